What follows belongs to an exercise in optimizing a design on an open flow for small area and a short achievable clock period; a production flow would make more cautious choices.
At most, simulation tests tie the RTL to the original design; equivalence was not proved.
The runs stand in the order in which they began. Some may have run side by side, so a run need not build on the results above it, and the first need not be the original design.
Some runs may be left out. An edit can pass the tests and still lose a function that they never use.
Only the layout flow was run in runs 4, 12 and 14; the RTL was not checked for function there.
Power figures rest on the tool's default switching activity, not on a simulated workload.

### design.v
module rvv_backend_mulmac_lanes #(
  parameter int unsigned NUM_LANE = 2,
  parameter int unsigned LAT      = 3,
  parameter int unsigned OP_W     = 32,
  parameter int unsigned TAG_W    = 6
) (
  input  logic                               clk,
  input  logic                               rst,
  input  logic                               trap_flush_rvv,
  input  logic [$clog2(NUM_LANE+1)-1:0]      rs2ex_fifo_cnt,
  input  logic [NUM_LANE*OP_W-1:0]           rs2ex_uop_a,
  input  logic [NUM_LANE*OP_W-1:0]           rs2ex_uop_b,
  input  logic [NUM_LANE-1:0]                rs2ex_uop_signed,
  input  logic [NUM_LANE*TAG_W-1:0]          rs2ex_uop_tag,
  output logic [NUM_LANE-1:0]                ex2rs_fifo_pop,
  output logic [NUM_LANE-1:0]                ex2rob_valid,
  output logic [NUM_LANE*2*OP_W-1:0]         ex2rob_result,
  output logic [NUM_LANE*TAG_W-1:0]          ex2rob_tag,
  input  logic [NUM_LANE-1:0]                rob2ex_ready
);
  localparam int unsigned CNT_W = $clog2(NUM_LANE + 1);
  localparam int unsigned RES_W = 2 * OP_W;
  logic [NUM_LANE-1:0] cand;
  logic [NUM_LANE-1:0] lane_rdy;
  logic [NUM_LANE-1:0] pop;
  logic                chain;
  always_comb begin
    cand  = '0;
    pop   = '0;
    chain = 1'b1;
    for (int i = 0; i < NUM_LANE; i++) begin
      cand[i] = (rs2ex_fifo_cnt > CNT_W'(i)) && !trap_flush_rvv && !rst;
      pop[i]  = cand[i] && lane_rdy[i] && chain;
      chain   = pop[i];
    end
  end
  assign ex2rs_fifo_pop = pop;
  for (genvar l = 0; l < NUM_LANE; l++) begin : g_lane
    logic [LAT-1:0]   vld_q;
    logic [RES_W-1:0] res_q [LAT];
    logic [TAG_W-1:0] tag_q [LAT];
    logic [OP_W-1:0]  op_a;
    logic [OP_W-1:0]  op_b;
    logic             sgn;
    logic [RES_W-1:0] a_ext;
    logic [RES_W-1:0] b_ext;
    logic [RES_W-1:0] prod;
    assign op_a  = rs2ex_uop_a[l*OP_W +: OP_W];
    assign op_b  = rs2ex_uop_b[l*OP_W +: OP_W];
    assign sgn   = rs2ex_uop_signed[l];
    assign a_ext = sgn ? {{OP_W{op_a[OP_W-1]}}, op_a} : {{OP_W{1'b0}}, op_a};
    assign b_ext = sgn ? {{OP_W{op_b[OP_W-1]}}, op_b} : {{OP_W{1'b0}}, op_b};
    assign prod  = a_ext * b_ext;
    assign lane_rdy[l] = !vld_q[LAT-1] || rob2ex_ready[l];
    always_ff @(posedge clk) begin
      if (rst) begin
        vld_q <= '0;
        for (int k = 0; k < LAT; k++) begin
          res_q[k] <= '0;
          tag_q[k] <= '0;
        end
      end else begin
        if (trap_flush_rvv) begin
          vld_q <= '0;
        end else if (lane_rdy[l]) begin
          vld_q[0] <= pop[l];
          for (int k = 1; k < LAT; k++) vld_q[k] <= vld_q[k-1];
        end
        if (lane_rdy[l]) begin
          res_q[0] <= prod;
          tag_q[0] <= rs2ex_uop_tag[l*TAG_W +: TAG_W];
          for (int k = 1; k < LAT; k++) begin
            res_q[k] <= res_q[k-1];
            tag_q[k] <= tag_q[k-1];
          end
        end
      end
    end
    assign ex2rob_valid[l]                   = vld_q[LAT-1] && !trap_flush_rvv;
    assign ex2rob_result[l*RES_W +: RES_W]   = res_q[LAT-1];
    assign ex2rob_tag[l*TAG_W +: TAG_W]      = tag_q[LAT-1];
  end
endmodule
### run.sh
#!/bin/bash
# synth_recipe.tcl (not shown) runs the flow's synth.tcl, then flattens the netlist and writes it again
# the make line also repeats each setting of config.mk as NAME=value (left out here)
make -C /OpenROAD-flow-scripts/flow DESIGN_CONFIG=/design/flow/config.mk WORK_HOME=/design/flow/orfs CLKGATE_MAP_FILE= SYNTH_SCRIPT=/design/flow/synth_recipe.tcl finish
### config.mk
export PLATFORM = sky130hd
export DESIGN_NAME = rvv_backend_mulmac_lanes
export DESIGN_NICKNAME = rvv_backend_mulmac_lanes
export VERILOG_FILES = /design/flow/design.v
export SDC_FILE = /design/flow/constraint.sdc
export NUM_CORES = 4
export LEC_CHECK = 0
export CAP_MARGIN = 20
export CORE_MARGIN = 2
export CORE_UTILIZATION = 40
export SLEW_MARGIN = 20
### constraint.sdc
create_clock -name core_clock -period 11.5 [get_ports {clk}]
set_input_delay 2.3000 -clock core_clock [delete_from_list [all_inputs] [get_ports {clk}]]
set_output_delay 2.3000 -clock core_clock [all_outputs]
set_load 0.01 [all_outputs]
==> summary.txt, run 1 <==
# TYPE chip_impl_metric gauge
chip_impl_metric{name="clock-sinks",unit=""} 426
chip_impl_metric{name="post-route-period-util",unit="%"} 96.34
chip_impl_metric{name="post_route_cells_drive_above_1_share",unit="%"} 5.107
chip_impl_info{name="synth-main-ff-cell",value="dfxtp_1"} 1
chip_impl_metric{name="cts_inserted_buffers",unit=""} 49
chip_impl_metric{name="grt_pass1_wl",unit="um"} 503900
chip_impl_info{name="yosys.area.top_type",value="fa_1"} 1
chip_impl_info{name="grt.busiest_layer",value="met2"} 1
chip_impl_info{name="timing.hold.worst.class",value="register to register"} 1
chip_impl_metric{name="finClkSkew",unit="ns"} 0.02222
chip_impl_metric{name="io_pins",unit=""} 293
chip_impl_metric{name="routed_wire_length_per_instance",unit="um"} 20.03
chip_impl_metric{name="post-cts-setup-buffers",unit=""} 0
chip_impl_metric{name="gr-usage-all-layers",unit="%"} 23.33
chip_impl_metric{name="die_w",unit="um"} 528.5
chip_impl_info{name="critical_path_class",value="input pin to register"} 1
chip_impl_metric{name="synth.top_cell.area_share",unit="%"} 51.58
chip_impl_metric{name="areaGrowthSynthToFinish",unit="%"} 10.78
chip_impl_metric{name="grt_antenna_before_repair",unit=""} 18
chip_impl_metric{name="routed_wirelength",unit="um"} 316300
chip_impl_metric{name="critical_path_peak_fanout",unit=""} 9
chip_impl_metric{name="post_drt_via_cell_ratio",unit=""} 4.957
chip_impl_metric{name="synth_seq_cells",unit=""} 426
chip_impl_metric{name="synth-warning-count",unit=""} 5
chip_impl_info{name="endpoint_kind",value="register"} 1
chip_impl_metric{name="critPathRequiredTime",unit="ns"} 11.98
chip_impl_metric{name="slowest_delay",unit="ns"} 0.72
chip_impl_metric{name="cts_hold_buf",unit=""} 0
chip_impl_metric{name="synth-async-reset-ratio",unit="%"} 0
chip_impl_metric{name="cts.repair.resized",unit=""} 0
chip_impl_metric{name="final.min_clock_period",unit="ns"} 11.08
chip_impl_metric{name="htree_levels",unit=""} 2
chip_impl_metric{name="finalHoldViolCount",unit=""} 0
chip_impl_metric{name="final.hold.worst_slack",unit="ns"} 0.4419
chip_impl_metric{name="timing.max_cap.violations",unit=""} 0
chip_impl_info{name="tritoncts",value="done"} 1
chip_impl_metric{name="detailedRoute.firstIterationViolations",unit=""} 5042
chip_impl_metric{name="gp_congestion",unit=""} 0.9633
chip_impl_metric{name="clock_tree.buffer_depth",unit=""} 3
chip_impl_info{name="run_status",value="no timing/DRC/antenna violations"} 1
chip_impl_metric{name="synth.net_count",unit=""} 15540
chip_impl_metric{name="grt_util_met1",unit="%"} 33.79
chip_impl_metric{name="antenna_violating_nets_post_route",unit=""} 0
chip_impl_metric{name="clkSlewWorstSetupHoldPaths",unit="ns"} 0.06
chip_impl_metric{name="setup-violations-final",unit=""} 0
chip_impl_metric{name="netlist_area",unit="um2"} 110000
chip_impl_info{name="element_type_at_the_critical_path_start",value="input pin"} 1
chip_impl_metric{name="synthCells",unit=""} 11930
chip_impl_metric{name="vias_in_the_first_global_route",unit=""} 84630
chip_impl_metric{name="remaining_drc_errors",unit=""} 0
chip_impl_metric{name="placement_rows",unit=""} 192
chip_impl_metric{name="core",unit="um2"} 273600
chip_impl_metric{name="avgSynthCellArea",unit="um2"} 9.222
chip_impl_metric{name="global_route.usage.met3",unit="%"} 2.887
chip_impl_metric{name="synth_edf_count",unit=""} 0
chip_impl_metric{name="use_met2",unit="%"} 37.92
chip_impl_info{name="grt_setup_unrepaired",value="no"} 1
chip_impl_metric{name="timing.max_slew.rel_slack",unit="%"} 27.93
chip_impl_metric{name="synthDistinctLibCells",unit=""} 94
chip_impl_metric{name="detailedPlacementHpwl",unit="um"} 269300
chip_impl_metric{name="globalRoute.totalOverflow",unit=""} 0
chip_impl_metric{name="pin_count_of_the_biggest_net_entering_global_routing",unit=""} 143
chip_impl_info{name="critPathMostFrequentCell",value="fa_1"} 1
chip_impl_metric{name="synth.yosys.seq_area_share",unit="%"} 7.750
chip_impl_metric{name="start_util",unit="%"} 40.22
chip_impl_metric{name="portBuffers",unit=""} 292
chip_impl_info{name="synth_area_leaders",value="fa_1 (52%), inv_1 (10%), dfxtp_1 (7.8%)"} 1
chip_impl_metric{name="fp.dieH",unit="um"} 528.5
chip_impl_metric{name="clk_latency_worst_skew_pair",unit="ns"} 0.59
chip_impl_metric{name="slew_violations",unit=""} 0
chip_impl_metric{name="overall_die_area",unit="um2"} 279300
chip_impl_metric{name="finish.net_count",unit=""} 15770
chip_impl_metric{name="drtPass1Iterations",unit=""} 6
chip_impl_info{name="cpMaxStageDelayCell",value="clkdlybuf4s50_1"} 1
chip_impl_info{name="clock-root-buffer",value="clkbuf_16"} 1
chip_impl_metric{name="num_vias",unit=""} 78290
chip_impl_metric{name="measured_slew_at_the_worst_slew_check_pin",unit="ns"} 1.081
chip_impl_metric{name="fmax",unit="MHz"} 90.26
chip_impl_metric{name="critical_path_arrival",unit="ns"} 11.56
## layout make-up
class | instances | area [um2]
Tap cell | 3589 | 4491
Sequential cell | 426 | 8528
Timing Repair Buffer | 788 | 7930
Multi-Input combinational cell | 7899 | 87990
Antenna cell | 5 | 12.51
Clock buffer | 66 | 1390
Clock inverter | 24 | 316.6
Inverter | 2997 | 11250
Fill cell | 26590 | 151700
## path summary, 6_finish.rpt
path	start	end	slack [ns]	cells past startpoint
min reg2reg	g_lane[1].tag_q[0][1]$_SDFFE_PP0N_	g_lane[1].tag_q[1][1]$_SDFFE_PP0N_	0.44	2
max	rs2ex_uop_a[20]	g_lane[0].res_q[0][42]$_SDFFE_PP0P_	0.42	31
max reg2reg	g_lane[0].vld_q[2]$_SDFFE_PP0P_	g_lane[0].res_q[0][31]$_SDFFE_PP0P_	8.61	5
min	g_lane[1].tag_q[0][1]$_SDFFE_PP0N_	g_lane[1].tag_q[1][1]$_SDFFE_PP0N_	0.44	2
## state kept, by name (all words and copies together), names as in the netlist
register / count
g_lane.res_q: 384
g_lane.tag_q: 36
g_lane.vld_q: 6
## layout by cell type, fill, tap and decap left out, types with 101 or more instances in the layout
master / netlist / routed
xnor2_1: 177 / 177
nor2_1: 104 / 104
a21oi_1: 510 / 510
buf_12: 0 / 101
buf_4: 1 / 394
ha_1: 623 / 623
fa_1: 2835 / 2835
clkdlybuf4s50_1: 0 / 290
inv_1: 2996 / 2996
a21o_1: 119 / 119
dfxtp_1: 426 / 426
nand2_1: 1817 / 1816
and2_1: 1140 / 1140
## layer usage
| metal | vias up | share of wire (%) | routed length [um] |
|---|---|---|---|
| met5 | - | 0.0066 | 21 |
| met4 | 4 | 2.0 | 6301 |
| met3 | 354 | 6.2 | 19570 |
| met2 | 2278 | 46 | 146100 |
| met1 | 40790 | 46 | 144300 |
| li1 | 34860 | - | - |
## Yosys cell counts (all sizes together) (8+ instances only)
| cell type | instances |
|---|---|
| inv | 2996 |
| fa | 2835 |
| nand2 | 1817 |
| and2 | 1140 |
| ha | 623 |
| clkbuf | 574 |
| a21oi | 513 |
| dfxtp | 426 |
| xnor2 | 177 |
| a21o | 119 |
| nor2 | 104 |
| o21ai | 75 |
| and3 | 72 |
| nand3 | 54 |
| xor2 | 51 |
| a211oi | 37 |
| buf | 36 |
| nor3 | 25 |
| nand4 | 23 |
| a31oi | 21 |
| o21bai | 21 |
| nand2b | 16 |
| o21a | 15 |
| nor2b | 13 |
| o211ai | 11 |
| or2 | 8 |
| or4 | 8 |
## stage by stage
| step | cells | setup TNS (ns) | worst slack [ns] | util, % | instance area (um2) |
|---|---|---|---|---|---|
| final | 15790 | 0 | 0.4208 | 44.55 | 121900 |
| after floorplan | 11930 | 0 | 0.3450 | - | 110000 |
| after detailed placement | 15700 | -0.9398 | -0.3490 | 43.91 | 120200 |
| after global routing | 15790 | 0 | 0.06112 | 44.55 | 121900 |
| after CTS | 15790 | 0 | 0.2491 | 44.54 | 121900 |
| after global placement | 15700 | -0.4018 | -0.3361 | 43.91 | 120200 |
## logic make-up (layout without fill, tap and decap cells)
logic type / after synthesis / in the layout / synth area share [%]
AO/OA/AOI/OAI: 894 / 894 / 4.951
XOR/XNOR: 228 / 228 / 1.815
adder cells (fa/ha/maj): 3463 / 3463 / 58.71
buffers and inverters: 3607 / 3875 / 12.32
flip-flops: 426 / 426 / 7.750
multiplexers: 2 / 2 / 0.01819
other: 0 / 5 / 0
AND/OR/NAND/NOR: 3312 / 3312 / 14.44
## worst max-delay path: cells and delay by family
kind	cells	cell delay [ns]
AO/OA/AOI/OAI	7	2.34
adder cells (fa/ha/maj)	11	5.16
buffers and inverters	11	1.40
AND/OR/NAND/NOR	2	0.34
Power of run 1 is not shown: default switching activity piles up to over one toggle a cycle in this logic, so the estimate is an artifact.
--- run 2: outline of the changes from run 1 ---
design.v: 83 -> 2540 lines; modules unchanged: 0
  rvv_backend_mulmac_lanes: edited, 83 -> 107 lines
  rvv_mulmac_benc: new, 20 lines
  rvv_mulmac_mul33: new, 2393 lines, shown in part
  rvv_mulmac_sel: new, 3 lines
  rvv_mulmac_xor: new, 3 lines
  rvv_mulmac_xnor: new, 3 lines
  rvv_mulmac_fa: new, 4 lines
  rvv_mulmac_ha: new, 4 lines
  rvv_mulmac_rdy: new, 3 lines
==> module rvv_backend_mulmac_lanes as of run 2 <==
module rvv_backend_mulmac_lanes #(
  parameter int unsigned NUM_LANE = 2,
  parameter int unsigned LAT      = 3,
  parameter int unsigned OP_W     = 32,
  parameter int unsigned TAG_W    = 6
) (
  input  logic                               clk,
  input  logic                               rst,
  input  logic                               trap_flush_rvv,
  input  logic [$clog2(NUM_LANE+1)-1:0]      rs2ex_fifo_cnt,
  input  logic [NUM_LANE*OP_W-1:0]           rs2ex_uop_a,
  input  logic [NUM_LANE*OP_W-1:0]           rs2ex_uop_b,
  input  logic [NUM_LANE-1:0]                rs2ex_uop_signed,
  input  logic [NUM_LANE*TAG_W-1:0]          rs2ex_uop_tag,
  output logic [NUM_LANE-1:0]                ex2rs_fifo_pop,
  output logic [NUM_LANE-1:0]                ex2rob_valid,
  output logic [NUM_LANE*2*OP_W-1:0]         ex2rob_result,
  output logic [NUM_LANE*TAG_W-1:0]          ex2rob_tag,
  input  logic [NUM_LANE-1:0]                rob2ex_ready
);
  localparam int unsigned CNT_W = $clog2(NUM_LANE + 1);
  localparam int unsigned RES_W = 2 * OP_W;
  localparam int unsigned LO_W  = 17;
  localparam int unsigned HI_W  = RES_W - LO_W;
  logic [NUM_LANE-1:0] cand;
  logic [NUM_LANE-1:0] lane_rdy;
  logic [NUM_LANE-1:0] pop;
  logic                chain;
  always_comb begin
    cand  = '0;
    pop   = '0;
    chain = 1'b1;
    for (int i = 0; i < NUM_LANE; i++) begin
      cand[i] = (rs2ex_fifo_cnt > CNT_W'(i)) && !trap_flush_rvv && !rst;
      pop[i]  = cand[i] && lane_rdy[i] && chain;
      chain   = pop[i];
    end
  end
  assign ex2rs_fifo_pop = pop;
  for (genvar l = 0; l < NUM_LANE; l++) begin : g_lane
    logic [2:0]       vld_q;
    logic             data_en;
    logic [32:0]      nax;
    logic [16:0]      nx1;
    logic [15:0]      nx2;
    logic [16:0]      neg;
    logic [32:0]      nax_q;
    logic [16:0]      nx1_q;
    logic [15:0]      nx2_q;
    logic [16:0]      neg_q;
    logic [RES_W-1:0] cs_s;
    logic [RES_W-1:0] cs_c;
    logic [LO_W:0]    lo_sum;
    logic [LO_W-1:0]  lo1_q;
    logic             cy1_q;
    logic [HI_W-1:0]  hs1_q;
    logic [HI_W-1:0]  hc1_q;
    logic [RES_W-1:0] res2_q;
    logic [TAG_W-1:0] tag_q [3];
    rvv_mulmac_rdy u_rdy (.vld(vld_q[2]), .ready(rob2ex_ready[l]), .rdy(lane_rdy[l]));
    rvv_mulmac_rdy u_den (.vld(vld_q[2]), .ready(rob2ex_ready[l]), .rdy(data_en));
    always_ff @(posedge clk) begin
      if (rst || trap_flush_rvv) begin
        vld_q <= '0;
      end else if (lane_rdy[l]) begin
        vld_q <= {vld_q[1:0], pop[l]};
      end
    end
    rvv_mulmac_benc u_benc (
      .a   (rs2ex_uop_a[l*OP_W +: OP_W]),
      .b   (rs2ex_uop_b[l*OP_W +: OP_W]),
      .sgn (rs2ex_uop_signed[l]),
      .nax (nax),
      .nx1 (nx1),
      .nx2 (nx2),
      .neg (neg)
    );
    rvv_mulmac_mul33 u_mul (
      .nax (nax_q),
      .nx1 (nx1_q),
      .nx2 (nx2_q),
      .neg (neg_q),
      .r0  (cs_s),
      .r1  (cs_c)
    );
    assign lo_sum = {1'b0, cs_s[LO_W-1:0]} + {1'b0, cs_c[LO_W-1:0]};
    always_ff @(posedge clk) begin
      if (data_en) begin
        nax_q    <= nax;
        nx1_q    <= nx1;
        nx2_q    <= nx2;
        neg_q    <= neg;
        tag_q[0] <= rs2ex_uop_tag[l*TAG_W +: TAG_W];
        lo1_q    <= lo_sum[LO_W-1:0];
        cy1_q    <= lo_sum[LO_W];
        hs1_q    <= cs_s[RES_W-1:LO_W];
        hc1_q    <= cs_c[RES_W-1:LO_W];
        tag_q[1] <= tag_q[0];
        res2_q   <= {hs1_q + hc1_q + HI_W'(cy1_q), lo1_q};
        tag_q[2] <= tag_q[1];
      end
    end
    assign ex2rob_valid[l]                 = vld_q[2] && !trap_flush_rvv;
    assign ex2rob_result[l*RES_W +: RES_W] = res2_q;
    assign ex2rob_tag[l*TAG_W +: TAG_W]    = tag_q[2];
  end
endmodule
==> module rvv_mulmac_benc as of run 2 <==
module rvv_mulmac_benc (
  input  logic [31:0] a,
  input  logic [31:0] b,
  input  logic        sgn,
  output logic [32:0] nax,
  output logic [16:0] nx1,
  output logic [15:0] nx2,
  output logic [16:0] neg
);
  logic [34:0] bx;
  assign nax = ~{sgn & a[31], a};
  assign bx  = {{2{sgn & b[31]}}, b, 1'b0};
  for (genvar j = 0; j < 17; j++) begin : g_dig
    assign neg[j] = bx[2*j+2];
    assign nx1[j] = ~(bx[2*j+1] ^ bx[2*j]);
    if (j < 16) begin : g_x2
      assign nx2[j] = ~((bx[2*j+2] & ~bx[2*j+1] & ~bx[2*j]) | (~bx[2*j+2] & bx[2*j+1] & bx[2*j]));
    end
  end
endmodule
==> module rvv_mulmac_mul33 as of run 2, first 30 of 2393 lines <==
module rvv_mulmac_mul33 (
  input  logic [32:0] nax,
  input  logic [16:0] nx1,
  input  logic [15:0] nx2,
  input  logic [16:0] neg,
  output logic [63:0] r0,
  output logic [63:0] r1
);
  logic [33:0] pp0;
  logic [33:0] sel0;
  assign sel0[0] = ~(nx1[0] | nax[0]);
  rvv_mulmac_xor u_pp0_0 (.a(sel0[0]), .b(neg[0]), .y(pp0[0]));
  rvv_mulmac_sel u_sel0_1 (.nx1(nx1[0]), .nx2(nx2[0]), .na(nax[1]), .nam(nax[0]), .y(sel0[1]));
  rvv_mulmac_xor u_pp0_1 (.a(sel0[1]), .b(neg[0]), .y(pp0[1]));
  rvv_mulmac_sel u_sel0_2 (.nx1(nx1[0]), .nx2(nx2[0]), .na(nax[2]), .nam(nax[1]), .y(sel0[2]));
  rvv_mulmac_xor u_pp0_2 (.a(sel0[2]), .b(neg[0]), .y(pp0[2]));
  rvv_mulmac_sel u_sel0_3 (.nx1(nx1[0]), .nx2(nx2[0]), .na(nax[3]), .nam(nax[2]), .y(sel0[3]));
  rvv_mulmac_xor u_pp0_3 (.a(sel0[3]), .b(neg[0]), .y(pp0[3]));
  rvv_mulmac_sel u_sel0_4 (.nx1(nx1[0]), .nx2(nx2[0]), .na(nax[4]), .nam(nax[3]), .y(sel0[4]));
  rvv_mulmac_xor u_pp0_4 (.a(sel0[4]), .b(neg[0]), .y(pp0[4]));
  rvv_mulmac_sel u_sel0_5 (.nx1(nx1[0]), .nx2(nx2[0]), .na(nax[5]), .nam(nax[4]), .y(sel0[5]));
  rvv_mulmac_xor u_pp0_5 (.a(sel0[5]), .b(neg[0]), .y(pp0[5]));
  rvv_mulmac_sel u_sel0_6 (.nx1(nx1[0]), .nx2(nx2[0]), .na(nax[6]), .nam(nax[5]), .y(sel0[6]));
  rvv_mulmac_xor u_pp0_6 (.a(sel0[6]), .b(neg[0]), .y(pp0[6]));
  rvv_mulmac_sel u_sel0_7 (.nx1(nx1[0]), .nx2(nx2[0]), .na(nax[7]), .nam(nax[6]), .y(sel0[7]));
  rvv_mulmac_xor u_pp0_7 (.a(sel0[7]), .b(neg[0]), .y(pp0[7]));
  rvv_mulmac_sel u_sel0_8 (.nx1(nx1[0]), .nx2(nx2[0]), .na(nax[8]), .nam(nax[7]), .y(sel0[8]));
  rvv_mulmac_xor u_pp0_8 (.a(sel0[8]), .b(neg[0]), .y(pp0[8]));
  rvv_mulmac_sel u_sel0_9 (.nx1(nx1[0]), .nx2(nx2[0]), .na(nax[9]), .nam(nax[8]), .y(sel0[9]));
  rvv_mulmac_xor u_pp0_9 (.a(sel0[9]), .b(neg[0]), .y(pp0[9]));
==> module rvv_mulmac_sel as of run 2 <==
module rvv_mulmac_sel (input logic nx1, input logic nx2, input logic na, input logic nam, output logic y);
  assign y = ~((nx1 | na) & (nx2 | nam));
endmodule
==> module rvv_mulmac_xor as of run 2 <==
module rvv_mulmac_xor (input logic a, input logic b, output logic y);
  assign y = a ^ b;
endmodule
==> module rvv_mulmac_xnor as of run 2 <==
module rvv_mulmac_xnor (input logic a, input logic b, output logic y);
  assign y = ~(a ^ b);
endmodule
==> module rvv_mulmac_fa as of run 2 <==
module rvv_mulmac_fa (input logic a, input logic b, input logic c, output logic s, output logic co);
  assign s  = a ^ b ^ c;
  assign co = (a & b) | (a & c) | (b & c);
endmodule
==> module rvv_mulmac_ha as of run 2 <==
module rvv_mulmac_ha (input logic a, input logic b, output logic s, output logic co);
  assign s  = a ^ b;
  assign co = a & b;
endmodule
==> module rvv_mulmac_rdy as of run 2 <==
module rvv_mulmac_rdy (input logic vld, input logic ready, output logic rdy);
  assign rdy = !vld || ready;
endmodule
--- a/config.mk
+++ b/config.mk
@@ -7,5 +7,8 @@
 export LEC_CHECK = 0
 export CAP_MARGIN = 20
 export CORE_MARGIN = 2
-export CORE_UTILIZATION = 40
+export CORE_UTILIZATION = 60
+export SETUP_SLACK_MARGIN = 5
 export SLEW_MARGIN = 20
+export SYNTH_HIERARCHICAL = 1
+export SYNTH_MINIMUM_KEEP_SIZE = 0
==> summary.txt, run 2 <==
# TYPE chip_impl_metric gauge
chip_impl_metric{name="post-route-period-util",unit="%"} 55.19
chip_impl_info{name="endpoint_kind",value="output pin"} 1
chip_impl_metric{name="synth.top_cell.area_share",unit="%"} 29.21
chip_impl_metric{name="final.min_clock_period",unit="ns"} 6.347
chip_impl_metric{name="antenna_violating_nets_post_route",unit=""} 0
chip_impl_info{name="registers.top_by_ff_count",value="g_lane.res2_q"} 1
chip_impl_info{name="layout.cells.most_common",value="xor2_1"} 1
chip_impl_info{name="timing.critical_path.max_delay_family",value="buffers and inverters"} 1
chip_impl_metric{name="gp_congestion",unit=""} 0.9099
chip_impl_metric{name="synthDistinctLibCells",unit=""} 89
chip_impl_metric{name="vias_in_the_first_global_route",unit=""} 51200
chip_impl_info{name="clock-root-buffer",value="clkbuf_16"} 1
chip_impl_metric{name="pin_count_of_the_biggest_net_entering_global_routing",unit=""} 170
chip_impl_metric{name="post_drt_via_cell_ratio",unit=""} 6.813
chip_impl_metric{name="routed_wirelength",unit="um"} 202100
chip_impl_metric{name="placement_rows",unit=""} 120
chip_impl_info{name="yosys.area.top_type",value="fa_1"} 1
chip_impl_metric{name="gr-usage-all-layers",unit="%"} 36.82
chip_impl_metric{name="grt_util_met1",unit="%"} 46.70
chip_impl_metric{name="finalHoldViolCount",unit=""} 0
chip_impl_metric{name="post-cts-setup-buffers",unit=""} 0
chip_impl_metric{name="synth_seq_cells",unit=""} 560
chip_impl_metric{name="clkSlewWorstSetupHoldPaths",unit="ns"} 0.06
chip_impl_metric{name="netlist_area",unit="um2"} 64410
chip_impl_metric{name="critical_path_peak_fanout",unit=""} 7
chip_impl_info{name="synth_area_leaders",value="fa_1 (29%), edfxtp_1 (26%), xor2_1 (16%)"} 1
chip_impl_metric{name="cp.buffers_inverters",unit=""} 2
chip_impl_info{name="critPathMostFrequentCell",value="clkdlybuf4s50_1"} 1
chip_impl_info{name="grt.busiest_layer",value="met2"} 1
chip_impl_metric{name="drtPass1Iterations",unit=""} 5
chip_impl_metric{name="grt_antenna_before_repair",unit=""} 4
chip_impl_metric{name="critPathRequiredTime",unit="ns"} 9.20
chip_impl_metric{name="fp.dieH",unit="um"} 331.7
chip_impl_metric{name="setup-tns-final",unit="ns"} 0
chip_impl_metric{name="portBuffers",unit=""} 292
chip_impl_info{name="timing.hold.worst.class",value="register to register"} 1
chip_impl_info{name="largest_registers",value="g_lane.res2_q (128), g_lane.hc1_q (94), g_lane.hs1_q (94)"} 1
chip_impl_metric{name="layoutNonFillerInstCount",unit=""} 7110
chip_impl_info{name="most-common-layout-cells",value="xor2_1 (1157), o22ai_1 (1058), fa_1 (940)"} 1
chip_impl_metric{name="grt_pass1_wl",unit="um"} 309200
chip_impl_metric{name="timing.max_cap.violations",unit=""} 0
chip_impl_metric{name="avgSynthCellArea",unit="um2"} 11.84
chip_impl_metric{name="use_met2",unit="%"} 57.70
chip_impl_metric{name="critical_path_arrival",unit="ns"} 4.05
chip_impl_metric{name="areaGrowthSynthToFinish",unit="%"} 8.925
chip_impl_info{name="grt_setup_unrepaired",value="no"} 1
chip_impl_metric{name="finish.net_count",unit=""} 6987
chip_impl_metric{name="detailedPlacementHpwl",unit="um"} 121600
chip_impl_metric{name="synth-async-reset-ratio",unit="%"} 0
chip_impl_metric{name="routed_wire_length_per_instance",unit="um"} 28.43
chip_impl_metric{name="dpl_worst_slack",unit="ns"} 5.079
chip_impl_info{name="cpMaxStageDelayCell",value="clkdlybuf4s50_1"} 1
chip_impl_info{name="tritoncts",value="done"} 1
chip_impl_metric{name="timing.max_slew.rel_slack",unit="%"} 34.19
chip_impl_metric{name="io_pins",unit=""} 293
chip_impl_metric{name="core",unit="um2"} 106800
chip_impl_metric{name="worst_slack",unit="ns"} 5.153
chip_impl_metric{name="remaining_drc_errors",unit=""} 0
chip_impl_info{name="worstPathCellList",value="clkdlybuf4s50_1, or2_2, nor3b_2, and3_1, clkdlybuf4s50_1"} 1
chip_impl_metric{name="detailedRoute.firstIterationViolations",unit=""} 6040
chip_impl_info{name="element_type_at_the_critical_path_start",value="input pin"} 1
chip_impl_metric{name="die_w",unit="um"} 331.7
chip_impl_metric{name="synth_edf_count",unit=""} 554
chip_impl_metric{name="slew_violations",unit=""} 0
chip_impl_metric{name="overall_die_area",unit="um2"} 110000
chip_impl_metric{name="finClkSkew",unit="ns"} 0.02518
chip_impl_metric{name="clk_latency_worst_skew_pair",unit="ns"} 0.66
chip_impl_info{name="synth_most_common_cell",value="xor2_1"} 1
chip_impl_metric{name="slowest_delay",unit="ns"} 0.54
chip_impl_metric{name="synth.yosys.seq_area_share",unit="%"} 26.01
chip_impl_info{name="yosys-top-cells-count",value="xor2_1 (1157), o22ai_1 (1058), fa_1 (940)"} 1
chip_impl_metric{name="cts_inserted_buffers",unit=""} 67
chip_impl_metric{name="dpl.cell_count",unit=""} 6992
chip_impl_metric{name="fmax",unit="MHz"} 157.6
chip_impl_metric{name="synth-warning-count",unit=""} 9
chip_impl_metric{name="post_route_cells_drive_above_1_share",unit="%"} 5.328
chip_impl_info{name="synth-main-ff-cell",value="edfxtp_1"} 1
chip_impl_metric{name="global_route.usage.met3",unit="%"} 12.17
chip_impl_metric{name="start_util",unit="%"} 60.34
chip_impl_info{name="run_status",value="no timing/DRC/antenna violations"} 1
chip_impl_metric{name="clock-sinks",unit=""} 560
chip_impl_metric{name="clock_tree.buffer_depth",unit=""} 3
chip_impl_info{name="critical_path_class",value="input pin to output pin"} 1
chip_impl_metric{name="htree_levels",unit=""} 3
chip_impl_metric{name="reg2reg_setup_slack",unit="ns"} 6.52
chip_impl_metric{name="setup-violations-final",unit=""} 0
chip_impl_metric{name="num_vias",unit=""} 48440
chip_impl_metric{name="synth.net_count",unit=""} 6769
chip_impl_metric{name="measured_slew_at_the_worst_slew_check_pin",unit="ns"} 0.9871
chip_impl_metric{name="synthCells",unit=""} 5440
chip_impl_metric{name="globalRoute.totalOverflow",unit=""} 0
chip_impl_metric{name="largest_register_ffs",unit=""} 128
==> run 2: per-module statistics from Yosys (local to each module, per instance) <==
module,cells,copies in the design,flops+latches,cell area (um2)
rvv_backend_mulmac_lanes,1472,1,560,23380
rvv_mulmac_benc,113,2,0,659.4
rvv_mulmac_fa,1,934,0,20.02
rvv_mulmac_ha,1,88,0,12.51
rvv_mulmac_mul33,254,2,0,1598
rvv_mulmac_rdy,1,4,0,6.256
rvv_mulmac_sel,1,1056,0,6.256
rvv_mulmac_xnor,1,32,0,8.758
rvv_mulmac_xor,1,1120,0,8.758
==> run 2: cells by family after synthesis <==
| family | Yosys count | share of synthesized area, % |
|---|---|---|
| simple gates | 455 | 3.448 |
| compound gates | 1420 | 14.14 |
| fa+ha+maj | 1180 | 33.88 |
| other cells | 2 | 0.01166 |
| flops | 560 | 26.01 |
| mux | 4 | 0.06216 |
| xor+xnor | 1290 | 17.54 |
| buf+inv | 529 | 4.909 |
==> run 2: what timing repair did <==
action,4_1_cts,5_1_grt
gates resized for setup,0,1
setup endpoints to repair,0,1
hold endpoints to repair,0,0
hold buffers,0,0
==> run 2: stage by stage <==
step	utilization [%]	instance area [um2]	hold WS, ns
after global routing	65.72	70160	0.4182
after detailed placement	63.76	68060	0.4045
final	65.73	70160	0.4125
after CTS	65.72	70160	0.4108
after floorplan	-	64420	0.4003
after global placement	63.76	68060	0.4005
==> run 2: final cells by class <==
class | count | area (um2)
fill | 8342 | 36590
sequential | 560 | 16760
tap | 1403 | 1755
clock inverter | 33 | 332.8
multi-input combinational | 4351 | 44520
timing repair buffer | 463 | 4232
inverter | 215 | 807.0
antenna | 1 | 2.502
clock buffer | 84 | 1762
==> run 2: path summary, 6_finish.rpt <==
kind,startpoint,end,cells after the start
hold reg to reg,g_lane[1].tag_q[0][3]$_DFFE_PP_,g_lane[1].tag_q[1][3]$_DFFE_PP_,0
hold / removal,g_lane[1].tag_q[0][3]$_DFFE_PP_,g_lane[1].tag_q[1][3]$_DFFE_PP_,0
setup / recovery,trap_flush_rvv,ex2rs_fifo_pop[1],5
setup reg to reg,g_lane[0].nax_q[18]$_DFFE_PP_,g_lane[0].hc1_q[17]$_DFFE_PP_,9
==> run 2: per-layer routing <==
metal | part of all wire, % | up-vias
li1 | - | 19960
met1 | 36 | 23930
met2 | 46 | 3609
met3 | 13 | 930
met4 | 4.9 | 8
met5 | 0.026 | -
Power of run 2 is not shown: the default activity estimate is doubtful for this run.
==> run 3, diff against run 2 <==
--- a/config.mk
+++ b/config.mk
@@ -7,7 +7,7 @@
 export LEC_CHECK = 0
 export CAP_MARGIN = 20
 export CORE_MARGIN = 2
-export CORE_UTILIZATION = 60
+export CORE_UTILIZATION = 70
 export SETUP_SLACK_MARGIN = 5
 export SLEW_MARGIN = 20
 export SYNTH_HIERARCHICAL = 1
==> summary.txt, run 3 <==
# TYPE chip_impl_metric gauge
chip_impl_info{name="run_status",value="no timing/DRC/antenna violations"} 1
chip_impl_metric{name="timing.max_slew.rel_slack",unit="%"} 31.31
chip_impl_info{name="tritoncts",value="done"} 1
chip_impl_metric{name="grt_pass1_wl",unit="um"} 298900
chip_impl_metric{name="setup-violations-final",unit=""} 0
chip_impl_metric{name="cts_hold_buf",unit=""} 0
chip_impl_metric{name="start_util",unit="%"} 70.49
chip_impl_info{name="most-common-layout-cells",value="xor2_1 (1157), o22ai_1 (1058), fa_1 (940)"} 1
chip_impl_metric{name="placement_rows",unit=""} 111
chip_impl_metric{name="post-route-period-util",unit="%"} 55.50
chip_impl_metric{name="detailedPlacementHpwl",unit="um"} 119400
chip_impl_metric{name="portBuffers",unit=""} 292
chip_impl_metric{name="fmax",unit="MHz"} 156.7
chip_impl_info{name="critical_path_class",value="input pin to output pin"} 1
chip_impl_metric{name="areaGrowthSynthToFinish",unit="%"} 8.385
chip_impl_info{name="timing.hold.worst.class",value="register to register"} 1
chip_impl_metric{name="critPathRequiredTime",unit="ns"} 9.20
chip_impl_metric{name="grt_antenna_before_repair",unit=""} 3
chip_impl_info{name="element_type_at_the_critical_path_start",value="input pin"} 1
chip_impl_metric{name="num_vias",unit=""} 49400
chip_impl_metric{name="clock-sinks",unit=""} 560
chip_impl_metric{name="fp.dieH",unit="um"} 307.4
chip_impl_metric{name="final.min_clock_period",unit="ns"} 6.383
chip_impl_metric{name="synth_edf_count",unit=""} 554
chip_impl_info{name="cpMaxStageDelayCell",value="clkdlybuf4s50_1"} 1
chip_impl_metric{name="synthDistinctLibCells",unit=""} 89
chip_impl_info{name="grt_setup_unrepaired",value="no"} 1
chip_impl_info{name="synth-main-ff-cell",value="edfxtp_1"} 1
chip_impl_metric{name="core",unit="um2"} 91390
chip_impl_metric{name="synthCells",unit=""} 5440
chip_impl_metric{name="cts_inserted_buffers",unit=""} 60
chip_impl_metric{name="clock_tree.buffer_depth",unit=""} 3
chip_impl_info{name="largest_registers",value="g_lane.res2_q (128), g_lane.hc1_q (94), g_lane.hs1_q (94)"} 1
chip_impl_info{name="layout.cells.most_common",value="xor2_1"} 1
chip_impl_metric{name="gp_congestion",unit=""} 0.9450
chip_impl_metric{name="synth_seq_cells",unit=""} 560
chip_impl_metric{name="synth.top_cell.area_share",unit="%"} 29.21
chip_impl_metric{name="finClkSkew",unit="ns"} 0.02610
chip_impl_metric{name="routed_wire_length_per_instance",unit="um"} 28.25
chip_impl_info{name="worstPathCellList",value="clkdlybuf4s50_1, or2_2, nor3b_1, and3_1, clkdlybuf4s50_1"} 1
chip_impl_info{name="synth_most_common_cell",value="xor2_1"} 1
chip_impl_metric{name="pin_count_of_the_biggest_net_entering_global_routing",unit=""} 156
chip_impl_info{name="clock-root-buffer",value="clkbuf_16"} 1
chip_impl_metric{name="overall_die_area",unit="um2"} 94460
chip_impl_metric{name="synth.net_count",unit=""} 6769
chip_impl_metric{name="critical_path_arrival",unit="ns"} 4.08
chip_impl_info{name="registers.top_by_ff_count",value="g_lane.res2_q"} 1
chip_impl_metric{name="synth-warning-count",unit=""} 9
chip_impl_metric{name="post_route_cells_drive_above_1_share",unit="%"} 5.436
chip_impl_metric{name="finalHoldViolCount",unit=""} 0
chip_impl_metric{name="final.fill_count",unit=""} 6045
chip_impl_metric{name="vias_in_the_first_global_route",unit=""} 52960
chip_impl_metric{name="slew_violations",unit=""} 0
chip_impl_metric{name="globalRoute.totalOverflow",unit=""} 0
chip_impl_info{name="yosys.area.top_type",value="fa_1"} 1
chip_impl_metric{name="finish.net_count",unit=""} 6980
chip_impl_metric{name="slowest_delay",unit="ns"} 0.53
chip_impl_metric{name="clk_latency_worst_skew_pair",unit="ns"} 0.70
chip_impl_metric{name="setup-tns-final",unit="ns"} 0
chip_impl_metric{name="timing.max_cap.violations",unit=""} 0
chip_impl_metric{name="synth-async-reset-ratio",unit="%"} 0
chip_impl_info{name="endpoint_kind",value="output pin"} 1
chip_impl_metric{name="cp.buffers_inverters",unit=""} 2
chip_impl_metric{name="clkSlewWorstSetupHoldPaths",unit="ns"} 0.06
chip_impl_metric{name="remaining_drc_errors",unit=""} 0
chip_impl_metric{name="avgSynthCellArea",unit="um2"} 11.84
chip_impl_metric{name="detailedRoute.firstIterationViolations",unit=""} 6887
chip_impl_metric{name="measured_slew_at_the_worst_slew_check_pin",unit="ns"} 1.030
chip_impl_metric{name="gr-usage-all-layers",unit="%"} 41.45
chip_impl_metric{name="synth.yosys.seq_area_share",unit="%"} 26.01
chip_impl_metric{name="io_pins",unit=""} 293
chip_impl_metric{name="netlist_area",unit="um2"} 64410
chip_impl_metric{name="die_w",unit="um"} 307.4
chip_impl_metric{name="post_drt_via_cell_ratio",unit=""} 7.170
chip_impl_metric{name="routed_wirelength",unit="um"} 194600
chip_impl_metric{name="cts.repair.resized",unit=""} 0
chip_impl_metric{name="critical_path_peak_fanout",unit=""} 7
chip_impl_metric{name="antenna_violating_nets_post_route",unit=""} 0
chip_impl_info{name="critPathMostFrequentCell",value="clkdlybuf4s50_1"} 1
chip_impl_metric{name="post-cts-setup-buffers",unit=""} 0
chip_impl_metric{name="htree_levels",unit=""} 2
chip_impl_info{name="yosys-top-cells-count",value="xor2_1 (1157), o22ai_1 (1058), fa_1 (940)"} 1
chip_impl_info{name="timing.critical_path.max_delay_family",value="buffers and inverters"} 1
chip_impl_metric{name="largest_register_ffs",unit=""} 128
chip_impl_info{name="synth_area_leaders",value="fa_1 (29%), edfxtp_1 (26%), xor2_1 (16%)"} 1
chip_impl_metric{name="drtPass1Iterations",unit=""} 7
[run 3: metrics by stage]
stage	area [um2]	setup slack [ns]	hold WS, ns	instances	utilization, %
2_1_floorplan	64420	5.188	0.4003	5440	-
3_3_place_gp	67780	5.084	0.4013	6775	74.17
3_5_place_dp	67780	5.111	0.4045	6775	74.17
4_1_cts	69810	5.108	0.4116	6889	76.39
5_1_grt	69810	5.030	0.4218	6889	76.39
6_report	69820	5.117	0.4137	6890	76.40
[run 3: area by class of cell]
class	count	area, um2	area share [%]
diodes	1	2.502	0.003584
well taps	1186	1484	2.125
repair buffers	463	4219	6.043
multi-input cells	4351	44510	63.76
clock buffers	74	1604	2.298
clock inverters	40	431.7	0.6183
inverters	215	807.0	1.156
flip-flops and latches	560	16760	24.00
[run 3: routing by layer]
layer	GRT usage [%]	up-vias	part of all wire (%)
met5	0	-	0.014
met4	23.49	4	7.1
met3	14.73	1347	15
met2	65.53	4205	45
met1	49.50	23900	33
li1	-	19950	-
[run 3: cell families (layout without fill, tap and decap cells)]
kind of cell	count (synthesis)	after routing	synth area share [%]
AO/OA/AOI/OAI	1420	1420	14.14
multiplexers	4	4	0.06216
adder cells (fa/ha/maj)	1180	1180	33.88
buffers and inverters	529	792	4.909
XOR/XNOR	1290	1290	17.54
AND/OR/NAND/NOR	455	455	3.448
other	2	3	0.01166
flip-flops	560	560	26.01
[run 3: path summary, 6_finish.rpt]
kind	from	to	slack, ns	cells past startpoint
setup reg to reg	g_lane[0].nax_q[12]$_DFFE_PP_	g_lane[0].cy1_q$_DFFE_PP_	6.71	13
hold / removal	g_lane[1].lo1_q[15]$_DFFE_PP_	g_lane[1].res2_q[15]$_DFFE_PP_	0.41	0
setup / recovery	trap_flush_rvv	ex2rs_fifo_pop[1]	5.12	5
hold reg to reg	g_lane[1].lo1_q[15]$_DFFE_PP_	g_lane[1].res2_q[15]$_DFFE_PP_	0.41	0
[run 3: worst register-to-register path, cell delays in order, from the launching register on]
cell and delay [ns]:
edfxtp_1 0.34, buf_4 0.50, o22ai_1 0.22, xor2_1 0.19, fa_1 0.53, fa_1 0.43
fa_1 0.54, fa_1 0.41, ha_1 0.35, a21o_1 0.19, a21o_1 0.17, a21oi_1 0.23
o21ai_0 0.20, a21o_1 0.24
[run 3: modules after synthesis, one instance, submodules excluded]
| module | copies in the design | cells | flops+latches |
|---|---|---|---|
| rvv_mulmac_fa | 934 | 1 | 0 |
| rvv_mulmac_sel | 1056 | 1 | 0 |
| rvv_mulmac_xnor | 32 | 1 | 0 |
| rvv_mulmac_rdy | 4 | 1 | 0 |
| rvv_backend_mulmac_lanes | 1 | 1472 | 560 |
| rvv_mulmac_ha | 88 | 1 | 0 |
| rvv_mulmac_mul33 | 2 | 254 | 0 |
| rvv_mulmac_benc | 2 | 113 | 0 |
| rvv_mulmac_xor | 1120 | 1 | 0 |
Power of run 3 is not shown: the default activity estimate is doubtful for this run.
==> run 4, diff against run 3 <==
--- a/design.v
+++ b/design.v
@@ -18,24 +18,18 @@
   output logic [NUM_LANE*TAG_W-1:0]          ex2rob_tag,
   input  logic [NUM_LANE-1:0]                rob2ex_ready
 );
-  localparam int unsigned CNT_W = $clog2(NUM_LANE + 1);
   localparam int unsigned RES_W = 2 * OP_W;
   localparam int unsigned LO_W  = 17;
   localparam int unsigned HI_W  = RES_W - LO_W;
-  logic [NUM_LANE-1:0] cand;
   logic [NUM_LANE-1:0] lane_rdy;
   logic [NUM_LANE-1:0] pop;
-  logic                chain;
-  always_comb begin
-    cand  = '0;
-    pop   = '0;
-    chain = 1'b1;
-    for (int i = 0; i < NUM_LANE; i++) begin
-      cand[i] = (rs2ex_fifo_cnt > CNT_W'(i)) && !trap_flush_rvv && !rst;
-      pop[i]  = cand[i] && lane_rdy[i] && chain;
-      chain   = pop[i];
-    end
-  end
+  rvv_mulmac_pop u_pop (
+    .cnt   (rs2ex_fifo_cnt),
+    .flush (trap_flush_rvv),
+    .rst   (rst),
+    .rdy   (lane_rdy),
+    .pop   (pop)
+  );
   assign ex2rs_fifo_pop = pop;
   for (genvar l = 0; l < NUM_LANE; l++) begin : g_lane
     logic [2:0]       vld_q;
@@ -2535,6 +2529,18 @@
   assign s  = a ^ b;
   assign co = a & b;
 endmodule
+module rvv_mulmac_pop (
+  input  logic [1:0] cnt,
+  input  logic       flush,
+  input  logic       rst,
+  input  logic [1:0] rdy,
+  output logic [1:0] pop
+);
+  logic go;
+  assign go     = !flush && !rst;
+  assign pop[0] = (cnt > 2'd0) && go && rdy[0];
+  assign pop[1] = (cnt > 2'd1) && go && rdy[0] && rdy[1];
+endmodule
 module rvv_mulmac_rdy (input logic vld, input logic ready, output logic rdy);
   assign rdy = !vld || ready;
 endmodule
==> flow/run.sh (new file) <==
#!/bin/bash
# The standard ORFS layout (standard.sh, unchanged synthesis), with two changes to how
# the layout is optimised: the setup repair aims for a larger slack margin, and the port
# buffers are plain buffers (buf_2) rather than delay buffers. The SDC is the standard flow's.
set -euo pipefail
bash standard.sh SETUP_SLACK_MARGIN=6.2 "BUFFER_PORTS_ARGS=-buffer_cell sky130_fd_sc_hd__buf_2" finish > standard_flow.log 2>&1
==> standard.sh (new file) <==
#!/bin/bash
# synth_recipe.tcl (not shown) runs the flow's synth.tcl, then flattens the netlist and writes it again
# the make line also repeats each setting of config.mk as NAME=value (left out here)
make -C /OpenROAD-flow-scripts/flow DESIGN_CONFIG=/design/flow/config.mk WORK_HOME=/design/flow/orfs CLKGATE_MAP_FILE= SYNTH_SCRIPT=/design/flow/synth_recipe.tcl "${@:-finish}"
--- a/config.mk
+++ b/config.mk
@@ -8,7 +8,6 @@
 export CAP_MARGIN = 20
 export CORE_MARGIN = 2
 export CORE_UTILIZATION = 70
-export SETUP_SLACK_MARGIN = 5
 export SLEW_MARGIN = 20
 export SYNTH_HIERARCHICAL = 1
 export SYNTH_MINIMUM_KEEP_SIZE = 0
removed: run.sh
==> summary.txt, run 4 <==
# TYPE chip_impl_metric gauge
chip_impl_info{name="run_status",value="no timing/DRC/antenna violations"} 1
chip_impl_metric{name="final.hold.worst_slack",unit="ns"} 0.4157
chip_impl_metric{name="clkSlewWorstSetupHoldPaths",unit="ns"} 0.06
chip_impl_metric{name="reg2reg_setup_slack",unit="ns"} 6.26
chip_impl_metric{name="clk_latency_worst_skew_pair",unit="ns"} 0.69
chip_impl_info{name="worstSetupStartpoint",value="rob2ex_ready[0]"} 1
chip_impl_metric{name="post-route-period-util",unit="%"} 46.20
chip_impl_info{name="yosys-top-cells-count",value="xor2_1 (1157), o22ai_1 (1058), fa_1 (940)"} 1
chip_impl_metric{name="routed_wirelength",unit="um"} 198500
chip_impl_info{name="synth_area_leaders",value="fa_1 (29%), edfxtp_1 (26%), xor2_1 (16%)"} 1
chip_impl_metric{name="final.min_clock_period",unit="ns"} 5.313
chip_impl_metric{name="final.fill_count",unit=""} 6183
chip_impl_metric{name="fmax",unit="MHz"} 188.2
chip_impl_metric{name="setup-tns-final",unit="ns"} 0
chip_impl_metric{name="placement_rows",unit=""} 110
chip_impl_metric{name="htree_levels",unit=""} 2
chip_impl_metric{name="finClkSkew",unit="ns"} 0.02945
chip_impl_metric{name="cts_hold_buf",unit=""} 0
chip_impl_metric{name="global_route.usage.met3",unit="%"} 15.86
chip_impl_metric{name="synth-warning-count",unit=""} 9
chip_impl_metric{name="critPathRequiredTime",unit="ns"} 9.20
chip_impl_info{name="element_type_at_the_critical_path_start",value="input pin"} 1
chip_impl_metric{name="gr-usage-all-layers",unit="%"} 42.58
chip_impl_metric{name="critical_path_peak_fanout",unit=""} 2
chip_impl_metric{name="finalHoldViolCount",unit=""} 0
chip_impl_metric{name="portBuffers",unit=""} 292
chip_impl_metric{name="drtPass1Iterations",unit=""} 6
chip_impl_info{name="layout.cells.most_common",value="xor2_1"} 1
chip_impl_metric{name="grt_antenna_before_repair",unit=""} 6
chip_impl_info{name="timing.hold.worst.class",value="register to register"} 1
chip_impl_metric{name="remaining_drc_errors",unit=""} 0
chip_impl_metric{name="dpl_worst_slack",unit="ns"} 6.028
chip_impl_info{name="yosys.area.top_type",value="fa_1"} 1
chip_impl_metric{name="synth.net_count",unit=""} 6740
chip_impl_metric{name="fp.dieH",unit="um"} 306.6
chip_impl_metric{name="post_drt_via_cell_ratio",unit=""} 7.224
chip_impl_metric{name="layoutNonFillerInstCount",unit=""} 6855
chip_impl_info{name="grt_setup_unrepaired",value="yes"} 1
chip_impl_info{name="critical_path_class",value="input pin to output pin"} 1
chip_impl_info{name="largest_registers",value="g_lane.res2_q (128), g_lane.hc1_q (94), g_lane.hs1_q (94)"} 1
chip_impl_metric{name="dpl.cell_count",unit=""} 6737
chip_impl_metric{name="slew_violations",unit=""} 0
chip_impl_metric{name="synth.top_cell.area_share",unit="%"} 29.37
chip_impl_metric{name="grt_pass1_wl",unit="um"} 303200
chip_impl_info{name="grt.busiest_layer",value="met2"} 1
chip_impl_metric{name="grt_util_met1",unit="%"} 51.61
chip_impl_metric{name="critical_path_arrival",unit="ns"} 3.01
chip_impl_metric{name="areaGrowthSynthToFinish",unit="%"} 6.184
chip_impl_metric{name="worst_slack",unit="ns"} 6.187
chip_impl_info{name="most-common-layout-cells",value="xor2_1 (1157), o22ai_1 (1058), fa_1 (940)"} 1
chip_impl_metric{name="post_route_cells_drive_above_1_share",unit="%"} 10.34
chip_impl_metric{name="clock_tree.buffer_depth",unit=""} 3
chip_impl_metric{name="multi_input_comb_area",unit="um2"} 44190
chip_impl_info{name="registers.top_by_ff_count",value="g_lane.res2_q"} 1
chip_impl_metric{name="synth_seq_cells",unit=""} 560
chip_impl_metric{name="use_met2",unit="%"} 66.41
chip_impl_metric{name="core",unit="um2"} 90420
chip_impl_info{name="min_from",value="g_lane[0].tag_q[0][1]$_DFFE_PP_"} 1
chip_impl_info{name="synth_most_common_cell",value="xor2_1"} 1
chip_impl_metric{name="start_util",unit="%"} 70.87
chip_impl_metric{name="largest_register_ffs",unit=""} 128
chip_impl_metric{name="timing.max_cap.violations",unit=""} 0
chip_impl_metric{name="overall_die_area",unit="um2"} 93980
chip_impl_metric{name="timing.max_slew.rel_slack",unit="%"} 28.63
chip_impl_metric{name="setup-violations-final",unit=""} 0
chip_impl_metric{name="globalRoute.totalOverflow",unit=""} 0
chip_impl_metric{name="clock-sinks",unit=""} 560
chip_impl_metric{name="synth-async-reset-ratio",unit="%"} 0
chip_impl_metric{name="synth.yosys.seq_area_share",unit="%"} 26.15
chip_impl_metric{name="synthDistinctLibCells",unit=""} 68
chip_impl_metric{name="routed_wire_length_per_instance",unit="um"} 28.95
chip_impl_info{name="endpoint_kind",value="output pin"} 1
chip_impl_info{name="crit-reg2reg-launch",value="g_lane[1].nax_q[11]$_DFFE_PP_"} 1
chip_impl_info{name="clock-root-buffer",value="clkbuf_16"} 1
chip_impl_info{name="synth-main-ff-cell",value="edfxtp_1"} 1
chip_impl_metric{name="layout.area.seq",unit="um2"} 16760
chip_impl_metric{name="detailedRoute.firstIterationViolations",unit=""} 7220
chip_impl_metric{name="pin_count_of_the_biggest_net_entering_global_routing",unit=""} 129
chip_impl_metric{name="die_w",unit="um"} 306.6
chip_impl_metric{name="avgSynthCellArea",unit="um2"} 11.84
chip_impl_metric{name="synthCells",unit=""} 5411
chip_impl_metric{name="measured_slew_at_the_worst_slew_check_pin",unit="ns"} 1.071
chip_impl_metric{name="vias_in_the_first_global_route",unit=""} 52270
chip_impl_metric{name="synth_edf_count",unit=""} 554
chip_impl_metric{name="detailedPlacementHpwl",unit="um"} 122200
chip_impl_metric{name="io_pins",unit=""} 293
chip_impl_metric{name="num_vias",unit=""} 49520
chip_impl_metric{name="antenna_violating_nets_post_route",unit=""} 0
chip_impl_info{name="tritoncts",value="done"} 1
chip_impl_metric{name="gp_congestion",unit=""} 0.9452
chip_impl_metric{name="finish.net_count",unit=""} 6955
chip_impl_metric{name="cts_inserted_buffers",unit=""} 61
chip_impl_metric{name="netlist_area",unit="um2"} 64080
[run 4: Yosys stat by module, one instance, submodules excluded]
| module | flops+latches | area [um2] | cells |
|---|---|---|---|
| rvv_backend_mulmac_lanes | 560 | 23020 | 1440 |
| rvv_mulmac_mul33 | 0 | 1598 | 254 |
| rvv_mulmac_benc | 0 | 659.4 | 113 |
| rvv_mulmac_pop | 0 | 26.28 | 3 |
| rvv_mulmac_fa | 0 | 20.02 | 1 |
| rvv_mulmac_ha | 0 | 12.51 | 1 |
| rvv_mulmac_xnor | 0 | 8.758 | 1 |
| rvv_mulmac_xor | 0 | 8.758 | 1 |
| rvv_mulmac_rdy | 0 | 6.256 | 1 |
| rvv_mulmac_sel | 0 | 6.256 | 1 |
[run 4: worst max-delay path: stages]
cell and delay, ns:
buf_6 0.07, nand2b_4 0.11, nor3b_4 0.20, and3_4 0.23
buf_6 0.10
[run 4: layout make-up]
cell class                 instances  area share, %
antenna                            3        0.01103
clock buffer                      82          2.449
clock inverter                    31         0.4891
inverter                         211          1.164
multi-input combinational       4322          64.95
sequential                       560          24.63
tap                             1176          2.162
timing repair buffer             470          4.148
[run 4: what timing repair did]
item | CTS | global route
gates cloned | 0 | 0
pin swaps | 1 | 1
setup buffers | 1 | 1
gates resized for setup | 6 | 0
endpoints found under the setup margin | 2 | 2
[run 4: worst paths after layout]
path,end,cells after the start
worst min register to register,g_lane[0].tag_q[1][1]$_DFFE_PP_,0
worst max register to register,g_lane[1].cy1_q$_DFFE_PP_,13
worst min-delay path,g_lane[0].tag_q[1][1]$_DFFE_PP_,0
worst max-delay path,ex2rs_fifo_pop[1],5
[run 4: metrics by stage]
step	area (um2)	util, %
after floorplan	64100	-
after global placement	65990	72.98
after detailed placement	65990	72.98
after CTS	68030	75.23
after global routing	68040	75.25
final	68040	75.25
[run 4: cell families (layout without fill, tap and decap cells)]
| kind of cell | after synthesis | after routing | share of synthesized area (%) |
|---|---|---|---|
| AOI/OAI and AO/OA | 1424 | 1424 | 13.93 |
| muxes | 6 | 6 | 0.09372 |
| and+or+nand+nor | 411 | 411 | 3.075 |
| buffers and inverters | 529 | 794 | 4.938 |
| other | 2 | 5 | 0.01172 |
| adders and majority gates | 1180 | 1180 | 34.05 |
| DFF | 560 | 560 | 26.15 |
| xor gates and xnor gates | 1299 | 1299 | 17.75 |
[run 4: metal layers]
| layer | up-vias | share of wire, % |
|---|---|---|
| li1 | 19820 | - |
| met4 | 10 | 7.1 |
| met1 | 24040 | 33 |
| met3 | 1354 | 15 |
| met5 | - | 0.14 |
| met2 | 4299 | 45 |
Power of run 4 is not shown: the default activity estimate is doubtful for this run.
==> run 5, diff against run 4 <==
--- a/design.v
+++ b/design.v
@@ -23,11 +23,13 @@
   localparam int unsigned HI_W  = RES_W - LO_W;
   logic [NUM_LANE-1:0] lane_rdy;
   logic [NUM_LANE-1:0] pop;
+  logic [NUM_LANE-1:0] head_vld;
   rvv_mulmac_pop u_pop (
     .cnt   (rs2ex_fifo_cnt),
     .flush (trap_flush_rvv),
     .rst   (rst),
-    .rdy   (lane_rdy),
+    .vld   (head_vld),
+    .ready (rob2ex_ready),
     .pop   (pop)
   );
   assign ex2rs_fifo_pop = pop;
@@ -49,8 +51,10 @@
     logic             cy1_q;
     logic [HI_W-1:0]  hs1_q;
     logic [HI_W-1:0]  hc1_q;
+    logic [HI_W-1:0]  hi_sum;
     logic [RES_W-1:0] res2_q;
     logic [TAG_W-1:0] tag_q [3];
+    assign head_vld[l] = vld_q[2];
     rvv_mulmac_rdy u_rdy (.vld(vld_q[2]), .ready(rob2ex_ready[l]), .rdy(lane_rdy[l]));
     rvv_mulmac_rdy u_den (.vld(vld_q[2]), .ready(rob2ex_ready[l]), .rdy(data_en));
     always_ff @(posedge clk) begin
@@ -78,6 +82,7 @@
       .r1  (cs_c)
     );
     assign lo_sum = {1'b0, cs_s[LO_W-1:0]} + {1'b0, cs_c[LO_W-1:0]};
+    rvv_mulmac_addhi u_addhi (.a(hs1_q), .b(hc1_q), .ci(cy1_q), .s(hi_sum));
     always_ff @(posedge clk) begin
       if (data_en) begin
         nax_q    <= nax;
@@ -90,7 +95,7 @@
         hs1_q    <= cs_s[RES_W-1:LO_W];
         hc1_q    <= cs_c[RES_W-1:LO_W];
         tag_q[1] <= tag_q[0];
-        res2_q   <= {hs1_q + hc1_q + HI_W'(cy1_q), lo1_q};
+        res2_q   <= {hi_sum, lo1_q};
         tag_q[2] <= tag_q[1];
       end
     end
@@ -2512,6 +2517,164 @@
   assign r0[63] = t1051;
   assign r1[63] = t1052;
 endmodule
+module rvv_mulmac_addhi (
+  input  logic [46:0] a,
+  input  logic [46:0] b,
+  input  logic        ci,
+  output logic [46:0] s
+);
+  logic [46:0] g, t;
+  logic [47:0] c;
+  assign g = a & b;
+  assign t = a | b;
+  logic bg0, bp0;
+  assign bg0 = g[3] | (t[3] & (g[2] | (t[2] & (g[1] | (t[1] & (g[0]))))));
+  assign bp0 = t[0] & t[1] & t[2] & t[3];
+  logic bg1, bp1;
+  assign bg1 = g[7] | (t[7] & (g[6] | (t[6] & (g[5] | (t[5] & (g[4]))))));
+  assign bp1 = t[4] & t[5] & t[6] & t[7];
+  logic bg2, bp2;
+  assign bg2 = g[11] | (t[11] & (g[10] | (t[10] & (g[9] | (t[9] & (g[8]))))));
+  assign bp2 = t[8] & t[9] & t[10] & t[11];
+  logic bg3, bp3;
+  assign bg3 = g[15] | (t[15] & (g[14] | (t[14] & (g[13] | (t[13] & (g[12]))))));
+  assign bp3 = t[12] & t[13] & t[14] & t[15];
+  logic bg4, bp4;
+  assign bg4 = g[19] | (t[19] & (g[18] | (t[18] & (g[17] | (t[17] & (g[16]))))));
+  assign bp4 = t[16] & t[17] & t[18] & t[19];
+  logic bg5, bp5;
+  assign bg5 = g[23] | (t[23] & (g[22] | (t[22] & (g[21] | (t[21] & (g[20]))))));
+  assign bp5 = t[20] & t[21] & t[22] & t[23];
+  logic bg6, bp6;
+  assign bg6 = g[27] | (t[27] & (g[26] | (t[26] & (g[25] | (t[25] & (g[24]))))));
+  assign bp6 = t[24] & t[25] & t[26] & t[27];
+  logic bg7, bp7;
+  assign bg7 = g[31] | (t[31] & (g[30] | (t[30] & (g[29] | (t[29] & (g[28]))))));
+  assign bp7 = t[28] & t[29] & t[30] & t[31];
+  logic bg8, bp8;
+  assign bg8 = g[35] | (t[35] & (g[34] | (t[34] & (g[33] | (t[33] & (g[32]))))));
+  assign bp8 = t[32] & t[33] & t[34] & t[35];
+  logic bg9, bp9;
+  assign bg9 = g[39] | (t[39] & (g[38] | (t[38] & (g[37] | (t[37] & (g[36]))))));
+  assign bp9 = t[36] & t[37] & t[38] & t[39];
+  logic bg10, bp10;
+  assign bg10 = g[43] | (t[43] & (g[42] | (t[42] & (g[41] | (t[41] & (g[40]))))));
+  assign bp10 = t[40] & t[41] & t[42] & t[43];
+  logic bg11, bp11;
+  assign bg11 = g[46] | (t[46] & (g[45] | (t[45] & (g[44]))));
+  assign bp11 = t[44] & t[45] & t[46];
+  logic pfu1_1;
+  assign pfu1_1 = bg0 | (bp0 & ci);
+  logic pfu1_3;
+  assign pfu1_3 = bg2 | (bp2 & bg1);
+  logic pfv1_3;
+  assign pfv1_3 = bp2 & bp1;
+  logic pfu1_5;
+  assign pfu1_5 = bg4 | (bp4 & bg3);
+  logic pfv1_5;
+  assign pfv1_5 = bp4 & bp3;
+  logic pfu1_7;
+  assign pfu1_7 = bg6 | (bp6 & bg5);
+  logic pfv1_7;
+  assign pfv1_7 = bp6 & bp5;
+  logic pfu1_9;
+  assign pfu1_9 = bg8 | (bp8 & bg7);
+  logic pfv1_9;
+  assign pfv1_9 = bp8 & bp7;
+  logic pfu1_11;
+  assign pfu1_11 = bg10 | (bp10 & bg9);
+  logic pfv1_11;
+  assign pfv1_11 = bp10 & bp9;
+  logic pfu2_3;
+  assign pfu2_3 = pfu1_3 | (pfv1_3 & pfu1_1);
+  logic pfu2_7;
+  assign pfu2_7 = pfu1_7 | (pfv1_7 & pfu1_5);
+  logic pfv2_7;
+  assign pfv2_7 = pfv1_7 & pfv1_5;
+  logic pfu2_11;
+  assign pfu2_11 = pfu1_11 | (pfv1_11 & pfu1_9);
+  logic pfv2_11;
+  assign pfv2_11 = pfv1_11 & pfv1_9;
+  logic pfu4_7;
+  assign pfu4_7 = pfu2_7 | (pfv2_7 & pfu2_3);
+  logic pfd4_11;
+  assign pfd4_11 = pfu2_11 | (pfv2_11 & pfu4_7);
+  logic pfd2_5;
+  assign pfd2_5 = pfu1_5 | (pfv1_5 & pfu2_3);
+  logic pfd2_9;
+  assign pfd2_9 = pfu1_9 | (pfv1_9 & pfu4_7);
+  logic pfd1_2;
+  assign pfd1_2 = bg1 | (bp1 & pfu1_1);
+  logic pfd1_4;
+  assign pfd1_4 = bg3 | (bp3 & pfu2_3);
+  logic pfd1_6;
+  assign pfd1_6 = bg5 | (bp5 & pfd2_5);
+  logic pfd1_8;
+  assign pfd1_8 = bg7 | (bp7 & pfu4_7);
+  logic pfd1_10;
+  assign pfd1_10 = bg9 | (bp9 & pfd2_9);
+  logic pfd1_12;
+  assign pfd1_12 = bg11 | (bp11 & pfd4_11);
+  assign c[0] = ci;
+  assign c[4] = pfu1_1;
+  assign c[8] = pfd1_2;
+  assign c[12] = pfu2_3;
+  assign c[16] = pfd1_4;
+  assign c[20] = pfd2_5;
+  assign c[24] = pfd1_6;
+  assign c[28] = pfu4_7;
+  assign c[32] = pfd1_8;
+  assign c[36] = pfd2_9;
+  assign c[40] = pfd1_10;
+  assign c[44] = pfd4_11;
+  rvv_mulmac_fa u_fa0 (.a(a[0]), .b(b[0]), .c(c[0]), .s(s[0]), .co(c[1]));
+  rvv_mulmac_fa u_fa1 (.a(a[1]), .b(b[1]), .c(c[1]), .s(s[1]), .co(c[2]));
+  rvv_mulmac_fa u_fa2 (.a(a[2]), .b(b[2]), .c(c[2]), .s(s[2]), .co(c[3]));
+  rvv_mulmac_fa u_fa3 (.a(a[3]), .b(b[3]), .c(c[3]), .s(s[3]), .co());
+  rvv_mulmac_fa u_fa4 (.a(a[4]), .b(b[4]), .c(c[4]), .s(s[4]), .co(c[5]));
+  rvv_mulmac_fa u_fa5 (.a(a[5]), .b(b[5]), .c(c[5]), .s(s[5]), .co(c[6]));
+  rvv_mulmac_fa u_fa6 (.a(a[6]), .b(b[6]), .c(c[6]), .s(s[6]), .co(c[7]));
+  rvv_mulmac_fa u_fa7 (.a(a[7]), .b(b[7]), .c(c[7]), .s(s[7]), .co());
+  rvv_mulmac_fa u_fa8 (.a(a[8]), .b(b[8]), .c(c[8]), .s(s[8]), .co(c[9]));
+  rvv_mulmac_fa u_fa9 (.a(a[9]), .b(b[9]), .c(c[9]), .s(s[9]), .co(c[10]));
+  rvv_mulmac_fa u_fa10 (.a(a[10]), .b(b[10]), .c(c[10]), .s(s[10]), .co(c[11]));
+  rvv_mulmac_fa u_fa11 (.a(a[11]), .b(b[11]), .c(c[11]), .s(s[11]), .co());
+  rvv_mulmac_fa u_fa12 (.a(a[12]), .b(b[12]), .c(c[12]), .s(s[12]), .co(c[13]));
+  rvv_mulmac_fa u_fa13 (.a(a[13]), .b(b[13]), .c(c[13]), .s(s[13]), .co(c[14]));
+  rvv_mulmac_fa u_fa14 (.a(a[14]), .b(b[14]), .c(c[14]), .s(s[14]), .co(c[15]));
+  rvv_mulmac_fa u_fa15 (.a(a[15]), .b(b[15]), .c(c[15]), .s(s[15]), .co());
+  rvv_mulmac_fa u_fa16 (.a(a[16]), .b(b[16]), .c(c[16]), .s(s[16]), .co(c[17]));
+  rvv_mulmac_fa u_fa17 (.a(a[17]), .b(b[17]), .c(c[17]), .s(s[17]), .co(c[18]));
+  rvv_mulmac_fa u_fa18 (.a(a[18]), .b(b[18]), .c(c[18]), .s(s[18]), .co(c[19]));
+  rvv_mulmac_fa u_fa19 (.a(a[19]), .b(b[19]), .c(c[19]), .s(s[19]), .co());
+  rvv_mulmac_fa u_fa20 (.a(a[20]), .b(b[20]), .c(c[20]), .s(s[20]), .co(c[21]));
+  rvv_mulmac_fa u_fa21 (.a(a[21]), .b(b[21]), .c(c[21]), .s(s[21]), .co(c[22]));
+  rvv_mulmac_fa u_fa22 (.a(a[22]), .b(b[22]), .c(c[22]), .s(s[22]), .co(c[23]));
+  rvv_mulmac_fa u_fa23 (.a(a[23]), .b(b[23]), .c(c[23]), .s(s[23]), .co());
+  rvv_mulmac_fa u_fa24 (.a(a[24]), .b(b[24]), .c(c[24]), .s(s[24]), .co(c[25]));
+  rvv_mulmac_fa u_fa25 (.a(a[25]), .b(b[25]), .c(c[25]), .s(s[25]), .co(c[26]));
+  rvv_mulmac_fa u_fa26 (.a(a[26]), .b(b[26]), .c(c[26]), .s(s[26]), .co(c[27]));
+  rvv_mulmac_fa u_fa27 (.a(a[27]), .b(b[27]), .c(c[27]), .s(s[27]), .co());
+  rvv_mulmac_fa u_fa28 (.a(a[28]), .b(b[28]), .c(c[28]), .s(s[28]), .co(c[29]));
+  rvv_mulmac_fa u_fa29 (.a(a[29]), .b(b[29]), .c(c[29]), .s(s[29]), .co(c[30]));
+  rvv_mulmac_fa u_fa30 (.a(a[30]), .b(b[30]), .c(c[30]), .s(s[30]), .co(c[31]));
+  rvv_mulmac_fa u_fa31 (.a(a[31]), .b(b[31]), .c(c[31]), .s(s[31]), .co());
+  rvv_mulmac_fa u_fa32 (.a(a[32]), .b(b[32]), .c(c[32]), .s(s[32]), .co(c[33]));
+  rvv_mulmac_fa u_fa33 (.a(a[33]), .b(b[33]), .c(c[33]), .s(s[33]), .co(c[34]));
+  rvv_mulmac_fa u_fa34 (.a(a[34]), .b(b[34]), .c(c[34]), .s(s[34]), .co(c[35]));
+  rvv_mulmac_fa u_fa35 (.a(a[35]), .b(b[35]), .c(c[35]), .s(s[35]), .co());
+  rvv_mulmac_fa u_fa36 (.a(a[36]), .b(b[36]), .c(c[36]), .s(s[36]), .co(c[37]));
+  rvv_mulmac_fa u_fa37 (.a(a[37]), .b(b[37]), .c(c[37]), .s(s[37]), .co(c[38]));
+  rvv_mulmac_fa u_fa38 (.a(a[38]), .b(b[38]), .c(c[38]), .s(s[38]), .co(c[39]));
+  rvv_mulmac_fa u_fa39 (.a(a[39]), .b(b[39]), .c(c[39]), .s(s[39]), .co());
+  rvv_mulmac_fa u_fa40 (.a(a[40]), .b(b[40]), .c(c[40]), .s(s[40]), .co(c[41]));
+  rvv_mulmac_fa u_fa41 (.a(a[41]), .b(b[41]), .c(c[41]), .s(s[41]), .co(c[42]));
+  rvv_mulmac_fa u_fa42 (.a(a[42]), .b(b[42]), .c(c[42]), .s(s[42]), .co(c[43]));
+  rvv_mulmac_fa u_fa43 (.a(a[43]), .b(b[43]), .c(c[43]), .s(s[43]), .co());
+  rvv_mulmac_fa u_fa44 (.a(a[44]), .b(b[44]), .c(c[44]), .s(s[44]), .co(c[45]));
+  rvv_mulmac_fa u_fa45 (.a(a[45]), .b(b[45]), .c(c[45]), .s(s[45]), .co(c[46]));
+  rvv_mulmac_fa u_fa46 (.a(a[46]), .b(b[46]), .c(c[46]), .s(s[46]), .co());
+endmodule
 module rvv_mulmac_sel (input logic nx1, input logic nx2, input logic na, input logic nam, output logic y);
   assign y = ~((nx1 | na) & (nx2 | nam));
 endmodule
@@ -2533,10 +2696,13 @@
   input  logic [1:0] cnt,
   input  logic       flush,
   input  logic       rst,
-  input  logic [1:0] rdy,
+  input  logic [1:0] vld,
+  input  logic [1:0] ready,
   output logic [1:0] pop
 );
-  logic go;
+  logic       go;
+  logic [1:0] rdy;
+  assign rdy    = ~vld | ready;
   assign go     = !flush && !rst;
   assign pop[0] = (cnt > 2'd0) && go && rdy[0];
   assign pop[1] = (cnt > 2'd1) && go && rdy[0] && rdy[1];
==> flow/run.sh (replaced) <==
#!/bin/bash
# The standard ORFS layout (standard.sh, unchanged synthesis), with two changes to how
# the layout is optimised: the setup repair aims for a larger slack margin, and the port
# buffers are plain buffers (buf_2) rather than delay buffers. The SDC is the standard flow's.
set -euo pipefail
bash standard.sh SETUP_SLACK_MARGIN=6.4 "BUFFER_PORTS_ARGS=-buffer_cell sky130_fd_sc_hd__buf_2" finish > standard_flow.log 2>&1
==> summary.txt, run 5 <==
# TYPE chip_impl_metric gauge
chip_impl_info{name="run_status",value="no timing/DRC/antenna violations"} 1
chip_impl_metric{name="synth_seq_cells",unit=""} 560
chip_impl_metric{name="clock-sinks",unit=""} 560
chip_impl_metric{name="vdd.ir_drop.worst",unit="mV"} 0.3128
chip_impl_metric{name="detailedPlacementHpwl",unit="um"} 113400
chip_impl_metric{name="htree_levels",unit=""} 2
chip_impl_metric{name="layoutNonFillerInstCount",unit=""} 6585
chip_impl_metric{name="clk_latency_worst_skew_pair",unit="ns"} 0.74
chip_impl_metric{name="synth-warning-count",unit=""} 9
chip_impl_metric{name="synthDistinctLibCells",unit=""} 67
chip_impl_metric{name="overall_die_area",unit="um2"} 92370
chip_impl_metric{name="grt_antenna_before_repair",unit=""} 17
chip_impl_metric{name="power_per_cell_area",unit="nW/um2"} 329.2
chip_impl_metric{name="clkSlewWorstSetupHoldPaths",unit="ns"} 0.06
chip_impl_metric{name="synth.net_count",unit=""} 6452
chip_impl_metric{name="areaGrowthSynthToFinish",unit="%"} 6.488
chip_impl_metric{name="cts_inserted_buffers",unit=""} 60
chip_impl_metric{name="routed_wire_length_per_instance",unit="um"} 28.21
chip_impl_metric{name="setup-tns-final",unit="ns"} 0
chip_impl_metric{name="vias_in_the_first_global_route",unit=""} 50750
chip_impl_metric{name="synthCells",unit=""} 5123
chip_impl_metric{name="dpl.cell_count",unit=""} 6459
chip_impl_metric{name="start_util",unit="%"} 70.28
chip_impl_info{name="min_from",value="g_lane[0].tag_q[1][1]$_DFFE_PP_"} 1
chip_impl_info{name="worstSetupStartpoint",value="rob2ex_ready[0]"} 1
chip_impl_info{name="crit-reg2reg-launch",value="g_lane[1].nax_q[10]$_DFFE_PP_"} 1
chip_impl_metric{name="routed_wirelength",unit="um"} 185800
chip_impl_metric{name="post_route_cells_drive_above_1_share",unit="%"} 10.87
chip_impl_info{name="synth-main-ff-cell",value="edfxtp_1"} 1
chip_impl_metric{name="avgSynthCellArea",unit="um2"} 12.29
chip_impl_metric{name="setup-violations-final",unit=""} 0
chip_impl_metric{name="critPathRequiredTime",unit="ns"} 9.20
chip_impl_metric{name="grt_pass1_wl",unit="um"} 289500
chip_impl_metric{name="measured_slew_at_the_worst_slew_check_pin",unit="ns"} 0.9956
chip_impl_metric{name="timing.max_cap.violations",unit=""} 0
chip_impl_metric{name="die_w",unit="um"} 303.9
chip_impl_info{name="grt_setup_unrepaired",value="yes"} 1
chip_impl_metric{name="finish.net_count",unit=""} 6678
chip_impl_metric{name="post_drt_via_cell_ratio",unit=""} 7.119
chip_impl_metric{name="antenna_violating_nets_post_route",unit=""} 0
chip_impl_metric{name="placement_rows",unit=""} 110
chip_impl_metric{name="remaining_drc_errors",unit=""} 0
chip_impl_metric{name="critical_path_arrival",unit="ns"} 2.88
chip_impl_metric{name="final.fill_count",unit=""} 6087
chip_impl_info{name="yosys.area.top_type",value="fa_1"} 1
chip_impl_metric{name="slew_violations",unit=""} 0
chip_impl_info{name="clock-root-buffer",value="clkbuf_16"} 1
chip_impl_metric{name="gr-usage-all-layers",unit="%"} 40.85
chip_impl_metric{name="portBuffers",unit=""} 292
chip_impl_metric{name="post-route-period-util",unit="%"} 45.04
chip_impl_info{name="registers.top_by_ff_count",value="g_lane.res2_q"} 1
chip_impl_metric{name="num_vias",unit=""} 46880
chip_impl_metric{name="critical_path_peak_fanout",unit=""} 2
chip_impl_metric{name="detailedRoute.firstIterationViolations",unit=""} 6515
chip_impl_metric{name="netlist_area",unit="um2"} 62970
chip_impl_metric{name="largest_register_ffs",unit=""} 128
chip_impl_metric{name="drtPass1Iterations",unit=""} 8
chip_impl_metric{name="timing.max_slew.rel_slack",unit="%"} 33.63
chip_impl_metric{name="fin_total_pwr",unit="mW"} 22.08
chip_impl_info{name="tritoncts",value="done"} 1
chip_impl_info{name="largest_registers",value="g_lane.res2_q (128), g_lane.hc1_q (94), g_lane.hs1_q (94)"} 1
chip_impl_metric{name="clock_tree.buffer_depth",unit=""} 3
chip_impl_info{name="critical_path_class",value="input pin to output pin"} 1
chip_impl_metric{name="worst_slack",unit="ns"} 6.320
chip_impl_metric{name="multi_input_comb_area",unit="um2"} 43170
chip_impl_metric{name="gp_congestion",unit=""} 0.9167
chip_impl_metric{name="finalHoldViolCount",unit=""} 0
chip_impl_metric{name="synth.top_cell.area_share",unit="%"} 32.75
chip_impl_info{name="yosys-top-cells-count",value="xor2_1 (1129), o22ai_1 (1080), fa_1 (1030)"} 1
chip_impl_metric{name="layout.area.seq",unit="um2"} 16760
chip_impl_info{name="synth_most_common_cell",value="xor2_1"} 1
chip_impl_metric{name="dpl_worst_slack",unit="ns"} 6.286
chip_impl_metric{name="io_pins",unit=""} 293
chip_impl_info{name="endpoint_kind",value="output pin"} 1
chip_impl_metric{name="fmax",unit="MHz"} 193.0
chip_impl_metric{name="post_layout_util",unit="%"} 74.84
chip_impl_metric{name="final.min_clock_period",unit="ns"} 5.180
chip_impl_metric{name="leakage",unit="nW"} 27.13
chip_impl_metric{name="synth.yosys.seq_area_share",unit="%"} 26.61
chip_impl_info{name="element_type_at_the_critical_path_start",value="input pin"} 1
chip_impl_metric{name="finClkSkew",unit="ns"} 0.1026
chip_impl_metric{name="synth_edf_count",unit=""} 554
chip_impl_info{name="layout.cells.most_common",value="xor2_1"} 1
chip_impl_info{name="timing.hold.worst.class",value="register to register"} 1
chip_impl_info{name="synth_area_leaders",value="fa_1 (33%), edfxtp_1 (26%), xor2_1 (16%)"} 1
chip_impl_metric{name="core",unit="um2"} 89600
chip_impl_metric{name="fp.dieH",unit="um"} 303.9
chip_impl_metric{name="pin_count_of_the_biggest_net_entering_global_routing",unit=""} 149
chip_impl_metric{name="synth-async-reset-ratio",unit="%"} 0
chip_impl_info{name="most-common-layout-cells",value="xor2_1 (1129), o22ai_1 (1080), fa_1 (1030)"} 1
chip_impl_metric{name="globalRoute.totalOverflow",unit=""} 0
## run 5: changes by cell type in the layout (fill, tap and decap cells not counted), sizes merged, moves of 14 or more
cell / delta
fa: +90
ha: -90
a21oi: -65
xnor2: -62
a21o: -40
nand2: -31
xor2: -28
o21ai: -27
o22ai: +21
clkbuf: -17
o21bai: -16
clkinv: +14
maj3: +14
## run 5: area by class of cell
cell class	count	area share, %
Antenna cell	8	0.02985
Clock buffer	65	2.267
Clock inverter	49	0.8098
Inverter	204	1.142
Multi-Input combinational cell	4055	64.38
Sequential cell	560	24.99
Tap cell	1176	2.194
Timing Repair Buffer	468	4.193
## run 5: Yosys stat by module (local to each module, per instance), excerpt
| module | cells inside | copies in the design | flops+latches | area (um2) |
|---|---|---|---|---|
| rvv_mulmac_fa | 1 | 1028 | 0 | 20.02 |
| rvv_mulmac_mul33 | 254 | 2 | 0 | 1598 |
| rvv_mulmac_xnor | 1 | 32 | 0 | 8.758 |
| rvv_mulmac_benc | 113 | 2 | 0 | 659.4 |
| rvv_mulmac_sel | 1 | 1056 | 0 | 6.256 |
| rvv_mulmac_pop | 6 | 1 | 0 | 50.05 |
| rvv_mulmac_ha | 1 | 88 | 0 | 12.51 |
| rvv_mulmac_rdy | 1 | 4 | 0 | 6.256 |
## run 5: path summary, 6_finish.rpt
check	end	slack, ns	cells after the start
worst min-delay path	g_lane[0].tag_q[2][1]$_DFFE_PP_	0.37	0
worst max-delay path	ex2rs_fifo_pop[1]	6.32	4
worst min register to register	g_lane[0].tag_q[2][1]$_DFFE_PP_	0.37	0
worst max register to register	g_lane[1].lo1_q[15]$_DFFE_PP_	6.71	13
## run 5: critical path, stage by stage
cell and delay [ns]:
buf_8 0.10, nor2b_4 0.13, and4b_1 0.21, buf_2 0.14
## run 5: kinds of logic (layout without fill, tap and decap cells)
kind of cell,count (synthesis),count (layout),share of synthesized area [%]
AO/OA/AOI/OAI,1303,1303,13.04
XOR/XNOR,1209,1209,16.82
AND/OR/NAND/NOR,341,341,2.593
adder cells (fa/ha/maj),1194,1194,35.96
flip-flops,560,560,26.61
multiplexers,6,6,0.09538
buffers and inverters,508,786,4.876
other,2,10,0.01193
## run 5: metrics by stage
stage / hold WS (ns) / area (um2)
2_1_floorplan: 0.4003 / 62990
3_3_place_gp: 0.4016 / 64920
3_5_place_dp: 0.4045 / 64920
4_1_cts: 0.3854 / 67010
5_1_grt: 0.3956 / 67040
6_report: 0.3671 / 67060
## run 5: layer usage
layer | part of all wire (%) | GRT usage (%) | routed length [um] | vias up
li1 | - | - | - | 18770
met1 | 36 | 56.19 | 67690 | 23110
met2 | 42 | 59.06 | 78700 | 4004
met3 | 15 | 13.56 | 28350 | 973
met4 | 5.9 | 19.70 | 10900 | 20
met5 | 0.068 | 0 | 127 | -
## run 5: power breakdown
group	switching, mW	internal, mW	leakage (nW)
Combinational	8.28	6.68	20.2
Sequential	0.558	4.52	5.87
Clock	0.879	1.17	1.01
Total	9.72	12.4	27.1
## run 5: what timing repair did
item / CTS / global route
setup endpoints to repair: 2 / 2
hold buffers: 0 / 0
setup buffers: 2 / 2
resized for setup: 4 / 3
pin swaps: 0 / 2
==> run 6, diff against run 5 <==
==> flow/run.sh (replaced) <==
#!/bin/bash
# The standard ORFS layout (standard.sh, unchanged synthesis), with two changes to how
# the layout is optimised: the setup repair aims for a larger slack margin, and the port
# buffers are plain buffers (buf_1) rather than delay buffers. The SDC is the standard flow's.
set -euo pipefail
bash standard.sh SETUP_SLACK_MARGIN=6.4 "BUFFER_PORTS_ARGS=-buffer_cell sky130_fd_sc_hd__buf_1" finish > standard_flow.log 2>&1
--- a/config.mk
+++ b/config.mk
@@ -8,6 +8,7 @@
 export CAP_MARGIN = 20
 export CORE_MARGIN = 2
 export CORE_UTILIZATION = 70
+export CTS_BUF_LIST = sky130_fd_sc_hd__clkbuf_4 sky130_fd_sc_hd__clkbuf_8
 export SLEW_MARGIN = 20
 export SYNTH_HIERARCHICAL = 1
 export SYNTH_MINIMUM_KEEP_SIZE = 0
==> summary.txt, run 6 <==
# TYPE chip_impl_metric gauge
chip_impl_info{name="crit-reg2reg-launch",value="g_lane[1].nax_q[10]$_DFFE_PP_"} 1
chip_impl_metric{name="met2_wirelength",unit="um"} 79570
chip_impl_metric{name="layoutNonFillerInstCount",unit=""} 6627
chip_impl_metric{name="netlist_area",unit="um2"} 62970
chip_impl_info{name="run_status",value="no timing/DRC/antenna violations"} 1
chip_impl_metric{name="grt_pass1_wl",unit="um"} 290000
chip_impl_metric{name="dpl.cell_count",unit=""} 6457
chip_impl_info{name="registers.top_by_ff_count",value="g_lane.res2_q"} 1
chip_impl_info{name="synth_most_common_cell",value="xor2_1"} 1
chip_impl_metric{name="gp_congestion",unit=""} 0.9098
chip_impl_metric{name="power_per_cell_area",unit="nW/um2"} 328.2
chip_impl_info{name="clock-root-buffer",value="clkbuf_8"} 1
chip_impl_metric{name="clock-sinks",unit=""} 560
chip_impl_metric{name="routed_wire_length_per_instance",unit="um"} 28.03
chip_impl_info{name="min_from",value="g_lane[0].tag_q[1][0]$_DFFE_PP_"} 1
chip_impl_metric{name="portBuffers",unit=""} 292
chip_impl_metric{name="fmax",unit="MHz"} 191.8
chip_impl_metric{name="synthCells",unit=""} 5123
chip_impl_metric{name="slowest_delay",unit="ns"} 0.23
chip_impl_info{name="synth-main-ff-cell",value="edfxtp_1"} 1
chip_impl_metric{name="fin_total_pwr",unit="mW"} 21.81
chip_impl_metric{name="post_drt_via_cell_ratio",unit=""} 7.139
chip_impl_info{name="cpMaxStageDelayCell",value="and4b_1"} 1
chip_impl_metric{name="die_w",unit="um"} 303.9
chip_impl_metric{name="met3_length",unit="um"} 29470
chip_impl_metric{name="cts_inserted_buffers",unit=""} 94
chip_impl_metric{name="pin_count_of_the_biggest_net_entering_global_routing",unit=""} 148
chip_impl_metric{name="detailedPlacementHpwl",unit="um"} 113100
chip_impl_metric{name="num_vias",unit=""} 47310
chip_impl_metric{name="clk_latency_worst_skew_pair",unit="ns"} 0.81
chip_impl_metric{name="synthDistinctLibCells",unit=""} 67
chip_impl_metric{name="globalRoute.totalOverflow",unit=""} 0
chip_impl_metric{name="routed_wirelength",unit="um"} 185800
chip_impl_metric{name="core",unit="um2"} 89600
chip_impl_info{name="element_type_at_the_critical_path_start",value="input pin"} 1
chip_impl_info{name="worstSetupStartpoint",value="rob2ex_ready[0]"} 1
chip_impl_metric{name="clkSlewWorstSetupHoldPaths",unit="ns"} 0.06
chip_impl_metric{name="setup-violations-final",unit=""} 0
chip_impl_metric{name="slew_violations",unit=""} 0
chip_impl_metric{name="post-route-period-util",unit="%"} 45.33
chip_impl_metric{name="grt_antenna_before_repair",unit=""} 16
chip_impl_metric{name="avgSynthCellArea",unit="um2"} 12.29
chip_impl_metric{name="critical_path_peak_fanout",unit=""} 2
chip_impl_metric{name="drtPass1Iterations",unit=""} 6
chip_impl_info{name="endpoint_kind",value="output pin"} 1
chip_impl_metric{name="cts_hold_buf",unit=""} 0
chip_impl_info{name="critical_path_class",value="input pin to output pin"} 1
chip_impl_metric{name="finalHoldViolCount",unit=""} 0
chip_impl_metric{name="areaGrowthSynthToFinish",unit="%"} 5.550
chip_impl_info{name="largest_registers",value="g_lane.res2_q (128), g_lane.hc1_q (94), g_lane.hs1_q (94)"} 1
chip_impl_metric{name="synth-warning-count",unit=""} 9
chip_impl_metric{name="timing.max_slew.rel_slack",unit="%"} 30.11
chip_impl_metric{name="measured_slew_at_the_worst_slew_check_pin",unit="ns"} 1.048
chip_impl_info{name="synth_area_leaders",value="fa_1 (33%), edfxtp_1 (26%), xor2_1 (16%)"} 1
chip_impl_metric{name="synth_seq_cells",unit=""} 560
chip_impl_info{name="tritoncts",value="done"} 1
chip_impl_metric{name="post_route_cells_drive_above_1_share",unit="%"} 6.369
chip_impl_metric{name="final.fill_count",unit=""} 6199
chip_impl_metric{name="finClkSkew",unit="ns"} 0.09791
chip_impl_metric{name="synth.top_cell.area_share",unit="%"} 32.75
chip_impl_metric{name="largest_register_ffs",unit=""} 128
chip_impl_metric{name="clock_tree.buffer_depth",unit=""} 3
chip_impl_metric{name="final.min_clock_period",unit="ns"} 5.213
chip_impl_metric{name="fp.dieH",unit="um"} 303.9
chip_impl_metric{name="critPathRequiredTime",unit="ns"} 9.20
chip_impl_info{name="worstPathCellList",value="buf_8, nor2b_4, and4b_1, buf_2"} 1
chip_impl_metric{name="htree_levels",unit=""} 3
chip_impl_metric{name="setup-tns-final",unit="ns"} 0
chip_impl_info{name="most-common-layout-cells",value="xor2_1 (1129), o22ai_1 (1080), fa_1 (1030)"} 1
chip_impl_info{name="yosys.area.top_type",value="fa_1"} 1
chip_impl_metric{name="start_util",unit="%"} 70.28
chip_impl_metric{name="m1WireLength",unit="um"} 66560
chip_impl_info{name="timing.hold.worst.class",value="register to register"} 1
chip_impl_metric{name="critical_path_arrival",unit="ns"} 2.91
chip_impl_info{name="maxUsedRoutingLayer",value="met5"} 1
chip_impl_metric{name="synth.yosys.seq_area_share",unit="%"} 26.61
chip_impl_metric{name="detailedRoute.firstIterationViolations",unit=""} 6385
chip_impl_metric{name="overall_die_area",unit="um2"} 92370
chip_impl_info{name="yosys-top-cells-count",value="xor2_1 (1129), o22ai_1 (1080), fa_1 (1030)"} 1
chip_impl_metric{name="leakage",unit="nW"} 26.29
chip_impl_metric{name="timing.max_cap.violations",unit=""} 0
chip_impl_metric{name="placement_rows",unit=""} 110
chip_impl_metric{name="vias_in_the_first_global_route",unit=""} 50910
chip_impl_metric{name="io_pins",unit=""} 293
chip_impl_metric{name="finish.net_count",unit=""} 6711
chip_impl_metric{name="remaining_drc_errors",unit=""} 0
chip_impl_info{name="grt_setup_unrepaired",value="yes"} 1
chip_impl_metric{name="gr-usage-all-layers",unit="%"} 40.92
chip_impl_metric{name="synth.net_count",unit=""} 6452
chip_impl_metric{name="antenna_violating_nets_post_route",unit=""} 0
chip_impl_metric{name="vdd.ir_drop.worst",unit="mV"} 0.2879
chip_impl_metric{name="synth_edf_count",unit=""} 554
chip_impl_metric{name="synth-async-reset-ratio",unit="%"} 0
chip_impl_info{name="layout.cells.most_common",value="xor2_1"} 1
==> run 6: cell counts after synthesis <==
No cell type changed its count.
==> run 6: modules after synthesis, one instance, submodules excluded, excerpt <==
module            copies in the design  flip-flops and latches  cells
rvv_mulmac_mul33                     2                       0    254
rvv_mulmac_benc                      2                       0    113
rvv_mulmac_pop                       1                       0      6
rvv_mulmac_fa                     1028                       0      1
rvv_mulmac_ha                       88                       0      1
rvv_mulmac_sel                    1056                       0      1
rvv_mulmac_rdy                       4                       0      1
==> run 6: cells by family after synthesis <==
kind of cell               synth area share, %
and+or+nand+nor                          2.593
other                                  0.01193
buffers and inverters                    4.876
adders and majority gates                35.96
AOI/OAI and AO/OA                        13.04
muxes                                  0.09538
DFF                                      26.61
xor gates and xnor gates                 16.82
==> run 6: path summary, 6_finish.rpt <==
path	depth (start not counted)	endpoint	slack, ns
min reg2reg	0	g_lane[0].tag_q[2][0]$_DFFE_PP_	0.37
max	4	ex2rs_fifo_pop[1]	6.29
max reg2reg	12	g_lane[1].lo1_q[16]$_DFFE_PP_	6.79
min	0	g_lane[0].tag_q[2][0]$_DFFE_PP_	0.37
==> run 6: power breakdown <==
| group | internal, mW | switching [mW] |
|---|---|---|
| logic | 6.67 | 8.30 |
| clock network | 0.937 | 0.843 |
| registers | 4.52 | 0.553 |
| total | 12.1 | 9.69 |
==> run 6: worst max-delay path: cells and delay by family <==
| kind | cells | cell delay [ns] |
|---|---|---|
| and+or+nand+nor | 2 | 0.36 |
| buffers and inverters | 2 | 0.25 |
==> run 6: metrics by stage <==
step           util, %  cell area, um2  setup WS (ns)  hold WS, ns
2_1_floorplan        -           62990          6.514       0.4003
3_3_place_gp     72.03           64540          6.248       0.4008
3_5_place_dp     72.03           64540          6.199       0.4045
4_1_cts          74.11           66400          6.286       0.3820
5_1_grt          74.18           66460          6.248       0.4032
6_report         74.18           66470          6.287       0.3697
==> run 6: timing repair <==
item / CTS / global route
setup buffers: 2 / 2
resized for setup: 8 / 10
pin swaps: 0 / 4
endpoints found under the setup margin: 2 / 2
==> run 6: cell type report <==
type | count | area [um2] | area share [%]
diodes | 3 | 7.507 | 0.01129
multi-input cells | 4055 | 43180 | 64.96
well taps | 1176 | 1471 | 2.214
inverters | 204 | 765.7 | 1.152
flip-flops and latches | 560 | 16760 | 25.21
clock inverters | 39 | 286.5 | 0.4311
repair buffers | 467 | 2466 | 3.710
clock buffers | 123 | 1536 | 2.312
==> run 6: per-layer routing <==
metal	vias up	track usage, %
met4	22	19.66
met5	-	0.3618
met1	23370	54.90
met3	947	15.75
met2	4121	58.96
li1	18850	-
==> run 7, diff against run 6 <==
--- a/config.mk
+++ b/config.mk
@@ -7,7 +7,7 @@
 export LEC_CHECK = 0
 export CAP_MARGIN = 20
 export CORE_MARGIN = 2
-export CORE_UTILIZATION = 70
+export CORE_UTILIZATION = 80
 export CTS_BUF_LIST = sky130_fd_sc_hd__clkbuf_4 sky130_fd_sc_hd__clkbuf_8
 export SLEW_MARGIN = 20
 export SYNTH_HIERARCHICAL = 1
==> summary.txt, run 7 <==
# TYPE chip_impl_metric gauge
chip_impl_info{name="run_status",value="no timing/DRC/antenna violations"} 1
chip_impl_info{name="yosys-top-cells-count",value="xor2_1 (1129), o22ai_1 (1080), fa_1 (1030)"} 1
chip_impl_metric{name="synthDistinctLibCells",unit=""} 67
chip_impl_metric{name="antenna_violating_nets_post_route",unit=""} 0
chip_impl_metric{name="post_drt_via_cell_ratio",unit=""} 7.497
chip_impl_metric{name="htree_levels",unit=""} 3
chip_impl_metric{name="setup-tns-final",unit="ns"} 0
chip_impl_metric{name="fp.dieH",unit="um"} 284.6
chip_impl_info{name="grt_setup_unrepaired",value="yes"} 1
chip_impl_info{name="synth_most_common_cell",value="xor2_1"} 1
chip_impl_metric{name="timing.max_slew.rel_slack",unit="%"} 30.99
chip_impl_metric{name="start_util",unit="%"} 81.02
chip_impl_metric{name="post-route-period-util",unit="%"} 45.05
chip_impl_metric{name="areaGrowthSynthToFinish",unit="%"} 5.154
chip_impl_metric{name="synth_seq_cells",unit=""} 560
chip_impl_metric{name="layoutNonFillerInstCount",unit=""} 6491
chip_impl_metric{name="slew_violations",unit=""} 0
chip_impl_metric{name="dpl.cell_count",unit=""} 6320
chip_impl_metric{name="routed_wire_length_per_instance",unit="um"} 28.94
chip_impl_info{name="timing.hold.worst.class",value="register to register"} 1
chip_impl_metric{name="detailedRoute.firstIterationViolations",unit=""} 7881
chip_impl_info{name="min_from",value="g_lane[1].lo1_q[1]$_DFFE_PP_"} 1
chip_impl_metric{name="finalHoldViolCount",unit=""} 0
chip_impl_metric{name="netlist_area",unit="um2"} 62970
chip_impl_metric{name="overall_die_area",unit="um2"} 80970
chip_impl_metric{name="finClkSkew",unit="ns"} 0.1014
chip_impl_metric{name="cts_hold_buf",unit=""} 0
chip_impl_info{name="synth_area_leaders",value="fa_1 (33%), edfxtp_1 (26%), xor2_1 (16%)"} 1
chip_impl_metric{name="grt_antenna_before_repair",unit=""} 8
chip_impl_metric{name="critical_path_peak_fanout",unit=""} 2
chip_impl_info{name="registers.top_by_ff_count",value="g_lane.res2_q"} 1
chip_impl_metric{name="finish.net_count",unit=""} 6706
chip_impl_metric{name="routed_wirelength",unit="um"} 187800
chip_impl_metric{name="avgSynthCellArea",unit="um2"} 12.29
chip_impl_info{name="largest_registers",value="g_lane.res2_q (128), g_lane.hc1_q (94), g_lane.hs1_q (94)"} 1
chip_impl_metric{name="clock-sinks",unit=""} 560
chip_impl_metric{name="clk_latency_worst_skew_pair",unit="ns"} 0.78
chip_impl_metric{name="die_w",unit="um"} 284.6
chip_impl_info{name="crit-reg2reg-launch",value="g_lane[0].nax_q[6]$_DFFE_PP_"} 1
chip_impl_metric{name="synth_edf_count",unit=""} 554
chip_impl_metric{name="post_route_cells_drive_above_1_share",unit="%"} 6.314
chip_impl_metric{name="num_vias",unit=""} 48660
chip_impl_info{name="endpoint_kind",value="output pin"} 1
chip_impl_metric{name="critical_path_arrival",unit="ns"} 2.88
chip_impl_info{name="element_type_at_the_critical_path_start",value="input pin"} 1
chip_impl_info{name="layout.cells.most_common",value="xor2_1"} 1
chip_impl_info{name="synth-main-ff-cell",value="edfxtp_1"} 1
chip_impl_metric{name="synth-async-reset-ratio",unit="%"} 0
chip_impl_metric{name="synth.net_count",unit=""} 6452
chip_impl_metric{name="placement_rows",unit=""} 102
chip_impl_metric{name="grt_pass1_wl",unit="um"} 290900
chip_impl_metric{name="clock_tree.buffer_depth",unit=""} 3
chip_impl_info{name="critical_path_class",value="input pin to output pin"} 1
chip_impl_metric{name="final.fill_count",unit=""} 4114
chip_impl_metric{name="synth.top_cell.area_share",unit="%"} 32.75
chip_impl_metric{name="pin_count_of_the_biggest_net_entering_global_routing",unit=""} 145
chip_impl_metric{name="gp_congestion",unit=""} 0.9444
chip_impl_metric{name="io_pins",unit=""} 293
chip_impl_metric{name="setup-violations-final",unit=""} 0
chip_impl_info{name="worst_hold_path.endpoint",value="g_lane[1].res2_q[1]$_DFFE_PP_"} 1
chip_impl_metric{name="reg2regPathDepth",unit=""} 12
chip_impl_metric{name="clkSlewWorstSetupHoldPaths",unit="ns"} 0.06
chip_impl_metric{name="portBuffers",unit=""} 292
chip_impl_metric{name="largest_register_ffs",unit=""} 128
chip_impl_metric{name="remaining_drc_errors",unit=""} 0
chip_impl_metric{name="synthCells",unit=""} 5123
chip_impl_metric{name="gr-usage-all-layers",unit="%"} 47.19
chip_impl_metric{name="fmax",unit="MHz"} 193.0
chip_impl_metric{name="cts_inserted_buffers",unit=""} 92
chip_impl_metric{name="critPathRequiredTime",unit="ns"} 9.20
chip_impl_metric{name="use_met2",unit="%"} 67.35
chip_impl_metric{name="timing.max_cap.violations",unit=""} 0
chip_impl_info{name="critical_path.reg2reg.endpoint",value="g_lane[0].cy1_q$_DFFE_PP_"} 1
chip_impl_info{name="clock-root-buffer",value="clkbuf_8"} 1
chip_impl_metric{name="vias_in_the_first_global_route",unit=""} 52790
chip_impl_metric{name="detailedPlacementHpwl",unit="um"} 114400
chip_impl_metric{name="synth-warning-count",unit=""} 9
chip_impl_metric{name="reg2reg_setup_slack",unit="ns"} 6.60
chip_impl_metric{name="final.min_clock_period",unit="ns"} 5.181
chip_impl_metric{name="globalRoute.totalOverflow",unit=""} 0
chip_impl_info{name="grt.busiest_layer",value="met2"} 1
chip_impl_metric{name="final.hold.worst_slack",unit="ns"} 0.3981
chip_impl_metric{name="grt_util_met1",unit="%"} 60.86
chip_impl_metric{name="global_route.usage.met3",unit="%"} 21.02
chip_impl_metric{name="min_delay_path_depth",unit=""} 0
chip_impl_metric{name="measured_slew_at_the_worst_slew_check_pin",unit="ns"} 1.035
chip_impl_info{name="tritoncts",value="done"} 1
chip_impl_info{name="most-common-layout-cells",value="xor2_1 (1129), o22ai_1 (1080), fa_1 (1030)"} 1
chip_impl_metric{name="drtPass1Iterations",unit=""} 10
chip_impl_metric{name="core",unit="um2"} 77720
chip_impl_metric{name="synth.yosys.seq_area_share",unit="%"} 26.61
chip_impl_info{name="yosys.area.top_type",value="fa_1"} 1
## run 7: worst max-delay path by stage
stage                            startpoint                end  slack (ns)  cells after the start
after global placement      rob2ex_ready[0]  ex2rs_fifo_pop[0]        6.25                      4
after floorplan                         rst  ex2rs_fifo_pop[0]        6.51                      1
after detailed placement    rob2ex_ready[0]  ex2rs_fifo_pop[1]        6.23                      4
final                     rs2ex_fifo_cnt[1]  ex2rs_fifo_pop[0]        6.32                      4
after global routing      rs2ex_fifo_cnt[1]  ex2rs_fifo_pop[0]        6.25                      4
after CTS                 rs2ex_fifo_cnt[1]  ex2rs_fifo_pop[0]        6.32                      4
## run 7: area by class of cell
cell class	instances	area (um2)	share of cell area (%)
clock inverter	47	311.5	0.4705
clock buffer	118	1468	2.216
multi-input combinational	4055	43160	65.18
timing repair buffer	464	2447	3.696
antenna	3	7.507	0.01134
tap	1040	1301	1.965
sequential	560	16760	25.31
inverter	204	765.7	1.156
## run 7: critical path, stage by stage
cell and delay (ns):
buf_1 0.09, nor2_1 0.05, nor4_2 0.26, buf_2 0.18
## run 7: timing repair
item	CTS	global route
pin swaps	1	0
setup buffers	1	0
resized for setup	7	2
hold endpoints to repair	0	0
endpoints found under the setup margin	2	3
## run 7: cell families after synthesis
logic type	share of synthesized area, %
AO/OA/AOI/OAI	13.04
XOR/XNOR	16.82
adder cells (fa/ha/maj)	35.96
flip-flops	26.61
buffers and inverters	4.876
AND/OR/NAND/NOR	2.593
multiplexers	0.09538
other	0.01193
## run 7: modules after synthesis (local to each module, per instance)
module / times used / cells
rvv_mulmac_ha: 88 / 1
rvv_mulmac_xor: 1120 / 1
rvv_mulmac_rdy: 4 / 1
rvv_backend_mulmac_lanes: 1 / 799
rvv_mulmac_fa: 1028 / 1
rvv_mulmac_pop: 1 / 6
rvv_mulmac_xnor: 32 / 1
rvv_mulmac_sel: 1056 / 1
rvv_mulmac_addhi: 2 / 128
rvv_mulmac_benc: 2 / 113
rvv_mulmac_mul33: 2 / 254
## run 7: stage by stage
| stage | utilization (%) | worst slack [ns] | cell area, um2 |
|---|---|---|---|
| 6_report | 85.20 | 6.319 | 66220 |
| 5_1_grt | 85.19 | 6.255 | 66210 |
| 4_1_cts | 85.13 | 6.316 | 66160 |
| 3_5_place_dp | 82.81 | 6.231 | 64360 |
| 3_3_place_gp | 82.81 | 6.252 | 64360 |
| 2_1_floorplan | - | 6.514 | 62990 |
## run 7: metal layers
metal | vias to the layer above | wire [um] | share of wire [%]
li1 | 18830 | - | -
met1 | 23300 | 60290 | 32
met2 | 5058 | 80070 | 43
met3 | 1460 | 34000 | 18
met4 | 12 | 13400 | 7.1
met5 | - | 75 | 0.040
Power of run 7 is not shown: the default activity estimate is doubtful for this run.
==> run 8, diff against run 7 <==
==> flow/run.sh (replaced) <==
#!/bin/bash
# The standard ORFS layout (standard.sh, unchanged synthesis), with two changes to how
# the layout is optimised: the setup repair aims for a larger slack margin, and the port
# buffers are plain buffers (buf_1) rather than delay buffers. The SDC is the standard flow's.
set -euo pipefail
bash standard.sh SETUP_SLACK_MARGIN=6.6 "BUFFER_PORTS_ARGS=-buffer_cell sky130_fd_sc_hd__buf_1" finish > standard_flow.log 2>&1
--- a/config.mk
+++ b/config.mk
@@ -7,8 +7,9 @@
 export LEC_CHECK = 0
 export CAP_MARGIN = 20
 export CORE_MARGIN = 2
-export CORE_UTILIZATION = 80
-export CTS_BUF_LIST = sky130_fd_sc_hd__clkbuf_4 sky130_fd_sc_hd__clkbuf_8
+export CORE_UTILIZATION = 70
+export CTS_BUF_LIST = sky130_fd_sc_hd__clkbuf_4
+export CTS_CLUSTER_SIZE = 20
 export SLEW_MARGIN = 20
 export SYNTH_HIERARCHICAL = 1
 export SYNTH_MINIMUM_KEEP_SIZE = 0
==> summary.txt, run 8 <==
# TYPE chip_impl_metric gauge
chip_impl_info{name="run_status",value="no timing/DRC/antenna violations"} 1
chip_impl_metric{name="critPathRequiredTime",unit="ns"} 9.20
chip_impl_info{name="synth-main-ff-cell",value="edfxtp_1"} 1
chip_impl_metric{name="fmax",unit="MHz"} 192.7
chip_impl_metric{name="drtPass1Iterations",unit=""} 7
chip_impl_info{name="element_type_at_the_critical_path_start",value="input pin"} 1
chip_impl_metric{name="yosys.area_share.xor_xnor",unit="%"} 16.82
chip_impl_metric{name="start_util",unit="%"} 70.28
chip_impl_metric{name="synth_compound_area_share",unit="%"} 13.04
chip_impl_metric{name="gp_congestion",unit=""} 0.9195
chip_impl_metric{name="core",unit="um2"} 89600
chip_impl_metric{name="synth-async-reset-ratio",unit="%"} 0
chip_impl_metric{name="routed_wirelength",unit="um"} 186900
chip_impl_metric{name="final.min_clock_period",unit="ns"} 5.188
chip_impl_metric{name="post_drt_via_cell_ratio",unit=""} 7.091
chip_impl_info{name="cpMaxStageDelayCell",value="nor4_4"} 1
chip_impl_metric{name="clk_latency_worst_skew_pair",unit="ns"} 1.06
chip_impl_info{name="synth_area_leaders",value="fa_1 (33%), edfxtp_1 (26%), xor2_1 (16%)"} 1
chip_impl_metric{name="power_report.internal_total",unit="mW"} 12.20
chip_impl_metric{name="timing.max_slew.rel_slack",unit="%"} 31.39
chip_impl_metric{name="finalHoldViolCount",unit=""} 0
chip_impl_metric{name="synthCells",unit=""} 5123
chip_impl_metric{name="synthDistinctLibCells",unit=""} 67
chip_impl_metric{name="synth_fa_ha_area_share",unit="%"} 35.96
chip_impl_metric{name="netlist_area",unit="um2"} 62970
chip_impl_info{name="largest_registers",value="g_lane.res2_q (128), g_lane.hc1_q (94), g_lane.hs1_q (94)"} 1
chip_impl_metric{name="measured_slew_at_the_worst_slew_check_pin",unit="ns"} 1.029
chip_impl_metric{name="multi_input_comb_area",unit="um2"} 43180
chip_impl_info{name="timing.hold.worst.class",value="register to register"} 1
chip_impl_info{name="worstPathCellList",value="buf_2, nor4_4, buf_2"} 1
chip_impl_metric{name="post-route-period-util",unit="%"} 45.12
chip_impl_info{name="most-common-layout-cells",value="xor2_1 (1129), o22ai_1 (1080), fa_1 (1030)"} 1
chip_impl_metric{name="layout.area.seq",unit="um2"} 16760
chip_impl_info{name="tritoncts",value="done"} 1
chip_impl_metric{name="grt_antenna_before_repair",unit=""} 21
chip_impl_metric{name="largest_register_ffs",unit=""} 128
chip_impl_metric{name="yosys.area_share.simple",unit="%"} 2.593
chip_impl_info{name="critical_path_class",value="input pin to output pin"} 1
chip_impl_info{name="yosys.area.top_type",value="fa_1"} 1
chip_impl_metric{name="leakage",unit="nW"} 26.47
chip_impl_metric{name="pwr-share-comb",unit="%"} 68.8
chip_impl_metric{name="grt_pass1_wl",unit="um"} 290400
chip_impl_info{name="synth_most_common_cell",value="xor2_1"} 1
chip_impl_metric{name="post_layout_util",unit="%"} 74.29
chip_impl_metric{name="clock_tree.buffer_depth",unit=""} 3
chip_impl_metric{name="synth.net_count",unit=""} 6452
chip_impl_metric{name="avgSynthCellArea",unit="um2"} 12.29
chip_impl_metric{name="slowest_delay",unit="ns"} 0.28
chip_impl_metric{name="final.fill_count",unit=""} 6285
chip_impl_metric{name="clock-sinks",unit=""} 560
chip_impl_metric{name="post_route_cells_drive_above_1_share",unit="%"} 7.909
chip_impl_info{name="critPathMostFrequentCell",value="buf_2"} 1
chip_impl_metric{name="gr-usage-all-layers",unit="%"} 41.11
chip_impl_metric{name="antenna_violating_nets_post_route",unit=""} 0
chip_impl_metric{name="detailedRoute.firstIterationViolations",unit=""} 6826
chip_impl_metric{name="placement_rows",unit=""} 110
chip_impl_metric{name="fp.dieH",unit="um"} 303.9
chip_impl_metric{name="finish.net_count",unit=""} 6763
chip_impl_info{name="combinational_family_with_the_most_area_after_synthesis",value="adder cells"} 1
chip_impl_metric{name="power.switching_fraction",unit="%"} 44.69
chip_impl_metric{name="vdd.ir_drop.worst",unit="mV"} 0.2710
chip_impl_metric{name="slew_violations",unit=""} 0
chip_impl_metric{name="synth_mux_area_share",unit="%"} 0.09537
chip_impl_metric{name="synth.top_cell.area_share",unit="%"} 32.75
chip_impl_metric{name="areaGrowthSynthToFinish",unit="%"} 5.710
chip_impl_info{name="registers.top_by_ff_count",value="g_lane.res2_q"} 1
chip_impl_metric{name="pin_count_of_the_biggest_net_entering_global_routing",unit=""} 157
chip_impl_metric{name="finClkSkew",unit="ns"} 0.08517
chip_impl_metric{name="globalRoute.totalOverflow",unit=""} 0
chip_impl_metric{name="detailedPlacementHpwl",unit="um"} 112900
chip_impl_info{name="yosys-top-cells-count",value="xor2_1 (1129), o22ai_1 (1080), fa_1 (1030)"} 1
chip_impl_info{name="grt_setup_unrepaired",value="yes"} 1
chip_impl_metric{name="power_per_cell_area",unit="nW/um2"} 331.4
chip_impl_metric{name="vias_in_the_first_global_route",unit=""} 51060
chip_impl_info{name="layout.cells.most_common",value="xor2_1"} 1
chip_impl_metric{name="htree_levels",unit=""} 4
chip_impl_metric{name="timing.max_cap.violations",unit=""} 0
chip_impl_metric{name="clkSlewWorstSetupHoldPaths",unit="ns"} 0.06
chip_impl_metric{name="remaining_drc_errors",unit=""} 0
chip_impl_metric{name="setup-tns-final",unit="ns"} 0
chip_impl_metric{name="portBuffers",unit=""} 292
chip_impl_metric{name="synth-warning-count",unit=""} 9
chip_impl_info{name="clock-root-buffer",value="clkbuf_4"} 1
chip_impl_metric{name="critical_path_arrival",unit="ns"} 2.89
chip_impl_metric{name="overall_die_area",unit="um2"} 92370
chip_impl_metric{name="die_w",unit="um"} 303.9
chip_impl_metric{name="p_seq_share",unit="%"} 22.9
chip_impl_metric{name="switchingPower",unit="mW"} 9.859
chip_impl_info{name="endpoint_kind",value="output pin"} 1
chip_impl_metric{name="critical_path_peak_fanout",unit=""} 3
chip_impl_metric{name="pwr-share-clk",unit="%"} 8.2
chip_impl_metric{name="cts_inserted_buffers",unit=""} 147
chip_impl_metric{name="synth.yosys.seq_area_share",unit="%"} 26.61
chip_impl_metric{name="io_pins",unit=""} 293
chip_impl_metric{name="routed_wire_length_per_instance",unit="um"} 27.83
chip_impl_metric{name="num_vias",unit=""} 47620
chip_impl_metric{name="synth_seq_cells",unit=""} 560
chip_impl_metric{name="setup-violations-final",unit=""} 0
chip_impl_metric{name="synth_edf_count",unit=""} 554
==> run 8: cell types whose count changed in the layout (fill, tap and decap cells not counted), sizes merged <==
cell	previous run	this run
diode	3	2
inv	209	207
clkinvlp	7	3
bufinv	1	5
clkinv	34	30
buf	462	465
clkbuf	120	213
==> run 8: logic make-up (layout without fill, tap and decap cells) <==
family	Yosys count	in the layout
AO/OA/AOI/OAI	1303	1303
XOR/XNOR	1209	1209
adder cells (fa/ha/maj)	1194	1194
buffers and inverters	508	923
flip-flops	560	560
multiplexers	6	6
other	2	4
AND/OR/NAND/NOR	341	341
==> run 8: repair_timing <==
action,in CTS,in global routing
setup buffers,2,2
hold buffers,0,0
pin swaps,2,2
endpoints found under the setup margin,4,5
resized for setup,14,7
cloned,0,0
==> run 8: worst paths after layout <==
check,start,endpoint,slack [ns],depth (start not counted)
max,rst,ex2rs_fifo_pop[0],6.31,3
max reg2reg,g_lane[0].nax_q[10]$_DFFE_PP_,g_lane[0].cy1_q$_DFFE_PP_,6.84,12
min,g_lane[1].lo1_q[2]$_DFFE_PP_,g_lane[1].res2_q[2]$_DFFE_PP_,0.39,0
min reg2reg,g_lane[1].lo1_q[2]$_DFFE_PP_,g_lane[1].res2_q[2]$_DFFE_PP_,0.39,0
==> run 8: worst max-delay path, delay by kind of cell <==
kind,cells,cell delay [ns]
buf+inv,2,0.31
simple gates,1,0.28
==> run 8: metrics by stage <==
step                      hold WS, ns  setup WS [ns]  std cells  total power, mW  area (um2)
final                          0.3879          6.312       6716            22.06       66570
after global routing           0.3941          6.288       6715            24.19       66560
after CTS                      0.3854          6.312       6712            22.03       66530
after detailed placement       0.4045          6.222       6457            20.10       64570
after global placement         0.4002          6.249       6457            19.39       64570
after floorplan                0.4003          6.550       5123            20.20       63010
==> run 8: power by group through the flow <==
| stage | combinational (mW) | sequential, mW | clock (mW) |
|---|---|---|---|
| 6_report | 15.2 | 5.06 | 1.82 |
| 5_1_grt | 17.1 | 5.17 | 1.97 |
| 3_5_place_dp | 15.0 | 5.10 | 0 |
| 3_3_place_gp | 14.3 | 5.07 | 0 |
| 4_1_cts | 15.1 | 5.06 | 1.87 |
| 2_1_floorplan | 14.8 | 5.39 | 0 |
==> run 8: final cells by class <==
cell class / count / share of cell area [%]
clock inverters: 41 / 0.4774
inverters: 204 / 1.150
flip-flops and latches: 560 / 25.17
diodes: 2 / 0.007519
clock buffers: 212 / 2.391
well taps: 1176 / 2.210
repair buffers: 466 / 3.720
multi-input cells: 4055 / 64.87
==> run 8: per-layer routing <==
layer / track usage (%) / share of wire (%) / vias to the layer above
met1: 54.64 / 36 / 23350
met2: 59.54 / 43 / 4208
met3: 15.72 / 16 / 996
met4: 20.51 / 5.5 / 34
li1: - / - / 19030
met5: 0.2067 / 0.13 / -
==> run 8: Yosys stat by module (local to each module, per instance), excerpt <==
module / times used / cell area, um2 / flip-flops and latches
rvv_backend_mulmac_lanes: 1 / 18450 / 560
rvv_mulmac_addhi: 2 / 775.7 / 0
rvv_mulmac_benc: 2 / 659.4 / 0
rvv_mulmac_fa: 1028 / 20.02 / 0
rvv_mulmac_ha: 88 / 12.51 / 0
rvv_mulmac_mul33: 2 / 1598 / 0
rvv_mulmac_pop: 1 / 50.05 / 0
rvv_mulmac_rdy: 4 / 6.256 / 0
rvv_mulmac_sel: 1056 / 6.256 / 0
rvv_mulmac_xor: 1120 / 8.758 / 0
==> run 9: too many edits to list; what changed since run 8 <==
design.v: 2712 -> 2678 lines; modules unchanged: 8
  rvv_backend_mulmac_lanes: edited, 106 -> 106 lines
  rvv_mulmac_benc: edited, 20 -> 20 lines
  rvv_mulmac_mul33: edited, 2393 -> 2359 lines, shown in part
==> module rvv_backend_mulmac_lanes, changes in run 9 <==
@@ -39,11 +39,11 @@
     logic [32:0]      nax;
     logic [16:0]      nx1;
     logic [15:0]      nx2;
-    logic [16:0]      neg;
+    logic [15:0]      neg;
     logic [32:0]      nax_q;
     logic [16:0]      nx1_q;
     logic [15:0]      nx2_q;
-    logic [16:0]      neg_q;
+    logic [15:0]      neg_q;
     logic [RES_W-1:0] cs_s;
     logic [RES_W-1:0] cs_c;
     logic [LO_W:0]    lo_sum;
==> module rvv_mulmac_benc as of run 9 <==
module rvv_mulmac_benc (
  input  logic [31:0] a,
  input  logic [31:0] b,
  input  logic        sgn,
  output logic [32:0] nax,
  output logic [16:0] nx1,
  output logic [15:0] nx2,
  output logic [15:0] neg
);
  logic [34:0] bx;
  assign nax = ~{sgn & a[31], a};
  assign bx  = {{2{sgn & b[31]}}, b, 1'b0};
  for (genvar j = 0; j < 17; j++) begin : g_dig
    assign nx1[j] = ~(bx[2*j+1] ^ bx[2*j]);
    if (j < 16) begin : g_x2
      assign neg[j] = bx[2*j+2];
      assign nx2[j] = ~((bx[2*j+2] & ~bx[2*j+1] & ~bx[2*j]) | (~bx[2*j+2] & bx[2*j+1] & bx[2*j]));
    end
  end
endmodule
==> module rvv_mulmac_mul33, changes in run 9, first 39 of 1873 lines <==
@@ -2,7 +2,7 @@
   input  logic [32:0] nax,
   input  logic [16:0] nx1,
   input  logic [15:0] nx2,
-  input  logic [16:0] neg,
+  input  logic [15:0] neg,
   output logic [63:0] r0,
   output logic [63:0] r1
 );
@@ -1129,69 +1129,37 @@
   logic [33:0] pp16;
   logic [33:0] sel16;
   assign sel16[0] = ~(nx1[16] | nax[0]);
-  rvv_mulmac_xor u_pp16_0 (.a(sel16[0]), .b(neg[16]), .y(pp16[0]));
   assign sel16[1] = ~(nx1[16] | nax[1]);
-  rvv_mulmac_xor u_pp16_1 (.a(sel16[1]), .b(neg[16]), .y(pp16[1]));
   assign sel16[2] = ~(nx1[16] | nax[2]);
-  rvv_mulmac_xor u_pp16_2 (.a(sel16[2]), .b(neg[16]), .y(pp16[2]));
   assign sel16[3] = ~(nx1[16] | nax[3]);
-  rvv_mulmac_xor u_pp16_3 (.a(sel16[3]), .b(neg[16]), .y(pp16[3]));
   assign sel16[4] = ~(nx1[16] | nax[4]);
-  rvv_mulmac_xor u_pp16_4 (.a(sel16[4]), .b(neg[16]), .y(pp16[4]));
   assign sel16[5] = ~(nx1[16] | nax[5]);
-  rvv_mulmac_xor u_pp16_5 (.a(sel16[5]), .b(neg[16]), .y(pp16[5]));
   assign sel16[6] = ~(nx1[16] | nax[6]);
-  rvv_mulmac_xor u_pp16_6 (.a(sel16[6]), .b(neg[16]), .y(pp16[6]));
   assign sel16[7] = ~(nx1[16] | nax[7]);
-  rvv_mulmac_xor u_pp16_7 (.a(sel16[7]), .b(neg[16]), .y(pp16[7]));
   assign sel16[8] = ~(nx1[16] | nax[8]);
-  rvv_mulmac_xor u_pp16_8 (.a(sel16[8]), .b(neg[16]), .y(pp16[8]));
   assign sel16[9] = ~(nx1[16] | nax[9]);
-  rvv_mulmac_xor u_pp16_9 (.a(sel16[9]), .b(neg[16]), .y(pp16[9]));
   assign sel16[10] = ~(nx1[16] | nax[10]);
-  rvv_mulmac_xor u_pp16_10 (.a(sel16[10]), .b(neg[16]), .y(pp16[10]));
   assign sel16[11] = ~(nx1[16] | nax[11]);
-  rvv_mulmac_xor u_pp16_11 (.a(sel16[11]), .b(neg[16]), .y(pp16[11]));
   assign sel16[12] = ~(nx1[16] | nax[12]);
-  rvv_mulmac_xor u_pp16_12 (.a(sel16[12]), .b(neg[16]), .y(pp16[12]));
   assign sel16[13] = ~(nx1[16] | nax[13]);
==> flow/run.sh (replaced) <==
#!/bin/bash
# The standard ORFS layout (standard.sh, unchanged synthesis), with two changes to how
# the layout is optimised: the setup repair aims for a larger slack margin, and the port
# buffers are plain buffers (buf_1) rather than delay buffers. The SDC is the standard flow's.
set -euo pipefail
bash standard.sh SETUP_SLACK_MARGIN=6.4 "BUFFER_PORTS_ARGS=-buffer_cell sky130_fd_sc_hd__buf_1" finish > standard_flow.log 2>&1
--- a/config.mk
+++ b/config.mk
@@ -8,8 +8,7 @@
 export CAP_MARGIN = 20
 export CORE_MARGIN = 2
 export CORE_UTILIZATION = 70
-export CTS_BUF_LIST = sky130_fd_sc_hd__clkbuf_4
-export CTS_CLUSTER_SIZE = 20
+export CTS_BUF_LIST = sky130_fd_sc_hd__clkbuf_4 sky130_fd_sc_hd__clkbuf_8
 export SLEW_MARGIN = 20
 export SYNTH_HIERARCHICAL = 1
 export SYNTH_MINIMUM_KEEP_SIZE = 0
==> summary.txt, run 9 <==
# TYPE chip_impl_metric gauge
chip_impl_info{name="run_status",value="no timing/DRC/antenna violations"} 1
chip_impl_metric{name="io_pins",unit=""} 293
chip_impl_info{name="grt_setup_unrepaired",value="yes"} 1
chip_impl_info{name="element_type_at_the_critical_path_start",value="input pin"} 1
chip_impl_metric{name="power_per_cell_area",unit="nW/um2"} 329.9
chip_impl_metric{name="antenna_violating_nets_post_route",unit=""} 0
chip_impl_metric{name="vdd.ir_drop.worst",unit="mV"} 0.3345
chip_impl_info{name="most-common-layout-cells",value="o22ai_1 (1080), xor2_1 (1065), fa_1 (1028)"} 1
chip_impl_metric{name="areaGrowthSynthToFinish",unit="%"} 6.023
chip_impl_metric{name="setup-violations-final",unit=""} 0
chip_impl_metric{name="slew_violations",unit=""} 0
chip_impl_metric{name="remaining_drc_errors",unit=""} 0
chip_impl_metric{name="die_w",unit="um"} 302.2
chip_impl_metric{name="gp_congestion",unit=""} 0.9382
chip_impl_metric{name="num_vias",unit=""} 46740
chip_impl_metric{name="clock-sinks",unit=""} 558
chip_impl_metric{name="fp.dieH",unit="um"} 302.2
chip_impl_metric{name="cts_inserted_buffers",unit=""} 99
chip_impl_metric{name="gr-usage-all-layers",unit="%"} 41.91
chip_impl_metric{name="pin_count_of_the_biggest_net_entering_global_routing",unit=""} 155
chip_impl_metric{name="finalHoldViolCount",unit=""} 0
chip_impl_info{name="layout.cells.most_common",value="o22ai_1"} 1
chip_impl_metric{name="synth_fa_ha_area_share",unit="%"} 36.31
chip_impl_metric{name="clk_latency_worst_skew_pair",unit="ns"} 0.80
chip_impl_metric{name="critical_path_peak_fanout",unit=""} 2
chip_impl_metric{name="cts_hold_buf",unit=""} 0
chip_impl_metric{name="fmax",unit="MHz"} 191.7
chip_impl_metric{name="dpl_worst_slack",unit="ns"} 6.209
chip_impl_metric{name="detailedPlacementHpwl",unit="um"} 114300
chip_impl_metric{name="grt_antenna_before_repair",unit=""} 7
chip_impl_metric{name="core",unit="um2"} 88240
chip_impl_metric{name="timing.max_slew.rel_slack",unit="%"} 30.18
chip_impl_metric{name="synth-warning-count",unit=""} 9
chip_impl_metric{name="routed_wire_length_per_instance",unit="um"} 28.72
chip_impl_metric{name="setup-tns-final",unit="ns"} 0
chip_impl_metric{name="synth.yosys.seq_area_share",unit="%"} 26.82
chip_impl_metric{name="synth_seq_cells",unit=""} 558
chip_impl_metric{name="avgSynthCellArea",unit="um2"} 12.36
chip_impl_info{name="registers.top_by_ff_count",value="g_lane.res2_q"} 1
chip_impl_metric{name="yosys.area_share.simple",unit="%"} 2.708
chip_impl_metric{name="critPathRequiredTime",unit="ns"} 9.20
chip_impl_metric{name="routed_wirelength",unit="um"} 188000
chip_impl_info{name="synth_area_leaders",value="fa_1 (33%), edfxtp_1 (27%), xor2_1 (15%)"} 1
chip_impl_metric{name="synthDistinctLibCells",unit=""} 68
chip_impl_metric{name="synth_mux_area_share",unit="%"} 0.09649
chip_impl_metric{name="measured_slew_at_the_worst_slew_check_pin",unit="ns"} 1.047
chip_impl_metric{name="yosys.area_share.xor_xnor",unit="%"} 16.11
chip_impl_metric{name="synth.net_count",unit=""} 6364
chip_impl_info{name="yosys.area.top_type",value="fa_1"} 1
chip_impl_metric{name="final.min_clock_period",unit="ns"} 5.216
chip_impl_metric{name="clock_tree.buffer_depth",unit=""} 3
chip_impl_metric{name="largest_register_ffs",unit=""} 128
chip_impl_metric{name="clkSlewWorstSetupHoldPaths",unit="ns"} 0.06
chip_impl_metric{name="worst_slack",unit="ns"} 6.284
chip_impl_metric{name="post-route-period-util",unit="%"} 45.35
chip_impl_metric{name="drtPass1Iterations",unit=""} 9
chip_impl_metric{name="globalRoute.totalOverflow",unit=""} 0
chip_impl_metric{name="synth_compound_area_share",unit="%"} 13.20
chip_impl_metric{name="timing.max_cap.violations",unit=""} 0
chip_impl_metric{name="placement_rows",unit=""} 109
chip_impl_metric{name="portBuffers",unit=""} 292
chip_impl_metric{name="netlist_area",unit="um2"} 62240
chip_impl_metric{name="finish.net_count",unit=""} 6624
chip_impl_metric{name="finClkSkew",unit="ns"} 0.06059
chip_impl_metric{name="final.fill_count",unit=""} 6131
chip_impl_info{name="synth-main-ff-cell",value="edfxtp_1"} 1
chip_impl_metric{name="synth.top_cell.area_share",unit="%"} 33.06
chip_impl_metric{name="synth-async-reset-ratio",unit="%"} 0
chip_impl_metric{name="leakage",unit="nW"} 25.88
chip_impl_info{name="timing.hold.worst.class",value="register to register"} 1
chip_impl_metric{name="overall_die_area",unit="um2"} 91320
chip_impl_metric{name="post_drt_via_cell_ratio",unit=""} 7.139
chip_impl_metric{name="synthCells",unit=""} 5037
chip_impl_info{name="combinational_family_with_the_most_area_after_synthesis",value="adder cells"} 1
chip_impl_metric{name="layout.area.seq",unit="um2"} 16700
chip_impl_info{name="largest_registers",value="g_lane.res2_q (128), g_lane.hc1_q (94), g_lane.hs1_q (94)"} 1
chip_impl_metric{name="detailedRoute.firstIterationViolations",unit=""} 6157
chip_impl_info{name="clock-root-buffer",value="clkbuf_8"} 1
chip_impl_metric{name="start_util",unit="%"} 70.54
chip_impl_info{name="synth_most_common_cell",value="o22ai_1"} 1
chip_impl_info{name="tritoncts",value="done"} 1
chip_impl_metric{name="multi_input_comb_area",unit="um2"} 42630
chip_impl_metric{name="htree_levels",unit=""} 3
chip_impl_metric{name="synth_edf_count",unit=""} 552
chip_impl_metric{name="grt_pass1_wl",unit="um"} 287500
chip_impl_info{name="critical_path_class",value="input pin to output pin"} 1
chip_impl_info{name="yosys-top-cells-count",value="o22ai_1 (1080), xor2_1 (1065), fa_1 (1028)"} 1
chip_impl_metric{name="vias_in_the_first_global_route",unit=""} 49650
chip_impl_metric{name="post_route_cells_drive_above_1_share",unit="%"} 6.978
chip_impl_info{name="endpoint_kind",value="output pin"} 1
chip_impl_metric{name="critical_path_arrival",unit="ns"} 2.92
-- run 9: cell types whose count changed after synthesis, moves of 4 or more --
cell,delta
or2_1,+12
buf_2,+6
inv_1,-20
buf_6,-4
xor2_1,-64
nor2_1,-16
or2_2,+8
-- run 9: worst paths after layout --
kind	from	end	slack, ns	cells past startpoint
worst max-delay path	rob2ex_ready[0]	ex2rs_fifo_pop[1]	6.28	4
worst min-delay path	g_lane[1].tag_q[0][3]$_DFFE_PP_	g_lane[1].tag_q[1][3]$_DFFE_PP_	0.40	0
worst max register to register	g_lane[0].neg_q[1]$_DFFE_PP_	g_lane[0].hc1_q[18]$_DFFE_PP_	6.55	8
worst min register to register	g_lane[1].tag_q[0][3]$_DFFE_PP_	g_lane[1].tag_q[1][3]$_DFFE_PP_	0.40	0
-- run 9: what timing repair did --
item / in CTS / in global routing
gates resized for setup: 15 / 5
setup buffers: 2 / 1
endpoints found under the setup margin: 2 / 2
pin swaps: 2 / 2
-- run 9: where the power goes --
| group | total (mW) | internal [mW] | leakage (nW) | switching, mW |
|---|---|---|---|---|
| combinational | 14.8 | 6.58 | 19.0 | 8.17 |
| sequential | 5.08 | 4.48 | 5.85 | 0.591 |
| clock | 1.94 | 1.05 | 1.05 | 0.892 |
-- run 9: final cells by class --
type | count | share of cell area [%]
Multi-Input combinational cell | 3991 | 64.61
Sequential cell | 558 | 25.30
Clock inverter | 53 | 0.6939
Timing Repair Buffer | 463 | 3.705
Clock buffer | 125 | 2.408
Antenna cell | 8 | 0.03034
Inverter | 184 | 1.047
Tap cell | 1165 | 2.209
-- run 9: layer usage --
metal	track usage, %	part of all wire, %	vias to the layer above
met1	51.84	33	22930
met4	22.54	6.6	6
li1	-	-	18630
met3	16.00	15	1186
met5	0	0.018	-
met2	64.17	45	3980
-- run 9: per-module statistics from Yosys (local to each module, per instance) --
module	cells inside	copies in the design	cell area (um2)
rvv_mulmac_mul33	246	2	1570
rvv_backend_mulmac_lanes	797	1	18390
rvv_mulmac_fa	1	1026	20.02
rvv_mulmac_ha	1	88	12.51
rvv_mulmac_xnor	1	32	8.758
rvv_mulmac_rdy	1	4	6.256
rvv_mulmac_xor	1	1056	8.758
rvv_mulmac_pop	6	1	50.05
rvv_mulmac_sel	1	1056	6.256
rvv_mulmac_addhi	128	2	775.7
rvv_mulmac_benc	112	2	653.1
-- run 9: logic make-up after synthesis --
family / after synthesis
muxes: 6
and+or+nand+nor: 343
xor gates and xnor gates: 1145
DFF: 558
buffers and inverters: 488
adders and majority gates: 1192
AOI/OAI and AO/OA: 1303
other: 2
-- run 9: per-stage QoR --
step | utilization (%) | cell area (um2) | hold WS [ns] | total power, mW | cells
after floorplan | - | 62260 | 0.4003 | 19.94 | 5037
after global placement | 72.35 | 63840 | 0.4003 | 18.83 | 6358
after detailed placement | 72.35 | 63840 | 0.4045 | 19.64 | 6358
after CTS | 74.74 | 65950 | 0.3960 | 21.64 | 6538
after global routing | 74.78 | 65990 | 0.3974 | 23.73 | 6546
final | 74.79 | 65990 | 0.4046 | 21.77 | 6547
-- run 9: worst max-delay path, cell delays in order --
cell and delay (ns):
buf_8 0.10, nor2b_4 0.13, and4b_1 0.24, buf_2 0.15
==> run 10, diff against run 9 <==
--- a/config.mk
+++ b/config.mk
@@ -8,7 +8,9 @@
 export CAP_MARGIN = 20
 export CORE_MARGIN = 2
 export CORE_UTILIZATION = 70
-export CTS_BUF_LIST = sky130_fd_sc_hd__clkbuf_4 sky130_fd_sc_hd__clkbuf_8
+export CTS_BUF_LIST = sky130_fd_sc_hd__clkbuf_16
+export CTS_CLUSTER_DIAMETER = 80
+export CTS_CLUSTER_SIZE = 30
 export SLEW_MARGIN = 20
 export SYNTH_HIERARCHICAL = 1
 export SYNTH_MINIMUM_KEEP_SIZE = 0
==> summary.txt, run 10 <==
# TYPE chip_impl_metric gauge
chip_impl_info{name="layout.cells.most_common",value="o22ai_1"} 1
chip_impl_metric{name="final.fill_count",unit=""} 6189
chip_impl_info{name="synth_area_leaders",value="fa_1 (33%), edfxtp_1 (27%), xor2_1 (15%)"} 1
chip_impl_info{name="yosys.area.top_type",value="fa_1"} 1
chip_impl_info{name="registers.top_by_ff_count",value="g_lane.res2_q"} 1
chip_impl_metric{name="placement_rows",unit=""} 109
chip_impl_metric{name="synth.net_count",unit=""} 6364
chip_impl_metric{name="gp_congestion",unit=""} 0.9382
chip_impl_metric{name="finClkSkew",unit="ns"} 0.04479
chip_impl_metric{name="layout.area.seq",unit="um2"} 16700
chip_impl_metric{name="detailedRoute.firstIterationViolations",unit=""} 6098
chip_impl_metric{name="reg2regPathDepth",unit=""} 8
chip_impl_metric{name="synth-async-reset-ratio",unit="%"} 0
chip_impl_metric{name="synthCells",unit=""} 5037
chip_impl_metric{name="slew_violations",unit=""} 0
chip_impl_metric{name="core",unit="um2"} 88240
chip_impl_metric{name="grt_antenna_before_repair",unit=""} 5
chip_impl_info{name="largest_registers",value="g_lane.res2_q (128), g_lane.hc1_q (94), g_lane.hs1_q (94)"} 1
chip_impl_metric{name="routed_wire_length_per_instance",unit="um"} 29.19
chip_impl_metric{name="pwr-share-comb",unit="%"} 69.2
chip_impl_metric{name="post-route-period-util",unit="%"} 45.36
chip_impl_info{name="crit-reg2reg-launch",value="g_lane[0].neg_q[1]$_DFFE_PP_"} 1
chip_impl_metric{name="synth_edf_count",unit=""} 552
chip_impl_metric{name="synth_seq_cells",unit=""} 558
chip_impl_info{name="run_status",value="no timing/DRC/antenna violations"} 1
chip_impl_metric{name="globalRoute.totalOverflow",unit=""} 0
chip_impl_metric{name="fp.dieH",unit="um"} 302.2
chip_impl_metric{name="largest_register_ffs",unit=""} 128
chip_impl_metric{name="critical_path_peak_fanout",unit=""} 2
chip_impl_info{name="element_type_at_the_critical_path_start",value="input pin"} 1
chip_impl_info{name="tritoncts",value="done"} 1
chip_impl_info{name="min_from",value="g_lane[1].lo1_q[8]$_DFFE_PP_"} 1
chip_impl_metric{name="measured_slew_at_the_worst_slew_check_pin",unit="ns"} 1.104
chip_impl_metric{name="min_delay_path_depth",unit=""} 0
chip_impl_metric{name="power_per_cell_area",unit="nW/um2"} 326.8
chip_impl_metric{name="synth.yosys.seq_area_share",unit="%"} 26.82
chip_impl_metric{name="antenna_violating_nets_post_route",unit=""} 0
chip_impl_metric{name="post_route_cells_drive_above_1_share",unit="%"} 5.155
chip_impl_metric{name="critical_path_arrival",unit="ns"} 2.92
chip_impl_metric{name="switchingPower",unit="mW"} 9.592
chip_impl_info{name="endpoint_kind",value="output pin"} 1
chip_impl_metric{name="remaining_drc_errors",unit=""} 0
chip_impl_metric{name="final.min_clock_period",unit="ns"} 5.216
chip_impl_info{name="yosys-top-cells-count",value="o22ai_1 (1080), xor2_1 (1065), fa_1 (1028)"} 1
chip_impl_metric{name="power_report.internal_total",unit="mW"} 11.74
chip_impl_metric{name="reg2reg_setup_slack",unit="ns"} 6.51
chip_impl_metric{name="overall_die_area",unit="um2"} 91320
chip_impl_metric{name="drtPass1Iterations",unit=""} 8
chip_impl_metric{name="vias_in_the_first_global_route",unit=""} 49090
chip_impl_metric{name="clock-sinks",unit=""} 558
chip_impl_info{name="clock-root-buffer",value="clkbuf_16"} 1
chip_impl_metric{name="finish.net_count",unit=""} 6558
chip_impl_metric{name="vdd.ir_drop.worst",unit="mV"} 0.3372
chip_impl_metric{name="start_util",unit="%"} 70.54
chip_impl_metric{name="timing.max_slew.rel_slack",unit="%"} 26.42
chip_impl_metric{name="setup-tns-final",unit="ns"} 0
chip_impl_metric{name="setup-violations-final",unit=""} 0
chip_impl_metric{name="detailedPlacementHpwl",unit="um"} 114300
chip_impl_metric{name="synthDistinctLibCells",unit=""} 68
chip_impl_metric{name="clk_latency_worst_skew_pair",unit="ns"} 0.67
chip_impl_info{name="critical_path.reg2reg.endpoint",value="g_lane[0].hc1_q[18]$_DFFE_PP_"} 1
chip_impl_metric{name="post_layout_util",unit="%"} 73.96
chip_impl_metric{name="finalHoldViolCount",unit=""} 0
chip_impl_metric{name="fmax",unit="MHz"} 191.7
chip_impl_metric{name="pwr-share-clk",unit="%"} 7.1
chip_impl_metric{name="multi_input_comb_area",unit="um2"} 42630
chip_impl_metric{name="htree_levels",unit=""} 2
chip_impl_metric{name="pin_count_of_the_biggest_net_entering_global_routing",unit=""} 155
chip_impl_metric{name="p_seq_share",unit="%"} 23.7
chip_impl_metric{name="synth-warning-count",unit=""} 9
chip_impl_metric{name="clock_tree.buffer_depth",unit=""} 3
chip_impl_info{name="critical_path_class",value="input pin to output pin"} 1
chip_impl_metric{name="portBuffers",unit=""} 292
chip_impl_info{name="synth-main-ff-cell",value="edfxtp_1"} 1
chip_impl_metric{name="clkSlewWorstSetupHoldPaths",unit="ns"} 0.10
chip_impl_metric{name="avgSynthCellArea",unit="um2"} 12.36
chip_impl_metric{name="synth.top_cell.area_share",unit="%"} 33.06
chip_impl_metric{name="grt_pass1_wl",unit="um"} 286400
chip_impl_metric{name="leakage",unit="nW"} 25.45
chip_impl_metric{name="io_pins",unit=""} 293
chip_impl_info{name="worst_hold_path.endpoint",value="g_lane[1].res2_q[8]$_DFFE_PP_"} 1
chip_impl_metric{name="gr-usage-all-layers",unit="%"} 41.73
chip_impl_metric{name="power.switching_fraction",unit="%"} 44.97
chip_impl_metric{name="post_drt_via_cell_ratio",unit=""} 7.205
chip_impl_metric{name="timing.max_cap.violations",unit=""} 0
chip_impl_metric{name="routed_wirelength",unit="um"} 187600
chip_impl_info{name="synth_most_common_cell",value="o22ai_1"} 1
chip_impl_metric{name="netlist_area",unit="um2"} 62240
chip_impl_metric{name="cts_inserted_buffers",unit=""} 34
chip_impl_metric{name="num_vias",unit=""} 46290
chip_impl_info{name="grt_setup_unrepaired",value="yes"} 1
chip_impl_info{name="timing.hold.worst.class",value="register to register"} 1
chip_impl_metric{name="areaGrowthSynthToFinish",unit="%"} 4.851
chip_impl_metric{name="die_w",unit="um"} 302.2
chip_impl_metric{name="critPathRequiredTime",unit="ns"} 9.20
chip_impl_info{name="most-common-layout-cells",value="o22ai_1 (1080), xor2_1 (1065), fa_1 (1028)"} 1
## run 10: cell count changes in the layout (fill, tap and decap cells not counted), sizes merged, moves of 4 or more
| cell | change |
|---|---|
| clkinvlp | -9 |
| diode | -5 |
| clkbuf | -90 |
| bufinv | -4 |
| inv | +5 |
| clkinv | -18 |
## run 10: per-stage QoR
step                power, mW  instance area, um2  instances  worst slack [ns]  hold WS, ns
global route            23.27               65260       6424             6.270       0.4109
floorplan               19.94               62260       5037             6.514       0.4003
finish                  21.33               65260       6425             6.284       0.4082
detailed placement      19.64               63840       6358             6.209       0.4045
CTS                     21.21               65240       6422             6.293       0.4043
global placement        18.83               63840       6358             6.223       0.4003
## run 10: logic make-up after synthesis
| group | Yosys count | share of synthesized area (%) |
|---|---|---|
| adder cells (fa/ha/maj) | 1192 | 36.31 |
| multiplexers | 6 | 0.09649 |
| XOR/XNOR | 1145 | 16.11 |
| buffers and inverters | 488 | 4.740 |
| flip-flops | 558 | 26.82 |
| AO/OA/AOI/OAI | 1303 | 13.20 |
| other | 2 | 0.01207 |
| AND/OR/NAND/NOR | 343 | 2.708 |
## run 10: area by class of cell
| cell class | count | area share [%] |
|---|---|---|
| Tap cell | 1165 | 2.234 |
| Sequential cell | 558 | 25.58 |
| Timing Repair Buffer | 462 | 3.735 |
| Antenna cell | 3 | 0.01150 |
| Inverter | 184 | 1.058 |
| Multi-Input combinational cell | 3991 | 65.33 |
| Clock inverter | 27 | 0.7075 |
| Clock buffer | 35 | 1.342 |
## run 10: timing repair
action	CTS	global route
hold buffers	0	0
gates resized for setup	15	5
hold endpoints to repair	0	0
setup buffers	2	0
pin swaps	2	2
setup endpoints to repair	2	2
## run 10: worst max-delay path, cell delays in order
cell and delay (ns):
buf_8 0.10, nor2b_4 0.13, and4b_1 0.24, buf_2 0.15
## run 10: per-module statistics from Yosys (local to each module, per instance), a selection
module | times used | flops+latches | cells inside | area, um2
rvv_mulmac_fa | 1026 | 0 | 1 | 20.02
rvv_backend_mulmac_lanes | 1 | 558 | 797 | 18390
rvv_mulmac_benc | 2 | 0 | 112 | 653.1
rvv_mulmac_addhi | 2 | 0 | 128 | 775.7
rvv_mulmac_pop | 1 | 0 | 6 | 50.05
rvv_mulmac_sel | 1056 | 0 | 1 | 6.256
rvv_mulmac_mul33 | 2 | 0 | 246 | 1570
## run 10: worst max-delay path by stage
stage               cells past startpoint                end       startpoint  slack [ns]
floorplan                               1  ex2rs_fifo_pop[0]              rst        6.51
global route                            4  ex2rs_fifo_pop[1]  rob2ex_ready[0]        6.27
global placement                        4  ex2rs_fifo_pop[1]  rob2ex_ready[0]        6.22
finish                                  4  ex2rs_fifo_pop[1]  rob2ex_ready[0]        6.28
CTS                                     4  ex2rs_fifo_pop[1]  rob2ex_ready[0]        6.29
detailed placement                      4  ex2rs_fifo_pop[1]  rob2ex_ready[0]        6.21
## run 10: layer usage
layer / global-route usage (%) / up-vias / share of wire, %
met5: 0 / - / 0.017
met4: 22.09 / 6 / 6.8
met3: 15.55 / 1206 / 15
met2: 64.39 / 3863 / 45
met1: 51.57 / 22790 / 34
li1: - / 18420 / -
## run 10: power groups by stage
stage / Sequential [mW] / Combinational, mW / Clock [mW]
after floorplan: 5.35 / 14.6 / 0
after global placement: 5.07 / 13.8 / 0
after detailed placement: 5.11 / 14.5 / 0
after CTS: 5.07 / 14.6 / 1.54
after global routing: 5.17 / 16.5 / 1.59
final: 5.06 / 14.8 / 1.51
==> run 11, diff against run 10 <==
--- a/config.mk
+++ b/config.mk
@@ -10,7 +10,7 @@
 export CORE_UTILIZATION = 70
 export CTS_BUF_LIST = sky130_fd_sc_hd__clkbuf_16
 export CTS_CLUSTER_DIAMETER = 80
-export CTS_CLUSTER_SIZE = 30
+export CTS_CLUSTER_SIZE = 24
 export SLEW_MARGIN = 20
 export SYNTH_HIERARCHICAL = 1
 export SYNTH_MINIMUM_KEEP_SIZE = 0
==> summary.txt, run 11 <==
# TYPE chip_impl_metric gauge
chip_impl_metric{name="gp_congestion",unit=""} 0.9382
chip_impl_metric{name="grt_antenna_before_repair",unit=""} 3
chip_impl_metric{name="post-route-period-util",unit="%"} 45.37
chip_impl_metric{name="start_util",unit="%"} 70.54
chip_impl_metric{name="leakage",unit="nW"} 25.40
chip_impl_metric{name="slew_violations",unit=""} 0
chip_impl_metric{name="clock-sinks",unit=""} 558
chip_impl_info{name="element_type_at_the_critical_path_start",value="input pin"} 1
chip_impl_metric{name="avgSynthCellArea",unit="um2"} 12.36
chip_impl_metric{name="pwr-share-comb",unit="%"} 69.5
chip_impl_metric{name="critical_path_peak_fanout",unit=""} 2
chip_impl_metric{name="synthCells",unit=""} 5037
chip_impl_info{name="tritoncts",value="done"} 1
chip_impl_metric{name="vias_in_the_first_global_route",unit=""} 49100
chip_impl_metric{name="pwr-share-clk",unit="%"} 6.6
chip_impl_metric{name="critPathRequiredTime",unit="ns"} 9.20
chip_impl_metric{name="post_drt_via_cell_ratio",unit=""} 7.227
chip_impl_info{name="synth_most_common_cell",value="o22ai_1"} 1
chip_impl_metric{name="setup-violations-final",unit=""} 0
chip_impl_metric{name="netlist_area",unit="um2"} 62240
chip_impl_metric{name="measured_slew_at_the_worst_slew_check_pin",unit="ns"} 1.097
chip_impl_metric{name="synth_seq_cells",unit=""} 558
chip_impl_metric{name="finish.net_count",unit=""} 6559
chip_impl_metric{name="synth_edf_count",unit=""} 552
chip_impl_metric{name="clk_latency_worst_skew_pair",unit="ns"} 0.66
chip_impl_metric{name="min_delay_path_depth",unit=""} 0
chip_impl_info{name="largest_registers",value="g_lane.res2_q (128), g_lane.hc1_q (94), g_lane.hs1_q (94)"} 1
chip_impl_metric{name="timing.max_cap.violations",unit=""} 0
chip_impl_info{name="yosys-top-cells-count",value="o22ai_1 (1080), xor2_1 (1065), fa_1 (1028)"} 1
chip_impl_metric{name="synth-async-reset-ratio",unit="%"} 0
chip_impl_metric{name="routed_wire_length_per_instance",unit="um"} 29.17
chip_impl_info{name="critical_path_class",value="input pin to output pin"} 1
chip_impl_metric{name="vdd.ir_drop.worst",unit="mV"} 0.3370
chip_impl_metric{name="io_pins",unit=""} 293
chip_impl_metric{name="portBuffers",unit=""} 292
chip_impl_metric{name="areaGrowthSynthToFinish",unit="%"} 4.589
chip_impl_metric{name="gr-usage-all-layers",unit="%"} 41.71
chip_impl_metric{name="remaining_drc_errors",unit=""} 0
chip_impl_metric{name="switchingPower",unit="mW"} 9.524
chip_impl_metric{name="fin_total_pwr",unit="mW"} 21.22
chip_impl_metric{name="cp.buffers_inverters",unit=""} 2
chip_impl_metric{name="num_vias",unit=""} 46420
chip_impl_metric{name="power_report.internal_total",unit="mW"} 11.70
chip_impl_metric{name="timing.max_slew.rel_slack",unit="%"} 26.86
chip_impl_metric{name="post_route_cells_drive_above_1_share",unit="%"} 5.005
chip_impl_info{name="worstPathCellList",value="buf_8, nor2b_4, and4b_1, buf_2"} 1
chip_impl_metric{name="cts_inserted_buffers",unit=""} 35
chip_impl_metric{name="reg2regPathDepth",unit=""} 8
chip_impl_metric{name="detailedPlacementHpwl",unit="um"} 114300
chip_impl_metric{name="antenna_violating_nets_post_route",unit=""} 0
chip_impl_metric{name="drtPass1Iterations",unit=""} 9
chip_impl_metric{name="pin_count_of_the_biggest_net_entering_global_routing",unit=""} 155
chip_impl_metric{name="power_per_cell_area",unit="nW/um2"} 326.0
chip_impl_metric{name="fp.dieH",unit="um"} 302.2
chip_impl_metric{name="synth-warning-count",unit=""} 9
chip_impl_metric{name="core",unit="um2"} 88240
chip_impl_metric{name="htree_levels",unit=""} 2
chip_impl_metric{name="synth.net_count",unit=""} 6364
chip_impl_info{name="synth-main-ff-cell",value="edfxtp_1"} 1
chip_impl_info{name="registers.top_by_ff_count",value="g_lane.res2_q"} 1
chip_impl_metric{name="finalHoldViolCount",unit=""} 0
chip_impl_info{name="run_status",value="no timing/DRC/antenna violations"} 1
chip_impl_metric{name="placement_rows",unit=""} 109
chip_impl_metric{name="detailedRoute.firstIterationViolations",unit=""} 6008
chip_impl_metric{name="final.min_clock_period",unit="ns"} 5.217
chip_impl_info{name="layout.cells.most_common",value="o22ai_1"} 1
chip_impl_metric{name="grt_pass1_wl",unit="um"} 286300
chip_impl_metric{name="finClkSkew",unit="ns"} 0.03055
chip_impl_metric{name="synthDistinctLibCells",unit=""} 68
chip_impl_metric{name="overall_die_area",unit="um2"} 91320
chip_impl_metric{name="globalRoute.totalOverflow",unit=""} 0
chip_impl_info{name="most-common-layout-cells",value="o22ai_1 (1080), xor2_1 (1065), fa_1 (1028)"} 1
chip_impl_info{name="endpoint_kind",value="output pin"} 1
chip_impl_metric{name="die_w",unit="um"} 302.2
chip_impl_metric{name="critical_path_arrival",unit="ns"} 2.92
chip_impl_metric{name="timing.critical_path.depth",unit=""} 4
chip_impl_metric{name="clock_tree.buffer_depth",unit=""} 3
chip_impl_info{name="synth_area_leaders",value="fa_1 (33%), edfxtp_1 (27%), xor2_1 (15%)"} 1
chip_impl_metric{name="fmax",unit="MHz"} 191.7
chip_impl_info{name="yosys.area.top_type",value="fa_1"} 1
chip_impl_metric{name="synth.top_cell.area_share",unit="%"} 33.06
chip_impl_metric{name="routed_wirelength",unit="um"} 187300
chip_impl_info{name="timing.hold.worst.class",value="register to register"} 1
chip_impl_metric{name="synth.yosys.seq_area_share",unit="%"} 26.82
chip_impl_info{name="grt_setup_unrepaired",value="yes"} 1
chip_impl_metric{name="setup-tns-final",unit="ns"} 0
chip_impl_info{name="clock-root-buffer",value="clkbuf_16"} 1
chip_impl_metric{name="largest_register_ffs",unit=""} 128
chip_impl_metric{name="power.switching_fraction",unit="%"} 44.88
chip_impl_info{name="timing.critical_path.max_delay_family",value="simple AND/OR/NAND/NOR gates"} 1
chip_impl_metric{name="slowest_delay",unit="ns"} 0.24
chip_impl_info{name="cpMaxStageDelayCell",value="and4b_1"} 1
chip_impl_metric{name="p_seq_share",unit="%"} 23.9
chip_impl_metric{name="clkSlewWorstSetupHoldPaths",unit="ns"} 0.09
## run 11: cell counts after synthesis
No cell type changed its count.
## run 11: modules after synthesis (local to each module, per instance)
module / copies in the design / cell area, um2 / cells inside
rvv_mulmac_xnor: 32 / 8.758 / 1
rvv_mulmac_mul33: 2 / 1570 / 246
rvv_mulmac_pop: 1 / 50.05 / 6
rvv_backend_mulmac_lanes: 1 / 18390 / 797
rvv_mulmac_sel: 1056 / 6.256 / 1
rvv_mulmac_rdy: 4 / 6.256 / 1
rvv_mulmac_fa: 1026 / 20.02 / 1
rvv_mulmac_ha: 88 / 12.51 / 1
rvv_mulmac_addhi: 2 / 775.7 / 128
rvv_mulmac_benc: 2 / 653.1 / 112
rvv_mulmac_xor: 1056 / 8.758 / 1
## run 11: kinds of logic (layout without fill, tap and decap cells)
family / Yosys count / in the layout / synth area share [%]
compound gates: 1303 / 1303 / 13.20
xor+xnor: 1145 / 1145 / 16.11
fa+ha+maj: 1192 / 1192 / 36.31
buf+inv: 488 / 706 / 4.740
flops: 558 / 558 / 26.82
mux: 6 / 6 / 0.09649
other cells: 2 / 5 / 0.01207
simple gates: 343 / 343 / 2.708
## run 11: path summary, 6_finish.rpt
check,slack (ns),to,from
worst max register to register,6.54,g_lane[0].hc1_q[18]$_DFFE_PP_,g_lane[0].neg_q[1]$_DFFE_PP_
worst min-delay path,0.41,g_lane[0].res2_q[4]$_DFFE_PP_,g_lane[0].lo1_q[4]$_DFFE_PP_
worst max-delay path,6.28,ex2rs_fifo_pop[1],rob2ex_ready[0]
worst min register to register,0.41,g_lane[0].res2_q[4]$_DFFE_PP_,g_lane[0].lo1_q[4]$_DFFE_PP_
## run 11: cell type report
class,count,area [um2]
diodes,3,7.507
clock buffers,36,900.9
clock inverters,24,274.0
fillers,6235,23140
inverters,184,690.7
multi-input cells,3991,42630
flip-flops and latches,558,16700
well taps,1165,1458
repair buffers,462,2437
## run 11: per-layer routing
| layer | vias to the layer above | part of all wire, % | wire length [um] | global-route usage (%) |
|---|---|---|---|---|
| li1 | 18440 | - | - | - |
| met1 | 22850 | 34 | 62800 | 51.87 |
| met2 | 4014 | 45 | 84480 | 64.40 |
| met3 | 1120 | 15 | 28220 | 15.45 |
| met4 | 2 | 6.3 | 11830 | 21.43 |
| met5 | - | 0.0037 | 7 | 0 |
## run 11: repair_timing
| action | CTS | global route |
|---|---|---|
| setup buffers | 2 | 0 |
| resized for setup | 15 | 5 |
| setup endpoints to repair | 2 | 2 |
| hold buffers | 0 | 0 |
| pin swaps | 2 | 2 |
| cloned | 0 | 0 |
## run 11: power by group through the flow
stage               logic (mW)  clock network [mW]  registers [mW]
finish                    14.8                1.40            5.06
global route              16.5                1.48            5.17
CTS                       14.6                1.43            5.07
detailed placement        14.5                   0            5.11
global placement          13.8                   0            5.07
floorplan                 14.6                   0            5.35
## run 11: stage by stage
| stage | hold slack (ns) | instances | setup WS, ns | instance area (um2) | util, % |
|---|---|---|---|---|---|
| 5_1_grt | 0.4269 | 6422 | 6.270 | 65100 | 73.77 |
| 6_report | 0.4122 | 6423 | 6.283 | 65100 | 73.78 |
| 3_5_place_dp | 0.4045 | 6358 | 6.209 | 63840 | 72.35 |
| 2_1_floorplan | 0.4003 | 5037 | 6.514 | 62260 | - |
| 3_3_place_gp | 0.4003 | 6358 | 6.223 | 63840 | 72.35 |
| 4_1_cts | 0.4183 | 6420 | 6.293 | 65080 | 73.75 |
==> run 12, diff against run 11 <==
--- a/design.v
+++ b/design.v
@@ -37,13 +37,12 @@
     logic [2:0]       vld_q;
     logic             data_en;
     logic [32:0]      nax;
+    logic [32:0]      bx;
     logic [16:0]      nx1;
     logic [15:0]      nx2;
     logic [15:0]      neg;
     logic [32:0]      nax_q;
-    logic [16:0]      nx1_q;
-    logic [15:0]      nx2_q;
-    logic [15:0]      neg_q;
+    logic [32:0]      bx_q;
     logic [RES_W-1:0] cs_s;
     logic [RES_W-1:0] cs_c;
     logic [LO_W:0]    lo_sum;
@@ -64,20 +63,19 @@
         vld_q <= {vld_q[1:0], pop[l]};
       end
     end
+    assign nax = ~{rs2ex_uop_signed[l] & rs2ex_uop_a[l*OP_W+OP_W-1], rs2ex_uop_a[l*OP_W +: OP_W]};
+    assign bx  = {rs2ex_uop_signed[l] & rs2ex_uop_b[l*OP_W+OP_W-1], rs2ex_uop_b[l*OP_W +: OP_W]};
     rvv_mulmac_benc u_benc (
-      .a   (rs2ex_uop_a[l*OP_W +: OP_W]),
-      .b   (rs2ex_uop_b[l*OP_W +: OP_W]),
-      .sgn (rs2ex_uop_signed[l]),
-      .nax (nax),
+      .bx  (bx_q),
       .nx1 (nx1),
       .nx2 (nx2),
       .neg (neg)
     );
     rvv_mulmac_mul33 u_mul (
       .nax (nax_q),
-      .nx1 (nx1_q),
-      .nx2 (nx2_q),
-      .neg (neg_q),
+      .nx1 (nx1),
+      .nx2 (nx2),
+      .neg (neg),
       .r0  (cs_s),
       .r1  (cs_c)
     );
@@ -86,9 +84,7 @@
     always_ff @(posedge clk) begin
       if (data_en) begin
         nax_q    <= nax;
-        nx1_q    <= nx1;
-        nx2_q    <= nx2;
-        neg_q    <= neg;
+        bx_q     <= bx;
         tag_q[0] <= rs2ex_uop_tag[l*TAG_W +: TAG_W];
         lo1_q    <= lo_sum[LO_W-1:0];
         cy1_q    <= lo_sum[LO_W];
@@ -105,22 +101,18 @@
   end
 endmodule
 module rvv_mulmac_benc (
-  input  logic [31:0] a,
-  input  logic [31:0] b,
-  input  logic        sgn,
-  output logic [32:0] nax,
+  input  logic [32:0] bx,
   output logic [16:0] nx1,
   output logic [15:0] nx2,
   output logic [15:0] neg
 );
-  logic [34:0] bx;
-  assign nax = ~{sgn & a[31], a};
-  assign bx  = {{2{sgn & b[31]}}, b, 1'b0};
+  logic [33:0] bz;
+  assign bz = {bx, 1'b0};
   for (genvar j = 0; j < 17; j++) begin : g_dig
-    assign nx1[j] = ~(bx[2*j+1] ^ bx[2*j]);
+    assign nx1[j] = ~(bz[2*j+1] ^ bz[2*j]);
     if (j < 16) begin : g_x2
-      assign neg[j] = bx[2*j+2];
-      assign nx2[j] = ~((bx[2*j+2] & ~bx[2*j+1] & ~bx[2*j]) | (~bx[2*j+2] & bx[2*j+1] & bx[2*j]));
+      assign neg[j] = bz[2*j+2];
+      assign nx2[j] = ~((bz[2*j+2] & ~bz[2*j+1] & ~bz[2*j]) | (~bz[2*j+2] & bz[2*j+1] & bz[2*j]));
     end
   end
 endmodule
==> summary.txt, run 12 <==
# TYPE chip_impl_metric gauge
chip_impl_info{name="run_status",value="no timing/DRC/antenna violations"} 1
chip_impl_metric{name="critPathRequiredTime",unit="ns"} 9.20
chip_impl_metric{name="use_met2",unit="%"} 65.61
chip_impl_info{name="synth_most_common_cell",value="o22ai_1"} 1
chip_impl_metric{name="slowest_delay",unit="ns"} 0.21
chip_impl_metric{name="synth.net_count",unit=""} 6334
chip_impl_info{name="crit-reg2reg-launch",value="g_lane[0].bx_q[21]$_DFFE_PP_"} 1
chip_impl_metric{name="switchingPower",unit="mW"} 9.852
chip_impl_metric{name="synthCells",unit=""} 5007
chip_impl_metric{name="pwr-share-comb",unit="%"} 70.2
chip_impl_info{name="critical_path_class",value="input pin to output pin"} 1
chip_impl_info{name="worst_setup_path_endpoint",value="ex2rs_fifo_pop[1]"} 1
chip_impl_metric{name="clock-sinks",unit=""} 526
chip_impl_info{name="element_type_at_the_critical_path_start",value="input pin"} 1
chip_impl_info{name="layout.cells.most_common",value="o22ai_1"} 1
chip_impl_info{name="worstPathCellList",value="buf_8, nor2b_4, and4b_1, buf_2"} 1
chip_impl_metric{name="post_drt_via_cell_ratio",unit=""} 7.216
chip_impl_metric{name="cp.buffers_inverters",unit=""} 2
chip_impl_metric{name="dpl_worst_slack",unit="ns"} 5.571
chip_impl_info{name="most-common-layout-cells",value="o22ai_1 (1080), xor2_1 (1064), fa_1 (1028)"} 1
chip_impl_info{name="synth_area_leaders",value="fa_1 (34%), edfxtp_1 (25%), xor2_1 (15%)"} 1
chip_impl_metric{name="post_route_cells_drive_above_1_share",unit="%"} 7.137
chip_impl_metric{name="gp_congestion",unit=""} 0.9434
chip_impl_metric{name="vias_in_the_first_global_route",unit=""} 49300
chip_impl_info{name="timing.critical_path.max_delay_family",value="simple AND/OR/NAND/NOR gates"} 1
chip_impl_metric{name="reg2regPathDepth",unit=""} 12
chip_impl_metric{name="drtPass1Iterations",unit=""} 7
chip_impl_metric{name="power.switching_fraction",unit="%"} 45.53
chip_impl_info{name="worstSetupStartpoint",value="rob2ex_ready[0]"} 1
chip_impl_metric{name="die_w",unit="um"} 299.9
chip_impl_info{name="timing.hold.worst.class",value="register to register"} 1
chip_impl_metric{name="areaGrowthSynthToFinish",unit="%"} 7.228
chip_impl_info{name="yosys-top-cells-count",value="o22ai_1 (1080), xor2_1 (1064), fa_1 (1028)"} 1
chip_impl_metric{name="post-route-period-util",unit="%"} 45.07
chip_impl_info{name="endpoint_kind",value="output pin"} 1
chip_impl_metric{name="antenna_violating_nets_post_route",unit=""} 0
chip_impl_metric{name="power_report.internal_total",unit="mW"} 11.79
chip_impl_metric{name="measured_slew_at_the_worst_slew_check_pin",unit="ns"} 1.103
chip_impl_metric{name="netlist_area",unit="um2"} 61300
chip_impl_metric{name="final.hold.worst_slack",unit="ns"} 0.4125
chip_impl_metric{name="largest_register_ffs",unit=""} 128
chip_impl_metric{name="p_seq_share",unit="%"} 22.8
chip_impl_metric{name="fp.dieH",unit="um"} 299.9
chip_impl_metric{name="clkSlewWorstSetupHoldPaths",unit="ns"} 0.09
chip_impl_metric{name="reg2reg_setup_slack",unit="ns"} 6.46
chip_impl_metric{name="leakage",unit="nW"} 25.80
chip_impl_metric{name="num_vias",unit=""} 46370
chip_impl_info{name="tritoncts",value="done"} 1
chip_impl_metric{name="pin_count_of_the_biggest_net_entering_global_routing",unit=""} 150
chip_impl_info{name="cpMaxStageDelayCell",value="and4b_1"} 1
chip_impl_metric{name="final.min_clock_period",unit="ns"} 5.184
chip_impl_metric{name="portBuffers",unit=""} 292
chip_impl_info{name="grt_setup_unrepaired",value="yes"} 1
chip_impl_info{name="clock-root-buffer",value="clkbuf_16"} 1
chip_impl_metric{name="grt_util_met1",unit="%"} 52.26
chip_impl_metric{name="io_pins",unit=""} 293
chip_impl_info{name="registers.top_by_ff_count",value="g_lane.res2_q"} 1
chip_impl_info{name="largest_registers",value="g_lane.res2_q (128), g_lane.hc1_q (94), g_lane.hs1_q (94)"} 1
chip_impl_metric{name="worst_slack",unit="ns"} 6.316
chip_impl_info{name="yosys.area.top_type",value="fa_1"} 1
chip_impl_metric{name="grt_antenna_before_repair",unit=""} 8
chip_impl_metric{name="setup-tns-final",unit="ns"} 0
chip_impl_metric{name="synthDistinctLibCells",unit=""} 68
chip_impl_metric{name="routed_wire_length_per_instance",unit="um"} 29.52
chip_impl_metric{name="vdd.ir_drop.worst",unit="mV"} 0.3334
chip_impl_info{name="critical_path.reg2reg.endpoint",value="g_lane[0].hc1_q[20]$_DFFE_PP_"} 1
chip_impl_metric{name="finClkSkew",unit="ns"} 0.05737
chip_impl_metric{name="avgSynthCellArea",unit="um2"} 12.24
chip_impl_metric{name="critical_path_arrival",unit="ns"} 2.88
chip_impl_metric{name="cts_inserted_buffers",unit=""} 38
chip_impl_metric{name="timing.max_slew.rel_slack",unit="%"} 26.45
chip_impl_metric{name="overall_die_area",unit="um2"} 89950
chip_impl_metric{name="finalHoldViolCount",unit=""} 0
chip_impl_metric{name="detailedPlacementHpwl",unit="um"} 113600
chip_impl_metric{name="synth.yosys.seq_area_share",unit="%"} 25.67
chip_impl_metric{name="remaining_drc_errors",unit=""} 0
chip_impl_metric{name="synth-async-reset-ratio",unit="%"} 0
chip_impl_metric{name="fmax",unit="MHz"} 192.9
chip_impl_metric{name="start_util",unit="%"} 70.66
chip_impl_metric{name="post_layout_util",unit="%"} 75.76
chip_impl_metric{name="final.fill_count",unit=""} 5836
chip_impl_metric{name="core",unit="um2"} 86750
chip_impl_metric{name="slew_violations",unit=""} 0
chip_impl_metric{name="grt_pass1_wl",unit="um"} 286900
chip_impl_metric{name="detailedRoute.firstIterationViolations",unit=""} 6082
chip_impl_metric{name="gr-usage-all-layers",unit="%"} 42.25
chip_impl_info{name="grt.busiest_layer",value="met2"} 1
chip_impl_metric{name="pwr-share-clk",unit="%"} 6.9
chip_impl_metric{name="critical_path_peak_fanout",unit=""} 3
chip_impl_metric{name="routed_wirelength",unit="um"} 189700
chip_impl_metric{name="globalRoute.totalOverflow",unit=""} 0
chip_impl_metric{name="synth.top_cell.area_share",unit="%"} 33.57
chip_impl_metric{name="finish.net_count",unit=""} 6570
chip_impl_metric{name="timing.max_cap.violations",unit=""} 0
chip_impl_metric{name="placement_rows",unit=""} 108
chip_impl_metric{name="clock_tree.buffer_depth",unit=""} 3
chip_impl_info{name="synth-main-ff-cell",value="edfxtp_1"} 1
chip_impl_metric{name="power_per_cell_area",unit="nW/um2"} 329.2
chip_impl_metric{name="setup-violations-final",unit=""} 0
chip_impl_metric{name="synth-warning-count",unit=""} 9
chip_impl_metric{name="htree_levels",unit=""} 2
chip_impl_metric{name="synth_edf_count",unit=""} 520
chip_impl_metric{name="timing.critical_path.depth",unit=""} 4
chip_impl_metric{name="clk_latency_worst_skew_pair",unit="ns"} 0.68
chip_impl_metric{name="synth_seq_cells",unit=""} 526
chip_impl_metric{name="global_route.usage.met3",unit="%"} 14.73
## run 12: cell families after synthesis
family | Yosys count | synth area share [%]
AO/OA/AOI/OAI | 1304 | 13.41
adder cells (fa/ha/maj) | 1192 | 36.87
XOR/XNOR | 1146 | 16.37
flip-flops | 526 | 25.67
buffers and inverters | 487 | 4.809
AND/OR/NAND/NOR | 344 | 2.754
multiplexers | 6 | 0.09798
other | 2 | 0.01225
## run 12: per-module statistics from Yosys (local to each module, per instance)
module                    times used  cells
rvv_mulmac_pop                     1      6
rvv_mulmac_fa                   1026      1
rvv_mulmac_benc                    2     79
rvv_backend_mulmac_lanes           1    833
rvv_mulmac_ha                     88      1
rvv_mulmac_xor                  1056      1
rvv_mulmac_mul33                   2    246
rvv_mulmac_xnor                   32      1
rvv_mulmac_rdy                     4      1
rvv_mulmac_sel                  1056      1
rvv_mulmac_addhi                   2    128
## run 12: worst register-to-register path, delay by kind of cell (launching register included)
kind,cells,cell delay (ns)
fa+ha+maj,6,2.89
simple gates,1,0.25
compound gates,2,0.31
xor+xnor,1,0.20
flops,1,0.38
buf+inv,2,0.76
## run 12: worst min path at each step
stage | to | depth (start not counted) | slack, ns | startpoint
after floorplan | g_lane[0].res2_q[0]$_DFFE_PP_ | 0 | 0.40 | g_lane[0].lo1_q[0]$_DFFE_PP_
after global placement | g_lane[0].tag_q[2][5]$_DFFE_PP_ | 0 | 0.40 | g_lane[0].tag_q[1][5]$_DFFE_PP_
after detailed placement | g_lane[1].res2_q[15]$_DFFE_PP_ | 0 | 0.40 | g_lane[1].lo1_q[15]$_DFFE_PP_
after CTS | g_lane[1].res2_q[8]$_DFFE_PP_ | 0 | 0.42 | g_lane[1].lo1_q[8]$_DFFE_PP_
after global routing | g_lane[0].res2_q[1]$_DFFE_PP_ | 0 | 0.42 | g_lane[0].lo1_q[1]$_DFFE_PP_
final | g_lane[1].res2_q[9]$_DFFE_PP_ | 0 | 0.41 | g_lane[1].lo1_q[9]$_DFFE_PP_
## run 12: metal layers
layer | vias up | routed length (um) | part of all wire, %
met1 | 22880 | 62560 | 33
met5 | - | 52 | 0.027
met3 | 1043 | 27680 | 15
li1 | 18440 | - | -
met4 | 10 | 12600 | 6.6
met2 | 4002 | 86840 | 46
## run 12: stage by stage
stage,power (mW),instance area [um2],std cells
2_1_floorplan,20.01,61620,5007
4_1_cts,21.33,65080,6402
6_report,21.64,65730,6426
5_1_grt,23.61,65730,6426
3_5_place_dp,19.67,63250,6316
3_3_place_gp,18.98,63250,6316
## run 12: power by group through the flow
| stage | registers [mW] | clock network [mW] | logic, mW |
|---|---|---|---|
| after floorplan | 5.05 | 0 | 15.0 |
| after global placement | 4.94 | 0 | 14.0 |
| after detailed placement | 4.97 | 0 | 14.7 |
| after CTS | 4.93 | 1.52 | 14.9 |
| after global routing | 5.04 | 1.58 | 17.0 |
| final | 4.94 | 1.49 | 15.2 |
## run 12: cell type report
| cell class | count | area (um2) | share of cell area, % |
|---|---|---|---|
| diodes | 3 | 7.507 | 0.01142 |
| clock buffers | 38 | 950.9 | 1.447 |
| clock inverters | 27 | 377.9 | 0.5749 |
| inverters | 184 | 694.4 | 1.057 |
| multi-input cells | 3996 | 43210 | 65.74 |
| flip-flops and latches | 526 | 15740 | 23.94 |
| well taps | 1155 | 1445 | 2.199 |
| repair buffers | 496 | 3302 | 5.024 |
| repair inverters | 1 | 5.005 | 0.007615 |
## run 12: what timing repair did
action,4_1_cts,5_1_grt
gates cloned,3,9
gates resized for setup,76,103
hold buffers,0,0
setup buffers,18,12
endpoints found under the setup margin,118,98
pin swaps,4,4
==> run 13, diff against run 12 <==
--- a/design.v
+++ b/design.v
@@ -37,12 +37,13 @@
     logic [2:0]       vld_q;
     logic             data_en;
     logic [32:0]      nax;
-    logic [32:0]      bx;
     logic [16:0]      nx1;
     logic [15:0]      nx2;
     logic [15:0]      neg;
     logic [32:0]      nax_q;
-    logic [32:0]      bx_q;
+    logic [16:0]      nx1_q;
+    logic [15:0]      nx2_q;
+    logic [15:0]      neg_q;
     logic [RES_W-1:0] cs_s;
     logic [RES_W-1:0] cs_c;
     logic [LO_W:0]    lo_sum;
@@ -63,19 +64,20 @@
         vld_q <= {vld_q[1:0], pop[l]};
       end
     end
-    assign nax = ~{rs2ex_uop_signed[l] & rs2ex_uop_a[l*OP_W+OP_W-1], rs2ex_uop_a[l*OP_W +: OP_W]};
-    assign bx  = {rs2ex_uop_signed[l] & rs2ex_uop_b[l*OP_W+OP_W-1], rs2ex_uop_b[l*OP_W +: OP_W]};
     rvv_mulmac_benc u_benc (
-      .bx  (bx_q),
+      .a   (rs2ex_uop_a[l*OP_W +: OP_W]),
+      .b   (rs2ex_uop_b[l*OP_W +: OP_W]),
+      .sgn (rs2ex_uop_signed[l]),
+      .nax (nax),
       .nx1 (nx1),
       .nx2 (nx2),
       .neg (neg)
     );
     rvv_mulmac_mul33 u_mul (
       .nax (nax_q),
-      .nx1 (nx1),
-      .nx2 (nx2),
-      .neg (neg),
+      .nx1 (nx1_q),
+      .nx2 (nx2_q),
+      .neg (neg_q),
       .r0  (cs_s),
       .r1  (cs_c)
     );
@@ -84,7 +86,9 @@
     always_ff @(posedge clk) begin
       if (data_en) begin
         nax_q    <= nax;
-        bx_q     <= bx;
+        nx1_q    <= nx1;
+        nx2_q    <= nx2;
+        neg_q    <= neg;
         tag_q[0] <= rs2ex_uop_tag[l*TAG_W +: TAG_W];
         lo1_q    <= lo_sum[LO_W-1:0];
         cy1_q    <= lo_sum[LO_W];
@@ -101,18 +105,22 @@
   end
 endmodule
 module rvv_mulmac_benc (
-  input  logic [32:0] bx,
+  input  logic [31:0] a,
+  input  logic [31:0] b,
+  input  logic        sgn,
+  output logic [32:0] nax,
   output logic [16:0] nx1,
   output logic [15:0] nx2,
   output logic [15:0] neg
 );
-  logic [33:0] bz;
-  assign bz = {bx, 1'b0};
+  logic [34:0] bx;
+  assign nax = ~{sgn & a[31], a};
+  assign bx  = {{2{sgn & b[31]}}, b, 1'b0};
   for (genvar j = 0; j < 17; j++) begin : g_dig
-    assign nx1[j] = ~(bz[2*j+1] ^ bz[2*j]);
+    assign nx1[j] = ~(bx[2*j+1] ^ bx[2*j]);
     if (j < 16) begin : g_x2
-      assign neg[j] = bz[2*j+2];
-      assign nx2[j] = ~((bz[2*j+2] & ~bz[2*j+1] & ~bz[2*j]) | (~bz[2*j+2] & bz[2*j+1] & bz[2*j]));
+      assign neg[j] = bx[2*j+2];
+      assign nx2[j] = ~((bx[2*j+2] & ~bx[2*j+1] & ~bx[2*j]) | (~bx[2*j+2] & bx[2*j+1] & bx[2*j]));
     end
   end
 endmodule
--- a/config.mk
+++ b/config.mk
@@ -7,7 +7,7 @@
 export LEC_CHECK = 0
 export CAP_MARGIN = 20
 export CORE_MARGIN = 2
-export CORE_UTILIZATION = 70
+export CORE_UTILIZATION = 78
 export CTS_BUF_LIST = sky130_fd_sc_hd__clkbuf_16
 export CTS_CLUSTER_DIAMETER = 80
 export CTS_CLUSTER_SIZE = 24
==> summary.txt, run 13 <==
# TYPE chip_impl_metric gauge
chip_impl_metric{name="drtPass1Iterations",unit=""} 14
chip_impl_metric{name="cts_hold_buf",unit=""} 0
chip_impl_metric{name="synth-warning-count",unit=""} 9
chip_impl_metric{name="grt_antenna_before_repair",unit=""} 16
chip_impl_metric{name="timing.max_slew.rel_slack",unit="%"} 28.85
chip_impl_info{name="synth_area_leaders",value="fa_1 (33%), edfxtp_1 (27%), xor2_1 (15%)"} 1
chip_impl_metric{name="critPathRequiredTime",unit="ns"} 9.20
chip_impl_info{name="worst_hold_path.endpoint",value="g_lane[0].res2_q[6]$_DFFE_PP_"} 1
chip_impl_info{name="endpoint_kind",value="output pin"} 1
chip_impl_info{name="run_status",value="no timing/DRC/antenna violations"} 1
chip_impl_metric{name="largest_register_ffs",unit=""} 128
chip_impl_metric{name="detailedPlacementHpwl",unit="um"} 113400
chip_impl_metric{name="finalHoldViolCount",unit=""} 0
chip_impl_metric{name="setup-violations-final",unit=""} 0
chip_impl_metric{name="die_w",unit="um"} 286.5
chip_impl_info{name="yosys.area.top_type",value="fa_1"} 1
chip_impl_metric{name="finClkSkew",unit="ns"} 0.04552
chip_impl_info{name="element_type_at_the_critical_path_start",value="input pin"} 1
chip_impl_metric{name="synthCells",unit=""} 5037
chip_impl_info{name="clock-root-buffer",value="clkbuf_16"} 1
chip_impl_metric{name="clock-sinks",unit=""} 558
chip_impl_metric{name="io_pins",unit=""} 293
chip_impl_metric{name="synthDistinctLibCells",unit=""} 68
chip_impl_metric{name="globalRoute.totalOverflow",unit=""} 0
chip_impl_info{name="layout.cells.most_common",value="o22ai_1"} 1
chip_impl_metric{name="start_util",unit="%"} 78.79
chip_impl_metric{name="netlist_area",unit="um2"} 62240
chip_impl_info{name="tritoncts",value="done"} 1
chip_impl_metric{name="met3_length",unit="um"} 31150
chip_impl_metric{name="routed_wirelength",unit="um"} 188700
chip_impl_info{name="worstPathCellList",value="buf_8, nor2b_4, and4b_1, buf_2"} 1
chip_impl_metric{name="placement_rows",unit=""} 103
chip_impl_metric{name="synth.net_count",unit=""} 6364
chip_impl_metric{name="slew_violations",unit=""} 0
chip_impl_info{name="most-common-layout-cells",value="o22ai_1 (1080), xor2_1 (1065), fa_1 (1028)"} 1
chip_impl_info{name="registers.top_by_ff_count",value="g_lane.res2_q"} 1
chip_impl_metric{name="fmax",unit="MHz"} 192.8
chip_impl_metric{name="min_delay_path_depth",unit=""} 0
chip_impl_metric{name="vias_in_the_first_global_route",unit=""} 50770
chip_impl_metric{name="synth_edf_count",unit=""} 552
chip_impl_metric{name="measured_slew_at_the_worst_slew_check_pin",unit="ns"} 1.067
chip_impl_metric{name="portBuffers",unit=""} 292
chip_impl_metric{name="routed_wire_length_per_instance",unit="um"} 29.85
chip_impl_metric{name="final.min_clock_period",unit="ns"} 5.186
chip_impl_info{name="critical_path_class",value="input pin to output pin"} 1
chip_impl_metric{name="reg2regPathDepth",unit=""} 13
chip_impl_metric{name="post_route_cells_drive_above_1_share",unit="%"} 5.002
chip_impl_metric{name="slowest_delay",unit="ns"} 0.22
chip_impl_info{name="timing.critical_path.max_delay_family",value="simple AND/OR/NAND/NOR gates"} 1
chip_impl_metric{name="htree_levels",unit=""} 2
chip_impl_metric{name="critical_path_arrival",unit="ns"} 2.89
chip_impl_metric{name="pin_count_of_the_biggest_net_entering_global_routing",unit=""} 168
chip_impl_metric{name="synth.yosys.seq_area_share",unit="%"} 26.82
chip_impl_info{name="maxUsedRoutingLayer",value="met5"} 1
chip_impl_metric{name="cp.buffers_inverters",unit=""} 2
chip_impl_metric{name="synth_seq_cells",unit=""} 558
chip_impl_info{name="timing.hold.worst.class",value="register to register"} 1
chip_impl_metric{name="post_drt_via_cell_ratio",unit=""} 7.550
chip_impl_metric{name="grt_pass1_wl",unit="um"} 287800
chip_impl_metric{name="reg2reg_setup_slack",unit="ns"} 6.79
chip_impl_info{name="worstSetupStartpoint",value="rob2ex_ready[0]"} 1
chip_impl_info{name="cpMaxStageDelayCell",value="and4b_1"} 1
chip_impl_info{name="synth_most_common_cell",value="o22ai_1"} 1
chip_impl_info{name="largest_registers",value="g_lane.res2_q (128), g_lane.hc1_q (94), g_lane.hs1_q (94)"} 1
chip_impl_info{name="min_from",value="g_lane[0].lo1_q[6]$_DFFE_PP_"} 1
chip_impl_metric{name="num_vias",unit=""} 47720
chip_impl_metric{name="post-route-period-util",unit="%"} 45.10
chip_impl_metric{name="synth.top_cell.area_share",unit="%"} 33.06
chip_impl_metric{name="gp_congestion",unit=""} 0.9586
chip_impl_metric{name="clk_latency_worst_skew_pair",unit="ns"} 0.63
chip_impl_metric{name="timing.max_cap.violations",unit=""} 0
chip_impl_metric{name="areaGrowthSynthToFinish",unit="%"} 4.280
chip_impl_metric{name="finish.net_count",unit=""} 6564
chip_impl_info{name="synth-main-ff-cell",value="edfxtp_1"} 1
chip_impl_metric{name="setup-tns-final",unit="ns"} 0
chip_impl_info{name="yosys-top-cells-count",value="o22ai_1 (1080), xor2_1 (1065), fa_1 (1028)"} 1
chip_impl_metric{name="core",unit="um2"} 79000
chip_impl_info{name="critical_path.reg2reg.endpoint",value="g_lane[1].lo1_q[15]$_DFFE_PP_"} 1
chip_impl_metric{name="met2_wirelength",unit="um"} 83680
chip_impl_metric{name="remaining_drc_errors",unit=""} 0
chip_impl_metric{name="clkSlewWorstSetupHoldPaths",unit="ns"} 0.09
chip_impl_metric{name="synth-async-reset-ratio",unit="%"} 0
chip_impl_metric{name="overall_die_area",unit="um2"} 82070
chip_impl_metric{name="antenna_violating_nets_post_route",unit=""} 0
chip_impl_metric{name="critical_path_peak_fanout",unit=""} 2
chip_impl_metric{name="avgSynthCellArea",unit="um2"} 12.36
chip_impl_metric{name="clock_tree.buffer_depth",unit=""} 3
chip_impl_metric{name="fp.dieH",unit="um"} 286.5
chip_impl_info{name="grt_setup_unrepaired",value="yes"} 1
chip_impl_info{name="crit-reg2reg-launch",value="g_lane[1].nax_q[9]$_DFFE_PP_"} 1
chip_impl_metric{name="cts_inserted_buffers",unit=""} 34
chip_impl_metric{name="detailedRoute.firstIterationViolations",unit=""} 7433
chip_impl_metric{name="m1WireLength",unit="um"} 58790
chip_impl_metric{name="gr-usage-all-layers",unit="%"} 46.58
## run 13: final cells by class
type	count	area [um2]
multi-input combinational	3991	42610
inverter	184	690.7
antenna	12	30.03
clock buffer	34	850.8
clock inverter	23	246.5
timing repair buffer	468	2465
tap	1050	1314
sequential	558	16700
fill	4648	14090
## run 13: metal layers
metal / vias up / global-route usage (%)
met4: 14 / 26.09
met3: 1585 / 19.62
met1: 22850 / 56.22
met2: 4785 / 71.15
li1: 18480 / -
met5: - / 0.1163
## run 13: repair_timing
| action | in CTS | in global routing |
|---|---|---|
| resized for setup | 10 | 1 |
| setup buffers | 2 | 6 |
| endpoints found under the setup margin | 2 | 5 |
| pin swaps | 3 | 1 |
## run 13: cells by family (layout without fill, tap and decap cells)
logic type               Yosys count  in the layout  share of synthesized area [%]
AO/OA/AOI/OAI                   1303           1303                          13.20
adder cells (fa/ha/maj)         1192           1192                          36.31
XOR/XNOR                        1145           1145                          16.11
flip-flops                       558            558                          26.82
buffers and inverters            488            709                          4.740
AND/OR/NAND/NOR                  343            343                          2.708
multiplexers                       6              6                        0.09649
other                              2             14                        0.01207
## run 13: Yosys stat by module, one instance, submodules excluded, a selection
module | cells | times used | flip-flops and latches
rvv_backend_mulmac_lanes | 797 | 1 | 558
rvv_mulmac_mul33 | 246 | 2 | 0
rvv_mulmac_addhi | 128 | 2 | 0
rvv_mulmac_benc | 112 | 2 | 0
rvv_mulmac_pop | 6 | 1 | 0
rvv_mulmac_fa | 1 | 1026 | 0
rvv_mulmac_ha | 1 | 88 | 0
rvv_mulmac_xor | 1 | 1056 | 0
rvv_mulmac_xnor | 1 | 32 | 0
rvv_mulmac_sel | 1 | 1056 | 0
## run 13: worst max-delay path by stage
stage / slack, ns / depth (start not counted) / to
finish: 6.31 / 4 / ex2rs_fifo_pop[1]
global route: 6.28 / 3 / ex2rs_fifo_pop[0]
CTS: 6.32 / 4 / ex2rs_fifo_pop[1]
detailed placement: 6.24 / 4 / ex2rs_fifo_pop[1]
global placement: 6.23 / 4 / ex2rs_fifo_pop[1]
floorplan: 6.51 / 1 / ex2rs_fifo_pop[0]
## run 13: worst register-to-register path, cell delays in order, from the launching register on
cell and delay [ns]:
edfxtp_1 0.34, buf_4 0.45, o22ai_1 0.25, xor2_1 0.20
fa_1 0.49, fa_1 0.57, fa_1 0.42, ha_1 0.38
a21o_1 0.20, a211oi_1 0.30, nand3_1 0.11, o21ai_0 0.44
o21bai_1 0.16, xor2_1 0.15
## run 13: metrics by stage
step	hold slack, ns	setup WS, ns	area [um2]	utilization (%)	cells
after floorplan	0.4003	6.514	62260	-	5037
after global placement	0.4004	6.226	63690	80.63	6243
after detailed placement	0.4045	6.239	63690	80.63	6243
after CTS	0.4258	6.320	64830	82.06	6302
after global routing	0.4298	6.277	64890	82.14	6314
final	0.4241	6.314	64910	82.16	6320
Power of run 13 is not shown: the default activity estimate is doubtful for this run.
==> run 14, diff against run 13 <==
--- a/design.v
+++ b/design.v
@@ -37,13 +37,12 @@
     logic [2:0]       vld_q;
     logic             data_en;
     logic [32:0]      nax;
+    logic [32:0]      bx;
     logic [16:0]      nx1;
     logic [15:0]      nx2;
     logic [15:0]      neg;
     logic [32:0]      nax_q;
-    logic [16:0]      nx1_q;
-    logic [15:0]      nx2_q;
-    logic [15:0]      neg_q;
+    logic [32:0]      bx_q;
     logic [RES_W-1:0] cs_s;
     logic [RES_W-1:0] cs_c;
     logic [LO_W:0]    lo_sum;
@@ -64,20 +63,19 @@
         vld_q <= {vld_q[1:0], pop[l]};
       end
     end
+    assign nax = ~{rs2ex_uop_signed[l] & rs2ex_uop_a[l*OP_W+OP_W-1], rs2ex_uop_a[l*OP_W +: OP_W]};
+    assign bx  = {rs2ex_uop_signed[l] & rs2ex_uop_b[l*OP_W+OP_W-1], rs2ex_uop_b[l*OP_W +: OP_W]};
     rvv_mulmac_benc u_benc (
-      .a   (rs2ex_uop_a[l*OP_W +: OP_W]),
-      .b   (rs2ex_uop_b[l*OP_W +: OP_W]),
-      .sgn (rs2ex_uop_signed[l]),
-      .nax (nax),
+      .bx  (bx_q),
       .nx1 (nx1),
       .nx2 (nx2),
       .neg (neg)
     );
     rvv_mulmac_mul33 u_mul (
       .nax (nax_q),
-      .nx1 (nx1_q),
-      .nx2 (nx2_q),
-      .neg (neg_q),
+      .nx1 (nx1),
+      .nx2 (nx2),
+      .neg (neg),
       .r0  (cs_s),
       .r1  (cs_c)
     );
@@ -86,9 +84,7 @@
     always_ff @(posedge clk) begin
       if (data_en) begin
         nax_q    <= nax;
-        nx1_q    <= nx1;
-        nx2_q    <= nx2;
-        neg_q    <= neg;
+        bx_q     <= bx;
         tag_q[0] <= rs2ex_uop_tag[l*TAG_W +: TAG_W];
         lo1_q    <= lo_sum[LO_W-1:0];
         cy1_q    <= lo_sum[LO_W];
@@ -105,22 +101,18 @@
   end
 endmodule
 module rvv_mulmac_benc (
-  input  logic [31:0] a,
-  input  logic [31:0] b,
-  input  logic        sgn,
-  output logic [32:0] nax,
+  input  logic [32:0] bx,
   output logic [16:0] nx1,
   output logic [15:0] nx2,
   output logic [15:0] neg
 );
-  logic [34:0] bx;
-  assign nax = ~{sgn & a[31], a};
-  assign bx  = {{2{sgn & b[31]}}, b, 1'b0};
+  logic [33:0] bz;
+  assign bz = {bx, 1'b0};
   for (genvar j = 0; j < 17; j++) begin : g_dig
-    assign nx1[j] = ~(bx[2*j+1] ^ bx[2*j]);
+    assign nx1[j] = ~(bz[2*j+1] ^ bz[2*j]);
     if (j < 16) begin : g_x2
-      assign neg[j] = bx[2*j+2];
-      assign nx2[j] = ~((bx[2*j+2] & ~bx[2*j+1] & ~bx[2*j]) | (~bx[2*j+2] & bx[2*j+1] & bx[2*j]));
+      assign neg[j] = bz[2*j+2];
+      assign nx2[j] = ~((bz[2*j+2] & ~bz[2*j+1] & ~bz[2*j]) | (~bz[2*j+2] & bz[2*j+1] & bz[2*j]));
     end
   end
 endmodule
==> flow/run.sh (replaced) <==
#!/bin/bash
# The standard ORFS layout (standard.sh, unchanged synthesis), with two changes to how
# the layout is optimised: the setup repair aims for a larger slack margin, and the port
# buffers are plain buffers (buf_1) rather than delay buffers. The SDC is the standard flow's.
set -euo pipefail
bash standard.sh SETUP_SLACK_MARGIN=6.2 "BUFFER_PORTS_ARGS=-buffer_cell sky130_fd_sc_hd__buf_1" finish > standard_flow.log 2>&1
--- a/config.mk
+++ b/config.mk
@@ -7,7 +7,7 @@
 export LEC_CHECK = 0
 export CAP_MARGIN = 20
 export CORE_MARGIN = 2
-export CORE_UTILIZATION = 78
+export CORE_UTILIZATION = 70
 export CTS_BUF_LIST = sky130_fd_sc_hd__clkbuf_16
 export CTS_CLUSTER_DIAMETER = 80
 export CTS_CLUSTER_SIZE = 24
==> summary.txt, run 14 <==
# TYPE chip_impl_metric gauge
chip_impl_metric{name="die_w",unit="um"} 299.9
chip_impl_metric{name="htree_levels",unit=""} 2
chip_impl_metric{name="critPathRequiredTime",unit="ns"} 11.89
chip_impl_metric{name="final.fill_count",unit=""} 5920
chip_impl_metric{name="fmax",unit="MHz"} 190.6
chip_impl_info{name="synth_area_leaders",value="fa_1 (34%), edfxtp_1 (25%), xor2_1 (15%)"} 1
chip_impl_metric{name="synth_mux_area_share",unit="%"} 0.09798
chip_impl_info{name="timing.critical_path.max_delay_family",value="adder cells"} 1
chip_impl_metric{name="core",unit="um2"} 86750
chip_impl_metric{name="setup-violations-final",unit=""} 0
chip_impl_metric{name="clock-sinks",unit=""} 526
chip_impl_metric{name="synth_seq_cells",unit=""} 526
chip_impl_metric{name="gr-usage-all-layers",unit="%"} 41.92
chip_impl_metric{name="detailedPlacementHpwl",unit="um"} 114500
chip_impl_metric{name="areaGrowthSynthToFinish",unit="%"} 5.777
chip_impl_metric{name="synth.top_cell.area_share",unit="%"} 33.57
chip_impl_metric{name="grt_pass1_wl",unit="um"} 284300
chip_impl_metric{name="largest_register_ffs",unit=""} 128
chip_impl_metric{name="post_route_cells_drive_above_1_share",unit="%"} 6.363
chip_impl_metric{name="finish.net_count",unit=""} 6535
chip_impl_metric{name="avgSynthCellArea",unit="um2"} 12.24
chip_impl_info{name="critPathMostFrequentCell",value="fa_1"} 1
chip_impl_metric{name="clock_tree.buffer_depth",unit=""} 3
chip_impl_info{name="largest_registers",value="g_lane.res2_q (128), g_lane.hc1_q (94), g_lane.hs1_q (94)"} 1
chip_impl_metric{name="slew_violations",unit=""} 0
chip_impl_info{name="yosys.area.top_type",value="fa_1"} 1
chip_impl_info{name="clock-root-buffer",value="clkbuf_16"} 1
chip_impl_info{name="yosys-top-cells-count",value="o22ai_1 (1080), xor2_1 (1064), fa_1 (1028)"} 1
chip_impl_info{name="endpoint_kind",value="register"} 1
chip_impl_metric{name="netlist_area",unit="um2"} 61300
chip_impl_metric{name="slowest_delay",unit="ns"} 0.59
chip_impl_metric{name="clk_latency_worst_skew_pair",unit="ns"} 0.65
chip_impl_metric{name="yosys.area_share.xor_xnor",unit="%"} 16.37
chip_impl_info{name="synth_most_common_cell",value="o22ai_1"} 1
chip_impl_metric{name="final.min_clock_period",unit="ns"} 5.247
chip_impl_metric{name="synthDistinctLibCells",unit=""} 68
chip_impl_metric{name="synth_edf_count",unit=""} 520
chip_impl_metric{name="detailedRoute.firstIterationViolations",unit=""} 6245
chip_impl_metric{name="synth_compound_area_share",unit="%"} 13.41
chip_impl_metric{name="gp_congestion",unit=""} 0.9549
chip_impl_metric{name="routed_wirelength",unit="um"} 187600
chip_impl_metric{name="yosys.area_share.simple",unit="%"} 2.754
chip_impl_metric{name="clkSlewWorstSetupHoldPaths",unit="ns"} 0.10
chip_impl_info{name="critical_path_class",value="register to register"} 1
chip_impl_metric{name="io_pins",unit=""} 293
chip_impl_metric{name="cts_inserted_buffers",unit=""} 36
chip_impl_metric{name="synth_fa_ha_area_share",unit="%"} 36.87
chip_impl_info{name="crit-reg2reg-launch",value="g_lane[0].bx_q[13]$_DFFE_PP_"} 1
chip_impl_metric{name="antenna_violating_nets_post_route",unit=""} 0
chip_impl_metric{name="setup-tns-final",unit="ns"} 0
chip_impl_metric{name="portBuffers",unit=""} 292
chip_impl_metric{name="finClkSkew",unit="ns"} 0.03653
chip_impl_metric{name="remaining_drc_errors",unit=""} 0
chip_impl_metric{name="overall_die_area",unit="um2"} 89950
chip_impl_info{name="run_status",value="no timing/DRC/antenna violations"} 1
chip_impl_metric{name="timing.max_slew.rel_slack",unit="%"} 27.11
chip_impl_metric{name="synth.net_count",unit=""} 6334
chip_impl_info{name="registers.top_by_ff_count",value="g_lane.res2_q"} 1
chip_impl_info{name="element_type_at_the_critical_path_start",value="register"} 1
chip_impl_metric{name="fp.dieH",unit="um"} 299.9
chip_impl_metric{name="synth.yosys.seq_area_share",unit="%"} 25.67
chip_impl_metric{name="start_util",unit="%"} 70.66
chip_impl_metric{name="post_drt_via_cell_ratio",unit=""} 7.242
chip_impl_metric{name="synthCells",unit=""} 5007
chip_impl_metric{name="placement_rows",unit=""} 108
chip_impl_metric{name="grt_antenna_before_repair",unit=""} 5
chip_impl_info{name="layout.cells.most_common",value="o22ai_1"} 1
chip_impl_metric{name="finalHoldViolCount",unit=""} 0
chip_impl_metric{name="synth-warning-count",unit=""} 9
chip_impl_metric{name="globalRoute.totalOverflow",unit=""} 0
chip_impl_metric{name="multi_input_comb_area",unit="um2"} 43040
chip_impl_info{name="worstPathCellList",value="clkbuf_8, and3b_1, a21oi_2, buf_6, o22ai_1, xor2_1, fa_1, fa_1, fa_1, fa_1, fa_1, fa_1"} 1
chip_impl_metric{name="critical_path_arrival",unit="ns"} 5.64
chip_impl_metric{name="vias_in_the_first_global_route",unit=""} 48720
chip_impl_metric{name="cp.buffers_inverters",unit=""} 2
chip_impl_metric{name="pin_count_of_the_biggest_net_entering_global_routing",unit=""} 159
chip_impl_metric{name="num_vias",unit=""} 46290
chip_impl_metric{name="critical_path_peak_fanout",unit=""} 40
chip_impl_info{name="synth-main-ff-cell",value="edfxtp_1"} 1
chip_impl_metric{name="post-route-period-util",unit="%"} 45.63
chip_impl_metric{name="synth-async-reset-ratio",unit="%"} 0
chip_impl_metric{name="routed_wire_length_per_instance",unit="um"} 29.36
chip_impl_info{name="most-common-layout-cells",value="o22ai_1 (1080), xor2_1 (1063), fa_1 (1028)"} 1
chip_impl_info{name="tritoncts",value="done"} 1
chip_impl_metric{name="measured_slew_at_the_worst_slew_check_pin",unit="ns"} 1.093
chip_impl_info{name="timing.hold.worst.class",value="register to register"} 1
chip_impl_info{name="cpMaxStageDelayCell",value="fa_1"} 1
chip_impl_metric{name="layout.area.seq",unit="um2"} 15740
chip_impl_info{name="min_from",value="g_lane[1].lo1_q[9]$_DFFE_PP_"} 1
chip_impl_info{name="worstSetupStartpoint",value="g_lane[0].bx_q[13]$_DFFE_PP_"} 1
chip_impl_info{name="combinational_family_with_the_most_area_after_synthesis",value="adder cells"} 1
chip_impl_info{name="grt_setup_unrepaired",value="yes"} 1
chip_impl_metric{name="timing.max_cap.violations",unit=""} 0
chip_impl_metric{name="drtPass1Iterations",unit=""} 9
[run 14: cell count changes after synthesis, moves of 2 or more]
| cell | delta |
|---|---|
| and2_1 | +2 |
| nand2b_1 | -2 |
| xnor2_1 | +2 |
| o21ai_0 | +2 |
| nor2_1 | +2 |
| edfxtp_1 | -32 |
| clkbuf_1 | -2 |
[run 14: worst paths after layout]
path                                                       to  slack, ns  cells after the start
worst max-delay path            g_lane[0].hc1_q[17]$_DFFE_PP_       6.25                     12
worst min-delay path            g_lane[1].res2_q[9]$_DFFE_PP_       0.40                      0
worst max register to register  g_lane[0].hc1_q[17]$_DFFE_PP_       6.25                     12
worst min register to register  g_lane[1].res2_q[9]$_DFFE_PP_       0.40                      0
[run 14: layout make-up]
class                   count  area share [%]
clock buffers              37           1.428
flip-flops and latches    526           24.27
clock inverters            26          0.5423
diodes                      3         0.01158
well taps                1155           2.229
multi-input cells        3994           66.37
inverters                 184           1.065
repair buffers            466           4.081
[run 14: Yosys stat by module, one instance, submodules excluded]
module	flip-flops and latches	times used	cell area (um2)
rvv_backend_mulmac_lanes	526	1	17690
rvv_mulmac_mul33	0	2	1570
rvv_mulmac_addhi	0	2	775.7
rvv_mulmac_benc	0	2	531.8
rvv_mulmac_pop	0	1	50.05
rvv_mulmac_fa	0	1026	20.02
rvv_mulmac_ha	0	88	12.51
rvv_mulmac_xnor	0	32	8.758
rvv_mulmac_xor	0	1056	8.758
rvv_mulmac_rdy	0	4	6.256
rvv_mulmac_sel	0	1056	6.256
[run 14: cell families (layout without fill, tap and decap cells)]
family | count (synthesis) | in the layout
mux | 6 | 6
fa+ha+maj | 1192 | 1192
other cells | 2 | 5
compound gates | 1304 | 1304
flops | 526 | 526
xor+xnor | 1146 | 1146
simple gates | 344 | 344
buf+inv | 487 | 713
[run 14: routing by layer]
layer	vias to the layer above	wire (um)	GRT usage, %
met4	6	12120	20.48
met5	-	48	0.2116
met1	22650	63060	52.44
met2	4119	83570	64.29
li1	18360	-	-
met3	1148	28810	16.35
[run 14: timing repair]
action	in CTS	in global routing
endpoints found under the setup margin	80	68
setup buffers	3	2
hold buffers	0	0
resized for setup	24	50
[run 14: stage by stage]
step	hold slack, ns	instance area [um2]	worst slack, ns	util, %	std cells
floorplan	0.4003	61590	6.363	-	5007
global placement	0.4008	63250	5.812	72.91	6320
detailed placement	0.4056	63250	5.721	72.91	6320
CTS	0.4131	64640	6.206	74.52	6386
global route	0.4223	64830	6.112	74.73	6388
finish	0.4046	64840	6.253	74.74	6391
Power of run 14 is not shown: the default activity estimate is doubtful for this run.

-- what the ideal ports hide --
How much do the figures lean on ideal ports? The routed layouts below were timed once more, with nothing changed but the port constraints. Step 1: set_driving_cell puts a clkbuf_16 on clk and a buf_2 on each other input, an assumption about the parent block. Step 2 moves the port delays by t, midway between the first and last clock arrival at a register: inputs arrive t later, outputs are due t later. That takes back most of the time a late clock gives input paths. Slacks: no drivers / after step 1 / after step 2; pairs: no drivers / after step 1.
run	shift t [ns]	slack for setup (ns)	hold WS [ns]	worst register clock-pin slew, ns	pins driven straight from the clock port
run 1	0.657	0.421 / 0.470 / -0.186	0.442 / 0.442 / 0.442	0.07 / 0.07	1
run 2	0.716	5.153 / 5.130 / 5.130	0.413 / 0.413 / 0.413	0.06 / 0.06	1
run 3	0.760	5.117 / 5.095 / 5.095	0.414 / 0.414 / 0.414	0.07 / 0.07	1
run 4	0.755	6.187 / 6.140 / 6.140	0.416 / 0.416 / 0.416	0.07 / 0.07	1
run 5	0.760	6.320 / 6.278 / 6.256	0.367 / 0.367 / 0.367	0.09 / 0.09	1
run 6	0.826	6.287 / 6.247 / 6.247	0.370 / 0.370 / 0.370	0.11 / 0.11	1
run 7	0.803	6.319 / 6.292 / 6.292	0.398 / 0.398 / 0.398	0.08 / 0.08	1
run 8	1.094	6.312 / 6.264 / 6.264	0.388 / 0.388 / 0.388	0.08 / 0.08	1
run 9	0.844	6.284 / 6.244 / 6.244	0.405 / 0.405 / 0.405	0.07 / 0.07	1
run 10	0.716	6.284 / 6.244 / 6.244	0.408 / 0.408 / 0.408	0.11 / 0.11	1
run 11	0.710	6.283 / 6.243 / 6.243	0.412 / 0.412 / 0.412	0.10 / 0.10	1
run 12	0.728	6.316 / 6.262 / 6.262	0.413 / 0.413 / 0.413	0.09 / 0.09	1
run 13	0.676	6.314 / 6.272 / 6.272	0.424 / 0.424 / 0.424	0.09 / 0.09	1
run 14	0.708	6.253 / 6.252 / 6.252	0.405 / 0.405 / 0.405	0.10 / 0.10	1
With both steps, setup timing fails in run 1, where it was met with ideal ports. The setup slack of run 1, which loses most, moves by +0.049 ns with the drivers and by -0.607 ns with both steps.
